Context: an optimization exercise on an open-source flow, tuned for a short achievable clock period and few clock cycles per item. The choices shown serve that exercise and are no tape-out recipe.
RTL that was checked went through simulation tests only; none was proved equivalent to the original.
The runs stand in the order in which they began. Some may have run side by side, so a run need not build on the results above it, and the first need not be the original design.
Not every run is shown, and edits may drop behaviour that the tests do not exercise.
No functional check of the RTL was part of run 2.
The flow treats the clock pin as an ideal source, which a real chip does not have.
Power is estimated from default activity; no workload was simulated.

[config.mk]
export PLATFORM = sky130hd
export DESIGN_NAME = ahb_sram
export DESIGN_NICKNAME = ahb_sram
export VERILOG_FILES = /design/flow/design.v
export SDC_FILE = /design/flow/constraint.sdc
export NUM_CORES = 8
export LEC_CHECK = 0
export CAP_MARGIN = 20
export CORE_MARGIN = 2
export CORE_UTILIZATION = 40
export SLEW_MARGIN = 20
export SYNTH_MEMORY_MAX_BITS = 16384
[constraint.sdc]
create_clock -name core_clock -period 6.0 [get_ports {HCLK}]
set_input_delay 1.2000 -clock core_clock [delete_from_list [all_inputs] [get_ports {HCLK}]]
set_output_delay 1.2000 -clock core_clock [all_outputs]
set_load 0.01 [all_outputs]
[design.v]
package ahb_sram_pkg;
  localparam int HADDR_W = 32;
  localparam int HDATA_W = 32;
  localparam int HBE_W   = HDATA_W / 8;
  typedef logic [HADDR_W-1:0]   haddr_t;
  typedef logic [HDATA_W-1:0]   hdata_t;
  typedef logic [HBE_W-1:0]     hbe_t;
  typedef logic [HADDR_W-3:0]   word_idx_t;
  typedef enum logic [1:0] {
    HTRANS_IDLE   = 2'b00,
    HTRANS_BUSY   = 2'b01,
    HTRANS_NONSEQ = 2'b10,
    HTRANS_SEQ    = 2'b11
  } htrans_e;
  typedef enum logic [2:0] {
    HSIZE_BYTE  = 3'b000,
    HSIZE_HWORD = 3'b001,
    HSIZE_WORD  = 3'b010
  } hsize_e;
  typedef enum logic {
    HRESP_OKAY  = 1'b0,
    HRESP_ERROR = 1'b1
  } hresp_e;
  typedef struct packed {
    logic      we;
    hbe_t      be;
    word_idx_t idx;
  } mem_wr_t;
  typedef struct packed {
    logic      re;
    word_idx_t idx;
    logic      bypass;
  } mem_rd_t;
  function automatic hbe_t lane_enables(hsize_e size, logic [1:0] offset);
    hbe_t mask;
    case (size)
      3'b000:  mask = 4'b0001;
      3'b001:  mask = 4'b0011;
      default:     mask = 4'b1111;
    endcase
    lane_enables = mask << offset;
  endfunction
endpackage
`timescale 1ns/1ps
module ahb_sram_addr_phase #(
  parameter int MEM_DEPTH = 256
) (
  input  logic                  HCLK,
  input  logic                  HRESETn,
  input  logic                  HSEL,
  input  ahb_sram_pkg::haddr_t  HADDR,
  input  logic                  HWRITE,
  input  ahb_sram_pkg::hsize_e  HSIZE,
  input  ahb_sram_pkg::htrans_e HTRANS,
  input  logic                  HREADY,
  output ahb_sram_pkg::mem_wr_t wr_req,
  output ahb_sram_pkg::mem_rd_t rd_req,
  output logic                  stall,
  output logic                  rd_accept
);
  localparam int MEM_AW = $clog2(MEM_DEPTH);
  logic                    active;
  logic                    wr_we;
  ahb_sram_pkg::hbe_t      wr_be;
  ahb_sram_pkg::word_idx_t phase_idx;
  ahb_sram_pkg::word_idx_t haddr_idx;
  logic                    same_word;
  logic                    full_word;
  logic                    collision;
  logic                    stall_q;
  assign haddr_idx = HADDR[31:2];
  assign active = HSEL &&
                  (HTRANS == ahb_sram_pkg::HTRANS_NONSEQ ||
                   HTRANS == ahb_sram_pkg::HTRANS_SEQ);
  assign rd_accept = HREADY && active && !HWRITE;
  always_ff @(posedge HCLK or negedge HRESETn) begin
    if (!HRESETn) begin
      wr_we <= 1'b0;
    end else begin
      wr_we <= HREADY && active && HWRITE;
    end
  end
  always_ff @(posedge HCLK) begin
    if (HREADY) begin
      wr_be     <= ahb_sram_pkg::lane_enables(HSIZE, HADDR[1:0]);
      phase_idx <= haddr_idx;
    end
  end
  assign wr_req = {wr_we, wr_be, phase_idx};
  assign same_word = phase_idx[MEM_AW-1:0] == haddr_idx[MEM_AW-1:0];
  assign full_word = &wr_be;
  assign collision = wr_we && rd_accept && same_word;
  assign stall = collision && !full_word;
  always_ff @(posedge HCLK or negedge HRESETn) begin
    if (!HRESETn) begin
      stall_q <= 1'b0;
    end else begin
      stall_q <= stall;
    end
  end
  always_comb begin
    if (stall_q) begin
      rd_req = {1'b1, phase_idx, 1'b0};
    end else begin
      rd_req = {rd_accept, haddr_idx, collision && full_word};
    end
  end
endmodule
`timescale 1ns/1ps
module sram_1r1w #(
  parameter int MEM_DEPTH = 256
) (
  input  logic                  HCLK,
  input  ahb_sram_pkg::mem_wr_t wr_req,
  input  ahb_sram_pkg::hdata_t  wdata,
  input  ahb_sram_pkg::mem_rd_t rd_req,
  output ahb_sram_pkg::hdata_t  rdata
);
  localparam int MEM_AW = $clog2(MEM_DEPTH);
  ahb_sram_pkg::hdata_t mem [MEM_DEPTH];
  logic [MEM_AW-1:0] waddr;
  logic [MEM_AW-1:0] raddr;
  assign waddr = wr_req.idx[MEM_AW-1:0];
  assign raddr = rd_req.idx[MEM_AW-1:0];
  always_ff @(posedge HCLK) begin
    for (int b = 0; b < ahb_sram_pkg::HBE_W; b++) begin
      if (wr_req.we && wr_req.be[b]) begin
        mem[waddr][8*b +: 8] <= wdata[8*b +: 8];
      end
    end
  end
  always_ff @(posedge HCLK) begin
    if (rd_req.re) begin
      if (rd_req.bypass) begin
        rdata <= wdata;
      end else begin
        rdata <= mem[raddr];
      end
    end
  end
endmodule
`timescale 1ns/1ps
module ahb_sram_resp #(
  parameter bit REGISTERED_OUTPUT = 1'b0
) (
  input  logic                  HCLK,
  input  logic                  HRESETn,
  input  logic                  HREADY,
  input  ahb_sram_pkg::htrans_e HTRANS,
  input  logic                  HWRITE,
  input  logic                  stall,
  input  logic                  rd_accept,
  input  ahb_sram_pkg::hdata_t  mem_rdata,
  output ahb_sram_pkg::hdata_t  HRDATA,
  output logic                  HREADYOUT
);
  if (REGISTERED_OUTPUT) begin : g_reg_out
    logic rd_wait;
    logic rd_dphase_q;
    logic stalled_q;
    assign rd_wait = HREADY && !HWRITE &&
                     (HTRANS == ahb_sram_pkg::HTRANS_NONSEQ ||
                      HTRANS == ahb_sram_pkg::HTRANS_SEQ);
    always_ff @(posedge HCLK or negedge HRESETn) begin
      if (!HRESETn) begin
        HREADYOUT   <= 1'b1;
        rd_dphase_q <= 1'b0;
        stalled_q   <= 1'b0;
      end else begin
        HREADYOUT <= !(rd_wait || stall || stalled_q);
        stalled_q <= stall;
        if (HREADY) begin
          rd_dphase_q <= rd_accept;
        end
      end
    end
    always_ff @(posedge HCLK) begin
      if (rd_dphase_q && !HREADYOUT) begin
        HRDATA <= mem_rdata;
      end
    end
  end else begin : g_comb_out
    always_ff @(posedge HCLK or negedge HRESETn) begin
      if (!HRESETn) begin
        HREADYOUT <= 1'b1;
      end else begin
        HREADYOUT <= !stall;
      end
    end
    assign HRDATA = mem_rdata;
  end
endmodule
`timescale 1ns/1ps
module ahb_sram #(
  parameter int MEM_DEPTH         = 256,
  parameter bit REGISTERED_OUTPUT = 1'b0
) (
  input  logic                  HCLK,
  input  logic                  HRESETn,
  input  logic                  HSEL,
  input  ahb_sram_pkg::haddr_t  HADDR,
  input  ahb_sram_pkg::hdata_t  HWDATA,
  output ahb_sram_pkg::hdata_t  HRDATA,
  input  logic                  HWRITE,
  input  ahb_sram_pkg::hsize_e  HSIZE,
  input  logic [2:0]            HBURST,
  input  logic [3:0]            HPROT,
  input  ahb_sram_pkg::htrans_e HTRANS,
  input  logic                  HMASTLOCK,
  input  logic                  HREADY,
  output logic                  HREADYOUT,
  output ahb_sram_pkg::hresp_e  HRESP
);
  ahb_sram_pkg::mem_wr_t wr_req;
  ahb_sram_pkg::mem_rd_t rd_req;
  ahb_sram_pkg::hdata_t  mem_rdata;
  logic                  stall;
  logic                  rd_accept;
  assign HRESP = ahb_sram_pkg::HRESP_OKAY;
  ahb_sram_addr_phase #(
    .MEM_DEPTH (MEM_DEPTH)
  ) u_addr_phase (
    .HCLK      (HCLK),
    .HRESETn   (HRESETn),
    .HSEL      (HSEL),
    .HADDR     (HADDR),
    .HWRITE    (HWRITE),
    .HSIZE     (HSIZE),
    .HTRANS    (HTRANS),
    .HREADY    (HREADY),
    .wr_req    (wr_req),
    .rd_req    (rd_req),
    .stall     (stall),
    .rd_accept (rd_accept)
  );
  sram_1r1w #(
    .MEM_DEPTH (MEM_DEPTH)
  ) u_sram (
    .HCLK   (HCLK),
    .wr_req (wr_req),
    .wdata  (HWDATA),
    .rd_req (rd_req),
    .rdata  (mem_rdata)
  );
  ahb_sram_resp #(
    .REGISTERED_OUTPUT (REGISTERED_OUTPUT)
  ) u_resp (
    .HCLK      (HCLK),
    .HRESETn   (HRESETn),
    .HREADY    (HREADY),
    .HTRANS    (HTRANS),
    .HWRITE    (HWRITE),
    .stall     (stall),
    .rd_accept (rd_accept),
    .mem_rdata (mem_rdata),
    .HRDATA    (HRDATA),
    .HREADYOUT (HREADYOUT)
  );
endmodule
[run.sh]
#!/bin/bash
# synth_recipe.tcl (not shown) runs the flow's synth.tcl, then flattens the netlist and writes it again
# the make line also repeats each setting of config.mk as NAME=value (left out here)
make -C /OpenROAD-flow-scripts/flow DESIGN_CONFIG=/design/flow/config.mk WORK_HOME=/design/flow/orfs CLKGATE_MAP_FILE= SYNTH_SCRIPT=/design/flow/synth_recipe.tcl finish
==> results of run 1 <==
-- layout by cell type (no fill, tap or decap), types with 32 or more instances in the layout --
master	instances
buf_12	220
clkbuf_1	180
mux2i_1	2041
o22ai_1	1110
o21ai_0	61
nand2_1	4343
nor4_1	1226
nand3_1	47
nor2_1	1043
clkdlybuf4s50_1	50
buf_4	713
clkinv_2	116
clkinv_1	227
edfxtp_1	8236
a21oi_1	2020
buf_8	32
clkbuf_16	803
diode_2	74
bufinv_16	48
-- state kept, by name (all words and copies together) (netlist names) --
signal                  flops
u_addr_phase.phase_idx      8
u_sram.mem               8192
u_sram.rdata               32
u_addr_phase.wr_we          1
u_addr_phase.stall_q        1
u_addr_phase.wr_be          4
u_resp.HREADYOUT            1
-- stage by stage --
step | instance area, µm² | setup TNS (ns) | setup slack [ns] | hold slack, ns | total power [W]
final | 364000 | 0 | 0.325 | 0.394 | 0.118
after global routing | 364000 | 0 | 0.501 | 0.379 | 0.121
after CTS | 364000 | 0 | 0.685 | 0.360 | 0.118
after detailed placement | 340000 | -0.333 | -0.142 | 1.38 | 0.0712
after global placement | 340000 | -0.315 | -0.155 | 1.35 | 0.0712
after floorplan | 321000 | 0 | 2.59 | 0.525 | 0.0675
-- worst paths after layout --
| path | from | end | slack, ns | cells after the start |
|---|---|---|---|---|
| max in group asynchronous | HRESETn | u_addr_phase.wr_we | 5.18 | 1 |
| worst max-delay path | u_addr_phase.stall_q | u_sram.rdata[6] | 0.33 | 13 |
| worst min-delay path | HRESETn | u_addr_phase.stall_q | 0.39 | 1 |
| min in group core_clock | HWDATA[17] | u_sram.mem[45][17] | 0.43 | 1 |
| worst min register to register | u_sram.mem[160][23] | u_sram.rdata[23] | 1.40 | 8 |
| worst max register to register | u_addr_phase.stall_q | u_sram.rdata[6] | 0.33 | 13 |
-- worst max-delay path, cell delays in order, from the launching register on --
cell	delay, ns
dfrtp_2	0.92
mux2_8	0.78
buf_12	0.24
buf_12	0.29
mux2i_1	0.14
o22ai_1	0.33
nor4_1	0.10
buf_4	0.16
nor4_1	1.07
buf_4	0.25
o22ai_1	0.21
o21ai_0	0.57
o211a_1	0.23
buf_4	0.10
-- synth_stat cells (3+ instances only) --
cell type  instances
a211oi_1          13
a21oi_1         2023
a31oi_1            7
buf_1            147
buf_2            438
buf_4             19
clkbuf_1         831
edfxtp_1        8236
inv_1              3
mux2_2             5
mux2i_1         2047
mux4_2            10
nand2_1         4355
nand2b_1           9
nand3_1           47
nand4_1            6
nor2_1          1059
nor3_1            18
nor4_1          1252
o211a_1           25
o21a_1             6
o21ai_0           61
o221ai_1          30
o22a_1             7
o22ai_1         1110
xnor2_1            8
-- layer usage --
layer | share of wire | wire [µm] | track usage | vias to the layer above
met1 | 0.39 | 378000 | 0.307 | 97800
met2 | 0.46 | 452000 | 0.363 | 9489
met5 | 0.00060 | 583 | 0.00206 | -
met4 | 0.064 | 62700 | 0.129 | 18
li1 | - | - | - | 83600
met3 | 0.087 | 84600 | 0.0398 | 1856
-- power by group --
group          internal, W  switching [W]  leakage, nW
clock network       0.0265         0.0216         11.9
logic              0.00189        0.00488         33.9
registers           0.0633      0.0000479         74.0
-- cell type report --
class                           count  share of cell area
Sequential cell                  8239               0.679
Multi-Input combinational cell  12100               0.188
Clock buffer                      983              0.0570
Tap cell                        10600              0.0364
Timing Repair Buffer             1016              0.0295
Clock inverter                    441             0.00956
Antenna cell                       74            0.000509
Inverter                            3           0.0000309
-- logic make-up after synthesis --
| family | count (synthesis) | share of synthesized area |
|---|---|---|
| DFF | 8239 | 0.770 |
| and+or+nand+nor | 6750 | 0.0891 |
| AOI/OAI and AO/OA | 3290 | 0.0567 |
| muxes | 2063 | 0.0647 |
| buffers and inverters | 1439 | 0.0188 |
| xor gates and xnor gates | 8 | 0.000218 |
| other | 1 | 0.0000117 |
==> metrics.csv, run 1 <==
metric,value,unit
cp-end-kind,flop,
first_global_vias,183000,
dr.pass1.iters,22,
hp-class,input pin to async pin,
cts_root_buf,clkbuf_16,
gp_congestion,0.914,
yosys_warnings,3,
synth_area_per_cell,14.7,µm²
seq_area,0.247,mm²
yosysSeqAreaShare,0.770,
p_leak,120,nW
maxSlewHeadroom,0.126,
grt_antenna_before_repair,55,
synth-seq-cells,8239,
min_period,5.67,ns
grt_pass1_wl,1370000,µm
p_per_area,325,mW/mm²
multi_input_area,0.0683,mm²
synth_flop_cell,edfxtp_1,
overflow,0,
syn_nets,21900,
max_cap_violations,0,
insertion_delay,1.17,ns
drive_gt1_frac,0.0915,
core-area,0.801,mm²
holdBufCountCts,0,
arrival,6.70,ns
synth_cell_type_count,40,
required,7.03,ns
postRouteAntennaNets,0,
rows,329,
drt_iter0_markers,25600,
worstMarginPinSlew,1.31,ns
stdcell_count,33500,
synth_enable_flop_cells,8236,
syn2layout_area_growth,13.4,%
ios,116,
start_kind,flop,
wl,978000,µm
dieWidth,900,µm
cts_tree,built,
status,timing/DRC/antenna clean,
fin_nets,22200,
maxSlewViolCount,0,
numPortBuffers,83,
rsz0062_at_grt,false,
synth_cells,21800,
cts.clk_slew.worst_paths,0.07,ns
fin_skew,0.0558,ns
via_per_inst,5.76,
hold_viol,0,
route.detailed.drc,0,
hpwl,626000,µm
synthArstFlopShare,0.000364,
fmax,176,MHz
post-cts-setup-buffers,0,
yosysTopAreaCell,edfxtp_1,
cts_htree_levels,6,
num_vias,193000,
die_h,900,µm
cts_sinks,8239,
cts_resized,0,
grt_max_degree,148,
fin_crit_sh,0.946,
dp_cells,32000,
netlist_area,0.321,mm²
irDropWorstVdd,0.331,mV
synth.area.top_cells,"edfxtp_1 77%, mux2i_1 6.4%, nand2_1 5.1%",
die_area,0.810,mm²
setup_viol,0,
clock_path_buffers,4,
path_class,flop to flop,
avgRoutedWirePerCell,29.2,µm
fin_util,0.454,
numCtsBuffers,783,
fillers,69400,
start_util,0.401,
cp_max_fo,57,
yosysTopAreaCellShare,0.770,
grt_usage,0.231,
Testbench counts, summed over its fixed seeds: cycles 176,807, items 160,000.
==> run 2: changes to the inputs <==
==> design.v (replaced) <==
package ahb_sram_pkg;
  localparam int HADDR_W = 32;
  localparam int HDATA_W = 32;
  localparam int HBE_W   = HDATA_W / 8;
  typedef logic [HADDR_W-1:0]   haddr_t;
  typedef logic [HDATA_W-1:0]   hdata_t;
  typedef logic [HBE_W-1:0]     hbe_t;
  typedef logic [HADDR_W-3:0]   word_idx_t;
  typedef enum logic [1:0] {
    HTRANS_IDLE   = 2'b00,
    HTRANS_BUSY   = 2'b01,
    HTRANS_NONSEQ = 2'b10,
    HTRANS_SEQ    = 2'b11
  } htrans_e;
  typedef enum logic [2:0] {
    HSIZE_BYTE  = 3'b000,
    HSIZE_HWORD = 3'b001,
    HSIZE_WORD  = 3'b010
  } hsize_e;
  typedef enum logic {
    HRESP_OKAY  = 1'b0,
    HRESP_ERROR = 1'b1
  } hresp_e;
  typedef struct packed {
    logic      we;
    hbe_t      be;
    word_idx_t idx;
  } mem_wr_t;
  typedef struct packed {
    logic      re;
    word_idx_t idx;
    logic      bypass;
  } mem_rd_t;
  function automatic hbe_t lane_enables(hsize_e size, logic [1:0] offset);
    hbe_t mask;
    case (size)
      3'b000:  mask = 4'b0001;
      3'b001:  mask = 4'b0011;
      default:     mask = 4'b1111;
    endcase
    lane_enables = mask << offset;
  endfunction
endpackage
`timescale 1ns/1ps
module ahb_sram_addr_phase #(
  parameter int MEM_DEPTH = 256
) (
  input  logic                  HCLK,
  input  logic                  HRESETn,
  input  logic                  HSEL,
  input  ahb_sram_pkg::haddr_t  HADDR,
  input  logic                  HWRITE,
  input  ahb_sram_pkg::hsize_e  HSIZE,
  input  ahb_sram_pkg::htrans_e HTRANS,
  input  logic                  HREADY,
  output ahb_sram_pkg::mem_wr_t wr_req,
  output logic [$clog2(MEM_DEPTH)-1:0] rd_idx,
  output logic [3:0]            rd_bypass
);
  localparam int MEM_AW = $clog2(MEM_DEPTH);
  logic                    active;
  logic                    wr_we;
  ahb_sram_pkg::hbe_t      wr_be;
  ahb_sram_pkg::word_idx_t phase_idx;
  logic                    same_word;
  assign active = HSEL && HTRANS[1];
  always_ff @(posedge HCLK or negedge HRESETn) begin
    if (!HRESETn) begin
      wr_we <= 1'b0;
    end else begin
      wr_we <= HREADY && active && HWRITE;
    end
  end
  always_ff @(posedge HCLK) begin
    wr_be     <= ahb_sram_pkg::lane_enables(HSIZE, HADDR[1:0]);
    phase_idx <= HADDR[31:2];
  end
  assign wr_req = {wr_we, wr_be, phase_idx};
  assign rd_idx = HADDR[MEM_AW+1:2];
  assign same_word = wr_we && (phase_idx[MEM_AW-1:0] == rd_idx);
  assign rd_bypass = same_word ? wr_be : 4'b0000;
endmodule
`timescale 1ns/1ps
module sram_1r1w #(
  parameter int MEM_DEPTH = 256
) (
  input  logic                  HCLK,
  input  ahb_sram_pkg::mem_wr_t wr_req,
  input  ahb_sram_pkg::hdata_t  wdata,
  input  logic [$clog2(MEM_DEPTH)-1:0] rd_idx,
  input  logic [3:0]            rd_bypass,
  output ahb_sram_pkg::hdata_t  rdata
);
  localparam int MEM_AW = $clog2(MEM_DEPTH);
  logic [MEM_DEPTH-1:0][31:0] mem;
  logic [MEM_DEPTH-1:0]       rd_sel;
  logic [31:0]                rd_word;
  logic [MEM_AW-1:0] waddr;
  assign waddr = wr_req.idx[MEM_AW-1:0];
  for (genvar i = 0; i < MEM_DEPTH; i++) begin : g_row
    always_ff @(posedge HCLK) begin
      for (int b = 0; b < ahb_sram_pkg::HBE_W; b++) begin
        if (wr_req.we && wr_req.be[b] && waddr == i) begin
          mem[i][8*b +: 8] <= wdata[8*b +: 8];
        end
      end
    end
    assign rd_sel[i] = rd_idx == i;
  end
  always_comb begin
    rd_word = '0;
    for (int i = 0; i < MEM_DEPTH; i++) begin
      rd_word = rd_word | (mem[i] & {32{rd_sel[i]}});
    end
  end
  always_ff @(posedge HCLK) begin
    for (int b = 0; b < ahb_sram_pkg::HBE_W; b++) begin
      if (rd_bypass[b]) begin
        rdata[8*b +: 8] <= wdata[8*b +: 8];
      end else begin
        rdata[8*b +: 8] <= rd_word[8*b +: 8];
      end
    end
  end
endmodule
`timescale 1ns/1ps
module ahb_sram_resp (
  output logic HREADYOUT
);
  assign HREADYOUT = 1'b1;
endmodule
`timescale 1ns/1ps
module ahb_sram #(
  parameter int MEM_DEPTH         = 256,
  parameter bit REGISTERED_OUTPUT = 1'b0
) (
  input  logic                  HCLK,
  input  logic                  HRESETn,
  input  logic                  HSEL,
  input  ahb_sram_pkg::haddr_t  HADDR,
  input  ahb_sram_pkg::hdata_t  HWDATA,
  output ahb_sram_pkg::hdata_t  HRDATA,
  input  logic                  HWRITE,
  input  ahb_sram_pkg::hsize_e  HSIZE,
  input  logic [2:0]            HBURST,
  input  logic [3:0]            HPROT,
  input  ahb_sram_pkg::htrans_e HTRANS,
  input  logic                  HMASTLOCK,
  input  logic                  HREADY,
  output logic                  HREADYOUT,
  output ahb_sram_pkg::hresp_e  HRESP
);
  localparam int MEM_AW = $clog2(MEM_DEPTH);
  ahb_sram_pkg::mem_wr_t wr_req;
  logic [MEM_AW-1:0]     rd_idx;
  logic [3:0]            rd_bypass;
  assign HRESP = ahb_sram_pkg::HRESP_OKAY;
  ahb_sram_addr_phase #(
    .MEM_DEPTH (MEM_DEPTH)
  ) u_addr_phase (
    .HCLK      (HCLK),
    .HRESETn   (HRESETn),
    .HSEL      (HSEL),
    .HADDR     (HADDR),
    .HWRITE    (HWRITE),
    .HSIZE     (HSIZE),
    .HTRANS    (HTRANS),
    .HREADY    (HREADY),
    .wr_req    (wr_req),
    .rd_idx    (rd_idx),
    .rd_bypass (rd_bypass)
  );
  sram_1r1w #(
    .MEM_DEPTH (MEM_DEPTH)
  ) u_sram (
    .HCLK      (HCLK),
    .wr_req    (wr_req),
    .wdata     (HWDATA),
    .rd_idx    (rd_idx),
    .rd_bypass (rd_bypass),
    .rdata     (HRDATA)
  );
  ahb_sram_resp u_resp (
    .HREADYOUT (HREADYOUT)
  );
endmodule
--- a/config.mk
+++ b/config.mk
@@ -5,8 +5,10 @@
 export SDC_FILE = /design/flow/constraint.sdc
 export NUM_CORES = 8
 export LEC_CHECK = 0
+export ABC_CLOCK_PERIOD_IN_PS = 2000
 export CAP_MARGIN = 20
 export CORE_MARGIN = 2
-export CORE_UTILIZATION = 40
+export CORE_UTILIZATION = 60
+export PLACE_DENSITY = 0.7
+export SETUP_SLACK_MARGIN = 3.5
 export SLEW_MARGIN = 20
-export SYNTH_MEMORY_MAX_BITS = 16384
==> metrics.csv, run 2 <==
metric,value,unit,change
pre_cts_ws,0.00363,ns,+0.145 ns
hpwl,1470000,µm,+140%
status,did not finish,,
synth.area.top_cells,"edfxtp_1 81%, a22oi_1 6.8%, nor2_1 1.7%",,
cts_sinks,8237,,-0.024%
numCtsBuffers,786,,+0.38%
gp_congestion,1.43,,+57%
synth.most_common_cell,edfxtp_1,,
stop_stage,global routing,,
synth_enable_flop_cells,8192,,-0.53%
yosysTopAreaCell,edfxtp_1,,
die_h,716,µm,-20%
synth_common_cells,"8192 x edfxtp_1, 2771 x a22oi_1, 1382 x nor2_1, 811 x clkbuf_1, 630 x nand3_1",,
grt_usage,0.931,,
grt_pass1_wl,3090000,µm,
synth_cell_type_count,67,,+68%
first_global_vias,272000,,
dieWidth,716,µm,-20%
cts_htree_levels,6,,unchanged
ios,116,,unchanged
overflow,5236,,
tool.error,[ERROR GRT-0116] Global routing finished with congestion. Check the congestion regions in the DRC Viewer.,,
start_util,0.603,,+0.202
yosys_warnings,2,,-1
numPortBuffers,82,,-1.2%
synth-seq-cells,8237,,-0.024%
yosysTopAreaCellShare,0.808,,+0.0378
syn_nets,17800,,-19%
synth_cells,17700,,-19%
synth_flop_cell,edfxtp_1,,
clock_path_buffers,4,,unchanged
synthArstFlopShare,0.000121,,-0.000243
yosysSeqAreaShare,0.811,,+0.0405
rows,261,,-21%
netlist_area,0.304,mm²,-5.2%
synth_area_per_cell,17.2,µm²,+16%
cts_root_buf,clkbuf_16,,
grt_max_degree,174,,
run 2: how the worst max path moves through the flow:
stage | startpoint | end | depth (start not counted)
3_3_place_gp | HADDR[6] | u_sram.rdata[15] | 11
2_1_floorplan | HADDR[8] | u_sram.rdata[16] | 9
4_1_cts | HADDR[2] | u_sram.rdata[11] | 11
3_5_place_dp | HADDR[4] | u_sram.rdata[0] | 13
run 2: logic make-up after synthesis:
family	count (synthesis)	share of synthesized area
flops	8237	0.811
compound gates	4259	0.107
simple gates	4036	0.0653
buf+inv	1195	0.0159
xor+xnor	8	0.000230
mux	5	0.000169
other cells	2	0.0000247
run 2: through the flow:
stage / cells / instance area [µm²]
after floorplan: 17700 / 306000
after global placement: 25900 / 337000
after detailed placement: 26000 / 338000
after CTS: 28400 / 384000
run 2: metal layers:
metal | GRT overflow | global-route usage
met1 | 954 | 0.936
met2 | 1950 | 0.970
met3 | 925 | 0.902
met4 | 1284 | 0.899
met5 | 123 | 0.852
run 2: what timing repair did:
action                     in CTS
pin swaps                     613
cloned                         46
hold buffers                    0
setup endpoints to repair    8256
gates resized for setup      1971
setup buffers                 940
run 2: power groups by stage:
stage	clock (W)	combinational, W	sequential [W]
after global placement	0	0.00365	0.0646
after detailed placement	0	0.00372	0.0646
after floorplan	0	0.000863	0.0646
after CTS	0.0488	0.00427	0.0634
==> run 3: changes to the inputs <==
--- a/design.v
+++ b/design.v
@@ -42,6 +42,14 @@
   endfunction
 endpackage
 `timescale 1ns/1ps
+module ahb_sram_dec4_n (
+  input  logic [3:0]  a,
+  output logic [15:0] y_n
+);
+  for (genvar j = 0; j < 16; j++) begin : g_out
+    assign y_n[j] = ~(a == j);
+  end
+endmodule
 module ahb_sram_addr_phase #(
   parameter int MEM_DEPTH = 256
 ) (
@@ -54,7 +62,7 @@
   input  ahb_sram_pkg::htrans_e HTRANS,
   input  logic                  HREADY,
   output ahb_sram_pkg::mem_wr_t wr_req,
-  output logic [$clog2(MEM_DEPTH)-1:0] rd_idx,
+  output logic [MEM_DEPTH-1:0]  rd_sel,
   output logic [3:0]            rd_bypass
 );
   localparam int MEM_AW = $clog2(MEM_DEPTH);
@@ -62,7 +70,10 @@
   logic                    wr_we;
   ahb_sram_pkg::hbe_t      wr_be;
   ahb_sram_pkg::word_idx_t phase_idx;
+  logic [MEM_AW-1:0]       rd_idx;
   logic                    same_word;
+  logic [15:0]             lo_n;
+  logic [15:0]             hi_n;
   assign active = HSEL && HTRANS[1];
   always_ff @(posedge HCLK or negedge HRESETn) begin
     if (!HRESETn) begin
@@ -77,23 +88,97 @@
   end
   assign wr_req = {wr_we, wr_be, phase_idx};
   assign rd_idx = HADDR[MEM_AW+1:2];
+  ahb_sram_dec4_n u_dec_lo (
+    .a   (rd_idx[3:0]),
+    .y_n (lo_n)
+  );
+  ahb_sram_dec4_n u_dec_hi (
+    .a   (rd_idx[7:4]),
+    .y_n (hi_n)
+  );
+  for (genvar i = 0; i < MEM_DEPTH; i++) begin : g_sel
+    ahb_sram_nor2 u_sel (
+      .a (lo_n[i % 16]),
+      .b (hi_n[i / 16]),
+      .y (rd_sel[i])
+    );
+  end
   assign same_word = wr_we && (phase_idx[MEM_AW-1:0] == rd_idx);
   assign rd_bypass = same_word ? wr_be : 4'b0000;
 endmodule
 `timescale 1ns/1ps
+module ahb_sram_aoi22 (
+  input  logic a1,
+  input  logic a2,
+  input  logic b1,
+  input  logic b2,
+  output logic y
+);
+  assign y = ~((a1 & a2) | (b1 & b2));
+endmodule
+module ahb_sram_nand2 (
+  input  logic a,
+  input  logic b,
+  output logic y
+);
+  assign y = ~(a & b);
+endmodule
+module ahb_sram_nor2 (
+  input  logic a,
+  input  logic b,
+  output logic y
+);
+  assign y = ~(a | b);
+endmodule
+module ahb_sram_or_tree #(
+  parameter int N = 256
+) (
+  input  logic [N-1:0] sel,
+  input  logic [N-1:0] d,
+  output logic         y
+);
+  localparam int LEVELS = $clog2(N);
+  logic [LEVELS:0][N-1:0] lvl;
+  for (genvar k = 0; k < N / 2; k++) begin : g_l1
+    ahb_sram_aoi22 u_aoi (
+      .a1 (sel[2*k]),
+      .a2 (d[2*k]),
+      .b1 (sel[2*k+1]),
+      .b2 (d[2*k+1]),
+      .y  (lvl[1][k])
+    );
+  end
+  for (genvar l = 2; l <= LEVELS; l++) begin : g_lvl
+    for (genvar k = 0; k < (N >> l); k++) begin : g_node
+      if (l % 2 == 0) begin : g_nand
+        ahb_sram_nand2 u_g (
+          .a (lvl[l-1][2*k]),
+          .b (lvl[l-1][2*k+1]),
+          .y (lvl[l][k])
+        );
+      end else begin : g_nor
+        ahb_sram_nor2 u_g (
+          .a (lvl[l-1][2*k]),
+          .b (lvl[l-1][2*k+1]),
+          .y (lvl[l][k])
+        );
+      end
+    end
+  end
+  assign y = (LEVELS % 2 == 0) ? lvl[LEVELS][0] : ~lvl[LEVELS][0];
+endmodule
 module sram_1r1w #(
   parameter int MEM_DEPTH = 256
 ) (
   input  logic                  HCLK,
   input  ahb_sram_pkg::mem_wr_t wr_req,
   input  ahb_sram_pkg::hdata_t  wdata,
-  input  logic [$clog2(MEM_DEPTH)-1:0] rd_idx,
+  input  logic [MEM_DEPTH-1:0]  rd_sel,
   input  logic [3:0]            rd_bypass,
   output ahb_sram_pkg::hdata_t  rdata
 );
   localparam int MEM_AW = $clog2(MEM_DEPTH);
   logic [MEM_DEPTH-1:0][31:0] mem;
-  logic [MEM_DEPTH-1:0]       rd_sel;
   logic [31:0]                rd_word;
   logic [MEM_AW-1:0] waddr;
   assign waddr = wr_req.idx[MEM_AW-1:0];
@@ -105,13 +190,19 @@
         end
       end
     end
-    assign rd_sel[i] = rd_idx == i;
-  end
-  always_comb begin
-    rd_word = '0;
-    for (int i = 0; i < MEM_DEPTH; i++) begin
-      rd_word = rd_word | (mem[i] & {32{rd_sel[i]}});
-    end
+  end
+  for (genvar n = 0; n < 32; n++) begin : g_bit
+    logic [MEM_DEPTH-1:0] col;
+    for (genvar i = 0; i < MEM_DEPTH; i++) begin : g_col
+      assign col[i] = mem[i][n];
+    end
+    ahb_sram_or_tree #(
+      .N (MEM_DEPTH)
+    ) u_tree (
+      .sel (rd_sel),
+      .d   (col),
+      .y   (rd_word[n])
+    );
   end
   always_ff @(posedge HCLK) begin
     for (int b = 0; b < ahb_sram_pkg::HBE_W; b++) begin
@@ -152,7 +243,7 @@
 );
   localparam int MEM_AW = $clog2(MEM_DEPTH);
   ahb_sram_pkg::mem_wr_t wr_req;
-  logic [MEM_AW-1:0]     rd_idx;
+  logic [MEM_DEPTH-1:0]  rd_sel;
   logic [3:0]            rd_bypass;
   assign HRESP = ahb_sram_pkg::HRESP_OKAY;
   ahb_sram_addr_phase #(
@@ -167,7 +258,7 @@
     .HTRANS    (HTRANS),
     .HREADY    (HREADY),
     .wr_req    (wr_req),
-    .rd_idx    (rd_idx),
+    .rd_sel    (rd_sel),
     .rd_bypass (rd_bypass)
   );
   sram_1r1w #(
@@ -176,7 +267,7 @@
     .HCLK      (HCLK),
     .wr_req    (wr_req),
     .wdata     (HWDATA),
-    .rd_idx    (rd_idx),
+    .rd_sel    (rd_sel),
     .rd_bypass (rd_bypass),
     .rdata     (HRDATA)
   );
--- a/config.mk
+++ b/config.mk
@@ -8,7 +8,7 @@
 export ABC_CLOCK_PERIOD_IN_PS = 2000
 export CAP_MARGIN = 20
 export CORE_MARGIN = 2
-export CORE_UTILIZATION = 60
-export PLACE_DENSITY = 0.7
+export CORE_UTILIZATION = 45
 export SETUP_SLACK_MARGIN = 3.5
 export SLEW_MARGIN = 20
+export SYNTH_HIERARCHICAL = 1
==> metrics.csv, run 3 <==
metric,value,unit,change
grt_pass1_wl,1430000,µm,
netlist_area,0.323,mm²,+6.2%
reg_top3,"u_sram.mem: 8192 flops, u_sram.rdata: 32 flops, u_addr_phase.phase_idx: 8 flops",,
busiest_layer,met2,,
syn2layout_area_growth,27.0,%,
dieWidth,852,µm,+19%
fin_skew,0.124,ns,
arrival,4.30,ns,
yosys_warnings,8,,+6
hp-class,input pin to async pin,,
setup_viol,0,,
p_leak,142,nW,
fin_crit_sh,0.540,,
min_period,3.24,ns,
r2r_start,u_addr_phase.wr_we,,
drive_gt1_frac,0.468,,
synth_area_per_cell,17.8,µm²,+3.7%
cp-end-kind,flop,,
dr.pass1.iters,6,,
wl,1050000,µm,
cts_tree,built,,
rsz0062_at_grt,true,,
numPortBuffers,82,,unchanged
start_kind,input pin,,
via_per_inst,6.08,,
largest_reg_flops,8192,,
grt_max_degree,143,,
avgRoutedWirePerCell,33.1,µm,
status,timing/DRC/antenna clean,,
worstMarginPinSlew,1.33,ns,
num_vias,194000,,
r2r_end,u_sram.mem[5791],,
layout_common_cells,"8192 x edfxtp_1, 4096 x a22oi_2, 2332 x nand2_1",,
syn_nets,18300,,+2.5%
hold_viol,0,,
synth_cells,18200,,+2.5%
grtUsageMet3,0.0662,,
max_cap_violations,0,,
ios,116,,unchanged
fmax,309,MHz,
path_class,input pin to flop,,
first_global_vias,185000,,
grtUsageMet1,0.392,,
start_util,0.451,,-0.151
cts_htree_levels,6,,unchanged
ff2ff_setup_slack,3.36,ns,
cts.clk_slew.worst_paths,0.06,ns,
die_area,0.725,mm²,
die_h,852,µm,+19%
cts_root_buf,clkbuf_16,,
numCtsBuffers,820,,+4.3%
largest_register,u_sram.mem,,
route.detailed.drc,0,,
overflow,0,,
rows,311,,+19%
maxSlewHeadroom,0.112,,
p_per_area,287,mW/mm²,
cp_max_fo,12,,
grt_antenna_before_repair,41,,
cts_sinks,8237,,unchanged
maxSlewViolCount,0,,
postRouteAntennaNets,0,,
irDropWorstVdd,0.309,mV,
drt_iter0_markers,24700,,
power.total,0.118,W,
insertion_delay,1.24,ns,
ff2ff_path_depth,9,,
holdBufCountCts,0,,unchanged
clock_path_buffers,4,,unchanged
core-area,0.717,mm²,
gp_congestion,0.918,,-36%
use_met2,0.423,,
hpwl,605000,µm,-59%
grt_usage,0.279,,
tns,0,ns,
fin_nets,21700,,
required,7.06,ns,
fillers,53500,,
final_common_cell,edfxtp_1,,
==> run 3: layout make-up <==
cell class | count | area [µm²] | area share
Tap cell | 9546 | 11900 | 0.0291
Multi-Input combinational cell | 9678 | 91300 | 0.222
Clock buffer | 1049 | 21700 | 0.0527
Clock inverter | 450 | 4160 | 0.0101
Antenna cell | 24 | 60.1 | 0.000146
Inverter | 5 | 18.8 | 0.0000457
Timing Repair Buffer | 2869 | 34600 | 0.0842
Sequential cell | 8237 | 247000 | 0.601
==> run 3: where the power goes <==
part           internal [W]  leakage, nW  switching, W
Clock                0.0276         12.6        0.0222
Combinational       0.00103         55.3       0.00328
Sequential           0.0634         74.0      0.000273
==> run 3: critical path: stages <==
cell	delay [ns]
buf_16	0.13
buf_12	0.16
buf_12	0.11
or4b_4	0.16
buf_16	0.22
buf_6	0.14
buf_12	0.12
nor2_4	0.04
buf_12	0.15
buf_4	0.15
a22oi_2	0.14
nand2_1	0.09
nor2_2	0.12
nand2_2	0.12
nor2_4	0.37
nand2_1	0.11
nor2_1	0.19
buf_6	0.19
nand2_2	0.05
mux2_4	0.26
==> run 3: timing repair <==
item	in CTS	in global routing
hold endpoints to repair	0	0
setup endpoints to repair	8231	3212
pin swaps	983	430
gates cloned	171	24
resized for setup	3244	427
setup buffers	1303	283
==> run 3: routing by layer <==
metal	routed length [µm]	vias to the layer above
met3	113000	1641
met5	88	-
li1	-	80600
met2	474000	10100
met1	419000	101000
met4	47600	14
==> run 3: worst max path at each step <==
stage | slack, ns | from | end
2_1_floorplan | 1.35 | HADDR[2] | u_sram.rdata[0]
3_3_place_gp | 0.03 | HADDR[2] | u_sram.rdata[2]
3_5_place_dp | 0.06 | HADDR[5] | u_sram.rdata[2]
4_1_cts | 2.90 | u_sram.rdata[21] | HRDATA[21]
5_1_grt | 2.85 | HADDR[4] | u_sram.rdata[28]
6_report | 2.76 | HADDR[4] | u_sram.rdata[28]
==> run 3: metrics by stage <==
step                instance area, µm²  hold slack, ns  std cells   util  setup WS, ns
global placement                347000           0.833      28500  0.484        0.0286
global route                    411000           0.110      31800  0.573          2.85
floorplan                       323000           0.771      18200      -          1.35
CTS                             405000          0.0695      31500  0.565          2.90
finish                          411000           0.150      31900  0.573          2.76
detailed placement              348000           0.837      28600  0.486        0.0643
Testbench counts for the RTL of run 3, summed over its fixed seeds: cycles 160,008, items 160,000.
==> run 4: changes to the inputs <==
==> design.v (replaced) <==
package ahb_sram_pkg;
  localparam int HADDR_W = 32;
  localparam int HDATA_W = 32;
  localparam int HBE_W   = HDATA_W / 8;
  typedef logic [HADDR_W-1:0]   haddr_t;
  typedef logic [HDATA_W-1:0]   hdata_t;
  typedef logic [HBE_W-1:0]     hbe_t;
  typedef logic [HADDR_W-3:0]   word_idx_t;
  typedef enum logic [1:0] {
    HTRANS_IDLE   = 2'b00,
    HTRANS_BUSY   = 2'b01,
    HTRANS_NONSEQ = 2'b10,
    HTRANS_SEQ    = 2'b11
  } htrans_e;
  typedef enum logic [2:0] {
    HSIZE_BYTE  = 3'b000,
    HSIZE_HWORD = 3'b001,
    HSIZE_WORD  = 3'b010
  } hsize_e;
  typedef enum logic {
    HRESP_OKAY  = 1'b0,
    HRESP_ERROR = 1'b1
  } hresp_e;
  typedef struct packed {
    logic      we;
    hbe_t      be;
    word_idx_t idx;
  } mem_wr_t;
  typedef struct packed {
    logic      re;
    word_idx_t idx;
    logic      bypass;
  } mem_rd_t;
  function automatic hbe_t lane_enables(hsize_e size, logic [1:0] offset);
    hbe_t mask;
    case (size)
      3'b000:  mask = 4'b0001;
      3'b001:  mask = 4'b0011;
      default:     mask = 4'b1111;
    endcase
    lane_enables = mask << offset;
  endfunction
endpackage
`timescale 1ns/1ps
module ahb_sram_dec4_n (
  input  logic [3:0]  a,
  output logic [15:0] y_n
);
  for (genvar j = 0; j < 16; j++) begin : g_out
    assign y_n[j] = ~(a == j);
  end
endmodule
module ahb_sram_addr_phase (
  input  logic                  HCLK,
  input  logic                  HRESETn,
  input  logic                  HSEL,
  input  ahb_sram_pkg::haddr_t  HADDR,
  input  logic                  HWRITE,
  input  ahb_sram_pkg::hsize_e  HSIZE,
  input  ahb_sram_pkg::htrans_e HTRANS,
  input  logic                  HREADY,
  output logic [3:0][15:0]      wr_lo_n,
  output logic [3:0][15:0]      wr_hi_n,
  output logic [3:0][15:0]      rd_lo_n,
  output logic [3:0][15:0]      rd_hi_n,
  output logic [3:0]            rd_bypass
);
  logic               active;
  logic               wr_accept;
  logic               wr_we;
  ahb_sram_pkg::hbe_t be;
  ahb_sram_pkg::hbe_t wr_be;
  logic [7:0]         idx;
  logic [7:0]         phase_idx;
  logic               same_word;
  assign active    = HSEL && HTRANS[1];
  assign wr_accept = HREADY && active && HWRITE;
  assign idx = HADDR[9:2];
  assign be  = ahb_sram_pkg::lane_enables(HSIZE, HADDR[1:0]);
  always_ff @(posedge HCLK or negedge HRESETn) begin
    if (!HRESETn) begin
      wr_we <= 1'b0;
    end else begin
      wr_we <= wr_accept;
    end
  end
  always_ff @(posedge HCLK) begin
    wr_be     <= be;
    phase_idx <= idx;
  end
  for (genvar b = 0; b < 4; b++) begin : g_wr_lane
    logic [15:0] lo_n;
    logic [15:0] hi_n;
    ahb_sram_dec4_n u_dec_lo (
      .a   (idx[3:0]),
      .y_n (lo_n)
    );
    ahb_sram_dec4_n u_dec_hi (
      .a   (idx[7:4]),
      .y_n (hi_n)
    );
    always_ff @(posedge HCLK or negedge HRESETn) begin
      if (!HRESETn) begin
        wr_lo_n[b] <= '1;
      end else begin
        wr_lo_n[b] <= lo_n | {16{!(wr_accept && be[b])}};
      end
    end
    always_ff @(posedge HCLK) begin
      wr_hi_n[b] <= hi_n;
    end
  end
  for (genvar b = 0; b < 4; b++) begin : g_rd_lane
    ahb_sram_dec4_n u_dec_lo (
      .a   (idx[3:0]),
      .y_n (rd_lo_n[b])
    );
    ahb_sram_dec4_n u_dec_hi (
      .a   (idx[7:4]),
      .y_n (rd_hi_n[b])
    );
  end
  assign same_word = wr_we && (phase_idx == idx);
  assign rd_bypass = same_word ? wr_be : 4'b0000;
endmodule
`timescale 1ns/1ps
module ahb_sram_aoi22 (
  input  logic a1,
  input  logic a2,
  input  logic b1,
  input  logic b2,
  output logic y
);
  assign y = ~((a1 & a2) | (b1 & b2));
endmodule
module ahb_sram_nand2 (
  input  logic a,
  input  logic b,
  output logic y
);
  assign y = ~(a & b);
endmodule
module ahb_sram_nor2 (
  input  logic a,
  input  logic b,
  output logic y
);
  assign y = ~(a | b);
endmodule
module ahb_sram_rd_bit (
  input  logic [255:0] sel,
  input  logic [255:0] d,
  output logic         y
);
  logic [7:0][255:0] lvl;
  for (genvar k = 0; k < 128; k++) begin : g_l1
    ahb_sram_aoi22 u_aoi (
      .a1 (sel[2*k]),
      .a2 (d[2*k]),
      .b1 (sel[2*k+1]),
      .b2 (d[2*k+1]),
      .y  (lvl[1][k])
    );
  end
  for (genvar l = 2; l <= 7; l++) begin : g_lvl
    for (genvar k = 0; k < (256 >> l); k++) begin : g_node
      if (l % 2 == 0) begin : g_nand
        ahb_sram_nand2 u_g (
          .a (lvl[l-1][2*k]),
          .b (lvl[l-1][2*k+1]),
          .y (lvl[l][k])
        );
      end else begin : g_nor
        ahb_sram_nor2 u_g (
          .a (lvl[l-1][2*k]),
          .b (lvl[l-1][2*k+1]),
          .y (lvl[l][k])
        );
      end
    end
  end
  ahb_sram_nand2 u_word (
    .a (lvl[7][0]),
    .b (lvl[7][1]),
    .y (y)
  );
endmodule
module sram_1r1w (
  input  logic                  HCLK,
  input  logic [3:0][15:0]      wr_lo_n,
  input  logic [3:0][15:0]      wr_hi_n,
  input  ahb_sram_pkg::hdata_t  wdata,
  input  logic [3:0][15:0]      rd_lo_n,
  input  logic [3:0][15:0]      rd_hi_n,
  input  logic [3:0]            rd_bypass,
  output ahb_sram_pkg::hdata_t  rdata
);
  logic [255:0][31:0] mem;
  logic [3:0][255:0]  wr_en;
  logic [3:0][255:0]  rd_sel;
  logic [31:0]        rd_word;
  for (genvar b = 0; b < 4; b++) begin : g_lane
    for (genvar i = 0; i < 256; i++) begin : g_word
      ahb_sram_nor2 u_wr (
        .a (wr_lo_n[b][i % 16]),
        .b (wr_hi_n[b][i / 16]),
        .y (wr_en[b][i])
      );
      ahb_sram_nor2 u_rd (
        .a (rd_lo_n[b][i % 16]),
        .b (rd_hi_n[b][i / 16]),
        .y (rd_sel[b][i])
      );
      always_ff @(posedge HCLK) begin
        if (wr_en[b][i]) begin
          mem[i][8*b +: 8] <= wdata[8*b +: 8];
        end
      end
    end
  end
  for (genvar n = 0; n < 32; n++) begin : g_bit
    logic [255:0] col;
    for (genvar i = 0; i < 256; i++) begin : g_col
      assign col[i] = mem[i][n];
    end
    ahb_sram_rd_bit u_rd (
      .sel (rd_sel[n / 8]),
      .d   (col),
      .y   (rd_word[n])
    );
  end
  logic [31:0] rd_q;
  logic [31:0] wd_q;
  logic [3:0]  byp_q;
  logic [3:0]  keep_q;
  logic [31:0] rd_keep_n;
  logic [31:0] wd_pick_n;
  always_ff @(posedge HCLK) begin
    rd_q   <= rd_word;
    wd_q   <= wdata;
    byp_q  <= rd_bypass;
    keep_q <= ~rd_bypass;
  end
  for (genvar n = 0; n < 32; n++) begin : g_out
    ahb_sram_nand2 u_keep (
      .a (rd_q[n]),
      .b (keep_q[n / 8]),
      .y (rd_keep_n[n])
    );
    ahb_sram_nand2 u_pick (
      .a (wd_q[n]),
      .b (byp_q[n / 8]),
      .y (wd_pick_n[n])
    );
    ahb_sram_nand2 u_out (
      .a (rd_keep_n[n]),
      .b (wd_pick_n[n]),
      .y (rdata[n])
    );
  end
endmodule
`timescale 1ns/1ps
module ahb_sram_resp (
  output logic HREADYOUT
);
  assign HREADYOUT = 1'b1;
endmodule
`timescale 1ns/1ps
module ahb_sram #(
  parameter int MEM_DEPTH         = 256,
  parameter bit REGISTERED_OUTPUT = 1'b0
) (
  input  logic                  HCLK,
  input  logic                  HRESETn,
  input  logic                  HSEL,
  input  ahb_sram_pkg::haddr_t  HADDR,
  input  ahb_sram_pkg::hdata_t  HWDATA,
  output ahb_sram_pkg::hdata_t  HRDATA,
  input  logic                  HWRITE,
  input  ahb_sram_pkg::hsize_e  HSIZE,
  input  logic [2:0]            HBURST,
  input  logic [3:0]            HPROT,
  input  ahb_sram_pkg::htrans_e HTRANS,
  input  logic                  HMASTLOCK,
  input  logic                  HREADY,
  output logic                  HREADYOUT,
  output ahb_sram_pkg::hresp_e  HRESP
);
  logic [3:0][15:0] wr_lo_n;
  logic [3:0][15:0] wr_hi_n;
  logic [3:0][15:0] rd_lo_n;
  logic [3:0][15:0] rd_hi_n;
  logic [3:0]       rd_bypass;
  assign HRESP = ahb_sram_pkg::HRESP_OKAY;
  ahb_sram_addr_phase u_addr_phase (
    .HCLK      (HCLK),
    .HRESETn   (HRESETn),
    .HSEL      (HSEL),
    .HADDR     (HADDR),
    .HWRITE    (HWRITE),
    .HSIZE     (HSIZE),
    .HTRANS    (HTRANS),
    .HREADY    (HREADY),
    .wr_lo_n   (wr_lo_n),
    .wr_hi_n   (wr_hi_n),
    .rd_lo_n   (rd_lo_n),
    .rd_hi_n   (rd_hi_n),
    .rd_bypass (rd_bypass)
  );
  sram_1r1w u_sram (
    .HCLK      (HCLK),
    .wr_lo_n   (wr_lo_n),
    .wr_hi_n   (wr_hi_n),
    .wdata     (HWDATA),
    .rd_lo_n   (rd_lo_n),
    .rd_hi_n   (rd_hi_n),
    .rd_bypass (rd_bypass),
    .rdata     (HRDATA)
  );
  ahb_sram_resp u_resp (
    .HREADYOUT (HREADYOUT)
  );
endmodule
==> metrics.csv, run 4 <==
metric,value,unit,change
largest_reg_flops,8192,,unchanged
syn_nets,19200,,+5.2%
numCtsBuffers,821,,+0.12%
fin_skew,0.0360,ns,-0.0880 ns
via_per_inst,5.72,,-6.0%
reg_top3,"u_sram.mem: 8192 flops, u_addr_phase.wr_hi_n: 64 flops, u_addr_phase.wr_lo_n: 64 flops",,
num_vias,181000,,-6.4%
fin_nets,21400,,-1.2%
fillers,57300,,+7.2%
ios,116,,unchanged
core-area,0.730,mm²,+1.8%
grt_pass1_wl,1260000,µm,-12%
drive_gt1_frac,0.383,,-0.0847
netlist_area,0.329,mm²,+1.7%
rows,314,,+0.96%
grt_max_degree,161,,+13%
synth_common_cells,"8192 x edfxtp_1, 4096 x a22oi_2, 3395 x nor2_1, 2818 x nand2_1, 148 x dfxtp_1",,
synth_cell_type_count,31,,
setup_viol,0,,unchanged
synth.most_common_cell,edfxtp_1,,
synth_area_per_cell,17.2,µm²,-3.4%
grt_antenna_before_repair,35,,-15%
gp_congestion,0.826,,-10%
max_cap_violations,0,,unchanged
cts_root_buf,clkbuf_16,,
start_kind,flop,,
syn2layout_area_growth,19.5,%,
numPortBuffers,82,,unchanged
die_h,859,µm,+0.84%
synthArstFlopShare,0.00773,,
insertion_delay,1.16,ns,-0.08 ns
tns,0,ns,unchanged
arrival,1.92,ns,-2.38 ns
dieWidth,859,µm,+0.84%
start_util,0.451,,about the same
wl,889000,µm,-16%
hold_viol,0,,unchanged
hp-class,input pin to async pin,,
maxSlewViolCount,0,,unchanged
first_global_vias,180000,,-2.7%
place_area,0.346,mm²,-0.58%
yosysTopAreaCell,edfxtp_1,,
min_period,3.12,ns,-0.116 ns
crit_chain,nand2_4 > nand2_4 > buf_6,,
fin_crit_sh,0.521,,-0.0194
cts.clk_slew.worst_paths,0.06,ns,about the same
rsz0062_at_grt,true,,
dr.pass1.iters,8,,+2
critPathMaxStageDelay,0.49,ns,+0.12 ns
required,4.80,ns,-2.26 ns
whs,0.228,ns,+0.0781 ns
clock_path_buffers,4,,unchanged
crit_top_cell,nand2_4,,
stdcell_count,31700,,-0.45%
worstMarginPinSlew,1.22,ns,-0.108 ns
synth.area.top_cells,"edfxtp_1 75%, a22oi_2 16%, nor2_1 3.9%",,
final_common_cell,edfxtp_1,,
avgRoutedWirePerCell,28.0,µm,-15%
route.detailed.drc,0,,unchanged
yosys_warnings,8,,unchanged
dp_cells,29300,,+2.6%
synth-seq-cells,8405,,
die_area,0.738,mm²,+1.7%
status,timing/DRC/antenna clean,,
p_leak,126,nW,-11%
irDropWorstVdd,0.354,mV,+15%
yosysSeqAreaShare,0.762,,
postRouteAntennaNets,0,,unchanged
cts_htree_levels,6,,unchanged
overflow,0,,unchanged
yosysTopAreaCellShare,0.748,,
path_class,flop to output port,,
cp-end-kind,output port,,
p_per_area,303,mW/mm²,+5.7%
synth_enable_flop_cells,8192,,
layout_common_cells,"8192 x edfxtp_1, 4096 x a22oi_2, 2535 x nand2_1",,
synth_cells,19100,,+5.3%
grt_usage,0.232,,-0.0474
holdBufCountCts,0,,unchanged
drt_iter0_markers,19100,,-23%
cp_max_fo,8,,-4
hpwl,501000,µm,-17%
crit_slowest_cell,dfxtp_4,,
finalInstanceArea,0.393,mm²,-4.3%
cts_tree,built,,
largest_register,u_sram.mem,,
synth_flop_cell,edfxtp_1,,
fmax,320,MHz,+3.7%
cts_sinks,8405,,+2.0%
maxSlewHeadroom,0.184,,+0.0720
[run 4: repair_timing]
item | CTS | global route
pin swaps | 267 | 462
setup endpoints to repair | 68 | 76
setup buffers | 546 | 304
cloned | 25 | 17
endpoints found under the hold margin | 0 | 0
resized for setup | 2040 | 863
[run 4: worst paths after layout]
path	start	endpoint	slack, ns	cells after the start
max in group asynchronous	HRESETn	u_addr_phase.wr_we	5.17	1
min in group core_clock	HWDATA[30]	u_sram.wd_q[30]	0.39	1
worst max register to register	u_addr_phase.wr_lo_n[26]	u_sram.mem[1357]	3.76	1
worst min-delay path	HRESETn	u_addr_phase.wr_we	0.23	1
worst max-delay path	u_sram.keep_q[1]	HRDATA[9]	2.88	3
worst min register to register	u_addr_phase.wr_be[3]	u_sram.byp_q[3]	0.62	3
[run 4: cells by family (layout without fill, tap and decap cells)]
family	Yosys count	count (layout)	synth area share
DFF	8405	8405	0.762
and+or+nand+nor	6541	6550	0.0803
AOI/OAI and AO/OA	4103	4103	0.156
buffers and inverters	79	2991	0.00130
xor gates and xnor gates	8	8	0.000213
other	2	19	0.0000228
[run 4: routing by layer]
metal,global-route usage,routed length (µm),share of wire,vias to the layer above
met2,0.385,434000,0.49,6120
met3,0.0322,59300,0.067,1327
met4,0.0680,28600,0.032,10
met1,0.320,368000,0.41,93600
li1,-,-,-,80300
met5,0,69,0.000078,-
[run 4: stage by stage]
step                total power (W)  worst slack, ns   util
floorplan                    0.0664             2.93      -
global placement             0.0685            0.776  0.474
finish                        0.119             2.88  0.539
global route                  0.122             2.79  0.539
detailed placement           0.0686            0.754  0.475
CTS                           0.120             2.77  0.530
[run 4: where the power goes]
group | switching, W | internal, W | leakage [nW]
Clock | 0.0219 | 0.0290 | 12.9
Combinational | 0.00255 | 0.000974 | 37.2
Sequential | 0.000150 | 0.0645 | 75.5
Total | 0.0246 | 0.0944 | 126
[run 4: final cells by class]
cell class / instances / area (µm²) / area share
timing repair buffer: 1460 / 17000 / 0.0432
multi-input combinational: 10700 / 86600 / 0.220
clock buffer: 1108 / 22500 / 0.0572
inverter: 9 / 33.8 / 0.0000860
clock inverter: 414 / 4010 / 0.0102
antenna: 17 / 42.5 / 0.000108
tap: 9638 / 12100 / 0.0307
sequential: 8405 / 251000 / 0.638
[run 4: worst max-delay path: cells and delay by family, from the launching register on]
family / cells / cell delay (ns)
buffers and inverters: 1 / 0.10
DFF: 1 / 0.49
and+or+nand+nor: 2 / 0.19
[run 4: modules after synthesis (local to each module, per instance), a selection]
module               area (µm²)  flops+latches  cells inside  times used
ahb_sram_nand2             3.75              0             1        2816
ahb_sram_resp              11.3              0             2           1
ahb_sram_nor2              3.75              0             1        3392
ahb_sram_dec4_n             186              0            20          16
ahb_sram_aoi22             12.5              0             1        4096
ahb_sram_addr_phase        3890            141           242           1
sram_1r1w                247000           8264          8268           1
ahb_sram                   11.3              0             2           1
Testbench counts for the RTL of run 4, summed over its fixed seeds: cycles 160,008, items 160,000.
==> run 5: changes to the inputs <==
--- a/design.v
+++ b/design.v
@@ -185,6 +185,41 @@
     .y (y)
   );
 endmodule
+module ahb_sram_out_bit (
+  input  logic HCLK,
+  input  logic rd,
+  input  logic wd,
+  input  logic bypass,
+  output logic y
+);
+  logic rd_q;
+  logic wd_q;
+  logic byp_q;
+  logic keep_q;
+  logic rd_keep_n;
+  logic wd_pick_n;
+  always_ff @(posedge HCLK) begin
+    rd_q   <= rd;
+    wd_q   <= wd;
+    byp_q  <= bypass;
+    keep_q <= ~bypass;
+  end
+  ahb_sram_nand2 u_keep (
+    .a (rd_q),
+    .b (keep_q),
+    .y (rd_keep_n)
+  );
+  ahb_sram_nand2 u_pick (
+    .a (wd_q),
+    .b (byp_q),
+    .y (wd_pick_n)
+  );
+  ahb_sram_nand2 u_out (
+    .a (rd_keep_n),
+    .b (wd_pick_n),
+    .y (y)
+  );
+endmodule
 module sram_1r1w (
   input  logic                  HCLK,
   input  logic [3:0][15:0]      wr_lo_n,
@@ -229,33 +264,13 @@
       .y   (rd_word[n])
     );
   end
-  logic [31:0] rd_q;
-  logic [31:0] wd_q;
-  logic [3:0]  byp_q;
-  logic [3:0]  keep_q;
-  logic [31:0] rd_keep_n;
-  logic [31:0] wd_pick_n;
-  always_ff @(posedge HCLK) begin
-    rd_q   <= rd_word;
-    wd_q   <= wdata;
-    byp_q  <= rd_bypass;
-    keep_q <= ~rd_bypass;
-  end
   for (genvar n = 0; n < 32; n++) begin : g_out
-    ahb_sram_nand2 u_keep (
-      .a (rd_q[n]),
-      .b (keep_q[n / 8]),
-      .y (rd_keep_n[n])
-    );
-    ahb_sram_nand2 u_pick (
-      .a (wd_q[n]),
-      .b (byp_q[n / 8]),
-      .y (wd_pick_n[n])
-    );
-    ahb_sram_nand2 u_out (
-      .a (rd_keep_n[n]),
-      .b (wd_pick_n[n]),
-      .y (rdata[n])
+    ahb_sram_out_bit u_out (
+      .HCLK   (HCLK),
+      .rd     (rd_word[n]),
+      .wd     (wdata[n]),
+      .bypass (rd_bypass[n / 8]),
+      .y      (rdata[n])
     );
   end
 endmodule
==> flow/run.sh (new file) <==
#!/bin/bash
# Layout flow: the standard ORFS flow (standard.sh) with three hooks:
#   pins.tcl      - pin regions (address/control at the bottom middle, each
#                   byte lane's data pins next to its quadrant)
#   place_mem.tcl - structured placement of the memory flip-flops before
#                   global placement
#   unfix.tcl     - releases them after global placement
# The make output goes to flow_make.log in the work folder; ORFS's own
# per-step logs are under orfs/logs.
set -euo pipefail
HERE=$(cd "$(dirname "$0")" && pwd)
export PRE_IO_PLACEMENT_TCL=$HERE/pins.tcl
export PRE_GLOBAL_PLACE_TCL=$HERE/place_mem.tcl
export POST_GLOBAL_PLACE_TCL=$HERE/unfix.tcl
bash standard.sh > flow_make.log 2>&1
==> flow/pins.tcl (new file) <==
# PRE_IO_PLACEMENT hook: address and control pins at the middle of the bottom
# edge, each lane's data pins on the side edge next to its quadrant.
set block [ord::get_db_block]
set die [$block getDieArea]
set W [expr {[$die xMax] / 1000.0}]
set H [expr {[$die yMax] / 1000.0}]
set cx [expr {$W / 2}]
set cy [expr {$H / 2}]
set ctl [get_ports {HCLK HRESETn HADDR[*] HSEL HWRITE HSIZE[*] HTRANS[*] HREADY HBURST[*] HPROT[*] HMASTLOCK HREADYOUT HRESP}]
set_io_pin_constraint -region bottom:[expr {$cx - 110}]-[expr {$cx + 110}] -pin_names $ctl
foreach b {0 1 2 3} {
  set lo [expr {8 * $b}]
  set hi [expr {8 * $b + 7}]
  set names {}
  for {set n $lo} {$n <= $hi} {incr n} { lappend names "HRDATA\[$n\]" "HWDATA\[$n\]" }
  set side [expr {$b % 2 ? "right" : "left"}]
  if {$b / 2} {
    set reg "$side:[expr {$cy + 20}]-[expr {$H - 10}]"
  } else {
    set reg "$side:10-[expr {$cy - 20}]"
  }
  set_io_pin_constraint -region $reg -pin_names [get_ports $names]
}
==> flow/place_mem.tcl (new file) <==
# Structured placement of the memory flip-flops (PRE_GLOBAL_PLACE hook).
# Lane b (bits 8b..8b+7) fills one quadrant of the core; its 256 words form a
# 16 x 16 grid of slots (column = index[3:0], row = index[7:4]) growing out
# from the core centre. A slot is 60 sites by 6 rows: 8 flops in 4 rows, the
# rest left to the global placer for the read and write logic.
namespace eval pm {}
set block [ord::get_db_block]
set pm::site_w 460
set pm::row_h 2720
set pm::rows [$block getRows]
set x0 [[lindex $pm::rows 0] getOrigin]
set pm::cx0 [lindex $x0 0]
set pm::cy0 [lindex $x0 1]
set pm::nrows [llength $pm::rows]
set pm::nsites [[lindex $pm::rows 0] getSiteCount]
set cx0 $pm::cx0
set cy0 $pm::cy0
set row_h $pm::row_h
set site_w $pm::site_w
set nrows $pm::nrows
set nsites $pm::nsites

# occupancy from fixed cells (tap cells)
array unset pm::occ
foreach inst [$block getInsts] {
  if {![$inst isFixed]} { continue }
  set loc [$inst getLocation]
  set r [expr {([lindex $loc 1] - $cy0) / $row_h}]
  set s [expr {([lindex $loc 0] - $cx0) / $site_w}]
  set w [expr {[[$inst getMaster] getWidth] / $site_w}]
  for {set k 0} {$k < $w} {incr k} { set pm::occ($r,[expr {$s + $k}]) 1 }
}

proc pm::fits {r s w} {
  if {$r < 0 || $r >= $pm::nrows || $s < 0 || $s + $w > $pm::nsites} { return 0 }
  for {set k 0} {$k < $w} {incr k} { if {[info exists pm::occ($r,[expr {$s + $k}])]} { return 0 } }
  return 1
}

proc pm::put {inst r s} {
  set w [expr {[[$inst getMaster] getWidth] / $pm::site_w}]
  for {set k 0} {$k < $w} {incr k} { set pm::occ($r,[expr {$s + $k}]) 1 }
  set orient [[lindex $pm::rows $r] getOrient]
  $inst setOrient $orient
  $inst setLocation [expr {$pm::cx0 + $s * $pm::site_w}] [expr {$pm::cy0 + $r * $pm::row_h}]
  $inst setPlacementStatus FIRM
}

proc pm::place_near {inst r s} {
  set w [expr {[[$inst getMaster] getWidth] / 460}]
  foreach dr {0 1 -1 2 -2 3 -3} {
    for {set d 0} {$d < 40} {incr d} {
      foreach ss [list [expr {$s + $d}] [expr {$s - $d}]] {
        if {[pm::fits [expr {$r + $dr}] $ss $w]} { pm::put $inst [expr {$r + $dr}] $ss; return 1 }
      }
    }
  }
  return 0
}

# core centre in rows / sites
set mid_r [expr {$nrows / 2}]
set mid_s [expr {$nsites / 2}]
set slot_s 60
set slot_r 6
set gap_s 30
set gap_r 3

set placed 0
set failed 0
foreach inst [$block getInsts] {
  set nm [$inst getName]
  if {![regexp {^u_sram\.mem\\?\[(\d+)\\?\]} $nm -> k]} { continue }
  set i [expr {$k / 32}]
  set n [expr {$k % 32}]
  set b [expr {$n / 8}]
  set t [expr {$n % 8}]
  set u [expr {$i % 16}]
  set v [expr {$i / 16}]
  set right [expr {$b % 2}]
  set up [expr {$b / 2}]
  # slot origin (lowest row, leftmost site)
  if {$right} {
    set s0 [expr {$mid_s + $gap_s + $u * $slot_s}]
  } else {
    set s0 [expr {$mid_s - $gap_s - ($u + 1) * $slot_s}]
  }
  if {$up} {
    set r0 [expr {$mid_r + $gap_r + $v * $slot_r}]
  } else {
    set r0 [expr {$mid_r - $gap_r - ($v + 1) * $slot_r}]
  }
  # flops in rows 0..3 of the slot (counted from the centre side), two per row
  set ro [expr {$t / 2}]
  if {$up} { set r [expr {$r0 + $ro}] } else { set r [expr {$r0 + $slot_r - 1 - $ro}] }
  set s [expr {$s0 + ($t % 2) * 30 + 1}]
  if {[pm::place_near $inst $r $s]} { incr placed } else { incr failed; puts "place_mem: no room for $nm" }
}
puts "place_mem: placed $placed memory flops, $failed failed"
==> flow/unfix.tcl (new file) <==
# POST_GLOBAL_PLACE hook: release the pre-placed flops so that later steps
# may resize and legalise around them
set n 0
foreach inst [[ord::get_db_block] getInsts] {
  if {[$inst getPlacementStatus] eq "FIRM"} { $inst setPlacementStatus PLACED; incr n }
}
puts "unfix: released $n instances"
==> standard.sh (new file) <==
#!/bin/bash
# synth_recipe.tcl (not shown) runs the flow's synth.tcl, then flattens the netlist and writes it again
# the make line also repeats each setting of config.mk as NAME=value (left out here)
make -C /OpenROAD-flow-scripts/flow DESIGN_CONFIG=/design/flow/config.mk WORK_HOME=/design/flow/orfs CLKGATE_MAP_FILE= SYNTH_SCRIPT=/design/flow/synth_recipe.tcl "${@:-finish}"
--- a/config.mk
+++ b/config.mk
@@ -7,8 +7,9 @@
 export LEC_CHECK = 0
 export ABC_CLOCK_PERIOD_IN_PS = 2000
 export CAP_MARGIN = 20
-export CORE_MARGIN = 2
-export CORE_UTILIZATION = 45
+export CORE_AREA = 4.6 5.44 925.4 554.56
+export DIE_AREA = 0 0 930 560
+export PLACE_DENSITY = 0.7
 export SETUP_SLACK_MARGIN = 3.5
 export SLEW_MARGIN = 20
 export SYNTH_HIERARCHICAL = 1
removed: run.sh
==> metrics.csv, run 5 <==
metric,value,unit,change
critPathMaxStageDelay,0.35,ns,-0.14 ns
status,timing/DRC/antenna clean,,
yosysTopAreaCell,edfxtp_1,,
die_area,0.521,mm²,-29%
synth_enable_flop_cells,8192,,unchanged
fillers,23800,,-58%
numCtsBuffers,705,,-14%
crit_slowest_cell,nor2_1,,
crit_chain,buf_16 > buf_12 > buf_4 > nand4b_1 > buf_6 > clkbuf_16 > nor2_1 > buf_4 > a22oi_2 > nand2_1 > nor2_1 > nand2_1 > nor2_1 > nand2_1 > nor2_2 > nand2_2,,
setup_viol,0,,unchanged
insertion_delay,1.15,ns,about the same
ios,116,,unchanged
synth_xor_area_frac,0.000212,,-0.000000791
yosysTopAreaCellShare,0.745,,-0.00278
synth-seq-cells,8461,,+0.67%
rows,201,,-36%
avgRoutedWirePerCell,36.2,µm,+29%
fin_nets,21400,,+0.014%
synth_flop_cell,edfxtp_1,,
cts.clk_slew.worst_paths,0.07,ns,about the same
synth.area.top_cells,"edfxtp_1 75%, a22oi_2 16%, nor2_1 3.9%",,
synth_compound_area_frac,0.155,,-0.000580
cts_tree,built,,
grt_pass1_wl,1310000,µm,+3.9%
overflow,0,,unchanged
required,6.92,ns,+2.12 ns
dr.pass1.iters,10,,+2
via_per_inst,7.18,,+26%
path_class,input pin to flop,,
num_vias,206000,,+14%
wl_met1,380000,µm,+3.4%
synth_cell_type_count,31,,unchanged
synth_cells,19200,,+0.44%
drive_gt1_frac,0.413,,+0.0301
yosys.area_share.simple,0.0800,,-0.000298
dieWidth,930,µm,+8.3%
cp-end-kind,flop,,
die_h,560,µm,-35%
wl,1040000,µm,+17%
final_common_cell,edfxtp_1,,
stdcell_count,28700,,-9.6%
fmax,327,MHz,+2.0%
grt_max_degree,194,,+20%
yosys_warnings,9,,+1
tns,0,ns,unchanged
highest_layer,met5,,
largest_reg_flops,8192,,unchanged
grt_antenna_before_repair,42,,+20%
layout_common_cells,"8192 x edfxtp_1, 4096 x a22oi_2, 2074 x nand2_1",,
grt_usage,0.358,,+0.127
yosysSeqAreaShare,0.763,,about the same
routed-wl-met2,387000,µm,-11%
cts_root_buf,clkbuf_16,,
synth_common_cells,"8192 x edfxtp_1, 4096 x a22oi_2, 3395 x nor2_1, 2818 x nand2_1, 204 x dfxtp_1",,
netlist_area,0.330,mm²,+0.37%
hp-class,input pin to async pin,,
cts_htree_levels,6,,unchanged
numPortBuffers,82,,unchanged
cp_max_fo,11,,+3
syn_nets,19300,,+0.44%
fin_crit_sh,0.510,,-0.0104
hold_viol,0,,unchanged
arrival,3.98,ns,+2.06 ns
first_global_vias,175000,,-2.8%
met3_length,245000,µm,+310%
muxShareOfSynthArea,0,,unchanged
start_kind,input pin,,
synth-adder-area-share,0,,unchanged
drt_iter0_markers,44200,,+130%
fin_skew,0.0786,ns,+0.0425 ns
max_cap_violations,0,,unchanged
postRouteAntennaNets,0,,unchanged
maxSlewViolCount,0,,unchanged
holdBufCountCts,0,,unchanged
hpwl,571000,µm,+14%
syn2layout_area_growth,17.8,%,
core-area,0.503,mm²,-31%
cts_sinks,8461,,+0.67%
maxSlewHeadroom,0.0578,,-0.126
p_per_area,299,mW/mm²,-1.2%
synth_area_per_cell,17.2,µm²,about the same
synth.most_common_cell,edfxtp_1,,
p_leak,125,nW,-0.48%
clock_path_buffers,4,,unchanged
route.detailed.drc,0,,unchanged
synth_comb_area_leader,compound AO/OA/AOI/OAI gates,,
synthArstFlopShare,0.00768,,-0.0000512
min_period,3.06,ns,-0.0627 ns
reg_top3,"u_sram.mem: 8192 flops, u_addr_phase.wr_hi_n: 64 flops, u_addr_phase.wr_lo_n: 64 flops",,
dp_cells,26400,,-9.8%
worstMarginPinSlew,1.41,ns,+0.189 ns
irDropWorstVdd,0.353,mV,-0.50%
largest_register,u_sram.mem,,
rsz0062_at_grt,true,,
start_util,0.656,,+0.205
run 5: cell count changes in the layout (fill, tap and decap cells not counted), sizes merged:
cell	previous run	this run
buf	1428	1447
or4	17	19
inv	35	71
nand4bb	99	97
clkinvlp	15	40
bufbuf	9	12
bufinv	63	81
clkinv	310	242
dfxtp	148	204
diode	17	25
clkbuf	1122	924
run 5: worst paths after layout:
check / depth (start not counted) / from / slack, ns / to
worst max-delay path: 16 / HADDR[3] / 2.94 / u_sram.g_out[21].u_out.rd_q
worst min-delay path: 1 / HRESETn / 0.19 / u_addr_phase.wr_we
worst max register to register: 5 / u_addr_phase.phase_idx[5] / 3.66 / u_sram.g_out[23].u_out.keep_q
worst min register to register: 8 / u_sram.mem[3302] / 0.76 / u_sram.g_out[6].u_out.rd_q
max in group asynchronous: 2 / HRESETn / 4.39 / u_addr_phase.wr_lo_n[43]
min in group core_clock: 1 / HWDATA[18] / 0.42 / u_sram.g_out[18].u_out.wd_q
run 5: logic make-up after synthesis:
| kind of cell | after synthesis |
|---|---|
| AOI/OAI and AO/OA | 4103 |
| xor gates and xnor gates | 8 |
| buffers and inverters | 107 |
| DFF | 8461 |
| other | 2 |
| and+or+nand+nor | 6541 |
run 5: final cells by class:
cell class | count | area [µm²] | area share
diodes | 25 | 62.6 | 0.000161
clock buffers | 897 | 19200 | 0.0493
multi-input cells | 10700 | 88200 | 0.227
flip-flops and latches | 8461 | 252000 | 0.648
clock inverters | 397 | 4290 | 0.0110
repair buffers | 1495 | 16600 | 0.0428
inverters | 37 | 139 | 0.000357
well taps | 6699 | 8380 | 0.0216
run 5: power by group:
part | total [W] | internal, W | switching, W
registers | 0.0650 | 0.0648 | 0.000212
clock network | 0.0476 | 0.0262 | 0.0214
logic | 0.00376 | 0.000983 | 0.00277
run 5: repair_timing:
action                     in CTS  in global routing
pin swaps                     201                671
cloned                         26                 29
setup buffers                 288                591
resized for setup            2223               1531
setup endpoints to repair      77                 67
run 5: Yosys stat by module, one instance, submodules excluded, excerpt:
module	cells	copies in the design	area, µm²	flops+latches
sram_1r1w	8192	1	246000	8192
ahb_sram_resp	2	1	11.3	0
ahb_sram	2	1	11.3	0
ahb_sram_aoi22	1	4096	12.5	0
ahb_sram_out_bit	5	32	83.8	4
ahb_sram_addr_phase	242	1	3890	141
ahb_sram_nor2	1	3392	3.75	0
ahb_sram_nand2	1	2816	3.75	0
ahb_sram_dec4_n	20	16	186	0
run 5: per-layer routing:
metal  vias up  GRT usage
li1      80100          -
met1     99800      0.561
met2     23700      0.428
met3      2194      0.223
met4        76     0.0517
met5         -    0.00587
run 5: metrics by stage:
step                      instance area [µm²]   util  hold slack (ns)  power, W  worst slack, ns
final                                  389000  0.773            0.190     0.116             2.94
after detailed placement               343000  0.682            0.717    0.0689            0.850
after floorplan                        330000      -            0.502    0.0668             2.93
after global placement                 343000  0.682            0.718    0.0688            0.929
after CTS                              377000  0.750           0.0996     0.115             2.97
after global routing                   389000  0.773            0.179     0.119             2.94
run 5: worst max-delay path, delay by kind of cell:
| kind | cells | cell delay (ns) |
|---|---|---|
| AOI/OAI and AO/OA | 1 | 0.24 |
| buffers and inverters | 6 | 1.03 |
| and+or+nand+nor | 9 | 1.48 |
Testbench counts for the RTL of run 5, summed over its fixed seeds: cycles 160,008, items 160,000.
==> run 6: changes to the inputs <==
==> run.sh (new file) <==
#!/bin/bash
# synth_recipe.tcl (not shown) runs the flow's synth.tcl, then flattens the netlist and writes it again
# the make line also repeats each setting of config.mk as NAME=value (left out here)
make -C /OpenROAD-flow-scripts/flow DESIGN_CONFIG=/design/flow/config.mk WORK_HOME=/design/flow/orfs CLKGATE_MAP_FILE= SYNTH_SCRIPT=/design/flow/synth_recipe.tcl finish
--- a/config.mk
+++ b/config.mk
@@ -7,9 +7,8 @@
 export LEC_CHECK = 0
 export ABC_CLOCK_PERIOD_IN_PS = 2000
 export CAP_MARGIN = 20
-export CORE_AREA = 4.6 5.44 925.4 554.56
-export DIE_AREA = 0 0 930 560
-export PLACE_DENSITY = 0.7
+export CORE_MARGIN = 2
+export CORE_UTILIZATION = 45
 export SETUP_SLACK_MARGIN = 3.5
 export SLEW_MARGIN = 20
 export SYNTH_HIERARCHICAL = 1
removed: flow/run.sh
removed: flow/pins.tcl
removed: flow/place_mem.tcl
removed: flow/unfix.tcl
removed: standard.sh
==> metrics.csv, run 6 <==
metric,value,unit,change
first_global_vias,181000,,+3.3%
dr.pass1.iters,6,,-4
maxSlewViolCount,0,,unchanged
netlist_area,0.330,mm²,unchanged
muxShareOfSynthArea,0,,unchanged
power_frac_comb,0.030,,-0.002
synth_comb_area_leader,compound AO/OA/AOI/OAI gates,,
grt_usage,0.236,,-0.122
synth_area_per_cell,17.2,µm²,unchanged
wl,906000,µm,-13%
whs,0.367,ns,+0.177 ns
stdcell_count,32000,,+11%
fin_skew,0.0414,ns,-0.0372 ns
rsz0062_at_grt,true,,
cp_max_fo,1,,-10
synth_cell_type_count,31,,unchanged
whs_path_depth,1,,
setup_viol,0,,unchanged
grt_pass1_wl,1280000,µm,-2.3%
crit_chain,nand2_2 > nand2_4 > buf_6,,
arrival,1.81,ns,-2.17 ns
drive_gt1_frac,0.386,,-0.0277
required,4.80,ns,-2.12 ns
hold_viol,0,,unchanged
gp_congestion,0.805,,
critical-path-top-delay-family,flip-flops,,
cts_htree_levels,6,,unchanged
multi_input_area,0.0867,mm²,-1.7%
worstMarginPinSlew,1.23,ns,-0.180 ns
cp-end-kind,output port,,
p_leak,126,nW,+0.82%
fin_util,0.539,,-0.233
syn_nets,19300,,unchanged
cts.clk_slew.worst_paths,0.06,ns,about the same
layout_common_cells,"8192 x edfxtp_1, 4096 x a22oi_2, 2511 x nand2_1",,
crit_slowest_cell,dfxtp_2,,
synth-seq-cells,8461,,unchanged
yosys.area_share.simple,0.0800,,unchanged
yosys_warnings,9,,unchanged
yosysTopAreaCellShare,0.745,,unchanged
numCtsBuffers,846,,+20%
reg_top3,"u_sram.mem: 8192 flops, u_addr_phase.wr_hi_n: 64 flops, u_addr_phase.wr_lo_n: 64 flops",,
maxSlewHeadroom,0.178,,+0.120
synth_enable_flop_cells,8192,,unchanged
numPortBuffers,82,,unchanged
core-area,0.731,mm²,+45%
hpwl,507000,µm,-11%
synthArstFlopShare,0.00768,,unchanged
p_int,0.0947,W,+2.9%
drt_iter0_markers,19200,,-57%
ios,116,,unchanged
synth_compound_area_frac,0.155,,unchanged
power.total,0.119,W,+2.6%
timing.critical_path.depth,3,,-13
largest_reg_flops,8192,,unchanged
overflow,0,,unchanged
grt_max_degree,162,,-16%
dp_cells,29500,,+12%
seq_area,0.252,mm²,about the same
dieWidth,861,µm,-7.5%
swShare,0.207,,-0.00241
fillers,57600,,+140%
start_kind,flop,,
yosysSeqAreaShare,0.763,,unchanged
path_class,flop to output port,,
synth.most_common_cell,edfxtp_1,,
synth.area.top_cells,"edfxtp_1 75%, a22oi_2 16%, nor2_1 3.9%",,
max_cap_violations,0,,unchanged
synth_xor_area_frac,0.000212,,unchanged
num_vias,183000,,-11%
sequentialPowerShare,0.544,,-0.015
synth_flop_cell,edfxtp_1,,
ff2ff_path_depth,1,,-4
insertion_delay,1.15,ns,about the same
fmax,333,MHz,+1.9%
syn2layout_area_growth,19.4,%,
avgRoutedWirePerCell,28.3,µm,-22%
grt_antenna_before_repair,38,,-9.5%
p_sw,0.0247,W,+1.5%
status,timing/DRC/antenna clean,,
via_per_inst,5.72,,-20%
largest_register,u_sram.mem,,
final_common_cell,edfxtp_1,,
irDropWorstVdd,0.322,mV,-8.6%
tns,0,ns,unchanged
hp-class,input pin to flop,,
synth-adder-area-share,0,,unchanged
fin_crit_sh,0.501,,-0.00938
die_area,0.740,mm²,+42%
cts_tree,built,,
postRouteAntennaNets,0,,unchanged
clkPwrFrac,0.425,,+0.016
synth_common_cells,"8192 x edfxtp_1, 4096 x a22oi_2, 3395 x nor2_1, 2818 x nand2_1, 204 x dfxtp_1",,
rows,314,,+56%
yosysTopAreaCell,edfxtp_1,,
synth_cells,19200,,unchanged
fin_nets,21500,,+0.38%
clock_path_buffers,4,,unchanged
cts_sinks,8461,,unchanged
route.detailed.drc,0,,unchanged
critPathBufInv,1,,-5
start_util,0.452,,-0.204
p_per_area,303,mW/mm²,+1.2%
cts_root_buf,clkbuf_16,,
die_h,861,µm,+54%
critPathMaxStageDelay,0.32,ns,-0.03 ns
min_period,3.01,ns,-0.0563 ns
-- run 6: cell count changes in the layout (fill, tap and decap cells not counted), moves of 77 or more --
cell	previous run	this run
buf_4	979	810
nand2_1	2074	2511
nand2_2	704	251
clkinv_1	88	183
buf_6	133	227
nor2_1	2000	2102
clkbuf_1	134	211
clkbuf_16	751	873
nor2_4	809	712
-- run 6: timing repair --
action | 4_1_cts | 5_1_grt
endpoints found under the setup margin | 89 | 92
setup buffers | 521 | 281
gates resized for setup | 2235 | 840
pin swaps | 318 | 527
endpoints found under the hold margin | 7 | 0
hold buffers | 1 | 0
gates cloned | 34 | 8
-- run 6: per-stage QoR --
step,setup slack [ns],cell area [µm²]
detailed placement,0.743,348000
global route,2.91,394000
floorplan,2.93,330000
CTS,2.87,388000
global placement,0.610,348000
finish,2.99,394000
-- run 6: worst paths after layout --
| kind | start | endpoint | slack [ns] |
|---|---|---|---|
| max in group asynchronous | HRESETn | u_addr_phase.wr_we | 4.28 |
| min | HWDATA[7] | u_sram.g_out[7].u_out.wd_q | 0.37 |
| min reg2reg | u_sram.mem[5409] | u_sram.g_out[1].u_out.rd_q | 0.74 |
| max | u_sram.g_out[5].u_out.keep_q | HRDATA[5] | 2.99 |
| min in group asynchronous | HRESETn | u_addr_phase.wr_lo_n[40] | 0.79 |
| max reg2reg | u_addr_phase.wr_lo_n[23] | u_sram.mem[2798] | 3.77 |
-- run 6: layout make-up --
type | instances | share of cell area
Sequential cell | 8461 | 0.639
Inverter | 37 | 0.000352
Multi-Input combinational cell | 10700 | 0.220
Clock buffer | 1114 | 0.0581
Tap cell | 9796 | 0.0311
Clock inverter | 450 | 0.00913
Antenna cell | 15 | 0.0000952
Timing Repair Buffer | 1436 | 0.0423
-- run 6: kinds of logic (layout without fill, tap and decap cells) --
family / after synthesis / count (layout)
AOI/OAI and AO/OA: 4103 / 4103
xor gates and xnor gates: 8 / 8
buffers and inverters: 107 / 3037
DFF: 8461 / 8461
other: 2 / 17
and+or+nand+nor: 6541 / 6549
-- run 6: layer usage --
metal,global-route usage,share of wire,up-vias
li1,-,-,80600
met1,0.332,0.42,94100
met2,0.384,0.48,6648
met3,0.0344,0.070,1403
met4,0.0727,0.035,6
met5,0,0.000044,-
-- run 6: modules after synthesis, one instance, submodules excluded, a selection --
module / cell area, µm² / flip-flops and latches / times used / cells
ahb_sram_out_bit: 83.8 / 4 / 32 / 5
ahb_sram_resp: 11.3 / 0 / 1 / 2
ahb_sram_aoi22: 12.5 / 0 / 4096 / 1
sram_1r1w: 246000 / 8192 / 1 / 8192
ahb_sram_nand2: 3.75 / 0 / 2816 / 1
ahb_sram: 11.3 / 0 / 1 / 2
ahb_sram_dec4_n: 186 / 0 / 16 / 20
ahb_sram_nor2: 3.75 / 0 / 3392 / 1
ahb_sram_addr_phase: 3890 / 141 / 1 / 242
-- run 6: power groups by stage --
stage / clock network, W / logic, W / registers [W]
2_1_floorplan: 0 / 0.000650 / 0.0661
3_3_place_gp: 0 / 0.00273 / 0.0662
3_5_place_dp: 0 / 0.00278 / 0.0662
4_1_cts: 0.0516 / 0.00346 / 0.0650
5_1_grt: 0.0538 / 0.00380 / 0.0650
6_report: 0.0508 / 0.00364 / 0.0650
==> run 7: changes to the inputs <==
--- a/design.v
+++ b/design.v
@@ -46,8 +46,33 @@
   input  logic [3:0]  a,
   output logic [15:0] y_n
 );
+  logic [3:0] a_n;
+  logic [3:0] p0;
+  logic [3:0] p1;
+  for (genvar k = 0; k < 4; k++) begin : g_inv
+    ahb_sram_inv u_inv (
+      .a (a[k]),
+      .y (a_n[k])
+    );
+  end
+  for (genvar j = 0; j < 4; j++) begin : g_pre
+    ahb_sram_nor2 u_p0 (
+      .a ((j % 2) ? a_n[0] : a[0]),
+      .b ((j / 2) ? a_n[1] : a[1]),
+      .y (p0[j])
+    );
+    ahb_sram_nor2 u_p1 (
+      .a ((j % 2) ? a_n[2] : a[2]),
+      .b ((j / 2) ? a_n[3] : a[3]),
+      .y (p1[j])
+    );
+  end
   for (genvar j = 0; j < 16; j++) begin : g_out
-    assign y_n[j] = ~(a == j);
+    ahb_sram_nand2 u_out (
+      .a (p0[j % 4]),
+      .b (p1[j / 4]),
+      .y (y_n[j])
+    );
   end
 endmodule
 module ahb_sram_addr_phase (
@@ -133,6 +158,12 @@
 );
   assign y = ~((a1 & a2) | (b1 & b2));
 endmodule
+module ahb_sram_inv (
+  input  logic a,
+  output logic y
+);
+  assign y = ~a;
+endmodule
 module ahb_sram_nand2 (
   input  logic a,
   input  logic b,
==> metrics.csv, run 7 <==
metric,value,unit,change
synth.area.top_cells,"edfxtp_1 75%, a22oi_2 16%, nor2_1 4.0%",,
maxSlewHeadroom,0.165,,-0.0133
ios,116,,unchanged
largest_register,u_sram.mem,,
fin_util,0.536,,-0.00324
hpwl,509000,µm,+0.43%
yosysTopAreaCellShare,0.748,,+0.00295
die_area,0.738,mm²,-0.39%
grt_usage,0.228,,-0.00843
cts.clk_slew.worst_paths,0.07,ns,about the same
hold_viol,0,,unchanged
avgRoutedWirePerCell,27.5,µm,-2.9%
drive_gt1_frac,0.374,,-0.0115
num_vias,181000,,-1.1%
max_cap_violations,0,,unchanged
gp_congestion,0.828,,+2.9%
cts_tree,built,,
setup_viol,0,,unchanged
synthArstFlopShare,0.00768,,unchanged
crit_slowest_cell,dfxtp_2,,
syn_nets,19400,,+0.66%
dr.pass1.iters,6,,unchanged
rsz0062_at_grt,true,,
yosys_warnings,9,,unchanged
clock_path_buffers,4,,unchanged
reg_top3,"u_sram.mem: 8192 flops, u_addr_phase.wr_hi_n: 64 flops, u_addr_phase.wr_lo_n: 64 flops",,
ff2ff_path_depth,1,,unchanged
final_common_cell,edfxtp_1,,
synth_flop_cell,edfxtp_1,,
ff2ff_setup_slack,3.74,ns,-0.03 ns
postRouteAntennaNets,0,,unchanged
finalInstanceArea,0.391,mm²,-0.81%
cp-end-kind,output port,,
required,4.80,ns,about the same
holdBufCountCts,0,,-1
arrival,1.85,ns,+0.04 ns
p_leak,126,nW,-0.22%
rows,314,,unchanged
syn2layout_area_growth,18.9,%,
wl,877000,µm,-3.2%
status,timing/DRC/antenna clean,,
grt_max_degree,183,,+13%
die_h,859,µm,-0.20%
fin_crit_sh,0.508,,+0.00663
pre_cts_ws,0.670,ns,-0.0736 ns
synth_enable_flop_cells,8192,,unchanged
maxSlewViolCount,0,,unchanged
grt_antenna_before_repair,29,,-24%
fillers,57600,,-0.0069%
worstMarginPinSlew,1.25,ns,+0.0199 ns
tns,0,ns,unchanged
crit_chain,nand2_2 > nand2_4 > buf_6,,
numCtsBuffers,838,,-0.95%
cts_root_buf,clkbuf_16,,
start_kind,flop,,
numPortBuffers,82,,unchanged
core-area,0.730,mm²,-0.22%
min_period,3.05,ns,+0.0398 ns
first_global_vias,179000,,-1.1%
synth_common_cells,"8192 x edfxtp_1, 4096 x a22oi_2, 3523 x nor2_1, 3074 x nand2_1, 204 x dfxtp_1",,
cp_max_fo,1,,unchanged
synth_cell_type_count,25,,-19%
layout_common_cells,"8192 x edfxtp_1, 4096 x a22oi_2, 2719 x nand2_1",,
hp-class,input pin to async pin,,
irDropWorstVdd,0.343,mV,+6.6%
drt_iter0_markers,18900,,-1.4%
netlist_area,0.329,mm²,-0.39%
critPathMaxStageDelay,0.32,ns,about the same
place_area,0.348,mm²,about the same
via_per_inst,5.67,,-0.84%
start_util,0.451,,-0.000811
synth-seq-cells,8461,,unchanged
yosysSeqAreaShare,0.766,,+0.00302
p_per_area,305,mW/mm²,+0.75%
setup_ws,2.95,ns,-0.0398 ns
synth.most_common_cell,edfxtp_1,,
fmax,328,MHz,-1.3%
synth_cells,19400,,+0.67%
largest_reg_flops,8192,,unchanged
yosysTopAreaCell,edfxtp_1,,
overflow,0,,unchanged
fin_skew,0.0530,ns,+0.0116 ns
dieWidth,859,µm,-0.20%
r2r_start,u_addr_phase.wr_lo_n[60],,
cts_sinks,8461,,unchanged
fin_nets,21600,,+0.37%
route.detailed.drc,0,,unchanged
power.total,0.119,W,about the same
cts_htree_levels,6,,unchanged
synth_area_per_cell,17.0,µm²,-1.1%
grt_pass1_wl,1240000,µm,-3.0%
r2r_end,u_sram.mem[3998],,
insertion_delay,1.18,ns,+0.03 ns
path_class,flop to output port,,
run 7: report_power, final:
| group | leakage, nW | internal [W] | switching (W) |
|---|---|---|---|
| Combinational | 36.8 | 0.000818 | 0.00247 |
| Clock | 13.1 | 0.0288 | 0.0222 |
| Sequential | 76.0 | 0.0649 | 0.000158 |
| Total | 126 | 0.0945 | 0.0248 |
run 7: final cells by class:
cell class	instances	area, µm²	area share
Sequential cell	8461	252000	0.644
Clock buffer	1090	22600	0.0577
Multi-Input combinational cell	10800	85400	0.219
Timing Repair Buffer	1339	14400	0.0369
Inverter	101	428	0.00109
Antenna cell	9	22.5	0.0000576
Clock inverter	455	4180	0.0107
Tap cell	9638	12100	0.0308
run 7: kinds of logic (layout without fill, tap and decap cells):
family                    Yosys count  count (layout)  share of synthesized area
buffers and inverters             107            2985                    0.00126
DFF                              8461            8461                      0.766
xor gates and xnor gates            8               8                   0.000213
AOI/OAI and AO/OA                4103            4103                      0.156
other                               2              11                  0.0000228
and+or+nand+nor                  6669            6670                     0.0767
run 7: worst max-delay path by stage:
stage                                  from                           end  slack, ns  cells after the start
6_report       u_sram.g_out[3].u_out.keep_q                     HRDATA[3]       2.95                      3
5_1_grt        u_sram.g_out[3].u_out.keep_q                     HRDATA[3]       2.88                      3
4_1_cts         u_sram.g_out[3].u_out.byp_q                     HRDATA[3]       2.86                      3
3_5_place_dp                       HADDR[3]   u_sram.g_out[26].u_out.rd_q       0.67                     15
3_3_place_gp                       HADDR[6]   u_sram.g_out[29].u_out.rd_q       0.68                     12
2_1_floorplan                      HADDR[2]  u_sram.g_out[0].u_out.keep_q       3.19                      4
run 7: repair_timing:
item,in CTS,in global routing
cloned,2,6
pin swaps,184,413
setup buffers,212,320
setup endpoints to repair,80,83
resized for setup,1860,1134
run 7: layer usage:
| metal | share of wire | global-route usage |
|---|---|---|
| met3 | 0.066 | 0.0312 |
| met1 | 0.42 | 0.321 |
| met4 | 0.032 | 0.0650 |
| met2 | 0.48 | 0.373 |
| met5 | 0.000049 | 0 |
run 7: worst max-delay path, delay by kind of cell, from the launching register on:
family                 cells  cell delay [ns]
buffers and inverters      1             0.13
DFF                        1             0.32
and+or+nand+nor            2             0.21
run 7: through the flow:
step | cells | hold slack (ns)
finish | 31900 | 0.140
floorplan | 19400 | 0.554
CTS | 31500 | 0.0507
detailed placement | 29800 | 0.723
global placement | 29800 | 0.725
global route | 31900 | 0.112
run 7: Yosys stat by module (local to each module, per instance), a selection:
| module | copies in the design | area, µm² |
|---|---|---|
| ahb_sram | 1 | 11.3 |
| ahb_sram_aoi22 | 4096 | 12.5 |
| ahb_sram_resp | 1 | 11.3 |
| ahb_sram_addr_phase | 1 | 3890 |
| ahb_sram_nand2 | 3072 | 3.75 |
| ahb_sram_inv | 64 | 3.75 |
| ahb_sram_nor2 | 3520 | 3.75 |
| sram_1r1w | 1 | 246000 |
| ahb_sram_out_bit | 32 | 83.8 |
Testbench counts for the RTL of run 7, summed over its fixed seeds: cycles 160,008, items 160,000.
==> run 8: changes to the inputs <==
--- a/design.v
+++ b/design.v
@@ -46,33 +46,8 @@
   input  logic [3:0]  a,
   output logic [15:0] y_n
 );
-  logic [3:0] a_n;
-  logic [3:0] p0;
-  logic [3:0] p1;
-  for (genvar k = 0; k < 4; k++) begin : g_inv
-    ahb_sram_inv u_inv (
-      .a (a[k]),
-      .y (a_n[k])
-    );
-  end
-  for (genvar j = 0; j < 4; j++) begin : g_pre
-    ahb_sram_nor2 u_p0 (
-      .a ((j % 2) ? a_n[0] : a[0]),
-      .b ((j / 2) ? a_n[1] : a[1]),
-      .y (p0[j])
-    );
-    ahb_sram_nor2 u_p1 (
-      .a ((j % 2) ? a_n[2] : a[2]),
-      .b ((j / 2) ? a_n[3] : a[3]),
-      .y (p1[j])
-    );
-  end
   for (genvar j = 0; j < 16; j++) begin : g_out
-    ahb_sram_nand2 u_out (
-      .a (p0[j % 4]),
-      .b (p1[j / 4]),
-      .y (y_n[j])
-    );
+    assign y_n[j] = ~(a == j);
   end
 endmodule
 module ahb_sram_addr_phase (
@@ -158,12 +133,6 @@
 );
   assign y = ~((a1 & a2) | (b1 & b2));
 endmodule
-module ahb_sram_inv (
-  input  logic a,
-  output logic y
-);
-  assign y = ~a;
-endmodule
 module ahb_sram_nand2 (
   input  logic a,
   input  logic b,
--- a/config.mk
+++ b/config.mk
@@ -8,7 +8,8 @@
 export ABC_CLOCK_PERIOD_IN_PS = 2000
 export CAP_MARGIN = 20
 export CORE_MARGIN = 2
-export CORE_UTILIZATION = 45
+export CORE_UTILIZATION = 65
+export PLACE_DENSITY = 0.72
 export SETUP_SLACK_MARGIN = 3.5
 export SLEW_MARGIN = 20
 export SYNTH_HIERARCHICAL = 1
==> metrics.csv, run 8 <==
metric,value,unit,change
status,timing/DRC/antenna clean,,
core-area,0.506,mm²,-31%
hold_viol,0,,unchanged
p_per_area,303,mW/mm²,-0.68%
setup_viol,0,,unchanged
cp-end-kind,output port,,
yosys_warnings,9,,unchanged
maxSlewHeadroom,0.143,,-0.0217
num_vias,188000,,+3.9%
critPathMaxStageDelay,0.39,ns,+0.07 ns
first_global_vias,182000,,+2.1%
drive_gt1_frac,0.385,,+0.0110
critical-path-top-delay-family,flip-flops,,
syn2layout_area_growth,17.9,%,
required,4.80,ns,about the same
insertion_delay,1.15,ns,-0.03 ns
worstMarginPinSlew,1.29,ns,+0.0325 ns
dr.pass1.iters,6,,unchanged
cts_root_buf,clkbuf_16,,
synthArstFlopShare,0.00768,,unchanged
cts_tree,built,,
drt_iter0_markers,24400,,+29%
max_cap_violations,0,,unchanged
rsz0062_at_grt,true,,
routed-wl-met2,409000,µm,-3.1%
path_class,flop to output port,,
grt_pass1_wl,1230000,µm,-0.74%
ff2ff_path_depth,1,,unchanged
gp_congestion,0.859,,+3.6%
overflow,0,,unchanged
whs,0.242,ns,+0.102 ns
cts.clk_slew.worst_paths,0.06,ns,about the same
numCtsBuffers,810,,-3.3%
critPathBufInv,1,,unchanged
via_per_inst,6.51,,+15%
reg_top3,"u_sram.mem: 8192 flops, u_addr_phase.wr_hi_n: 64 flops, u_addr_phase.wr_lo_n: 64 flops",,
power.total,0.118,W,-1.2%
highest_layer,met5,,
fin_nets,21500,,-0.57%
synth_enable_flop_cells,8192,,unchanged
irDropWorstVdd,0.298,mV,-13%
arrival,1.78,ns,-0.07 ns
cp_max_fo,1,,unchanged
crit_slowest_cell,dfxtp_4,,
crit_chain,nand2_1 > nand2_2 > buf_6,,
p_leak,126,nW,-0.20%
postRouteAntennaNets,0,,unchanged
maxSlewViolCount,0,,unchanged
synth_cell_type_count,31,,+24%
fin_crit_sh,0.497,,-0.0104
start_util,0.653,,+0.202
synth_flop_cell,edfxtp_1,,
synth_common_cells,"8192 x edfxtp_1, 4096 x a22oi_2, 3395 x nor2_1, 2818 x nand2_1, 204 x dfxtp_1",,
wl,872000,µm,-0.54%
hpwl,481000,µm,-5.6%
tns,0,ns,unchanged
synth-seq-cells,8461,,unchanged
die_area,0.514,mm²,-30%
layout_common_cells,"8192 x edfxtp_1, 4096 x a22oi_2, 2479 x nand2_1",,
hp-class,input pin to async pin,,
largest_register,u_sram.mem,,
avgRoutedWirePerCell,30.3,µm,+10%
timing.critical_path.depth,3,,unchanged
largest_reg_flops,8192,,unchanged
synth_cells,19200,,-0.66%
met3_length,91700,µm,+59%
rows,261,,-17%
synth.area.top_cells,"edfxtp_1 75%, a22oi_2 16%, nor2_1 3.9%",,
numPortBuffers,82,,unchanged
synth_area_per_cell,17.2,µm²,+1.1%
grt_antenna_before_repair,38,,+31%
grt_usage,0.331,,+0.103
yosysTopAreaCell,edfxtp_1,,
clock_path_buffers,4,,unchanged
die_h,717,µm,-17%
fmax,335,MHz,+2.1%
finalInstanceArea,0.389,mm²,-0.48%
syn_nets,19300,,-0.66%
synth.most_common_cell,edfxtp_1,,
place_area,0.344,mm²,-1.1%
wl_met1,335000,µm,-9.5%
min_period,2.98,ns,-0.0626 ns
ios,116,,unchanged
dieWidth,717,µm,-17%
cts_htree_levels,6,,unchanged
start_kind,flop,,
cts_sinks,8461,,unchanged
yosysTopAreaCellShare,0.745,,-0.00295
fin_skew,0.0359,ns,-0.0171 ns
route.detailed.drc,0,,unchanged
grt_max_degree,188,,+2.7%
yosysSeqAreaShare,0.763,,-0.00302
final_common_cell,edfxtp_1,,
netlist_area,0.330,mm²,+0.40%
==> run 8: kinds of logic (layout without fill, tap and decap cells) <==
group | after synthesis | in the layout | synth area share
compound gates | 4103 | 4103 | 0.155
simple gates | 6541 | 6547 | 0.0800
flops | 8461 | 8461 | 0.763
other cells | 2 | 20 | 0.0000227
xor+xnor | 8 | 8 | 0.000212
buf+inv | 107 | 2970 | 0.00161
==> run 8: metrics by stage <==
| step | util | setup slack [ns] | std cells |
|---|---|---|---|
| final | 0.770 | 3.02 | 28800 |
| after global routing | 0.770 | 2.96 | 28800 |
| after CTS | 0.757 | 2.93 | 28500 |
| after detailed placement | 0.681 | 0.831 | 26500 |
| after global placement | 0.681 | 0.812 | 26500 |
| after floorplan | - | 2.93 | 19200 |
==> run 8: final cells by class <==
class	instances	area [µm²]
flip-flops and latches	8461	252000
fillers	27800	116000
multi-input cells	10700	86700
clock buffers	1105	22600
repair buffers	1430	16200
well taps	6706	8390
clock inverters	398	3160
inverters	37	139
diodes	18	45.0
==> run 8: final timing paths <==
| path | startpoint | endpoint | slack [ns] |
|---|---|---|---|
| worst max-delay path | u_sram.g_out[12].u_out.rd_q | HRDATA[12] | 3.02 |
| worst min-delay path | HRESETn | u_addr_phase.wr_we | 0.24 |
| worst max register to register | u_addr_phase.wr_lo_n[36] | u_sram.mem[7315] | 3.71 |
| worst min register to register | u_sram.mem[2412] | u_sram.g_out[12].u_out.rd_q | 0.73 |
| max in group asynchronous | HRESETn | u_addr_phase.wr_we | 5.18 |
| min in group core_clock | HWDATA[2] | u_sram.g_out[2].u_out.wd_q | 0.33 |
==> run 8: per-layer routing <==
layer  vias to the layer above  track usage
met5                         -            0
met4                        18        0.122
met3                      1773       0.0636
met2                     10100        0.518
met1                     95400        0.471
li1                      80300            -
==> run 8: timing repair <==
item / CTS / global route
resized for setup: 2106 / 953
hold buffers: 0 / 0
cloned: 27 / 11
endpoints found under the setup margin: 118 / 70
setup buffers: 474 / 298
pin swaps: 246 / 552
==> run 8: Yosys stat by module (local to each module, per instance), excerpt <==
module	flops+latches	area, µm²	cells	copies in the design
ahb_sram_nand2	0	3.75	1	2816
ahb_sram_addr_phase	141	3890	242	1
ahb_sram_nor2	0	3.75	1	3392
ahb_sram_aoi22	0	12.5	1	4096
ahb_sram	0	11.3	2	1
ahb_sram_dec4_n	0	186	20	16
ahb_sram_out_bit	4	83.8	5	32
sram_1r1w	8192	246000	8192	1
ahb_sram_resp	0	11.3	2	1
==> run 8: power by group <==
part	internal, W	leakage [nW]	switching (W)
Sequential	0.0649	76.0	0.000153
Combinational	0.000973	37.0	0.00255
Clock	0.0281	12.6	0.0213
Testbench counts for the RTL of run 8, summed over its fixed seeds: cycles 160,008, items 160,000.
==> run 9: changes to the inputs <==
--- a/design.v
+++ b/design.v
@@ -50,6 +50,39 @@
     assign y_n[j] = ~(a == j);
   end
 endmodule
+module ahb_sram_dec4 (
+  input  logic [3:0]  a,
+  output logic [15:0] y
+);
+  logic [3:0] a_n;
+  logic [3:0] p0_n;
+  logic [3:0] p1_n;
+  for (genvar k = 0; k < 4; k++) begin : g_inv
+    ahb_sram_inv u_inv (
+      .a (a[k]),
+      .y (a_n[k])
+    );
+  end
+  for (genvar j = 0; j < 4; j++) begin : g_pre
+    ahb_sram_nand2 u_p0 (
+      .a ((j % 2) ? a[0] : a_n[0]),
+      .b ((j / 2) ? a[1] : a_n[1]),
+      .y (p0_n[j])
+    );
+    ahb_sram_nand2 u_p1 (
+      .a ((j % 2) ? a[2] : a_n[2]),
+      .b ((j / 2) ? a[3] : a_n[3]),
+      .y (p1_n[j])
+    );
+  end
+  for (genvar j = 0; j < 16; j++) begin : g_out
+    ahb_sram_nor2 u_out (
+      .a (p0_n[j % 4]),
+      .b (p1_n[j / 4]),
+      .y (y[j])
+    );
+  end
+endmodule
 module ahb_sram_addr_phase (
   input  logic                  HCLK,
   input  logic                  HRESETn,
@@ -61,8 +94,8 @@
   input  logic                  HREADY,
   output logic [3:0][15:0]      wr_lo_n,
   output logic [3:0][15:0]      wr_hi_n,
-  output logic [3:0][15:0]      rd_lo_n,
-  output logic [3:0][15:0]      rd_hi_n,
+  output logic [3:0][15:0]      rd_lo,
+  output logic [3:0][15:0]      rd_hi,
   output logic [3:0]            rd_bypass
 );
   logic               active;
@@ -111,13 +144,13 @@
     end
   end
   for (genvar b = 0; b < 4; b++) begin : g_rd_lane
-    ahb_sram_dec4_n u_dec_lo (
-      .a   (idx[3:0]),
-      .y_n (rd_lo_n[b])
+    ahb_sram_dec4 u_dec_lo (
+      .a (idx[3:0]),
+      .y (rd_lo[b])
     );
-    ahb_sram_dec4_n u_dec_hi (
-      .a   (idx[7:4]),
-      .y_n (rd_hi_n[b])
+    ahb_sram_dec4 u_dec_hi (
+      .a (idx[7:4]),
+      .y (rd_hi[b])
     );
   end
   assign same_word = wr_we && (phase_idx == idx);
@@ -133,6 +166,12 @@
 );
   assign y = ~((a1 & a2) | (b1 & b2));
 endmodule
+module ahb_sram_inv (
+  input  logic a,
+  output logic y
+);
+  assign y = ~a;
+endmodule
 module ahb_sram_nand2 (
   input  logic a,
   input  logic b,
@@ -148,40 +187,74 @@
   assign y = ~(a | b);
 endmodule
 module ahb_sram_rd_bit (
-  input  logic [255:0] sel,
+  input  logic [15:0]  col,
+  input  logic [15:0]  row,
   input  logic [255:0] d,
   output logic         y
 );
-  logic [7:0][255:0] lvl;
-  for (genvar k = 0; k < 128; k++) begin : g_l1
-    ahb_sram_aoi22 u_aoi (
-      .a1 (sel[2*k]),
-      .a2 (d[2*k]),
-      .b1 (sel[2*k+1]),
-      .b2 (d[2*k+1]),
-      .y  (lvl[1][k])
-    );
-  end
-  for (genvar l = 2; l <= 7; l++) begin : g_lvl
-    for (genvar k = 0; k < (256 >> l); k++) begin : g_node
-      if (l % 2 == 0) begin : g_nand
-        ahb_sram_nand2 u_g (
-          .a (lvl[l-1][2*k]),
-          .b (lvl[l-1][2*k+1]),
-          .y (lvl[l][k])
-        );
-      end else begin : g_nor
-        ahb_sram_nor2 u_g (
-          .a (lvl[l-1][2*k]),
-          .b (lvl[l-1][2*k+1]),
-          .y (lvl[l][k])
-        );
-      end
+  logic [15:0][7:0] l1_n;
+  logic [15:0][3:0] l2;
+  logic [15:0][1:0] l3_n;
+  logic [15:0]      l4;
+  logic [7:0]       l5_n;
+  logic [3:0]       l6;
+  logic [1:0]       l7_n;
+  for (genvar r = 0; r < 16; r++) begin : g_row
+    for (genvar p = 0; p < 8; p++) begin : g_l1
+      ahb_sram_aoi22 u_g (
+        .a1 (col[2*p]),
+        .a2 (d[16*r + 2*p]),
+        .b1 (col[2*p+1]),
+        .b2 (d[16*r + 2*p+1]),
+        .y  (l1_n[r][p])
+      );
+    end
+    for (genvar q = 0; q < 4; q++) begin : g_l2
+      ahb_sram_nand2 u_g (
+        .a (l1_n[r][2*q]),
+        .b (l1_n[r][2*q+1]),
+        .y (l2[r][q])
+      );
+    end
+    for (genvar m = 0; m < 2; m++) begin : g_l3
+      ahb_sram_nor2 u_g (
+        .a (l2[r][2*m]),
+        .b (l2[r][2*m+1]),
+        .y (l3_n[r][m])
+      );
     end
+    ahb_sram_nand2 u_l4 (
+      .a (l3_n[r][0]),
+      .b (l3_n[r][1]),
+      .y (l4[r])
+    );
   end
-  ahb_sram_nand2 u_word (
-    .a (lvl[7][0]),
-    .b (lvl[7][1]),
+  for (genvar k = 0; k < 8; k++) begin : g_l5
+    ahb_sram_aoi22 u_g (
+      .a1 (row[2*k]),
+      .a2 (l4[2*k]),
+      .b1 (row[2*k+1]),
+      .b2 (l4[2*k+1]),
+      .y  (l5_n[k])
+    );
+  end
+  for (genvar k = 0; k < 4; k++) begin : g_l6
+    ahb_sram_nand2 u_g (
+      .a (l5_n[2*k]),
+      .b (l5_n[2*k+1]),
+      .y (l6[k])
+    );
+  end
+  for (genvar k = 0; k < 2; k++) begin : g_l7
+    ahb_sram_nor2 u_g (
+      .a (l6[2*k]),
+      .b (l6[2*k+1]),
+      .y (l7_n[k])
+    );
+  end
+  ahb_sram_nand2 u_l8 (
+    .a (l7_n[0]),
+    .b (l7_n[1]),
     .y (y)
   );
 endmodule
@@ -225,14 +298,13 @@
   input  logic [3:0][15:0]      wr_lo_n,
   input  logic [3:0][15:0]      wr_hi_n,
   input  ahb_sram_pkg::hdata_t  wdata,
-  input  logic [3:0][15:0]      rd_lo_n,
-  input  logic [3:0][15:0]      rd_hi_n,
+  input  logic [3:0][15:0]      rd_lo,
+  input  logic [3:0][15:0]      rd_hi,
   input  logic [3:0]            rd_bypass,
   output ahb_sram_pkg::hdata_t  rdata
 );
   logic [255:0][31:0] mem;
   logic [3:0][255:0]  wr_en;
-  logic [3:0][255:0]  rd_sel;
   logic [31:0]        rd_word;
   for (genvar b = 0; b < 4; b++) begin : g_lane
     for (genvar i = 0; i < 256; i++) begin : g_word
@@ -241,11 +313,6 @@
         .b (wr_hi_n[b][i / 16]),
         .y (wr_en[b][i])
       );
-      ahb_sram_nor2 u_rd (
-        .a (rd_lo_n[b][i % 16]),
-        .b (rd_hi_n[b][i / 16]),
-        .y (rd_sel[b][i])
-      );
       always_ff @(posedge HCLK) begin
         if (wr_en[b][i]) begin
           mem[i][8*b +: 8] <= wdata[8*b +: 8];
@@ -259,7 +326,8 @@
       assign col[i] = mem[i][n];
     end
     ahb_sram_rd_bit u_rd (
-      .sel (rd_sel[n / 8]),
+      .col (rd_lo[n / 8]),
+      .row (rd_hi[n / 8]),
       .d   (col),
       .y   (rd_word[n])
     );
@@ -303,8 +371,8 @@
 );
   logic [3:0][15:0] wr_lo_n;
   logic [3:0][15:0] wr_hi_n;
-  logic [3:0][15:0] rd_lo_n;
-  logic [3:0][15:0] rd_hi_n;
+  logic [3:0][15:0] rd_lo;
+  logic [3:0][15:0] rd_hi;
   logic [3:0]       rd_bypass;
   assign HRESP = ahb_sram_pkg::HRESP_OKAY;
   ahb_sram_addr_phase u_addr_phase (
@@ -318,8 +386,8 @@
     .HREADY    (HREADY),
     .wr_lo_n   (wr_lo_n),
     .wr_hi_n   (wr_hi_n),
-    .rd_lo_n   (rd_lo_n),
-    .rd_hi_n   (rd_hi_n),
+    .rd_lo     (rd_lo),
+    .rd_hi     (rd_hi),
     .rd_bypass (rd_bypass)
   );
   sram_1r1w u_sram (
@@ -327,8 +395,8 @@
     .wr_lo_n   (wr_lo_n),
     .wr_hi_n   (wr_hi_n),
     .wdata     (HWDATA),
-    .rd_lo_n   (rd_lo_n),
-    .rd_hi_n   (rd_hi_n),
+    .rd_lo     (rd_lo),
+    .rd_hi     (rd_hi),
     .rd_bypass (rd_bypass),
     .rdata     (HRDATA)
   );
--- a/config.mk
+++ b/config.mk
@@ -8,8 +8,9 @@
 export ABC_CLOCK_PERIOD_IN_PS = 2000
 export CAP_MARGIN = 20
 export CORE_MARGIN = 2
-export CORE_UTILIZATION = 65
-export PLACE_DENSITY = 0.72
+export CORE_UTILIZATION = 45
+export CTS_CLUSTER_DIAMETER = 100
+export CTS_CLUSTER_SIZE = 30
 export SETUP_SLACK_MARGIN = 3.5
 export SLEW_MARGIN = 20
 export SYNTH_HIERARCHICAL = 1
==> metrics.csv, run 9 <==
metric,value,unit,change
yosys_warnings,9,,unchanged
crit_top_cell,nand2_4,,
cts_root_buf,clkbuf_16,,
via_per_inst,5.95,,-8.6%
start_util,0.452,,-0.201
ios,116,,unchanged
cts_sinks,8461,,unchanged
fin_skew,0.0469,ns,+0.0110 ns
path_class,flop to output port,,
final_common_cell,edfxtp_1,,
synth_flop_cell,edfxtp_1,,
arrival,1.74,ns,-0.04 ns
max_cap_violations,0,,unchanged
status,timing/DRC/antenna clean,,
gp_congestion,0.808,,-5.9%
ff2ff_path_depth,1,,unchanged
layout_common_cells,"8192 x edfxtp_1, 4352 x a22oi_2, 2539 x nand2_1",,
drt_iter0_markers,20900,,-15%
synth-adder-area-share,0,,unchanged
synth_compound_area_frac,0.166,,+0.0108
p_sw,0.0219,W,-9.0%
p_leak,114,nW,-9.5%
dr.pass1.iters,6,,unchanged
wl,907000,µm,+4.0%
synth_common_cells,"8192 x edfxtp_1, 4352 x a22oi_2, 2882 x nand2_1, 2243 x nor2_1, 204 x dfxtp_1",,
fin_crit_sh,0.490,,-0.00750
route.detailed.drc,0,,unchanged
crit_chain,nand2_4 > nand2_4 > buf_6,,
fin_nets,19600,,-8.8%
tns,0,ns,unchanged
required,4.80,ns,about the same
swShare,0.220,,+0.0167
syn_nets,18300,,-5.0%
rsz0062_at_grt,true,,
power_frac_comb,0.059,,+0.029
worstMarginPinSlew,1.26,ns,-0.0229 ns
synth_xor_area_frac,0.000214,,+0.00000146
p_int,0.0774,W,-18%
hp-class,input pin to async pin,,
start_kind,flop,,
cp-end-kind,output port,,
synth_area_per_cell,18.0,µm²,+4.5%
clkPwrFrac,0.287,,-0.132
yosysSeqAreaShare,0.768,,+0.00524
synth_cells,18300,,-5.0%
grt_usage,0.229,,-0.102
avgRoutedWirePerCell,30.9,µm,+2.1%
setup_ws,3.06,ns,+0.0450 ns
critical-path-top-delay-family,flip-flops,,
grt_pass1_wl,1230000,µm,+0.29%
synth_comb_area_leader,compound AO/OA/AOI/OAI gates,,
numCtsBuffers,326,,-60%
yosysTopAreaCellShare,0.750,,+0.00512
cts.clk_slew.worst_paths,0.12,ns,+0.06 ns
fmax,340,MHz,+1.5%
p_per_area,270,mW/mm²,-11%
clock_path_buffers,4,,unchanged
holdBufCountCts,0,,unchanged
netlist_area,0.328,mm²,-0.68%
core-area,0.726,mm²,+44%
first_global_vias,168000,,-8.0%
min_period,2.94,ns,-0.0450 ns
syn2layout_area_growth,12.2,%,
hpwl,469000,µm,-2.5%
synth_enable_flop_cells,8192,,unchanged
fin_util,0.507,,-0.263
pre_cts_ws,1.11,ns,+0.282 ns
cp_max_fo,1,,unchanged
reg_top3,"u_sram.mem: 8192 flops, u_addr_phase.wr_hi_n: 64 flops, u_addr_phase.wr_lo_n: 64 flops",,
synthArstFlopShare,0.00768,,unchanged
postRouteAntennaNets,0,,unchanged
setup_viol,0,,unchanged
synth.area.top_cells,"edfxtp_1 75%, a22oi_2 17%, nand2_1 3.3%",,
maxSlewHeadroom,0.158,,+0.0153
muxShareOfSynthArea,0,,unchanged
numPortBuffers,82,,unchanged
irDropWorstVdd,0.276,mV,-7.3%
maxSlewViolCount,0,,unchanged
num_vias,175000,,-6.9%
overflow,0,,unchanged
cts_tree,built,,
critPathBufInv,1,,unchanged
largest_reg_flops,8192,,unchanged
whs,0.319,ns,+0.0773 ns
fillers,58900,,+110%
yosys.area_share.simple,0.0641,,-0.0159
grt_max_degree,187,,-0.53%
hold_viol,0,,unchanged
critPathMaxStageDelay,0.34,ns,-0.05 ns
insertion_delay,1.05,ns,-0.10 ns
drive_gt1_frac,0.338,,-0.0470
cts_htree_levels,5,,-1
dieWidth,858,µm,+20%
crit_slowest_cell,dfxtp_2,,
synth_cell_type_count,31,,unchanged
synth.most_common_cell,edfxtp_1,,
die_h,858,µm,+20%
die_area,0.735,mm²,+43%
rows,313,,+20%
yosysTopAreaCell,edfxtp_1,,
largest_register,u_sram.mem,,
timing.critical_path.depth,3,,unchanged
sequentialPowerShare,0.654,,+0.103
synth-seq-cells,8461,,unchanged
grt_antenna_before_repair,22,,-42%
## run 9: cell types whose count changed in the layout (fill, tap and decap cells not counted), sizes merged, moves of 64 or more
cell	previous run	this run
nand2	2818	2882
buf	1396	860
nor2	3395	2249
a22oi	4096	4352
clkbuf	1115	597
clkinv	314	12
## run 9: cells by family (layout without fill, tap and decap cells)
group / Yosys count / count (layout)
AO/OA/AOI/OAI: 4359 / 4359
flip-flops: 8461 / 8461
other: 2 / 11
AND/OR/NAND/NOR: 5325 / 5331
XOR/XNOR: 8 / 8
buffers and inverters: 107 / 1591
## run 9: what timing repair did
item                                    in CTS  in global routing
pin swaps                                  319                495
endpoints found under the setup margin     102                103
setup buffers                              201                131
gates cloned                                98                 87
gates resized for setup                   1015                694
## run 9: worst paths after layout
check / start / end / slack [ns]
max: u_sram.g_out[24].u_out.keep_q / HRDATA[24] / 3.06
min: HRESETn / u_addr_phase.wr_we / 0.32
max reg2reg: u_addr_phase.wr_lo_n[25] / u_sram.mem[298] / 3.66
min reg2reg: u_addr_phase.wr_be[2] / u_sram.g_out[16].u_out.byp_q / 0.73
max in group asynchronous: HRESETn / u_addr_phase.wr_we / 5.10
min in group core_clock: HADDR[4] / u_addr_phase.wr_lo_n[31] / 0.52
## run 9: per-layer routing
layer / vias to the layer above / part of all wire / track usage
li1: 75100 / - / -
met1: 92500 / 0.43 / 0.336
met2: 6206 / 0.48 / 0.371
met3: 929 / 0.068 / 0.0262
met4: 10 / 0.025 / 0.0496
met5: - / 0.000076 / 0
## run 9: through the flow
step	area, µm²	cells	total power, W
after global routing	368000	29400	0.102
after CTS	363000	29100	0.0994
after floorplan	328000	18300	0.0685
after detailed placement	346000	28300	0.0712
after global placement	345000	28300	0.0711
final	368000	29400	0.0993
## run 9: power groups by stage
stage	Sequential (W)	Combinational, W	Clock (W)
after floorplan	0.0661	0.00239	0
after global placement	0.0662	0.00491	0
after detailed placement	0.0662	0.00497	0
after CTS	0.0649	0.00549	0.0291
after global routing	0.0649	0.00614	0.0308
final	0.0649	0.00584	0.0285
## run 9: final cells by class
cell class / instances / area [µm²] / share of cell area
multi-input combinational: 9700 / 79000 / 0.215
timing repair buffer: 954 / 15100 / 0.0409
inverter: 69 / 313 / 0.000850
antenna: 9 / 22.5 / 0.0000612
tap: 9607 / 12000 / 0.0327
sequential: 8461 / 252000 / 0.685
clock inverter: 38 / 459 / 0.00125
clock buffer: 530 / 9140 / 0.0248
## run 9: modules after synthesis, one instance, submodules excluded, excerpt
module / area, µm² / cells
ahb_sram_resp: 11.3 / 2
ahb_sram_addr_phase: 3890 / 242
ahb_sram_inv: 3.75 / 1
ahb_sram_dec4_n: 186 / 20
ahb_sram_nor2: 3.75 / 1
sram_1r1w: 246000 / 8192
ahb_sram_nand2: 3.75 / 1
ahb_sram_out_bit: 83.8 / 5
ahb_sram_aoi22: 12.5 / 1
ahb_sram: 11.3 / 2
Testbench counts for the RTL of run 9, summed over its fixed seeds: cycles 160,008, items 160,000.
==> run 10: changes to the inputs <==
--- a/config.mk
+++ b/config.mk
@@ -8,9 +8,8 @@
 export ABC_CLOCK_PERIOD_IN_PS = 2000
 export CAP_MARGIN = 20
 export CORE_MARGIN = 2
-export CORE_UTILIZATION = 45
-export CTS_CLUSTER_DIAMETER = 100
-export CTS_CLUSTER_SIZE = 30
+export CORE_UTILIZATION = 75
+export PLACE_DENSITY = 0.82
 export SETUP_SLACK_MARGIN = 3.5
 export SLEW_MARGIN = 20
 export SYNTH_HIERARCHICAL = 1
==> metrics.csv, run 10 <==
metric,value,unit,change
status,timing/DRC/antenna clean,,
first_global_vias,183000,,+9.2%
cp-endpoint,HRDATA[24],,
clock_path_buffers,4,,unchanged
worstMarginPinSlew,1.32,ns,+0.0544 ns
cp_max_fo,1,,unchanged
grt_usage,0.381,,+0.152
yosysTopAreaCellShare,0.750,,unchanged
wl,900000,µm,-0.78%
yosysTopAreaCell,edfxtp_1,,
synth-seq-cells,8461,,unchanged
crit_slowest_cell,dfxtp_4,,
max_cap_violations,0,,unchanged
synth_enable_flop_cells,8192,,unchanged
drive_gt1_frac,0.343,,+0.00490
r2r_start,u_addr_phase.wr_lo_n[56],,
fin_util,0.860,,+0.354
synth.area.top_cells,"edfxtp_1 75%, a22oi_2 17%, nand2_1 3.3%",,
syn_nets,18300,,unchanged
final_common_cell,edfxtp_1,,
crit_top_cell,nand2_2,,
p_per_area,320,mW/mm²,+19%
critical-path-top-delay-family,flip-flops,,
p_int,0.0943,W,+22%
cts_htree_levels,6,,+1
crit_start,u_sram.g_out[24].u_out.rd_q,,
postRouteAntennaNets,0,,unchanged
path_class,flop to output port,,
tns,0,ns,unchanged
ff2ff_setup_slack,3.61,ns,-0.05 ns
yosys_warnings,9,,unchanged
timing.critical_path.depth,3,,unchanged
hp-class,input pin to async pin,,
gp_congestion,0.861,,+6.5%
dr.pass1.iters,7,,+1
hold_viol,0,,unchanged
overflow,0,,unchanged
netlist_area,0.328,mm²,unchanged
cts.clk_slew.worst_paths,0.06,ns,-0.06 ns
avgRoutedWirePerCell,34.4,µm,+11%
crit_chain,nand2_2 > nand2_2 > buf_6,,
via_per_inst,7.24,,+22%
start_kind,flop,,
cts_tree,built,,
maxSlewHeadroom,0.122,,-0.0363
yosysSeqAreaShare,0.768,,unchanged
hpwl,447000,µm,-4.6%
fin_skew,0.0435,ns,-0.00343 ns
p_sw,0.0256,W,+17%
ios,116,,unchanged
holdBufCountCts,0,,unchanged
synth_common_cells,"8192 x edfxtp_1, 4352 x a22oi_2, 2882 x nand2_1, 2243 x nor2_1, 204 x dfxtp_1",,
grt_max_degree,165,,-12%
grt_pass1_wl,1230000,µm,-0.64%
min_period,2.99,ns,+0.0549 ns
grt_antenna_before_repair,22,,unchanged
die_area,0.442,mm²,-40%
synthArstFlopShare,0.00768,,unchanged
finalInstanceArea,0.374,mm²,+1.7%
cp-end-kind,output port,,
fillers,17300,,-71%
critPathMaxStageDelay,0.40,ns,+0.06 ns
required,4.80,ns,about the same
insertion_delay,1.17,ns,+0.12 ns
irDropWorstVdd,0.356,mV,+29%
numCtsBuffers,780,,+140%
dieWidth,665,µm,-22%
die_h,665,µm,-22%
layout_common_cells,"8192 x edfxtp_1, 4352 x a22oi_2, 2591 x nand2_1",,
cts_root_buf,clkbuf_16,,
fmax,334,MHz,-1.8%
cts_sinks,8461,,unchanged
clkPwrFrac,0.410,,+0.123
maxSlewViolCount,0,,unchanged
r2r_end,u_sram.mem[4377],,
drt_iter0_markers,30300,,+45%
syn2layout_area_growth,14.1,%,
synth.most_common_cell,edfxtp_1,,
critPathBufInv,1,,unchanged
fin_crit_sh,0.499,,+0.00915
core-area,0.435,mm²,-40%
swShare,0.213,,-0.00714
synth_area_per_cell,18.0,µm²,unchanged
largest_register,u_sram.mem,,
setup_viol,0,,unchanged
largest_reg_flops,8192,,unchanged
reg_top3,"u_sram.mem: 8192 flops, u_addr_phase.wr_hi_n: 64 flops, u_addr_phase.wr_lo_n: 64 flops",,
synth_flop_cell,edfxtp_1,,
sequentialPowerShare,0.543,,-0.111
start_util,0.754,,+0.302
synth_cell_type_count,31,,unchanged
arrival,1.79,ns,+0.05 ns
p_leak,120,nW,+5.2%
numPortBuffers,82,,unchanged
route.detailed.drc,0,,unchanged
fin_nets,19800,,+1.2%
rsz0062_at_grt,true,,
power_frac_comb,0.047,,-0.012
num_vias,190000,,+8.5%
place_area,0.340,mm²,-1.5%
synth_cells,18300,,unchanged
ff2ff_path_depth,1,,unchanged
rows,242,,-23%
[run 10: cell counts after synthesis]
Identical to the previous run, type by type.
[run 10: logic make-up after synthesis]
| kind of cell | synth area share |
|---|---|
| flops | 0.768 |
| simple gates | 0.0641 |
| compound gates | 0.166 |
| buf+inv | 0.00144 |
| xor+xnor | 0.000214 |
| other cells | 0.0000229 |
[run 10: metal layers]
metal / up-vias / GRT usage / wire length, µm / share of wire
li1: 76100 / - / - / -
met1: 95400 / 0.520 / 307000 / 0.34
met2: 15300 / 0.598 / 422000 / 0.47
met3: 2805 / 0.0780 / 118000 / 0.13
met4: 18 / 0.183 / 53000 / 0.059
met5: - / 0 / 117 / 0.00013
[run 10: Yosys stat by module (local to each module, per instance), a selection]
| module | flip-flops and latches | copies in the design | area [µm²] | cells |
|---|---|---|---|---|
| ahb_sram_resp | 0 | 1 | 11.3 | 2 |
| ahb_sram | 0 | 1 | 11.3 | 2 |
| ahb_sram_nand2 | 0 | 2880 | 3.75 | 1 |
| ahb_sram_addr_phase | 141 | 1 | 3890 | 242 |
| ahb_sram_dec4_n | 0 | 8 | 186 | 20 |
| ahb_sram_nor2 | 0 | 2240 | 3.75 | 1 |
| ahb_sram_inv | 0 | 32 | 3.75 | 1 |
| ahb_sram_out_bit | 4 | 32 | 83.8 | 5 |
| sram_1r1w | 8192 | 1 | 246000 | 8192 |
| ahb_sram_aoi22 | 0 | 4352 | 12.5 | 1 |
[run 10: how the worst min path moves through the flow]
stage / cells past startpoint / to / startpoint
6_report: 1 / u_addr_phase.wr_we / HRESETn
5_1_grt: 1 / u_addr_phase.wr_we / HRESETn
4_1_cts: 1 / u_addr_phase.wr_we / HRESETn
3_5_place_dp: 3 / u_sram.g_out[16].u_out.byp_q / u_addr_phase.wr_be[2]
3_3_place_gp: 3 / u_sram.g_out[23].u_out.byp_q / u_addr_phase.wr_be[2]
2_1_floorplan: 2 / u_sram.g_out[0].u_out.byp_q / u_addr_phase.wr_be[0]
[run 10: through the flow]
stage	hold slack (ns)	worst slack, ns	total power, W	std cells
after global placement	0.701	1.15	0.0709	24400
final	0.239	3.01	0.120	26200
after global routing	0.279	2.98	0.122	26200
after detailed placement	0.701	1.15	0.0710	24400
after CTS	0.217	2.96	0.119	26000
after floorplan	0.554	1.18	0.0685	18300
[run 10: layout make-up]
| cell class | count | area (µm²) | area share |
|---|---|---|---|
| diodes | 29 | 72.6 | 0.000194 |
| clock buffers | 1071 | 21800 | 0.0584 |
| clock inverters | 385 | 3360 | 0.00897 |
| inverters | 69 | 293 | 0.000783 |
| multi-input cells | 9697 | 78300 | 0.209 |
| flip-flops and latches | 8461 | 252000 | 0.673 |
| well taps | 5734 | 7170 | 0.0192 |
| repair buffers | 740 | 11200 | 0.0299 |
[run 10: repair_timing]
item / in CTS / in global routing
pin swaps: 142 / 291
cloned: 41 / 88
endpoints found under the setup margin: 80 / 92
resized for setup: 631 / 603
setup buffers: 110 / 102
[run 10: power by group through the flow]
stage / registers (W) / logic (W) / clock network [W]
6_report: 0.0650 / 0.00563 / 0.0492
2_1_floorplan: 0.0661 / 0.00239 / 0
4_1_cts: 0.0650 / 0.00509 / 0.0490
3_5_place_dp: 0.0662 / 0.00478 / 0
5_1_grt: 0.0650 / 0.00578 / 0.0514
3_3_place_gp: 0.0662 / 0.00464 / 0
==> run 11: changes to the inputs <==
--- a/config.mk
+++ b/config.mk
@@ -8,8 +8,10 @@
 export ABC_CLOCK_PERIOD_IN_PS = 2000
 export CAP_MARGIN = 20
 export CORE_MARGIN = 2
-export CORE_UTILIZATION = 75
-export PLACE_DENSITY = 0.82
+export CORE_UTILIZATION = 70
+export CTS_CLUSTER_DIAMETER = 100
+export CTS_CLUSTER_SIZE = 25
+export PLACE_DENSITY = 0.78
 export SETUP_SLACK_MARGIN = 3.5
 export SLEW_MARGIN = 20
 export SYNTH_HIERARCHICAL = 1
==> metrics.csv, run 11 <==
metric,value,unit,change
status,timing/DRC/antenna clean,,
p_leak,113,nW,-5.4%
path_class,input pin to flop,,
seq_area,0.252,mm²,about the same
drt_iter0_markers,27300,,-10%
reg_top3,"u_sram.mem: 8192 flops, u_addr_phase.wr_hi_n: 64 flops, u_addr_phase.wr_lo_n: 64 flops",,
die_area,0.474,mm²,+7.1%
ios,116,,unchanged
yosys_warnings,9,,unchanged
start_util,0.702,,-0.0520
yosysSeqAreaShare,0.768,,unchanged
holdBufCountCts,0,,unchanged
grt_pass1_wl,1190000,µm,-3.3%
multi_input_area,0.0785,mm²,+0.30%
cts_htree_levels,5,,-1
worstMarginPinSlew,1.29,ns,-0.0250 ns
wl,853000,µm,-5.3%
yosys.area_share.simple,0.0641,,unchanged
first_global_vias,174000,,-5.1%
synth_common_cells,"8192 x edfxtp_1, 4352 x a22oi_2, 2882 x nand2_1, 2243 x nor2_1, 204 x dfxtp_1",,
numPortBuffers,82,,unchanged
fillers,24500,,+41%
insertion_delay,1.05,ns,-0.12 ns
yosysTopAreaCellShare,0.750,,unchanged
cts_sinks,8461,,unchanged
grt_antenna_before_repair,17,,-23%
hold_viol,0,,unchanged
yosysTopAreaCell,edfxtp_1,,
largest_reg_flops,8192,,unchanged
die_h,688,µm,+3.5%
maxSlewHeadroom,0.139,,+0.0167
grt_max_degree,209,,+27%
setup_viol,0,,unchanged
synth_xor_area_frac,0.000214,,unchanged
arrival,3.83,ns,+2.04 ns
synthArstFlopShare,0.00768,,unchanged
synth.area.top_cells,"edfxtp_1 75%, a22oi_2 17%, nand2_1 3.3%",,
start_kind,input pin,,
irDropWorstVdd,0.345,mV,-3.1%
rows,251,,+3.7%
route.detailed.drc,0,,unchanged
via_per_inst,6.96,,-3.9%
cts_tree,built,,
power.total,0.100,W,-16%
numCtsBuffers,376,,-52%
maxSlewViolCount,0,,unchanged
synth.most_common_cell,edfxtp_1,,
synth_enable_flop_cells,8192,,unchanged
gp_congestion,0.847,,-1.6%
syn_nets,18300,,unchanged
final_common_cell,edfxtp_1,,
setup_ws,3.08,ns,+0.0716 ns
fmax,342,MHz,+2.5%
tns,0,ns,unchanged
rsz0062_at_grt,true,,
cts.clk_slew.worst_paths,0.10,ns,+0.04 ns
synth-seq-cells,8461,,unchanged
required,6.90,ns,+2.10 ns
fin_nets,19500,,-1.7%
overflow,0,,unchanged
dieWidth,688,µm,+3.5%
clock_path_buffers,4,,unchanged
num_vias,180000,,-5.0%
synth_cells,18300,,unchanged
max_cap_violations,0,,unchanged
hp-class,input pin to async pin,,
synth_cell_type_count,31,,unchanged
cts_root_buf,clkbuf_16,,
muxShareOfSynthArea,0,,unchanged
synth_area_per_cell,18.0,µm²,unchanged
cp_max_fo,44,,+43
synth_compound_area_frac,0.166,,unchanged
syn2layout_area_growth,10.5,%,
netlist_area,0.328,mm²,unchanged
core-area,0.467,mm²,+7.4%
largest_register,u_sram.mem,,
layout_common_cells,"8192 x edfxtp_1, 4352 x a22oi_2, 2571 x nand2_1",,
cp-end-kind,flop,,
synth-adder-area-share,0,,unchanged
drive_gt1_frac,0.328,,-0.0150
dr.pass1.iters,8,,+1
avgRoutedWirePerCell,32.9,µm,-4.3%
fin_skew,0.0383,ns,-0.00518 ns
min_period,2.92,ns,-0.0716 ns
hpwl,442000,µm,-1.1%
pre_cts_ws,1.09,ns,-0.0603 ns
fin_crit_sh,0.487,,-0.0119
p_per_area,277,mW/mm²,-14%
postRouteAntennaNets,0,,unchanged
grt_usage,0.345,,-0.0353
synth_comb_area_leader,compound AO/OA/AOI/OAI gates,,
synth_flop_cell,edfxtp_1,,
==> run 11: cells by family after synthesis <==
logic type	count (synthesis)
xor gates and xnor gates	8
AOI/OAI and AO/OA	4359
other	2
DFF	8461
and+or+nand+nor	5325
buffers and inverters	107
==> run 11: report_power, final <==
| part | switching (W) | internal [W] | leakage [nW] |
|---|---|---|---|
| clock network | 0.0173 | 0.0123 | 5.16 |
| logic | 0.00391 | 0.00170 | 32.0 |
| registers | 0.000150 | 0.0647 | 76.0 |
| total | 0.0214 | 0.0788 | 113 |
==> run 11: modules after synthesis (local to each module, per instance), a selection <==
module / cells inside / flip-flops and latches / copies in the design / cell area (µm²)
ahb_sram_out_bit: 5 / 4 / 32 / 83.8
ahb_sram_inv: 1 / 0 / 32 / 3.75
sram_1r1w: 8192 / 8192 / 1 / 246000
ahb_sram: 2 / 0 / 1 / 11.3
ahb_sram_resp: 2 / 0 / 1 / 11.3
ahb_sram_aoi22: 1 / 0 / 4352 / 12.5
ahb_sram_nor2: 1 / 0 / 2240 / 3.75
ahb_sram_nand2: 1 / 0 / 2880 / 3.75
ahb_sram_addr_phase: 242 / 141 / 1 / 3890
ahb_sram_dec4_n: 20 / 0 / 8 / 186
==> run 11: what timing repair did <==
item                       4_1_cts  5_1_grt
setup endpoints to repair      128       99
pin swaps                      262      358
resized for setup              921      434
gates cloned                   103       64
setup buffers                  172       94
==> run 11: metal layers <==
| layer | up-vias | global-route usage | share of wire | wire, µm |
|---|---|---|---|---|
| met5 | - | 0 | 0.00016 | 136 |
| met4 | 20 | 0.131 | 0.047 | 39800 |
| met3 | 1748 | 0.0573 | 0.11 | 92700 |
| met2 | 11200 | 0.553 | 0.48 | 406000 |
| met1 | 92300 | 0.486 | 0.37 | 314000 |
| li1 | 75000 | - | - | - |
==> run 11: cell type report <==
type                    count  share of cell area
flip-flops and latches   8461               0.696
multi-input cells        9700               0.217
repair buffers            805              0.0355
clock buffers             657              0.0297
well taps                6198              0.0214
inverters                  69            0.000829
clock inverters             8            0.000235
diodes                     11           0.0000760
==> run 11: worst paths after layout <==
check                                         startpoint                            to  slack, ns  cells after the start
worst max-delay path                            HADDR[3]    u_sram.g_out[5].u_out.rd_q       3.08                     17
worst min-delay path                             HRESETn            u_addr_phase.wr_we       0.31                      1
worst max register to register  u_addr_phase.wr_lo_n[39]              u_sram.mem[7411]       3.64                      1
worst min register to register     u_addr_phase.wr_be[2]  u_sram.g_out[16].u_out.byp_q       0.70                      3
max in group asynchronous                        HRESETn            u_addr_phase.wr_we       5.13                      1
min in group core_clock                        HWDATA[7]    u_sram.g_out[7].u_out.wd_q       0.45                      1
==> run 11: through the flow <==
| step | instances | instance area [µm²] | hold WS [ns] | util |
|---|---|---|---|---|
| 5_1_grt | 25900 | 362000 | 0.348 | 0.776 |
| 2_1_floorplan | 18300 | 328000 | 0.554 | - |
| 3_5_place_dp | 24800 | 341000 | 0.703 | 0.730 |
| 4_1_cts | 25700 | 359000 | 0.264 | 0.768 |
| 6_report | 25900 | 362000 | 0.309 | 0.776 |
| 3_3_place_gp | 24800 | 341000 | 0.701 | 0.730 |
==> run 11: worst max-delay path, cell delays in order <==
cell and delay [ns]:
buf_16 0.16, buf_12 0.15, clkinvlp_4 0.15, buf_12 0.16, nand2_8 0.11, nor2_4 0.07
buf_12 0.20, buf_16 0.24, buf_4 0.16, a22oi_2 0.18, nand2_1 0.11, nor2_1 0.25
nand2_1 0.10, a22oi_2 0.12, nand2_1 0.10, nor2_2 0.13, nand2_2 0.11
==> run 12: changes to the inputs <==
==> flow/run.sh (new file) <==
#!/bin/bash
# Layout flow: the standard ORFS flow (standard.sh) with one hook,
# latency.tcl, which sets the expected clock insertion delay on the ideal
# clock before floorplanning. make's output goes to flow_make.log in the work
# folder; ORFS's per-step logs are under orfs/logs.
set -euo pipefail
HERE=$(cd "$(dirname "$0")" && pwd)
export PRE_FLOORPLAN_TCL=$HERE/latency.tcl
bash standard.sh > flow_make.log 2>&1
==> flow/latency.tcl (new file) <==
set_clock_latency 0.95 [all_clocks]
==> standard.sh (new file) <==
#!/bin/bash
# synth_recipe.tcl (not shown) runs the flow's synth.tcl, then flattens the netlist and writes it again
# the make line also repeats each setting of config.mk as NAME=value (left out here)
make -C /OpenROAD-flow-scripts/flow DESIGN_CONFIG=/design/flow/config.mk WORK_HOME=/design/flow/orfs CLKGATE_MAP_FILE= SYNTH_SCRIPT=/design/flow/synth_recipe.tcl "${@:-finish}"
--- a/config.mk
+++ b/config.mk
@@ -8,10 +8,10 @@
 export ABC_CLOCK_PERIOD_IN_PS = 2000
 export CAP_MARGIN = 20
 export CORE_MARGIN = 2
-export CORE_UTILIZATION = 70
+export CORE_UTILIZATION = 65
 export CTS_CLUSTER_DIAMETER = 100
-export CTS_CLUSTER_SIZE = 25
-export PLACE_DENSITY = 0.78
+export CTS_CLUSTER_SIZE = 30
+export PLACE_DENSITY = 0.72
 export SETUP_SLACK_MARGIN = 3.5
 export SLEW_MARGIN = 20
 export SYNTH_HIERARCHICAL = 1
removed: run.sh
==> metrics.csv, run 12 <==
metric,value,unit,change
rsz0062_at_grt,true,,
cts_root_buf,clkbuf_16,,
num_vias,178000,,-1.0%
dr.pass1.iters,6,,-2
required,4.80,ns,-2.10 ns
largest_register,u_sram.mem,,
p_per_area,271,mW/mm²,-2.1%
core-area,0.502,mm²,+7.5%
via_per_inst,6.74,,-3.1%
critPathBufInv,1,,-6
whs,0.342,ns,+0.0323 ns
cts_sinks,8461,,unchanged
cp-end-kind,output port,,
p_sw,0.0211,W,-1.4%
fillers,30000,,+22%
grt_usage,0.311,,-0.0342
gp_congestion,0.831,,-1.8%
setup_viol,0,,unchanged
sequentialPowerShare,0.659,,+0.011
irDropWorstVdd,0.259,mV,-25%
yosysTopAreaCell,edfxtp_1,,
synth.most_common_cell,edfxtp_1,,
p_int,0.0774,W,-1.8%
grt_pass1_wl,1160000,µm,-2.2%
hpwl,456000,µm,+3.1%
crit_chain,nand2_1 > nand2_1 > buf_2,,
clock_path_buffers,4,,unchanged
start_util,0.653,,-0.0489
fmax,346,MHz,+1.2%
grt_antenna_before_repair,26,,+9
synthArstFlopShare,0.00768,,unchanged
rows,260,,+3.6%
synth_cell_type_count,31,,unchanged
ios,116,,unchanged
use_met2,0.500,,-0.0531
maxSlewHeadroom,0.159,,+0.0208
grtUsageMet3,0.0454,,-0.0119
status,timing/DRC/antenna clean,,
clkPwrFrac,0.283,,-0.013
avgRoutedWirePerCell,32.5,µm,-1.1%
yosysSeqAreaShare,0.768,,unchanged
reg_top3,"u_sram.mem: 8192 flops, u_addr_phase.wr_hi_n: 64 flops, u_addr_phase.wr_lo_n: 64 flops",,
worstMarginPinSlew,1.26,ns,-0.0312 ns
cts_tree,built,,
first_global_vias,168000,,-3.1%
maxSlewViolCount,0,,unchanged
postRouteAntennaNets,0,,unchanged
yosys_warnings,9,,unchanged
dieWidth,714,µm,+3.8%
drt_iter0_markers,24600,,-9.9%
fin_crit_sh,0.481,,-0.00556
hp-class,input pin to async pin,,
seq_area,0.252,mm²,about the same
synth_common_cells,"8192 x edfxtp_1, 4352 x a22oi_2, 2882 x nand2_1, 2243 x nor2_1, 204 x dfxtp_1",,
wl,861000,µm,+0.99%
cts.clk_slew.worst_paths,0.12,ns,+0.02 ns
max_cap_violations,0,,unchanged
grtUsageMet1,0.456,,-0.0303
power_frac_comb,0.058,,+0.002
p_leak,114,nW,+0.41%
busiest_layer,met2,,
tns,0,ns,unchanged
die_h,714,µm,+3.8%
yosysTopAreaCellShare,0.750,,unchanged
netlist_area,0.328,mm²,unchanged
overflow,0,,unchanged
holdBufCountCts,0,,unchanged
cp_max_fo,1,,-98%
insertion_delay,1.03,ns,-0.02 ns
syn2layout_area_growth,10.9,%,
swShare,0.214,,+0.000653
layout_common_cells,"8192 x edfxtp_1, 4352 x a22oi_2, 2549 x nand2_1",,
die_area,0.510,mm²,+7.6%
synth-seq-cells,8461,,unchanged
cts_htree_levels,5,,unchanged
numPortBuffers,82,,unchanged
path_class,flop to output port,,
min_period,2.89,ns,-0.0334 ns
start_kind,flop,,
grt_max_degree,195,,-6.7%
synth_cells,18300,,unchanged
syn_nets,18300,,unchanged
synth.area.top_cells,"edfxtp_1 75%, a22oi_2 17%, nand2_1 3.3%",,
synth_flop_cell,edfxtp_1,,
arrival,1.69,ns,-2.14 ns
final_common_cell,edfxtp_1,,
finalInstanceArea,0.364,mm²,+0.38%
synth_enable_flop_cells,8192,,unchanged
fin_util,0.724,,-0.0513
crit_slowest_cell,dfxtp_2,,
synth_area_per_cell,18.0,µm²,unchanged
place_area,0.342,mm²,+0.35%
crit_top_cell,nand2_1,,
route.detailed.drc,0,,unchanged
multi_input_area,0.0788,mm²,+0.35%
hold_viol,0,,unchanged
critPathMaxStageDelay,0.38,ns,+0.13 ns
largest_reg_flops,8192,,unchanged
critical-path-top-delay-family,flip-flops,,
fin_nets,19600,,+0.62%
drive_gt1_frac,0.335,,+0.00697
numCtsBuffers,321,,-15%
fin_skew,0.0435,ns,+0.00523 ns
## run 12: cell counts after synthesis
Identical to the previous run, type by type.
## run 12: repair_timing
action | in CTS | in global routing
setup buffers | 165 | 186
setup endpoints to repair | 80 | 76
pin swaps | 200 | 511
gates resized for setup | 795 | 770
gates cloned | 53 | 124
## run 12: Yosys stat by module (local to each module, per instance), a selection
module	cells	cell area, µm²	copies in the design
ahb_sram_nand2	1	3.75	2880
ahb_sram_nor2	1	3.75	2240
ahb_sram	2	11.3	1
sram_1r1w	8192	246000	1
ahb_sram_out_bit	5	83.8	32
ahb_sram_inv	1	3.75	32
ahb_sram_aoi22	1	12.5	4352
## run 12: through the flow
step	worst slack, ns	total power [W]	cells
2_1_floorplan	1.18	0.0685	18300
3_3_place_gp	1.08	0.0710	25400
3_5_place_dp	1.03	0.0711	25400
4_1_cts	3.02	0.0982	26100
5_1_grt	3.07	0.101	26400
6_report	3.11	0.0985	26500
## run 12: routing by layer
layer / up-vias / part of all wire
li1: 75100 / -
met1: 92800 / 0.39
met2: 9288 / 0.48
met5: - / 0.000062
met4: 8 / 0.031
met3: 1137 / 0.096
## run 12: final timing paths
| check | start | depth (start not counted) | slack, ns | end |
|---|---|---|---|---|
| worst max-delay path | u_sram.g_out[26].u_out.rd_q | 3 | 3.11 | HRDATA[26] |
| worst min-delay path | HRESETn | 1 | 0.34 | u_addr_phase.wr_we |
| worst max register to register | u_addr_phase.wr_lo_n[21] | 1 | 3.66 | u_sram.mem[169] |
| worst min register to register | u_addr_phase.wr_be[2] | 3 | 0.76 | u_sram.g_out[18].u_out.byp_q |
| max in group asynchronous | HRESETn | 1 | 5.06 | u_addr_phase.wr_we |
| min in group core_clock | HWDATA[6] | 1 | 0.51 | u_sram.g_out[6].u_out.wd_q |
## run 12: power groups by stage
stage                     registers (W)  logic (W)  clock network, W
after floorplan                  0.0661    0.00239                 0
after global placement           0.0662    0.00475                 0
after detailed placement         0.0662    0.00485                 0
after CTS                        0.0649    0.00519            0.0281
after global routing             0.0649    0.00596            0.0300
final                            0.0649    0.00571            0.0279
## run 12: layout make-up
type                    instances  share of cell area
flip-flops and latches       8461               0.693
multi-input cells            9701               0.217
diodes                          9           0.0000619
well taps                    6681              0.0230
clock inverters                 8            0.000258
repair buffers                980              0.0407
clock buffers                 546              0.0257
inverters                      69            0.000826
## run 12: cell families after synthesis
| family | share of synthesized area |
|---|---|
| flip-flops | 0.768 |
| AND/OR/NAND/NOR | 0.0641 |
| AO/OA/AOI/OAI | 0.166 |
| buffers and inverters | 0.00144 |
| XOR/XNOR | 0.000214 |
| other | 0.0000229 |
==> run 13: changes to the inputs <==
--- a/design.v
+++ b/design.v
@@ -143,11 +143,13 @@
       wr_hi_n[b] <= hi_n;
     end
   end
+  logic [15:0] lo;
+  ahb_sram_dec4 u_dec_lo (
+    .a (idx[3:0]),
+    .y (lo)
+  );
   for (genvar b = 0; b < 4; b++) begin : g_rd_lane
-    ahb_sram_dec4 u_dec_lo (
-      .a (idx[3:0]),
-      .y (rd_lo[b])
-    );
+    assign rd_lo[b] = lo;
     ahb_sram_dec4 u_dec_hi (
       .a (idx[7:4]),
       .y (rd_hi[b])
==> run.sh (new file) <==
#!/bin/bash
# synth_recipe.tcl (not shown) runs the flow's synth.tcl, then flattens the netlist and writes it again
# the make line also repeats each setting of config.mk as NAME=value (left out here)
make -C /OpenROAD-flow-scripts/flow DESIGN_CONFIG=/design/flow/config.mk WORK_HOME=/design/flow/orfs CLKGATE_MAP_FILE= SYNTH_SCRIPT=/design/flow/synth_recipe.tcl finish
--- a/config.mk
+++ b/config.mk
@@ -8,10 +8,9 @@
 export ABC_CLOCK_PERIOD_IN_PS = 2000
 export CAP_MARGIN = 20
 export CORE_MARGIN = 2
-export CORE_UTILIZATION = 65
+export CORE_UTILIZATION = 45
 export CTS_CLUSTER_DIAMETER = 100
 export CTS_CLUSTER_SIZE = 30
-export PLACE_DENSITY = 0.72
 export SETUP_SLACK_MARGIN = 3.5
 export SLEW_MARGIN = 20
 export SYNTH_HIERARCHICAL = 1
removed: flow/run.sh
removed: flow/latency.tcl
removed: standard.sh
==> metrics.csv, run 13 <==
metric,value,unit,change
status,timing/DRC/antenna clean,,
min_period,2.90,ns,+0.0164 ns
fin_nets,19500,,-0.56%
cp-end-kind,output port,,
reg_top3,"u_sram.mem: 8192 flops, u_addr_phase.wr_hi_n: 64 flops, u_addr_phase.wr_lo_n: 64 flops",,
maxSlewViolCount,0,,unchanged
synth_cells,18200,,-0.20%
grtUsageMet3,0.0296,,-0.0157
cts_htree_levels,5,,unchanged
grtUsageMet1,0.351,,-0.105
rows,313,,+20%
synth_enable_flop_cells,8192,,unchanged
grt_usage,0.242,,-0.0691
num_vias,177000,,-0.93%
setup_viol,0,,unchanged
synth_cell_type_count,31,,unchanged
largest_reg_flops,8192,,unchanged
layout_common_cells,"8192 x edfxtp_1, 4352 x a22oi_2, 2499 x nand2_1",,
drt_iter0_markers,21300,,-13%
first_global_vias,170000,,+1.1%
crit_slowest_cell,dfxtp_2,,
overflow,0,,unchanged
power_frac_comb,0.059,,about the same
clkPwrFrac,0.286,,+0.003
hp-class,input pin to async pin,,
final_common_cell,edfxtp_1,,
insertion_delay,1.07,ns,+0.04 ns
fmax,344,MHz,-0.57%
max_cap_violations,0,,unchanged
hpwl,468000,µm,+2.6%
numCtsBuffers,323,,+0.62%
p_sw,0.0217,W,+3.1%
yosysTopAreaCell,edfxtp_1,,
die_area,0.736,mm²,+44%
required,4.80,ns,about the same
fin_skew,0.0762,ns,+0.0326 ns
cts_root_buf,clkbuf_16,,
crit_start,u_sram.g_out[27].u_out.rd_q,,
p_leak,114,nW,+0.51%
fillers,58700,,+95%
avgRoutedWirePerCell,31.9,µm,-1.9%
whs,0.326,ns,-0.0157 ns
worstMarginPinSlew,1.27,ns,+0.0136 ns
cts.clk_slew.worst_paths,0.11,ns,about the same
sequentialPowerShare,0.655,,-0.004
route.detailed.drc,0,,unchanged
p_per_area,269,mW/mm²,-0.79%
synth.area.top_cells,"edfxtp_1 75%, a22oi_2 17%, nand2_1 3.3%",,
netlist_area,0.328,mm²,about the same
critical-path-top-delay-family,flip-flops,,
synth.most_common_cell,edfxtp_1,,
yosys_warnings,9,,unchanged
via_per_inst,6.03,,-11%
cp_max_fo,1,,unchanged
irDropWorstVdd,0.262,mV,+1.1%
cts_tree,built,,
rsz0062_at_grt,true,,
synthArstFlopShare,0.00768,,unchanged
dieWidth,858,µm,+20%
die_h,858,µm,+20%
clock_path_buffers,4,,unchanged
busiest_layer,met2,,
maxSlewHeadroom,0.150,,-0.00904
dr.pass1.iters,6,,unchanged
grt_max_degree,162,,-17%
numPortBuffers,82,,unchanged
synth_area_per_cell,18.0,µm²,+0.21%
p_int,0.0774,W,about the same
use_met2,0.394,,-0.106
power.total,0.0991,W,+0.67%
place_area,0.345,mm²,+0.93%
start_kind,flop,,
gp_congestion,0.821,,-1.2%
path_class,flop to output port,,
syn2layout_area_growth,12.5,%,
ios,116,,unchanged
syn_nets,18300,,-0.20%
synth-seq-cells,8461,,unchanged
drive_gt1_frac,0.335,,+0.000465
synth_common_cells,"8192 x edfxtp_1, 4352 x a22oi_2, 2858 x nand2_1, 2195 x nor2_1, 204 x dfxtp_1",,
grt_pass1_wl,1290000,µm,+11%
yosysSeqAreaShare,0.768,,about the same
synth_flop_cell,edfxtp_1,,
critPathMaxStageDelay,0.34,ns,-0.04 ns
hold_viol,0,,unchanged
postRouteAntennaNets,0,,unchanged
fin_crit_sh,0.484,,+0.00273
critPathBufInv,1,,unchanged
holdBufCountCts,0,,unchanged
crit_chain,nand2_2 > nand2_4 > buf_6,,
start_util,0.451,,-0.202
yosysTopAreaCellShare,0.750,,about the same
largest_register,u_sram.mem,,
finalInstanceArea,0.369,mm²,+1.5%
grt_antenna_before_repair,39,,+50%
wl,935000,µm,+8.6%
r2r_start,u_addr_phase.wr_lo_n[27],,
arrival,1.70,ns,about the same
cts_sinks,8461,,unchanged
core-area,0.726,mm²,+45%
swShare,0.219,,+0.00517
[run 13: changes by cell type in the layout (fill, tap and decap cells not counted), sizes merged]
cell and change:
inv -1, nand2 -24, diode +6, bufbuf +53, clkinvlp -7, bufinv +1, nor2 -55, clkinv +4
buf -15, clkbuf -52
[run 13: path summary, 6_finish.rpt]
kind                                                end  slack (ns)  cells after the start
max reg2reg                            u_sram.mem[1385]        3.70                      1
min in group core_clock       u_addr_phase.phase_idx[2]        0.44                      1
max                                          HRDATA[27]        3.10                      3
min reg2reg                u_sram.g_out[19].u_out.byp_q        0.77                      3
max in group asynchronous            u_addr_phase.wr_we        5.14                      1
min                                  u_addr_phase.wr_we        0.33                      1
[run 13: kinds of logic after synthesis]
family                    Yosys count  synth area share
buffers and inverters             143           0.00240
AOI/OAI and AO/OA                4359             0.166
DFF                              8461             0.768
and+or+nand+nor                  5253            0.0633
other                               2         0.0000229
xor gates and xnor gates            8          0.000214
[run 13: power by group through the flow]
stage	sequential, W	combinational (W)	clock, W
2_1_floorplan	0.0661	0.00231	0
3_3_place_gp	0.0662	0.00485	0
3_5_place_dp	0.0662	0.00492	0
4_1_cts	0.0649	0.00571	0.0289
5_1_grt	0.0649	0.00615	0.0307
6_report	0.0649	0.00586	0.0284
[run 13: cell type report]
cell class	instances	area, µm²	area share
Antenna cell	15	37.5	0.000102
Clock inverter	17	225	0.000610
Timing Repair Buffer	960	17200	0.0466
Inverter	57	228	0.000617
Sequential cell	8461	252000	0.683
Multi-Input combinational cell	9622	78100	0.212
Tap cell	9607	12000	0.0326
Clock buffer	552	9220	0.0250
[run 13: per-layer routing]
layer  vias to the layer above  part of all wire
met5                         -          0.000045
met4                         6             0.027
met3                       967             0.070
met2                      6708              0.48
met1                     94100              0.43
li1                      75000                 -
[run 13: per-module statistics from Yosys (local to each module, per instance), a selection]
module	cells	times used	cell area (µm²)
ahb_sram_inv	1	20	3.75
ahb_sram_nor2	1	2192	3.75
ahb_sram	2	1	11.3
ahb_sram_aoi22	1	4352	12.5
ahb_sram_resp	2	1	11.3
ahb_sram_nand2	1	2856	3.75
ahb_sram_out_bit	5	32	83.8
sram_1r1w	8192	1	246000
ahb_sram_dec4_n	20	8	186
ahb_sram_addr_phase	290	1	4250
[run 13: through the flow]
stage                     utilization  setup TNS, ns  setup slack [ns]  cells
final                           0.508              0              3.10  29300
after global routing            0.508              0              3.01  29300
after CTS                       0.505              0              2.98  29200
after detailed placement        0.475              0             0.811  28200
after global placement          0.475              0             0.857  28200
after floorplan                     -          -2.63            -0.112  18200
[run 13: timing repair]
item                                   4_1_cts  5_1_grt
cloned                                     204       34
setup buffers                              223       51
endpoints found under the hold margin        0        0
gates resized for setup                   1303      347
pin swaps                                  469      355
setup endpoints to repair                  144       95
Testbench counts for the RTL of run 13, summed over its fixed seeds: cycles 160,008, items 160,000.
==> run 14: changes to the inputs <==
--- a/design.v
+++ b/design.v
@@ -143,13 +143,11 @@
       wr_hi_n[b] <= hi_n;
     end
   end
-  logic [15:0] lo;
-  ahb_sram_dec4 u_dec_lo (
-    .a (idx[3:0]),
-    .y (lo)
-  );
   for (genvar b = 0; b < 4; b++) begin : g_rd_lane
-    assign rd_lo[b] = lo;
+    ahb_sram_dec4 u_dec_lo (
+      .a (idx[3:0]),
+      .y (rd_lo[b])
+    );
     ahb_sram_dec4 u_dec_hi (
       .a (idx[7:4]),
       .y (rd_hi[b])
==> flow/run.sh (new file) <==
#!/bin/bash
# Layout flow: the standard ORFS flow (standard.sh) with one hook,
# latency.tcl, which sets the expected clock insertion delay on the ideal
# clock before floorplanning. make's output goes to flow_make.log in the work
# folder; ORFS's per-step logs are under orfs/logs.
set -euo pipefail
HERE=$(cd "$(dirname "$0")" && pwd)
export PRE_FLOORPLAN_TCL=$HERE/latency.tcl
bash standard.sh > flow_make.log 2>&1
==> flow/latency.tcl (new file) <==
set_clock_latency 0.95 [all_clocks]
==> standard.sh (new file) <==
#!/bin/bash
# synth_recipe.tcl (not shown) runs the flow's synth.tcl, then flattens the netlist and writes it again
# the make line also repeats each setting of config.mk as NAME=value (left out here)
make -C /OpenROAD-flow-scripts/flow DESIGN_CONFIG=/design/flow/config.mk WORK_HOME=/design/flow/orfs CLKGATE_MAP_FILE= SYNTH_SCRIPT=/design/flow/synth_recipe.tcl "${@:-finish}"
--- a/config.mk
+++ b/config.mk
@@ -8,9 +8,11 @@
 export ABC_CLOCK_PERIOD_IN_PS = 2000
 export CAP_MARGIN = 20
 export CORE_MARGIN = 2
-export CORE_UTILIZATION = 45
+export CORE_UTILIZATION = 65
 export CTS_CLUSTER_DIAMETER = 100
-export CTS_CLUSTER_SIZE = 30
+export CTS_CLUSTER_SIZE = 25
+export GPL_ROUTABILITY_DRIVEN = 0
+export PLACE_DENSITY = 0.72
 export SETUP_SLACK_MARGIN = 3.5
 export SLEW_MARGIN = 20
 export SYNTH_HIERARCHICAL = 1
removed: run.sh
==> metrics.csv, run 14 <==
metric,value,unit,change
fmax,347,MHz,+0.82%
swShare,0.214,,-0.00534
cts_tree,built,,
p_per_area,274,mW/mm²,+2.1%
crit_start,u_sram.g_out[17].u_out.rd_q,,
synth_compound_area_frac,0.166,,about the same
numPortBuffers,82,,unchanged
postRouteAntennaNets,0,,unchanged
synth_flop_cell,edfxtp_1,,
synth_comb_area_leader,compound AO/OA/AOI/OAI gates,,
hold_viol,0,,unchanged
core-area,0.502,mm²,-31%
ff2ff_setup_slack,3.70,ns,about the same
fin_util,0.730,,+0.222
synth_cell_type_count,31,,unchanged
overflow,0,,unchanged
wl,873000,µm,-6.6%
route.detailed.drc,0,,unchanged
yosys.area_share.simple,0.0641,,+0.000833
yosys_warnings,9,,unchanged
arrival,1.68,ns,-0.02 ns
syn2layout_area_growth,11.7,%,
drt_iter0_markers,24400,,+14%
fin_nets,19700,,+1.2%
synth_enable_flop_cells,8192,,unchanged
synth_area_per_cell,18.0,µm²,-0.21%
netlist_area,0.328,mm²,about the same
numCtsBuffers,376,,+16%
clkPwrFrac,0.296,,+0.010
tns,0,ns,unchanged
yosysTopAreaCellShare,0.750,,about the same
start_util,0.653,,+0.202
maxSlewHeadroom,0.143,,-0.00693
largest_register,u_sram.mem,,
grt_max_degree,195,,+20%
muxShareOfSynthArea,0,,unchanged
cts_root_buf,clkbuf_16,,
cts_sinks,8461,,unchanged
max_cap_violations,0,,unchanged
syn_nets,18300,,+0.20%
drive_gt1_frac,0.337,,+0.00131
hp-class,input pin to async pin,,
synth.area.top_cells,"edfxtp_1 75%, a22oi_2 17%, nand2_1 3.3%",,
clock_path_buffers,4,,unchanged
rsz0062_at_grt,true,,
ios,116,,unchanged
synth-seq-cells,8461,,unchanged
avgRoutedWirePerCell,32.8,µm,+2.6%
power_frac_comb,0.058,,about the same
cp_max_fo,1,,unchanged
die_h,714,µm,-17%
yosysTopAreaCell,edfxtp_1,,
yosysSeqAreaShare,0.768,,about the same
ff2ff_path_depth,1,,unchanged
sequentialPowerShare,0.646,,-0.009
synth_xor_area_frac,0.000214,,about the same
insertion_delay,1.04,ns,-0.03 ns
die_area,0.510,mm²,-31%
largest_reg_flops,8192,,unchanged
min_period,2.88,ns,-0.0237 ns
dieWidth,714,µm,-17%
status,timing/DRC/antenna clean,,
maxSlewViolCount,0,,unchanged
fin_skew,0.0375,ns,-0.0387 ns
final_common_cell,edfxtp_1,,
hpwl,456000,µm,-2.5%
required,4.80,ns,about the same
first_global_vias,169000,,-0.74%
irDropWorstVdd,0.309,mV,+18%
layout_common_cells,"8192 x edfxtp_1, 4352 x a22oi_2, 2562 x nand2_1",,
p_int,0.0789,W,+2.0%
p_sw,0.0215,W,-1.1%
cts_htree_levels,5,,unchanged
synth_cells,18300,,+0.20%
synthArstFlopShare,0.00768,,unchanged
synth_common_cells,"8192 x edfxtp_1, 4352 x a22oi_2, 2882 x nand2_1, 2243 x nor2_1, 204 x dfxtp_1",,
setup_viol,0,,unchanged
r2r_start,u_addr_phase.wr_lo_n[58],,
grt_usage,0.313,,+0.0713
rows,260,,-17%
p_leak,115,nW,+0.58%
cp-end-kind,output port,,
num_vias,179000,,+1.5%
via_per_inst,6.73,,+12%
path_class,flop to output port,,
synth-adder-area-share,0,,unchanged
grt_pass1_wl,1170000,µm,-9.6%
start_kind,flop,,
reg_top3,"u_sram.mem: 8192 flops, u_addr_phase.wr_hi_n: 64 flops, u_addr_phase.wr_lo_n: 64 flops",,
fin_crit_sh,0.480,,-0.00395
cts.clk_slew.worst_paths,0.10,ns,about the same
grt_antenna_before_repair,20,,-49%
synth.most_common_cell,edfxtp_1,,
worstMarginPinSlew,1.28,ns,+0.0104 ns
dr.pass1.iters,6,,unchanged
==> run 14: cell count changes after synthesis <==
cell     delta
buf_4      -48
nand2_1    +24
nor2_1     +48
inv_1      +12
==> run 14: worst max-delay path, cell delays in order (launching register included) <==
cell     delay, ns
dfxtp_2       0.37
nand2_2       0.07
nand2_4       0.11
buf_6         0.11
==> run 14: repair_timing <==
item,4_1_cts,5_1_grt
pin swaps,221,500
setup buffers,180,225
setup endpoints to repair,88,85
gates resized for setup,845,728
gates cloned,66,135
endpoints found under the hold margin,0,0
hold buffers,0,0
==> run 14: cells by family (layout without fill, tap and decap cells) <==
family                 Yosys count  count (layout)
AND/OR/NAND/NOR               5325            5332
buffers and inverters          107            1799
XOR/XNOR                         8               8
flip-flops                    8461            8461
other                            2              12
AO/OA/AOI/OAI                 4359            4359
==> run 14: final cells by class <==
cell class	instances	area, µm²
Timing Repair Buffer	1058	16000
Inverter	69	317
Clock inverter	9	108
Antenna cell	10	25.0
Multi-Input combinational cell	9701	78700
Fill cell	29700	136000
Tap cell	6681	8360
Clock buffer	663	10800
Sequential cell	8461	252000
==> run 14: worst paths after layout <==
kind,endpoint
worst max-delay path,HRDATA[17]
worst min-delay path,u_addr_phase.wr_we
worst max register to register,u_sram.mem[1884]
worst min register to register,u_sram.g_out[22].u_out.rd_q
max in group asynchronous,u_addr_phase.wr_we
min in group core_clock,u_sram.g_out[6].u_out.wd_q
==> run 14: per-module statistics from Yosys, one instance, submodules excluded, excerpt <==
module               cells inside  flip-flops and latches
sram_1r1w                    8192                    8192
ahb_sram_addr_phase           242                     141
ahb_sram_dec4_n                20                       0
ahb_sram_out_bit                5                       4
ahb_sram_aoi22                  1                       0
ahb_sram                        2                       0
ahb_sram_resp                   2                       0
ahb_sram_inv                    1                       0
ahb_sram_nand2                  1                       0
ahb_sram_nor2                   1                       0
==> run 14: per-layer routing <==
metal / track usage / share of wire / routed length, µm / vias to the layer above
li1: - / - / - / 75500
met1: 0.460 / 0.39 / 340000 / 92900
met2: 0.500 / 0.48 / 416000 / 9621
met3: 0.0423 / 0.098 / 85500 / 1314
met4: 0.0926 / 0.036 / 31600 / 4
met5: 0 / 0.000025 / 22 / -
==> run 14: metrics by stage <==
step | instance area, µm² | setup WS, ns | hold WS, ns | power (W) | instances
floorplan | 328000 | 1.18 | 0.554 | 0.0685 | 18300
global placement | 342000 | 1.08 | 0.736 | 0.0710 | 25400
detailed placement | 342000 | 1.03 | 0.753 | 0.0711 | 25400
CTS | 359000 | 3.02 | 0.292 | 0.100 | 26300
global route | 366000 | 3.07 | 0.358 | 0.103 | 26600
finish | 366000 | 3.12 | 0.339 | 0.100 | 26700
==> run 14: power groups by stage <==
stage,clock (W),sequential (W),combinational (W)
after floorplan,0,0.0661,0.00239
after global placement,0,0.0662,0.00475
after detailed placement,0,0.0662,0.00485
after CTS,0.0300,0.0649,0.00524
after global routing,0.0319,0.0649,0.00603
final,0.0298,0.0649,0.00579
Testbench counts for the RTL of run 14, summed over its fixed seeds: cycles 160,008, items 160,000.
==> run 15: changes to the inputs <==
--- a/config.mk
+++ b/config.mk
@@ -10,9 +10,9 @@
 export CORE_MARGIN = 2
 export CORE_UTILIZATION = 65
 export CTS_CLUSTER_DIAMETER = 100
-export CTS_CLUSTER_SIZE = 25
-export GPL_ROUTABILITY_DRIVEN = 0
+export CTS_CLUSTER_SIZE = 30
 export PLACE_DENSITY = 0.72
-export SETUP_SLACK_MARGIN = 3.5
+export SETUP_SLACK_MARGIN = 3.3
 export SLEW_MARGIN = 20
 export SYNTH_HIERARCHICAL = 1
+export TNS_END_PERCENT = 20
==> metrics.csv, run 15 <==
metric,value,unit,change
reg_top3,"u_sram.mem: 8192 flops, u_addr_phase.wr_hi_n: 64 flops, u_addr_phase.wr_lo_n: 64 flops",,
core-area,0.502,mm²,unchanged
swShare,0.211,,-0.00273
synthArstFlopShare,0.00768,,unchanged
avgRoutedWirePerCell,30.5,µm,-7.0%
setup_viol,0,,unchanged
overflow,0,,unchanged
synth_common_cells,"8192 x edfxtp_1, 4352 x a22oi_2, 2882 x nand2_1, 2243 x nor2_1, 204 x dfxtp_1",,
dieWidth,714,µm,unchanged
numCtsBuffers,321,,-15%
grt_usage,0.301,,-0.0126
die_area,0.510,mm²,unchanged
ios,116,,unchanged
whs,0.335,ns,-0.00417 ns
postRouteAntennaNets,0,,unchanged
hp-class,input pin to async pin,,
fin_nets,19300,,-2.3%
hold_viol,0,,unchanged
rows,260,,unchanged
insertion_delay,1.02,ns,-0.02 ns
finalInstanceArea,0.355,mm²,-3.1%
cts_tree,built,,
irDropWorstVdd,0.258,mV,-17%
maxSlewViolCount,0,,unchanged
p_int,0.0770,W,-2.4%
layout_common_cells,"8192 x edfxtp_1, 4352 x a22oi_2, 2786 x nand2_1",,
fmax,337,MHz,-2.9%
synth.area.top_cells,"edfxtp_1 75%, a22oi_2 17%, nand2_1 3.3%",,
synth_area_per_cell,18.0,µm²,unchanged
cts_htree_levels,5,,unchanged
synth-seq-cells,8461,,unchanged
fin_util,0.707,,-0.0227
yosys_warnings,9,,unchanged
grt_pass1_wl,1130000,µm,-3.2%
cp-end-kind,flop,,
grt_max_degree,195,,unchanged
fillers,31100,,+4.9%
min_period,2.97,ns,+0.0848 ns
cts.clk_slew.worst_paths,0.11,ns,about the same
worstMarginPinSlew,1.23,ns,-0.0590 ns
fin_skew,0.0407,ns,+0.00323 ns
syn2layout_area_growth,8.22,%,
start_util,0.653,,unchanged
largest_register,u_sram.mem,,
via_per_inst,6.63,,-1.5%
tns,0,ns,unchanged
final_common_cell,edfxtp_1,,
largest_reg_flops,8192,,unchanged
clkPwrFrac,0.284,,-0.012
yosysTopAreaCellShare,0.750,,unchanged
yosysSeqAreaShare,0.768,,unchanged
path_class,input pin to flop,,
yosysTopAreaCell,edfxtp_1,,
synth_cells,18300,,unchanged
maxSlewHeadroom,0.183,,+0.0393
route.detailed.drc,0,,unchanged
sequentialPowerShare,0.664,,+0.018
clock_path_buffers,4,,unchanged
drt_iter0_markers,20500,,-16%
synth.most_common_cell,edfxtp_1,,
first_global_vias,166000,,-1.6%
p_sw,0.0206,W,-4.0%
netlist_area,0.328,mm²,unchanged
crit_slowest_cell,a22oi_2,,
crit_chain,buf_16 > clkinvlp_4 > nand2_8 > nor2_4 > buf_12 > a22oi_2 > nand2_1 > nor2_1 > nand2_1 > a22oi_2 > nand2_1 > nor2_4 > nand2_1,,
crit_top_cell,nand2_1,,
syn_nets,18300,,unchanged
start_kind,input pin,,
drive_gt1_frac,0.295,,-0.0417
p_leak,110,nW,-3.9%
required,6.92,ns,+2.12 ns
cts_root_buf,clkbuf_16,,
cts_sinks,8461,,unchanged
numPortBuffers,82,,unchanged
arrival,3.88,ns,+2.20 ns
num_vias,173000,,-3.4%
dr.pass1.iters,7,,+1
synth_enable_flop_cells,8192,,unchanged
die_h,714,µm,unchanged
synth_flop_cell,edfxtp_1,,
synth_cell_type_count,31,,unchanged
status,timing/DRC/antenna clean,,
rsz0062_at_grt,true,,
place_area,0.342,mm²,unchanged
critPathMaxStageDelay,0.29,ns,-0.08 ns
max_cap_violations,0,,unchanged
gp_congestion,0.831,,
cp_max_fo,67,,+66
fin_crit_sh,0.494,,+0.0141
grt_antenna_before_repair,20,,unchanged
power_frac_comb,0.052,,-0.006
hpwl,456000,µm,unchanged
wl,797000,µm,-8.8%
p_per_area,275,mW/mm²,+0.38%
## run 15: per-layer routing
metal	vias up	global-route usage	wire, µm
met2	7456	0.484	383000
met5	-	0	35
met4	6	0.0765	22900
li1	74400	-	-
met3	987	0.0408	67300
met1	90300	0.442	324000
## run 15: final cells by class
cell class	count	area (µm²)	share of cell area
Sequential cell	8461	252000	0.710
Multi-Input combinational cell	9701	76900	0.217
Clock buffer	546	9350	0.0263
Tap cell	6681	8360	0.0236
Timing Repair Buffer	661	7990	0.0225
Inverter	69	285	0.000804
Clock inverter	8	93.8	0.000264
Antenna cell	7	17.5	0.0000494
## run 15: per-stage QoR
step / setup WS (ns) / power, W / cells
6_report: 3.03 / 0.0977 / 26100
2_1_floorplan: 1.18 / 0.0685 / 18300
3_3_place_gp: 1.08 / 0.0710 / 25400
4_1_cts: 3.02 / 0.0979 / 26000
5_1_grt: 3.06 / 0.100 / 26100
3_5_place_dp: 1.03 / 0.0711 / 25400
## run 15: kinds of logic (layout without fill, tap and decap cells)
family / Yosys count / count (layout) / share of synthesized area
and+or+nand+nor: 5325 / 5332 / 0.0641
DFF: 8461 / 8461 / 0.768
other: 2 / 9 / 0.0000229
buffers and inverters: 107 / 1284 / 0.00144
AOI/OAI and AO/OA: 4359 / 4359 / 0.166
xor gates and xnor gates: 8 / 8 / 0.000214
## run 15: what timing repair did
item,4_1_cts,5_1_grt
setup buffers,87,88
cloned,5,29
endpoints found under the setup margin,64,64
pin swaps,43,54
resized for setup,372,148
hold buffers,0,0
## run 15: path summary, 6_finish.rpt
kind                       cells after the start                           end                startpoint  slack (ns)
max in group asynchronous                      1            u_addr_phase.wr_we                   HRESETn        5.08
hold reg to reg                                3  u_sram.g_out[22].u_out.byp_q     u_addr_phase.wr_be[2]        0.76
setup / recovery                              13   u_sram.g_out[11].u_out.rd_q                  HADDR[4]        3.03
setup reg to reg                               1               u_sram.mem[169]  u_addr_phase.wr_lo_n[21]        3.73
hold / removal                                 1            u_addr_phase.wr_we                   HRESETn        0.33
min in group core_clock                        1    u_sram.g_out[6].u_out.wd_q                 HWDATA[6]        0.51
## run 15: worst max-delay path: cells and delay by family
| family | cells | cell delay [ns] |
|---|---|---|
| buffers and inverters | 3 | 0.60 |
| AO/OA/AOI/OAI | 2 | 0.49 |
| AND/OR/NAND/NOR | 8 | 1.31 |
## run 15: modules after synthesis (local to each module, per instance), excerpt
| module | area [µm²] | cells | flip-flops and latches | copies in the design |
|---|---|---|---|---|
| sram_1r1w | 246000 | 8192 | 8192 | 1 |
| ahb_sram_addr_phase | 3890 | 242 | 141 | 1 |
| ahb_sram_dec4_n | 186 | 20 | 0 | 8 |
| ahb_sram_out_bit | 83.8 | 5 | 4 | 32 |
| ahb_sram_aoi22 | 12.5 | 1 | 0 | 4352 |
| ahb_sram | 11.3 | 2 | 0 | 1 |
| ahb_sram_resp | 11.3 | 2 | 0 | 1 |
| ahb_sram_inv | 3.75 | 1 | 0 | 32 |
| ahb_sram_nand2 | 3.75 | 1 | 0 | 2880 |
| ahb_sram_nor2 | 3.75 | 1 | 0 | 2240 |
## run 15: power groups by stage
stage	Combinational (W)	Sequential [W]	Clock (W)
floorplan	0.00239	0.0661	0
global placement	0.00475	0.0662	0
detailed placement	0.00485	0.0662	0
CTS	0.00492	0.0649	0.0281
global route	0.00535	0.0649	0.0300
finish	0.00506	0.0649	0.0277
==> run 16: changes to the inputs <==
--- a/config.mk
+++ b/config.mk
@@ -12,7 +12,6 @@
 export CTS_CLUSTER_DIAMETER = 100
 export CTS_CLUSTER_SIZE = 30
 export PLACE_DENSITY = 0.72
-export SETUP_SLACK_MARGIN = 3.3
+export SETUP_SLACK_MARGIN = 4.0
 export SLEW_MARGIN = 20
 export SYNTH_HIERARCHICAL = 1
-export TNS_END_PERCENT = 20
==> metrics.csv, run 16 <==
metric,value,unit,change
grt_antenna_before_repair,25,,+25%
rsz0062_at_grt,true,,
gp_congestion,0.831,,unchanged
fin_crit_sh,0.483,,-0.0116
fin_nets,19700,,+1.9%
synth_flop_cell,edfxtp_1,,
synth_cell_type_count,31,,unchanged
finalInstanceArea,0.365,mm²,+2.9%
arrival,1.70,ns,-2.18 ns
p_leak,114,nW,+3.5%
fin_skew,0.0438,ns,+0.00308 ns
yosysTopAreaCellShare,0.750,,unchanged
overflow,0,,unchanged
avgRoutedWirePerCell,32.8,µm,+7.6%
tns,0,ns,unchanged
crit_slowest_cell,dfxtp_2,,
dieWidth,714,µm,unchanged
netlist_area,0.328,mm²,unchanged
grt_usage,0.321,,+0.0208
cts_root_buf,clkbuf_16,,
start_kind,flop,,
hpwl,456000,µm,unchanged
crit_chain,nand2_2 > nand2_4 > buf_6,,
synthArstFlopShare,0.00768,,unchanged
cts_tree,built,,
hold_viol,0,,unchanged
route.detailed.drc,0,,unchanged
syn_nets,18300,,unchanged
path_class,flop to output port,,
cts.clk_slew.worst_paths,0.11,ns,about the same
ios,116,,unchanged
wl,869000,µm,+9.1%
fillers,29800,,-4.4%
grt_max_degree,195,,unchanged
max_cap_violations,0,,unchanged
whs,0.323,ns,-0.0113 ns
yosysTopAreaCell,edfxtp_1,,
numCtsBuffers,321,,unchanged
num_vias,179000,,+3.4%
start_util,0.653,,unchanged
grt_pass1_wl,1190000,µm,+5.4%
drt_iter0_markers,23900,,+17%
cts_htree_levels,5,,unchanged
yosysSeqAreaShare,0.768,,unchanged
worstMarginPinSlew,1.16,ns,-0.0638 ns
drive_gt1_frac,0.337,,+0.0415
cts_sinks,8461,,unchanged
insertion_delay,1.03,ns,about the same
postRouteAntennaNets,0,,unchanged
synth_cells,18300,,unchanged
reg_top3,"u_sram.mem: 8192 flops, u_addr_phase.wr_hi_n: 64 flops, u_addr_phase.wr_lo_n: 64 flops",,
required,4.80,ns,-2.12 ns
cp_max_fo,1,,-99%
place_area,0.342,mm²,unchanged
largest_reg_flops,8192,,unchanged
die_area,0.510,mm²,unchanged
critPathMaxStageDelay,0.37,ns,+0.08 ns
synth-seq-cells,8461,,unchanged
p_per_area,270,mW/mm²,-1.9%
irDropWorstVdd,0.261,mV,+0.89%
dr.pass1.iters,6,,-1
synth_area_per_cell,18.0,µm²,unchanged
synth.most_common_cell,edfxtp_1,,
synth.area.top_cells,"edfxtp_1 75%, a22oi_2 17%, nand2_1 3.3%",,
via_per_inst,6.76,,+2.0%
largest_register,u_sram.mem,,
maxSlewViolCount,0,,unchanged
yosys_warnings,9,,unchanged
clock_path_buffers,4,,unchanged
synth_common_cells,"8192 x edfxtp_1, 4352 x a22oi_2, 2882 x nand2_1, 2243 x nor2_1, 204 x dfxtp_1",,
numPortBuffers,82,,unchanged
synth_enable_flop_cells,8192,,unchanged
fmax,345,MHz,+2.4%
hp-class,input pin to async pin,,
maxSlewHeadroom,0.225,,+0.0425
die_h,714,µm,unchanged
final_common_cell,edfxtp_1,,
core-area,0.502,mm²,unchanged
status,timing/DRC/antenna clean,,
setup_viol,0,,unchanged
first_global_vias,170000,,+2.0%
cp-end-kind,output port,,
rows,260,,unchanged
syn2layout_area_growth,11.3,%,
min_period,2.90,ns,-0.0695 ns
layout_common_cells,"8192 x edfxtp_1, 4352 x a22oi_2, 2551 x nand2_1",,
run 16: cell counts after synthesis:
Identical to the previous run, type by type.
run 16: area by class of cell:
class	instances	area, µm²	share of cell area
Sequential cell	8461	252000	0.691
Inverter	69	299	0.000819
Clock inverter	8	93.8	0.000257
Timing Repair Buffer	1022	16000	0.0439
Multi-Input combinational cell	9697	78800	0.216
Antenna cell	6	15.0	0.0000411
Clock buffer	546	9350	0.0256
Tap cell	6681	8360	0.0229
run 16: kinds of logic (layout without fill, tap and decap cells):
kind of cell | after synthesis | count (layout) | share of synthesized area
other | 2 | 8 | 0.0000229
XOR/XNOR | 8 | 8 | 0.000214
AO/OA/AOI/OAI | 4359 | 4359 | 0.166
AND/OR/NAND/NOR | 5325 | 5328 | 0.0641
buffers and inverters | 107 | 1645 | 0.00144
flip-flops | 8461 | 8461 | 0.768
run 16: what timing repair did:
item	4_1_cts	5_1_grt
gates cloned	102	87
endpoints found under the setup margin	5446	629
pin swaps	367	464
hold buffers	0	0
gates resized for setup	1175	513
setup buffers	247	130
run 16: report_power, final:
group          switching (W)  internal, W  leakage [nW]
clock                 0.0170       0.0109          4.52
combinational        0.00397      0.00182          33.7
sequential          0.000138       0.0648          76.0
run 16: path summary, 6_finish.rpt:
check                                       startpoint                            to  slack [ns]  cells after the start
hold reg to reg                  u_addr_phase.wr_be[3]  u_sram.g_out[28].u_out.byp_q        0.73                      3
hold / removal                                 HRESETn            u_addr_phase.wr_we        0.32                      1
setup reg to reg              u_addr_phase.wr_lo_n[36]               u_sram.mem[150]        4.02                      2
min in group core_clock                       HADDR[9]      u_addr_phase.wr_hi_n[61]        0.50                      2
setup / recovery           u_sram.g_out[17].u_out.rd_q                    HRDATA[17]        3.10                      3
max in group asynchronous                      HRESETn            u_addr_phase.wr_we        5.09                      1
run 16: metrics by stage:
step | instances | total power (W) | worst slack (ns) | utilization
6_report | 26500 | 0.0986 | 3.10 | 0.727
5_1_grt | 26500 | 0.101 | 3.06 | 0.727
4_1_cts | 26300 | 0.0984 | 3.02 | 0.718
3_5_place_dp | 25400 | 0.0711 | 1.03 | 0.681
3_3_place_gp | 25400 | 0.0710 | 1.08 | 0.681
2_1_floorplan | 18300 | 0.0685 | 1.18 | -
run 16: layer usage:
layer / vias up / wire (µm) / track usage
li1: 75300 / - / -
met1: 93000 / 338000 / 0.469
met2: 9491 / 415000 / 0.513
met3: 1286 / 85300 / 0.0483
met4: 4 / 30900 / 0.0930
met5: - / 25 / 0
run 16: critical path: cells and delay by family, from the launching register on:
kind,cells,cell delay (ns)
buffers and inverters,1,0.11
AND/OR/NAND/NOR,2,0.17
flip-flops,1,0.37
run 16: modules after synthesis, one instance, submodules excluded, excerpt:
| module | flops+latches | cell area (µm²) |
|---|---|---|
| ahb_sram_nor2 | 0 | 3.75 |
| ahb_sram_dec4_n | 0 | 186 |
| ahb_sram_addr_phase | 141 | 3890 |
| ahb_sram_inv | 0 | 3.75 |
| ahb_sram_aoi22 | 0 | 12.5 |
| ahb_sram | 0 | 11.3 |
| sram_1r1w | 8192 | 246000 |
| ahb_sram_nand2 | 0 | 3.75 |
==> run 17: changes to the inputs <==
--- a/config.mk
+++ b/config.mk
@@ -8,10 +8,10 @@
 export ABC_CLOCK_PERIOD_IN_PS = 2000
 export CAP_MARGIN = 20
 export CORE_MARGIN = 2
-export CORE_UTILIZATION = 65
+export CORE_UTILIZATION = 72
 export CTS_CLUSTER_DIAMETER = 100
 export CTS_CLUSTER_SIZE = 30
-export PLACE_DENSITY = 0.72
-export SETUP_SLACK_MARGIN = 4.0
+export PLACE_DENSITY = 0.78
+export SETUP_SLACK_MARGIN = 3.5
 export SLEW_MARGIN = 20
 export SYNTH_HIERARCHICAL = 1
==> metrics.csv, run 17 <==
metric,value,unit,change
via_per_inst,7.09,,+4.8%
swShare,0.215,,+0.000220
first_global_vias,173000,,+1.8%
synth_enable_flop_cells,8192,,unchanged
largest_register,u_sram.mem,,
syn_nets,18300,,unchanged
yosysSeqAreaShare,0.768,,unchanged
irDropWorstVdd,0.354,mV,+36%
fin_nets,19500,,-0.77%
max_cap_violations,0,,unchanged
multi_input_area,0.0790,mm²,+0.20%
maxSlewHeadroom,0.118,,-0.107
rsz0062_at_grt,true,,
die_area,0.461,mm²,-9.7%
synth_cells,18300,,unchanged
fin_util,0.800,,+0.0725
p_sw,0.0211,W,about the same
r2r_start,u_addr_phase.wr_lo_n[51],,
cp-end-kind,output port,,
grtUsageMet3,0.0554,,+0.00717
use_met2,0.556,,+0.0430
grt_usage,0.354,,+0.0323
grt_max_degree,167,,-14%
p_leak,113,nW,-0.84%
finalInstanceArea,0.362,mm²,-0.75%
hp-class,input pin to async pin,,
arrival,1.74,ns,+0.04 ns
place_area,0.340,mm²,-0.45%
layout_common_cells,"8192 x edfxtp_1, 4352 x a22oi_2, 2542 x nand2_1",,
dieWidth,679,µm,-5.0%
grtUsageMet1,0.507,,+0.0377
drive_gt1_frac,0.334,,-0.00282
synth_cell_type_count,31,,unchanged
num_vias,182000,,+1.5%
ios,116,,unchanged
maxSlewViolCount,0,,unchanged
seq_area,0.252,mm²,about the same
setup_viol,0,,unchanged
yosys_warnings,9,,unchanged
p_int,0.0773,W,-0.21%
power_frac_comb,0.059,,about the same
min_period,2.94,ns,+0.0485 ns
syn2layout_area_growth,10.5,%,
overflow,0,,unchanged
required,4.80,ns,about the same
rows,247,,-5.0%
start_kind,flop,,
insertion_delay,1.04,ns,about the same
numPortBuffers,82,,unchanged
route.detailed.drc,0,,unchanged
synth_common_cells,"8192 x edfxtp_1, 4352 x a22oi_2, 2882 x nand2_1, 2243 x nor2_1, 204 x dfxtp_1",,
yosysTopAreaCell,edfxtp_1,,
die_h,679,µm,-5.0%
crit_start,u_sram.g_out[15].u_out.rd_q,,
netlist_area,0.328,mm²,unchanged
crit_top_cell,nand2_1,,
fmax,340,MHz,-1.6%
grt_pass1_wl,1180000,µm,-0.51%
critPathMaxStageDelay,0.42,ns,+0.05 ns
reg_top3,"u_sram.mem: 8192 flops, u_addr_phase.wr_hi_n: 64 flops, u_addr_phase.wr_lo_n: 64 flops",,
postRouteAntennaNets,0,,unchanged
status,timing/DRC/antenna clean,,
dr.pass1.iters,8,,+2
p_per_area,272,mW/mm²,+0.57%
cp_max_fo,1,,unchanged
synth.most_common_cell,edfxtp_1,,
synth_area_per_cell,18.0,µm²,unchanged
cts_htree_levels,5,,unchanged
cts_tree,built,,
gp_congestion,0.874,,+5.2%
start_util,0.724,,+0.0705
hpwl,446000,µm,-2.3%
largest_reg_flops,8192,,unchanged
yosysTopAreaCellShare,0.750,,unchanged
synth_flop_cell,edfxtp_1,,
busiest_layer,met2,,
core-area,0.453,mm²,-9.7%
grt_antenna_before_repair,15,,-40%
synth.area.top_cells,"edfxtp_1 75%, a22oi_2 17%, nand2_1 3.3%",,
drt_iter0_markers,27500,,+15%
path_class,flop to output port,,
synthArstFlopShare,0.00768,,unchanged
avgRoutedWirePerCell,34.1,µm,+3.9%
fillers,22600,,-24%
hold_viol,0,,unchanged
tns,0,ns,unchanged
final_common_cell,edfxtp_1,,
sequentialPowerShare,0.660,,+0.002
ff2ff_setup_slack,3.66,ns,-0.36 ns
crit_chain,nand2_1 > nand2_1 > buf_2,,
fin_crit_sh,0.491,,+0.00808
cts.clk_slew.worst_paths,0.11,ns,about the same
clkPwrFrac,0.281,,-0.002
synth-seq-cells,8461,,unchanged
worstMarginPinSlew,1.32,ns,+0.160 ns
cts_sinks,8461,,unchanged
crit_slowest_cell,dfxtp_4,,
cts_root_buf,clkbuf_16,,
whs,0.343,ns,+0.0197 ns
fin_skew,0.0461,ns,+0.00228 ns
holdBufCountCts,0,,unchanged
clock_path_buffers,4,,unchanged
numCtsBuffers,320,,-0.31%
wl,874000,µm,+0.55%
==> run 17: cell counts after synthesis <==
No cell type changed its count.
==> run 17: layer usage <==
layer	wire [µm]	share of wire	vias to the layer above
li1	-	-	74900
met1	318000	0.36	93100
met2	409000	0.47	11800
met3	101000	0.12	1873
met4	46000	0.053	4
met5	21	0.000024	-
==> run 17: logic make-up (layout without fill, tap and decap cells) <==
logic type,Yosys count,in the layout,synth area share
flip-flops,8461,8461,0.768
AND/OR/NAND/NOR,5325,5327,0.0641
AO/OA/AOI/OAI,4359,4359,0.166
buffers and inverters,107,1502,0.00144
XOR/XNOR,8,8,0.000214
other,2,12,0.0000229
==> run 17: power groups by stage <==
stage	Clock (W)	Combinational (W)	Sequential [W]
after global placement	0	0.00467	0.0662
after CTS	0.0277	0.00528	0.0649
after detailed placement	0	0.00480	0.0662
after floorplan	0	0.00239	0.0661
final	0.0277	0.00580	0.0649
after global routing	0.0295	0.00600	0.0649
==> run 17: what timing repair did <==
item,in CTS,in global routing
gates resized for setup,948,684
cloned,89,118
endpoints found under the setup margin,97,79
hold endpoints to repair,0,0
setup buffers,161,114
pin swaps,250,492
==> run 17: metrics by stage <==
stage / power [W] / worst slack [ns] / instances
finish: 0.0984 / 3.06 / 25600
global route: 0.100 / 3.04 / 25600
CTS: 0.0979 / 2.99 / 25400
detailed placement: 0.0710 / 1.11 / 24600
global placement: 0.0709 / 1.14 / 24600
floorplan: 0.0685 / 1.18 / 18300
==> run 17: layout make-up <==
cell class | count | area share
Inverter | 69 | 0.000818
Antenna cell | 10 | 0.0000691
Multi-Input combinational cell | 9696 | 0.218
Clock buffer | 552 | 0.0254
Timing Repair Buffer | 872 | 0.0395
Tap cell | 5976 | 0.0206
Sequential cell | 8461 | 0.695
Clock inverter | 9 | 0.000338
==> run 17: Yosys stat by module (local to each module, per instance), a selection <==
module               cells inside  times used  flip-flops and latches  area, µm²
ahb_sram_aoi22                  1        4352                       0       12.5
ahb_sram_nand2                  1        2880                       0       3.75
ahb_sram_out_bit                5          32                       4       83.8
ahb_sram                        2           1                       0       11.3
ahb_sram_inv                    1          32                       0       3.75
ahb_sram_dec4_n                20           8                       0        186
ahb_sram_nor2                   1        2240                       0       3.75
ahb_sram_addr_phase           242           1                     141       3890
ahb_sram_resp                   2           1                       0       11.3
sram_1r1w                    8192           1                    8192     246000
==> run 17: critical path: cells and delay by family, from the launching register on <==
kind | cells | cell delay [ns]
buffers and inverters | 1 | 0.13
DFF | 1 | 0.42
and+or+nand+nor | 2 | 0.14
==> run 17: final timing paths <==
kind / to / depth (start not counted)
min in group core_clock: u_addr_phase.phase_idx[3] / 1
worst min-delay path: u_addr_phase.wr_we / 1
worst min register to register: u_sram.g_out[19].u_out.byp_q / 3
worst max-delay path: HRDATA[15] / 3
max in group asynchronous: u_addr_phase.wr_we / 1
worst max register to register: u_sram.mem[5756] / 1
==> run 18: changes to the inputs <==
--- a/config.mk
+++ b/config.mk
@@ -8,10 +8,10 @@
 export ABC_CLOCK_PERIOD_IN_PS = 2000
 export CAP_MARGIN = 20
 export CORE_MARGIN = 2
-export CORE_UTILIZATION = 72
+export CORE_UTILIZATION = 65
 export CTS_CLUSTER_DIAMETER = 100
 export CTS_CLUSTER_SIZE = 30
-export PLACE_DENSITY = 0.78
-export SETUP_SLACK_MARGIN = 3.5
+export PLACE_DENSITY = 0.72
+export SETUP_SLACK_MARGIN = 4.5
 export SLEW_MARGIN = 20
 export SYNTH_HIERARCHICAL = 1
==> metrics.csv, run 18 <==
metric,value,unit,change
status,timing/DRC/antenna clean,,
irDropWorstVdd,0.254,mV,-28%
hp-class,input pin to async pin,,
synth_common_cells,"8192 x edfxtp_1, 4352 x a22oi_2, 2882 x nand2_1, 2243 x nor2_1, 204 x dfxtp_1",,
largest_register,u_sram.mem,,
synth-seq-cells,8461,,unchanged
cts_sinks,8461,,unchanged
route.detailed.drc,0,,unchanged
fin_crit_sh,0.487,,-0.00377
min_period,2.92,ns,-0.0226 ns
num_vias,183000,,+0.63%
p_leak,117,nW,+3.2%
critical-path-top-delay-family,flip-flops,,
reg_top3,"u_sram.mem: 8192 flops, u_addr_phase.wr_hi_n: 64 flops, u_addr_phase.wr_lo_n: 64 flops",,
required,4.80,ns,about the same
fin_nets,19900,,+2.2%
rows,260,,+5.3%
cts_root_buf,clkbuf_16,,
p_sw,0.0214,W,+1.2%
arrival,1.72,ns,-0.02 ns
die_area,0.510,mm²,+11%
numPortBuffers,82,,unchanged
synth_enable_flop_cells,8192,,unchanged
cp-end-kind,output port,,
max_cap_violations,0,,unchanged
grt_max_degree,150,,-10%
yosysTopAreaCellShare,0.750,,unchanged
drive_gt1_frac,0.401,,+0.0675
postRouteAntennaNets,0,,unchanged
drt_iter0_markers,26500,,-3.8%
synth.area.top_cells,"edfxtp_1 75%, a22oi_2 17%, nand2_1 3.3%",,
start_util,0.653,,-0.0705
sequentialPowerShare,0.656,,-0.004
first_global_vias,172000,,-0.14%
largest_reg_flops,8192,,unchanged
setup_viol,0,,unchanged
yosysSeqAreaShare,0.768,,unchanged
power_frac_comb,0.061,,+0.002
tns,0,ns,unchanged
syn2layout_area_growth,14.3,%,
syn_nets,18300,,unchanged
avgRoutedWirePerCell,34.1,µm,about the same
start_kind,flop,,
hold_viol,0,,unchanged
p_int,0.0775,W,+0.37%
core-area,0.502,mm²,+11%
cts_htree_levels,5,,unchanged
grt_antenna_before_repair,21,,+6
cts.clk_slew.worst_paths,0.12,ns,about the same
dieWidth,714,µm,+5.2%
fin_skew,0.0488,ns,+0.00270 ns
worstMarginPinSlew,1.04,ns,-0.284 ns
hpwl,456000,µm,+2.4%
critPathMaxStageDelay,0.33,ns,-0.09 ns
maxSlewViolCount,0,,unchanged
overflow,0,,unchanged
swShare,0.216,,+0.00141
dr.pass1.iters,8,,unchanged
clock_path_buffers,4,,unchanged
yosys_warnings,9,,unchanged
die_h,714,µm,+5.2%
synth_area_per_cell,18.0,µm²,unchanged
yosysTopAreaCell,edfxtp_1,,
synthArstFlopShare,0.00768,,unchanged
fin_util,0.747,,-0.0528
wl,912000,µm,+4.3%
synth.most_common_cell,edfxtp_1,,
ios,116,,unchanged
rsz0062_at_grt,true,,
insertion_delay,1.04,ns,about the same
numCtsBuffers,321,,+0.31%
crit_slowest_cell,dfxtp_1,,
synth_cells,18300,,unchanged
p_per_area,264,mW/mm²,-2.8%
synth_flop_cell,edfxtp_1,,
gp_congestion,0.831,,-4.9%
netlist_area,0.328,mm²,unchanged
fmax,342,MHz,+0.77%
crit_chain,nand2_1 > nand2_4 > buf_6,,
clkPwrFrac,0.283,,+0.002
critPathBufInv,1,,unchanged
cp_max_fo,1,,unchanged
final_common_cell,edfxtp_1,,
grt_usage,0.337,,-0.0168
layout_common_cells,"8192 x edfxtp_1, 4352 x a22oi_2, 2553 x nand2_1",,
via_per_inst,6.83,,-3.6%
grt_pass1_wl,1240000,µm,+4.4%
cts_tree,built,,
maxSlewHeadroom,0.305,,+0.187
synth_cell_type_count,31,,unchanged
path_class,flop to output port,,
## run 18: final cells by class
cell class                      instances  area, µm²
Multi-Input combinational cell       9697      83300
Tap cell                             6681       8360
Timing Repair Buffer                 1298      21300
Inverter                               69        324
Sequential cell                      8461     252000
Antenna cell                            9       22.5
Clock buffer                          546       9350
Fill cell                           28300     127000
Clock inverter                          8       93.8
## run 18: stage by stage
| step | hold slack [ns] | total power, W | setup slack, ns | std cells | area, µm² |
|---|---|---|---|---|---|
| after CTS | 0.284 | 0.0986 | 3.02 | 26500 | 368000 |
| final | 0.327 | 0.0989 | 3.08 | 26800 | 375000 |
| after detailed placement | 0.753 | 0.0711 | 1.03 | 25400 | 342000 |
| after floorplan | 0.554 | 0.0685 | 1.18 | 18300 | 328000 |
| after global routing | 0.356 | 0.101 | 3.04 | 26800 | 375000 |
| after global placement | 0.736 | 0.0710 | 1.08 | 25400 | 342000 |
## run 18: cell families (layout without fill, tap and decap cells)
kind of cell | after synthesis | in the layout | share of synthesized area
other | 2 | 11 | 0.0000229
flip-flops | 8461 | 8461 | 0.768
XOR/XNOR | 8 | 8 | 0.000214
buffers and inverters | 107 | 1921 | 0.00144
AND/OR/NAND/NOR | 5325 | 5328 | 0.0641
AO/OA/AOI/OAI | 4359 | 4359 | 0.166
## run 18: worst register-to-register path, stage by stage, from the launching register on
cell and delay, ns:
edfxtp_1 0.40, a22oi_2 0.21, nand2_1 0.13, nor2_2 0.19, nand2_2 0.13, a22oi_2 0.29
nand2_2 0.20, nor2_4 0.27, nand2_1 0.08
## run 18: repair_timing
| action | 4_1_cts | 5_1_grt |
|---|---|---|
| setup buffers | 482 | 156 |
| endpoints found under the setup margin | 12400 | 4359 |
| cloned | 121 | 83 |
| resized for setup | 2596 | 844 |
| hold buffers | 0 | 0 |
| pin swaps | 374 | 454 |
## run 18: Yosys stat by module (local to each module, per instance), a selection
module	cell area, µm²	cells inside
ahb_sram_nand2	3.75	1
ahb_sram_dec4_n	186	20
ahb_sram_nor2	3.75	1
sram_1r1w	246000	8192
ahb_sram	11.3	2
ahb_sram_resp	11.3	2
ahb_sram_aoi22	12.5	1
ahb_sram_out_bit	83.8	5
ahb_sram_inv	3.75	1
ahb_sram_addr_phase	3890	242
## run 18: final timing paths
check / from / end / slack [ns] / cells after the start
worst max register to register: u_sram.mem[7388] / u_sram.g_out[28].u_out.rd_q / 3.99 / 8
worst min-delay path: HRESETn / u_addr_phase.wr_we / 0.33 / 1
worst min register to register: u_sram.mem[1910] / u_sram.g_out[22].u_out.rd_q / 0.77 / 8
min in group core_clock: HWDATA[1] / u_sram.g_out[1].u_out.wd_q / 0.46 / 1
max in group asynchronous: HRESETn / u_addr_phase.wr_we / 5.08 / 1
worst max-delay path: u_sram.g_out[17].u_out.byp_q / HRDATA[17] / 3.08 / 3
## run 18: power by group through the flow
stage | sequential [W] | combinational (W) | clock, W
floorplan | 0.0661 | 0.00239 | 0
global placement | 0.0662 | 0.00475 | 0
detailed placement | 0.0662 | 0.00485 | 0
CTS | 0.0649 | 0.00558 | 0.0281
global route | 0.0649 | 0.00626 | 0.0300
finish | 0.0649 | 0.00604 | 0.0280
## run 18: routing by layer
metal,vias to the layer above,global-route usage,part of all wire
li1,75900,-,-
met1,94700,0.487,0.38
met2,10600,0.531,0.47
met3,1595,0.0562,0.11
met4,10,0.115,0.046
met5,-,0,0.000069
==> run 19: changes to the inputs <==
--- a/config.mk
+++ b/config.mk
@@ -7,11 +7,12 @@
 export LEC_CHECK = 0
 export ABC_CLOCK_PERIOD_IN_PS = 2000
 export CAP_MARGIN = 20
+export CORE_ASPECT_RATIO = 0.7
 export CORE_MARGIN = 2
 export CORE_UTILIZATION = 65
 export CTS_CLUSTER_DIAMETER = 100
 export CTS_CLUSTER_SIZE = 30
 export PLACE_DENSITY = 0.72
-export SETUP_SLACK_MARGIN = 4.5
+export SETUP_SLACK_MARGIN = 4.0
 export SLEW_MARGIN = 20
 export SYNTH_HIERARCHICAL = 1
==> metrics.csv, run 19 <==
metric,value,unit,change
status,timing/DRC/antenna clean,,
routed-wl-met2,398000,µm,-6.9%
highest_layer,met5,,
hpwl,463000,µm,+1.4%
synth_enable_flop_cells,8192,,unchanged
drt_iter0_markers,29600,,+12%
power_frac_comb,0.061,,about the same
setup_ws,3.06,ns,-0.0235 ns
syn2layout_area_growth,11.4,%,
synth_cell_type_count,31,,unchanged
synth.area.top_cells,"edfxtp_1 75%, a22oi_2 17%, nand2_1 3.3%",,
worstMarginPinSlew,1.16,ns,+0.121 ns
fin_nets,19600,,-1.5%
sequentialPowerShare,0.658,,+0.002
crit_start,u_sram.g_out[22].u_out.rd_q,,
avgRoutedWirePerCell,33.9,µm,-0.35%
num_vias,182000,,-0.23%
irDropWorstVdd,0.257,mV,+1.1%
rows,218,,-16%
min_period,2.94,ns,+0.0235 ns
synth_flop_cell,edfxtp_1,,
r2r_start,u_addr_phase.wr_lo_n[11],,
p_sw,0.0214,W,+0.15%
maxSlewViolCount,0,,unchanged
cts_root_buf,clkbuf_16,,
cts_tree,built,,
ff2ff_setup_slack,3.90,ns,-0.09 ns
hold_viol,0,,unchanged
setup_viol,0,,unchanged
dr.pass1.iters,6,,-2
synth.most_common_cell,edfxtp_1,,
start_util,0.652,,-0.00132
syn_nets,18300,,unchanged
fin_crit_sh,0.491,,+0.00391
synth_common_cells,"8192 x edfxtp_1, 4352 x a22oi_2, 2882 x nand2_1, 2243 x nor2_1, 204 x dfxtp_1",,
multi_input_area,0.0795,mm²,-4.6%
holdBufCountCts,0,,unchanged
cts_htree_levels,5,,unchanged
clkPwrFrac,0.281,,-0.002
grt_antenna_before_repair,28,,+33%
cp-endpoint,HRDATA[22],,
grt_usage,0.331,,-0.00586
drive_gt1_frac,0.342,,-0.0589
pre_cts_ws,1.02,ns,-0.00822 ns
clock_path_buffers,4,,unchanged
start_kind,flop,,
required,4.80,ns,about the same
met3_length,118000,µm,+22%
ios,116,,unchanged
yosysTopAreaCellShare,0.750,,unchanged
wl_met1,358000,µm,+3.2%
hp-class,input pin to async pin,,
path_class,flop to output port,,
numPortBuffers,82,,unchanged
fmax,340,MHz,-0.80%
via_per_inst,6.89,,+0.86%
synth_area_per_cell,18.0,µm²,unchanged
swShare,0.217,,+0.00102
cp-end-kind,output port,,
layout_common_cells,"8192 x edfxtp_1, 4352 x a22oi_2, 2473 x nand2_1",,
synthArstFlopShare,0.00768,,unchanged
ff2ff_path_depth,1,,-7
r2r_end,u_sram.mem[4449],,
cts_sinks,8461,,unchanged
largest_reg_flops,8192,,unchanged
p_int,0.0772,W,-0.45%
max_cap_violations,0,,unchanged
fillers,30100,,+6.3%
first_global_vias,169000,,-1.8%
overflow,0,,unchanged
yosys_warnings,9,,unchanged
netlist_area,0.328,mm²,unchanged
wl,899000,µm,-1.4%
yosysSeqAreaShare,0.768,,unchanged
cts.clk_slew.worst_paths,0.12,ns,about the same
die_area,0.510,mm²,about the same
die_h,598,µm,-16%
synth_cells,18300,,unchanged
synth-seq-cells,8461,,unchanged
postRouteAntennaNets,0,,unchanged
maxSlewHeadroom,0.227,,-0.0780
insertion_delay,1.08,ns,+0.04 ns
p_per_area,270,mW/mm²,+2.3%
final_common_cell,edfxtp_1,,
grt_max_degree,170,,+13%
arrival,1.74,ns,+0.02 ns
yosysTopAreaCell,edfxtp_1,,
p_leak,114,nW,-2.4%
dieWidth,853,µm,+19%
gp_congestion,0.853,,+2.6%
largest_register,u_sram.mem,,
cp_max_fo,1,,unchanged
tns,0,ns,unchanged
rsz0062_at_grt,true,,
seq_area,0.252,mm²,about the same
core-area,0.503,mm²,+0.20%
fin_skew,0.0513,ns,+0.00257 ns
numCtsBuffers,320,,-0.31%
grt_pass1_wl,1220000,µm,-1.3%
reg_top3,"u_sram.mem: 8192 flops, u_addr_phase.wr_hi_n: 64 flops, u_addr_phase.wr_lo_n: 64 flops",,
route.detailed.drc,0,,unchanged
==> run 19: cell counts after synthesis <==
Identical to the previous run, type by type.
==> run 19: how the worst min path moves through the flow <==
stage,startpoint,end,slack (ns),cells after the start
2_1_floorplan,u_addr_phase.wr_be[0],u_sram.g_out[0].u_out.byp_q,0.55,2
3_3_place_gp,u_addr_phase.wr_be[1],u_sram.g_out[15].u_out.byp_q,0.72,3
3_5_place_dp,u_addr_phase.wr_be[1],u_sram.g_out[15].u_out.byp_q,0.72,3
4_1_cts,HRESETn,u_addr_phase.wr_we,0.30,1
5_1_grt,HRESETn,u_addr_phase.wr_we,0.36,1
6_report,HRESETn,u_addr_phase.wr_we,0.36,1
==> run 19: kinds of logic (layout without fill, tap and decap cells) <==
family	Yosys count	in the layout	share of synthesized area
AND/OR/NAND/NOR	5325	5328	0.0641
flip-flops	8461	8461	0.768
XOR/XNOR	8	8	0.000214
buffers and inverters	107	1601	0.00144
other	2	14	0.0000229
AO/OA/AOI/OAI	4359	4359	0.166
==> run 19: Yosys stat by module (local to each module, per instance), a selection <==
| module | cells inside | copies in the design | cell area [µm²] | flops+latches |
|---|---|---|---|---|
| ahb_sram_aoi22 | 1 | 4352 | 12.5 | 0 |
| ahb_sram | 2 | 1 | 11.3 | 0 |
| ahb_sram_inv | 1 | 32 | 3.75 | 0 |
| ahb_sram_resp | 2 | 1 | 11.3 | 0 |
| ahb_sram_out_bit | 5 | 32 | 83.8 | 4 |
| ahb_sram_nand2 | 1 | 2880 | 3.75 | 0 |
| ahb_sram_nor2 | 1 | 2240 | 3.75 | 0 |
| ahb_sram_dec4_n | 20 | 8 | 186 | 0 |
| ahb_sram_addr_phase | 242 | 1 | 3890 | 141 |
| sram_1r1w | 8192 | 1 | 246000 | 8192 |
==> run 19: timing repair <==
| action | in CTS | in global routing |
|---|---|---|
| cloned | 121 | 99 |
| resized for setup | 1310 | 579 |
| setup endpoints to repair | 3715 | 462 |
| setup buffers | 206 | 165 |
| pin swaps | 394 | 468 |
==> run 19: critical path, stage by stage, from the launching register on <==
cell and delay (ns):
dfxtp_4 0.43, nand2_4 0.07, nand2_1 0.05, buf_2 0.12
==> run 19: area by class of cell <==
| cell class | count | share of cell area |
|---|---|---|
| multi-input combinational | 9697 | 0.217 |
| sequential | 8461 | 0.690 |
| clock buffer | 528 | 0.0249 |
| clock inverter | 10 | 0.000257 |
| timing repair buffer | 994 | 0.0437 |
| tap | 6710 | 0.0230 |
| inverter | 69 | 0.000812 |
| antenna | 12 | 0.0000822 |
==> run 19: power groups by stage <==
stage                     Combinational (W)  Sequential [W]  Clock (W)
after floorplan                     0.00239          0.0661          0
after global placement              0.00479          0.0662          0
after detailed placement            0.00488          0.0662          0
after CTS                           0.00549          0.0649     0.0278
after global routing                0.00619          0.0649     0.0297
final                               0.00597          0.0649     0.0277
==> run 19: metrics by stage <==
step	hold WS (ns)	instances	cell area (µm²)	utilization	power, W
final	0.355	26500	365000	0.726	0.0986
after floorplan	0.554	18300	328000	-	0.0685
after CTS	0.302	26200	360000	0.716	0.0982
after detailed placement	0.722	25300	342000	0.679	0.0711
after global placement	0.719	25300	342000	0.679	0.0710
after global routing	0.359	26500	365000	0.726	0.101
==> run 19: per-layer routing <==
| metal | up-vias | track usage |
|---|---|---|
| li1 | 75200 | - |
| met1 | 94300 | 0.523 |
| met2 | 11700 | 0.484 |
| met3 | 1211 | 0.0663 |
| met4 | 14 | 0.0789 |
| met5 | - | 0 |
==> run 20: changes to the inputs <==
--- a/design.v
+++ b/design.v
@@ -258,6 +258,14 @@
     .y (y)
   );
 endmodule
+module ahb_sram_mux2i (
+  input  logic a0,
+  input  logic a1,
+  input  logic s,
+  output logic y
+);
+  assign y = ~(s ? a1 : a0);
+endmodule
 module ahb_sram_out_bit (
   input  logic HCLK,
   input  logic rd,
@@ -265,32 +273,24 @@
   input  logic bypass,
   output logic y
 );
-  logic rd_q;
-  logic wd_q;
+  logic rd_n;
+  logic rd_n_q;
+  logic wd_n_q;
   logic byp_q;
-  logic keep_q;
-  logic rd_keep_n;
-  logic wd_pick_n;
+  ahb_sram_inv u_inv (
+    .a (rd),
+    .y (rd_n)
+  );
   always_ff @(posedge HCLK) begin
-    rd_q   <= rd;
-    wd_q   <= wd;
+    rd_n_q <= rd_n;
+    wd_n_q <= ~wd;
     byp_q  <= bypass;
-    keep_q <= ~bypass;
   end
-  ahb_sram_nand2 u_keep (
-    .a (rd_q),
-    .b (keep_q),
-    .y (rd_keep_n)
-  );
-  ahb_sram_nand2 u_pick (
-    .a (wd_q),
-    .b (byp_q),
-    .y (wd_pick_n)
-  );
-  ahb_sram_nand2 u_out (
-    .a (rd_keep_n),
-    .b (wd_pick_n),
-    .y (y)
+  ahb_sram_mux2i u_out (
+    .a0 (rd_n_q),
+    .a1 (wd_n_q),
+    .s  (byp_q),
+    .y  (y)
   );
 endmodule
 module sram_1r1w (
--- a/config.mk
+++ b/config.mk
@@ -7,7 +7,6 @@
 export LEC_CHECK = 0
 export ABC_CLOCK_PERIOD_IN_PS = 2000
 export CAP_MARGIN = 20
-export CORE_ASPECT_RATIO = 0.7
 export CORE_MARGIN = 2
 export CORE_UTILIZATION = 65
 export CTS_CLUSTER_DIAMETER = 100
==> metrics.csv, run 20 <==
metric,value,unit,change
netlist_area,0.327,mm²,-0.17%
cp-endpoint,HRDATA[0],,
fin_util,0.727,,about the same
crit_start,u_sram.g_out[0].u_out.byp_q,,
synth_area_per_cell,18.0,µm²,+0.18%
fin_crit_sh,0.514,,+0.0236
grt_max_degree,200,,+18%
layout_common_cells,"8192 x edfxtp_1, 4352 x a22oi_2, 2480 x nand2_1",,
synth_enable_flop_cells,8192,,unchanged
synth_cells,18200,,-0.35%
gp_congestion,0.850,,-0.27%
yosysTopAreaCellShare,0.752,,+0.00128
place_area,0.342,mm²,about the same
hpwl,452000,µm,-2.3%
start_kind,flop,,
irDropWorstVdd,0.263,mV,+2.5%
largest_reg_flops,8192,,unchanged
setup_viol,0,,unchanged
yosysSeqAreaShare,0.767,,about the same
seq_area,0.251,mm²,-0.24%
dp_cells,25300,,-0.083%
insertion_delay,1.05,ns,-0.03 ns
drive_gt1_frac,0.339,,-0.00294
hold_viol,0,,unchanged
cts_tree,built,,
start_util,0.653,,about the same
maxSlewViolCount,0,,unchanged
first_global_vias,172000,,+1.6%
tns,0,ns,unchanged
synth_flop_cell,edfxtp_1,,
maxSlewHeadroom,0.214,,-0.0129
ff2ff_setup_slack,3.95,ns,+0.05 ns
synth.area.top_cells,"edfxtp_1 75%, a22oi_2 17%, nand2_1 3.2%",,
finalInstanceArea,0.365,mm²,-0.20%
p_leak,114,nW,about the same
numPortBuffers,82,,unchanged
via_per_inst,6.76,,-1.8%
synth-seq-cells,8429,,-0.38%
postRouteAntennaNets,0,,unchanged
r2r_start,u_addr_phase.wr_lo_n[31],,
syn2layout_area_growth,11.4,%,about the same
fin_nets,19600,,-0.24%
path_class,flop to output port,,
fin_skew,0.0427,ns,-0.00866 ns
max_cap_violations,0,,unchanged
numCtsBuffers,319,,-0.31%
final_common_cell,edfxtp_1,,
reg_top3,"u_sram.mem: 8192 flops, u_addr_phase.wr_hi_n: 64 flops, u_addr_phase.wr_lo_n: 64 flops",,
die_area,0.509,mm²,-0.19%
rows,260,,+19%
dieWidth,714,µm,-16%
core-area,0.502,mm²,-0.27%
multi_input_area,0.0791,mm²,-0.45%
dr.pass1.iters,6,,unchanged
route.detailed.drc,0,,unchanged
holdBufCountCts,0,,unchanged
worstMarginPinSlew,1.18,ns,+0.0193 ns
whs,0.356,ns,+0.000775 ns
overflow,0,,unchanged
cp_max_fo,1,,unchanged
ios,116,,unchanged
avgRoutedWirePerCell,33.0,µm,-2.7%
synthArstFlopShare,0.00771,,+0.0000292
cts_root_buf,clkbuf_16,,
grt_usage,0.333,,+0.00154
yosys_warnings,9,,unchanged
required,4.80,ns,about the same
status,timing/DRC/antenna clean,,
p_per_area,269,mW/mm²,-0.25%
hp-class,input pin to async pin,,
synth.most_common_cell,edfxtp_1,,
yosysTopAreaCell,edfxtp_1,,
cp-end-kind,output port,,
fillers,29900,,-0.56%
grt_pass1_wl,1220000,µm,about the same
die_h,714,µm,+19%
min_period,3.09,ns,+0.142 ns
rsz0062_at_grt,true,,
num_vias,179000,,-2.0%
fmax,324,MHz,-4.6%
cts.clk_slew.worst_paths,0.11,ns,about the same
ff2ff_path_depth,1,,unchanged
grt_antenna_before_repair,25,,-11%
largest_register,u_sram.mem,,
drt_iter0_markers,23600,,-20%
wl,873000,µm,-2.9%
r2r_end,u_sram.mem[3054],,
syn_nets,18300,,-0.35%
cts_htree_levels,5,,unchanged
cts_sinks,8429,,-0.38%
synth_common_cells,"8192 x edfxtp_1, 4352 x a22oi_2, 2786 x nand2_1, 2243 x nor2_1, 172 x dfxtp_1",,
clock_path_buffers,4,,unchanged
synth_cell_type_count,32,,+3.2%
stdcell_count,26400,,-0.23%
arrival,1.89,ns,+0.15 ns
-- run 20: what timing repair did --
action / CTS / global route
gates resized for setup: 1312 / 397
setup buffers: 291 / 65
pin swaps: 409 / 361
cloned: 147 / 33
setup endpoints to repair: 5697 / 571
-- run 20: modules after synthesis, one instance, submodules excluded, a selection --
module,flip-flops and latches,copies in the design
sram_1r1w,8192,1
ahb_sram_addr_phase,141,1
ahb_sram_dec4_n,0,8
ahb_sram_out_bit,3,32
ahb_sram_aoi22,0,4352
ahb_sram,0,1
ahb_sram_resp,0,1
ahb_sram_mux2i,0,32
ahb_sram_inv,0,64
ahb_sram_nand2,0,2784
ahb_sram_nor2,0,2240
-- run 20: worst min-delay path by stage --
stage | startpoint | endpoint | slack [ns] | depth (start not counted)
finish | HRESETn | u_addr_phase.wr_we | 0.36 | 1
global route | HRESETn | u_addr_phase.wr_we | 0.38 | 1
CTS | HRESETn | u_addr_phase.wr_we | 0.30 | 1
detailed placement | u_addr_phase.wr_be[3] | u_sram.g_out[30].u_out.byp_q | 0.70 | 3
global placement | u_addr_phase.wr_be[3] | u_sram.g_out[29].u_out.byp_q | 0.68 | 3
floorplan | u_addr_phase.wr_be[0] | u_sram.g_out[0].u_out.byp_q | 0.46 | 2
-- run 20: area by class of cell --
class                      instances  share of cell area
timing repair buffer            1012              0.0440
multi-input combinational       9632               0.217
clock buffer                     550              0.0252
inverter                         101             0.00119
tap                             6681              0.0229
clock inverter                     6            0.000192
sequential                      8429               0.689
antenna                           10           0.0000686
-- run 20: routing by layer --
layer | part of all wire | track usage
met5 | 0.000062 | 0
met4 | 0.043 | 0.117
met3 | 0.096 | 0.0537
met2 | 0.48 | 0.536
met1 | 0.38 | 0.469
-- run 20: per-stage QoR --
stage,worst slack (ns),total power [W]
finish,2.91,0.0982
floorplan,1.09,0.0683
CTS,2.84,0.0980
global placement,1.15,0.0708
global route,2.88,0.100
detailed placement,1.14,0.0709
-- run 20: logic make-up (layout without fill, tap and decap cells) --
group,after synthesis,count (layout),share of synthesized area
mux,32,32,0.000979
compound gates,4359,4360,0.167
xor+xnor,8,8,0.000214
simple gates,5229,5230,0.0631
buf+inv,139,1669,0.00181
flops,8429,8429,0.767
other cells,2,12,0.0000229
-- run 20: where the power goes --
part           switching [W]  internal (W)  leakage [nW]  total (W)
clock network         0.0170        0.0107          4.42     0.0276
registers           0.000154        0.0645          75.7     0.0647
logic                0.00401       0.00183          33.9    0.00584
total                 0.0211        0.0770           114     0.0982
-- run 20: critical path: stages (launching register included) --
cell	delay [ns]
dfxtp_2	0.38
mux2i_4	0.30
buf_2	0.18
Testbench counts for the RTL of run 20, summed over its fixed seeds: cycles 160,008, items 160,000.
==> run 21: changes to the inputs <==
==> flow/latency.tcl (replaced) <==
set_clock_latency 0.90 [all_clocks]
==> metrics.csv, run 21 <==
metric,value,unit,change
final_common_cell,edfxtp_1,,
crit_chain,mux2i_4 > buf_2,,
largest_reg_flops,8192,,unchanged
synth.area.top_cells,"edfxtp_1 75%, a22oi_2 17%, nand2_1 3.2%",,
p_per_area,269,mW/mm²,about the same
setup_viol,0,,unchanged
synth_cell_type_count,32,,unchanged
min_period,3.09,ns,+0.000260 ns
postRouteAntennaNets,0,,unchanged
cts_htree_levels,5,,unchanged
critPathBufInv,1,,unchanged
reg_top3,"u_sram.mem: 8192 flops, u_addr_phase.wr_hi_n: 64 flops, u_addr_phase.wr_lo_n: 64 flops",,
max_cap_violations,0,,unchanged
die_h,714,µm,unchanged
drive_gt1_frac,0.337,,-0.00245
first_global_vias,172000,,-0.023%
ios,116,,unchanged
status,timing/DRC/antenna clean,,
timing.critical_path.depth,2,,unchanged
netlist_area,0.327,mm²,unchanged
r2r_end,u_sram.mem[1340],,
r2r_start,u_addr_phase.wr_lo_n[57],,
yosys_warnings,9,,unchanged
dieWidth,714,µm,unchanged
setup_ws,2.91,ns,-0.000260 ns
route.detailed.drc,0,,unchanged
ff2ff_setup_slack,3.91,ns,-0.04 ns
fillers,30200,,+0.97%
cts_root_buf,clkbuf_16,,
numCtsBuffers,319,,unchanged
yosysSeqAreaShare,0.767,,unchanged
avgRoutedWirePerCell,33.0,µm,-0.23%
ff2ff_path_depth,1,,unchanged
synth-seq-cells,8429,,unchanged
num_vias,179000,,+0.012%
critPathMaxStageDelay,0.37,ns,about the same
multi_input_area,0.0789,mm²,-0.29%
largest_register,u_sram.mem,,
holdBufCountCts,0,,unchanged
die_area,0.509,mm²,unchanged
fin_nets,19600,,-0.11%
hpwl,454000,µm,+0.43%
rows,260,,unchanged
yosysTopAreaCell,edfxtp_1,,
drt_iter0_markers,23800,,+0.91%
grt_usage,0.327,,-0.00546
dr.pass1.iters,6,,unchanged
grt_antenna_before_repair,21,,-16%
grt_max_degree,184,,-8.0%
via_per_inst,6.76,,about the same
synth.most_common_cell,edfxtp_1,,
cts.clk_slew.worst_paths,0.11,ns,about the same
worstMarginPinSlew,1.20,ns,+0.0227 ns
insertion_delay,1.06,ns,about the same
cp_max_fo,1,,unchanged
overflow,0,,unchanged
seq_area,0.251,mm²,about the same
syn2layout_area_growth,11.1,%,
critical-path-top-delay-family,flip-flops,,
numPortBuffers,82,,unchanged
cp-endpoint,HRDATA[1],,
required,4.80,ns,about the same
crit_start,u_sram.g_out[1].u_out.byp_q,,
syn_nets,18300,,unchanged
maxSlewHeadroom,0.199,,-0.0151
wl,871000,µm,-0.20%
gp_congestion,0.843,,-0.88%
crit_slowest_cell,dfxtp_2,,
hold_viol,0,,unchanged
start_kind,flop,,
layout_common_cells,"8192 x edfxtp_1, 4352 x a22oi_2, 2500 x nand2_1",,
p_leak,114,nW,-0.28%
start_util,0.653,,unchanged
irDropWorstVdd,0.253,mV,-3.8%
power.total,0.0980,W,-0.14%
hp-class,input pin to async pin,,
synth_enable_flop_cells,8192,,unchanged
arrival,1.89,ns,about the same
rsz0062_at_grt,true,,
yosysTopAreaCellShare,0.752,,unchanged
synth_flop_cell,edfxtp_1,,
tns,0,ns,unchanged
synth_cells,18200,,unchanged
fin_crit_sh,0.514,,about the same
cp-end-kind,output port,,
core-area,0.502,mm²,unchanged
cts_sinks,8429,,unchanged
fmax,324,MHz,about the same
synth_common_cells,"8192 x edfxtp_1, 4352 x a22oi_2, 2786 x nand2_1, 2243 x nor2_1, 172 x dfxtp_1",,
maxSlewViolCount,0,,unchanged
synthArstFlopShare,0.00771,,unchanged
pre_cts_ws,1.31,ns,+0.172 ns
synth_area_per_cell,18.0,µm²,unchanged
cts_tree,built,,
grt_pass1_wl,1210000,µm,-1.1%
fin_skew,0.0496,ns,+0.00689 ns
clock_path_buffers,4,,unchanged
path_class,flop to output port,,
run 21: cell types whose count changed in the layout (fill, tap and decap cells not counted), sizes merged:
cell	previous run	this run
clkbuf	583	608
buf	929	909
diode	10	28
bufbuf	42	29
inv	92	96
clkinvlp	11	8
clkinv	4	2
nor2	2244	2245
run 21: worst min-delay path by stage:
stage,startpoint,endpoint,cells past startpoint
4_1_cts,HRESETn,u_addr_phase.wr_we,1
2_1_floorplan,u_addr_phase.wr_be[0],u_sram.g_out[0].u_out.byp_q,2
6_report,HRESETn,u_addr_phase.wr_we,1
3_3_place_gp,u_addr_phase.wr_be[3],u_sram.g_out[29].u_out.byp_q,3
5_1_grt,HRESETn,u_addr_phase.wr_we,1
3_5_place_dp,u_addr_phase.wr_be[3],u_sram.g_out[29].u_out.byp_q,3
run 21: logic make-up (layout without fill, tap and decap cells):
logic type      count (synthesis)  in the layout  synth area share
flops                        8429           8429             0.767
other cells                     2             30         0.0000229
xor+xnor                        8              8          0.000214
compound gates               4359           4360             0.167
buf+inv                       139           1660           0.00181
mux                            32             32          0.000979
simple gates                 5229           5231            0.0631
run 21: modules after synthesis, one instance, submodules excluded, a selection:
module	copies in the design	cells	cell area [µm²]
sram_1r1w	1	8192	246000
ahb_sram_addr_phase	1	242	3890
ahb_sram_dec4_n	8	20	186
ahb_sram_out_bit	32	4	63.8
ahb_sram_resp	1	2	11.3
ahb_sram_mux2i	32	1	10.0
ahb_sram_inv	64	1	3.75
ahb_sram_nor2	2240	1	3.75
ahb_sram_nand2	2784	1	3.75
run 21: power by group:
part	internal, W	total, W	switching [W]
registers	0.0645	0.0647	0.000157
logic	0.00179	0.00577	0.00398
clock network	0.0106	0.0276	0.0170
run 21: per-stage QoR:
stage	hold slack [ns]	utilization	cell area (µm²)	std cells
after floorplan	0.464	-	328000	18200
final	0.364	0.725	364000	26400
after global placement	0.674	0.681	342000	25300
after detailed placement	0.684	0.681	342000	25300
after global routing	0.386	0.725	364000	26400
after CTS	0.304	0.719	360000	26300
run 21: metal layers:
layer  GRT usage  up-vias  wire (µm)
met5    0.000848        -        122
met4       0.113       10      35300
met3      0.0534     1378      84200
met2       0.522     9488     417000
met1       0.466    92800     335000
li1            -    75100          -
run 21: area by class of cell:
type	instances	share of cell area
clock inverters	5	0.000127
multi-input cells	9633	0.217
repair buffers	990	0.0424
flip-flops and latches	8429	0.691
clock buffers	564	0.0252
inverters	101	0.00115
diodes	28	0.000193
well taps	6681	0.0230
run 21: timing repair:
item,CTS,global route
setup buffers,266,77
pin swaps,351,415
resized for setup,1151,469
endpoints found under the hold margin,0,0
gates cloned,113,55
setup endpoints to repair,5921,526

port drivers added, routing unchanged:
Ports are ideal in the flow. The routed layouts listed here were re-timed in OpenROAD.
Step 1: set_driving_cell puts a clkbuf_16 on HCLK and a buf_2 on each other input, an assumption about the parent block.
Step 2 times the ports against the registers' clock, not the clock port: input delays grow and output delays shrink by t, the midpoint of the rising clock arrivals with the driver on.
a / b / c = no drivers / after step 1 / after step 2; a / b = the first two.
| run | t (ns) | setup WS [ns] | worst hold slack (ns) | cell pins on the clock port's net |
|---|---|---|---|---|
| run 1 | 1.267 | 0.325 / 0.325 / -0.802 | 0.394 / 0.301 / 1.402 | 1 |
| run 3 | 1.334 | 2.759 / 2.657 / 1.323 | 0.150 / 0.022 / 0.853 | 1 |
| run 4 | 1.272 | 2.876 / 2.748 / 1.662 | 0.228 / 0.281 / 0.622 | 1 |
| run 5 | 1.179 | 2.938 / 2.596 / 1.416 | 0.190 / 0.186 / 0.758 | 1 |
| run 6 | 1.262 | 2.995 / 2.866 / 1.710 | 0.367 / 0.292 / 0.736 | 1 |
| run 7 | 1.279 | 2.955 / 2.830 / 1.695 | 0.140 / 0.069 / 0.728 | 1 |
| run 8 | 1.268 | 3.017 / 2.884 / 1.622 | 0.242 / 0.240 / 0.731 | 1 |
| run 9 | 1.161 | 3.062 / 2.848 / 1.687 | 0.319 / 0.477 / 0.731 | 1 |
| run 10 | 1.256 | 3.007 / 2.885 / 1.629 | 0.239 / 0.263 / 0.743 | 1 |
| run 11 | 1.159 | 3.079 / 2.864 / 1.705 | 0.309 / 0.330 / 0.704 | 1 |
| run 12 | 1.136 | 3.112 / 2.951 / 1.815 | 0.342 / 0.326 / 0.756 | 1 |
| run 13 | 1.167 | 3.096 / 2.884 / 1.717 | 0.326 / 0.437 / 0.768 | 1 |
| run 14 | 1.145 | 3.120 / 2.870 / 1.724 | 0.339 / 0.325 / 0.773 | 1 |
| run 15 | 1.132 | 3.035 / 2.747 / 1.615 | 0.335 / 0.318 / 0.764 | 1 |
| run 16 | 1.139 | 3.104 / 2.919 / 1.780 | 0.323 / 0.306 / 0.728 | 1 |
| run 17 | 1.161 | 3.056 / 2.916 / 1.803 | 0.343 / 0.408 / 0.723 | 1 |
| run 18 | 1.146 | 3.079 / 2.886 / 1.740 | 0.327 / 0.311 / 0.773 | 1 |
| run 19 | 1.167 | 3.055 / 2.931 / 1.846 | 0.355 / 0.419 / 0.722 | 1 |
| run 20 | 1.161 | 2.913 / 2.778 / 1.722 | 0.356 / 0.412 / 0.673 | 1 |
| run 21 | 1.159 | 2.913 / 2.784 / 1.772 | 0.364 / 0.471 / 0.664 | 1 |
Met with ideal ports but missed after step 2: setup timing in run 1. The setup slack of run 5, which loses most, moves by -0.342 ns with the drivers and by -1.522 ns with both steps.
